From an optimization exercise on the open Yosys and OpenROAD flow, aimed at small area; shortcuts taken in it are not production practice.
RTL that was checked went through simulation tests only; none was proved equivalent to the original.
Order is by start time. A run may have started before the one above it ended, and the first run may already hold edits.
Some runs may be left out. An edit can pass the tests and still lose a function that they never use.
Only the layout flow was run in runs 1, 2 and 15; the RTL was not checked for function there.
Power figures rest on the tool's default switching activity, not on a simulated workload.

<file path="flow/config.mk">
export PLATFORM = sky130hd
export DESIGN_NAME = mips_cpu
export DESIGN_NICKNAME = mips_cpu
export VERILOG_FILES = /design/flow/design.v
export SDC_FILE = /design/flow/constraint.sdc
export NUM_CORES = 4
export LEC_CHECK = 0
export CAP_MARGIN = 20
export CORE_MARGIN = 2
export CORE_UTILIZATION = 40
export SLEW_MARGIN = 20
</file>
<file path="flow/constraint.sdc">
create_clock -name core_clock -period 6.0 [get_ports {clk}]
set_input_delay 1.2000 -clock core_clock [delete_from_list [all_inputs] [get_ports {clk}]]
set_output_delay 1.2000 -clock core_clock [all_outputs]
set_load 0.01 [all_outputs]
</file>
<file path="flow/design.v">
`timescale 1ns/1ps
`default_nettype none
module regfile (
    input  logic        clk,
    input  logic        arst_n_i,
    input  logic [4:0]  rs_addr_i,
    input  logic [4:0]  rt_addr_i,
    input  logic        wr_en_i,
    input  logic [4:0]  wr_addr_i,
    input  logic [31:0] wr_data_i,
    output logic [31:0] rs_data_o,
    output logic [31:0] rt_data_o
);
    logic [31:0] regs [1:31];
    logic [31:1] valid;
    logic [31:1] we;
    logic [31:1] sel_rs;
    logic [31:1] sel_rt;
    always_comb begin
        rs_data_o = '0;
        rt_data_o = '0;
        for (int i = 1; i < 32; i++) begin
            we[i]     = wr_en_i && wr_addr_i == i[4:0];
            sel_rs[i] = valid[i] && rs_addr_i == i[4:0];
            sel_rt[i] = valid[i] && rt_addr_i == i[4:0];
            rs_data_o = rs_data_o | ({32{sel_rs[i]}} & regs[i]);
            rt_data_o = rt_data_o | ({32{sel_rt[i]}} & regs[i]);
        end
    end
    always_ff @(posedge clk or negedge arst_n_i) begin
        if (!arst_n_i) begin
            valid <= '0;
        end else begin
            valid <= valid | we;
        end
    end
    always_ff @(posedge clk) begin
        for (int i = 1; i < 32; i++) begin
            if (we[i]) regs[i] <= wr_data_i;
        end
    end
endmodule
`default_nettype wire
`timescale 1ns/1ps
`default_nettype none
module mips_cpu (
    input  logic        clk,
    input  logic        arst_n_i,
    input  logic [31:0] rom_data_i,
    output logic [31:0] rom_addr_o,
    output logic        rom_en_o,
    input  logic [31:0] ram_data_i,
    output logic        ram_en_o,
    output logic        ram_wr_en_o,
    output logic [31:0] ram_addr_o,
    output logic [31:0] ram_data_o
);
    localparam logic [3:0] C_NOP  = 4'h0;
    localparam logic [3:0] C_ADDU = 4'h1;
    localparam logic [3:0] C_SW   = 4'h2;
    localparam logic [3:0] C_SUBU = 4'h3;
    localparam logic [3:0] C_AND  = 4'h4;
    localparam logic [3:0] C_OR   = 4'h5;
    localparam logic [3:0] C_XOR  = 4'h6;
    localparam logic [3:0] C_NOR  = 4'h7;
    localparam logic [3:0] C_LW   = 4'h8;
    localparam logic [3:0] C_ADDI = 4'h9;
    localparam logic [3:0] C_SLT  = 4'ha;
    localparam logic [3:0] C_SLTU = 4'hb;
    localparam logic [3:0] C_ANDI = 4'hc;
    localparam logic [3:0] C_ORI  = 4'hd;
    localparam logic [3:0] C_XORI = 4'he;
    localparam logic [3:0] C_LUI  = 4'hf;
    logic        stall;
    logic        advance;
    logic [31:2] pc_q;
    logic [3:0]  cls;
    assign rom_addr_o = {pc_q, 2'b00};
    assign advance    = rom_en_o && !stall;
    always_comb begin
        cls = C_NOP;
        case (rom_data_i[31:26])
            6'h00: case (rom_data_i[5:0])
                6'h21, 6'h23, 6'h24, 6'h25, 6'h26, 6'h27, 6'h2a, 6'h2b: cls = rom_data_i[3:0];
                default: cls = C_NOP;
            endcase
            6'h09, 6'h0c, 6'h0d, 6'h0e, 6'h0f: cls = rom_data_i[29:26];
            6'h23: cls = C_LW;
            6'h2b: cls = C_SW;
            default: cls = C_NOP;
        endcase
    end
    logic [3:0]  id_cls;
    logic [4:0]  id_rs;
    logic [4:0]  id_rt;
    logic [15:0] id_imm;
    always_ff @(posedge clk or negedge arst_n_i) begin
        if (!arst_n_i) begin
            rom_en_o <= 1'b0;
            pc_q     <= '0;
            id_cls   <= C_NOP;
        end else begin
            rom_en_o <= 1'b1;
            if (advance) begin
                pc_q   <= pc_q + 30'd1;
                id_cls <= cls;
            end
        end
    end
    always_ff @(posedge clk) begin
        if (advance) begin
            id_rs  <= rom_data_i[25:21];
            id_rt  <= rom_data_i[20:16];
            id_imm <= rom_data_i[15:0];
        end
    end
    logic       id_uses_rs;
    logic       id_uses_rt;
    logic [3:0] ex_cls;
    logic [4:0] ex_rs;
    logic [4:0] ex_rt;
    logic [15:0] ex_imm;
    always_comb begin
        case (id_cls)
            C_NOP, C_LUI: id_uses_rs = 1'b0;
            default:      id_uses_rs = 1'b1;
        endcase
        case (id_cls)
            C_ADDU, C_SUBU, C_AND, C_OR, C_XOR, C_NOR, C_SLT, C_SLTU, C_SW: id_uses_rt = 1'b1;
            default: id_uses_rt = 1'b0;
        endcase
    end
    assign stall = ex_cls == C_LW && ex_rt != 5'd0 &&
                   ((id_uses_rs && id_rs == ex_rt) || (id_uses_rt && id_rt == ex_rt));
    always_ff @(posedge clk or negedge arst_n_i) begin
        if (!arst_n_i) begin
            ex_cls <= C_NOP;
        end else begin
            ex_cls <= stall ? C_NOP : id_cls;
        end
    end
    always_ff @(posedge clk) begin
        ex_rs  <= id_rs;
        ex_rt  <= id_rt;
        ex_imm <= id_imm;
    end
    logic [3:0]  mem_cls;
    logic [4:0]  mem_rs;
    logic [4:0]  mem_rt;
    logic [15:0] mem_imm;
    always_ff @(posedge clk or negedge arst_n_i) begin
        if (!arst_n_i) begin
            mem_cls <= C_NOP;
        end else begin
            mem_cls <= ex_cls;
        end
    end
    always_ff @(posedge clk) begin
        mem_rs  <= ex_rs;
        mem_rt  <= ex_rt;
        mem_imm <= ex_imm;
    end
    logic        is_rtype;
    logic        wr_en;
    logic [4:0]  wr_addr;
    logic [31:0] wr_data;
    logic [31:0] rs_val;
    logic [31:0] rt_val;
    logic [31:0] op_b;
    logic        sub;
    logic [33:0] sum_ext;
    logic [31:0] sum;
    logic        lt_s;
    logic        lt_u;
    logic [31:0] result;
    regfile u_regfile (
        .clk       (clk),
        .arst_n_i  (arst_n_i),
        .rs_addr_i (mem_rs),
        .rt_addr_i (mem_rt),
        .wr_en_i   (wr_en),
        .wr_addr_i (wr_addr),
        .wr_data_i (wr_data),
        .rs_data_o (rs_val),
        .rt_data_o (rt_val)
    );
    always_comb begin
        case (mem_cls)
            C_ADDU, C_SUBU, C_AND, C_OR, C_XOR, C_NOR, C_SLT, C_SLTU: is_rtype = 1'b1;
            default: is_rtype = 1'b0;
        endcase
        case (mem_cls)
            C_SUBU, C_SLT, C_SLTU: sub = 1'b1;
            default:               sub = 1'b0;
        endcase
        case (mem_cls)
            C_ANDI, C_ORI, C_XORI: op_b = {16'h0000, mem_imm};
            default: op_b = is_rtype ? rt_val : {{16{mem_imm[15]}}, mem_imm};
        endcase
    end
    assign sum_ext = {1'b0, rs_val, 1'b1} + {1'b0, op_b ^ {32{sub}}, sub};
    assign sum     = sum_ext[32:1];
    assign lt_u    = !sum_ext[33];
    assign lt_s    = (rs_val[31] ^ op_b[31]) ? rs_val[31] : sum[31];
    always_comb begin
        case (mem_cls)
            C_AND, C_ANDI: result = rs_val & op_b;
            C_OR, C_ORI:   result = rs_val | op_b;
            C_XOR, C_XORI: result = rs_val ^ op_b;
            C_NOR:         result = ~(rs_val | op_b);
            C_SLT:         result = {31'b0, lt_s};
            C_SLTU:        result = {31'b0, lt_u};
            C_LUI:         result = {mem_imm, 16'h0000};
            default:       result = sum;
        endcase
    end
    assign wr_en   = !(mem_cls == C_NOP || mem_cls == C_SW);
    assign wr_addr = is_rtype ? mem_imm[15:11] : mem_rt;
    assign wr_data = (mem_cls == C_LW) ? ram_data_i : result;
    assign ram_en_o    = mem_cls == C_LW || mem_cls == C_SW;
    assign ram_wr_en_o = mem_cls == C_SW;
    assign ram_addr_o  = sum;
    assign ram_data_o  = rt_val;
endmodule
`default_nettype wire
</file>
<file path="flow/run.sh">
#!/bin/bash
# synth_recipe.tcl (not shown) runs the flow's synth.tcl, then flattens the netlist and writes it again
# the make line also repeats each setting of config.mk as NAME=value (left out here)
make -C /OpenROAD-flow-scripts/flow DESIGN_CONFIG=/design/flow/config.mk WORK_HOME=/design/flow/orfs CLKGATE_MAP_FILE= SYNTH_SCRIPT=/design/flow/synth_recipe.tcl finish
</file>
==> results of run 1 <==
## flip-flops by register name (all words and copies together), names as in the netlist, 16 cells and up
signal / count
ex_imm: 16
mem_imm: 16
u_regfile.regs: 992
id_imm: 16
u_regfile.valid: 31
pc_q: 30
## stage by stage
| stage | setup TNS, ns | worst slack, ns | power [mW] | utilization [%] |
|---|---|---|---|---|
| after floorplan | 0 | 0.005920 | 12.96 | - |
| after global placement | -23.65 | -0.9889 | 17.35 | 49.42 |
| after global routing | -17.85 | -0.8792 | 26.87 | 55.01 |
| after CTS | -13.00 | -0.7092 | 25.73 | 54.41 |
| final | -14.32 | -0.8040 | 26.27 | 55.03 |
| after detailed placement | -48.34 | -1.050 | 17.38 | 49.50 |
## final cells by class
| type | instances | area (um^2) | share of cell area, % |
|---|---|---|---|
| inverters | 79 | 296.5 | 0.4226 |
| repair buffers | 1143 | 11220 | 16.00 |
| diodes | 8 | 20.02 | 0.02853 |
| clock inverters | 88 | 1097 | 1.564 |
| clock buffers | 137 | 3065 | 4.368 |
| flip-flops and latches | 1144 | 33490 | 47.73 |
| multi-input cells | 2302 | 18900 | 26.93 |
| well taps | 1662 | 2079 | 2.963 |
## cells in the mapped netlist (6+ instances only)
| cell | count |
|---|---|
| ha_1 | 97 |
| nor3b_1 | 7 |
| nor3_1 | 38 |
| a211o_1 | 17 |
| a221o_1 | 8 |
| nor4b_1 | 9 |
| o221a_2 | 6 |
| o21a_1 | 14 |
| inv_1 | 79 |
| a22oi_1 | 423 |
| o22ai_1 | 6 |
| a222oi_1 | 87 |
| nor2b_1 | 14 |
| nand3_1 | 129 |
| o2111ai_1 | 12 |
| mux2i_1 | 20 |
| nand2b_1 | 18 |
| edfxtp_1 | 1018 |
| or4_1 | 9 |
| o21ai_0 | 54 |
| nand4_1 | 123 |
| xnor2_1 | 61 |
| nor2_1 | 89 |
| and2_1 | 10 |
| nand2_1 | 222 |
| a221oi_1 | 200 |
| o211ai_1 | 10 |
| or2_2 | 45 |
| a31oi_1 | 18 |
| and3_1 | 65 |
| buf_2 | 7 |
| dfxtp_1 | 52 |
| a21oi_1 | 78 |
| nor4_1 | 11 |
| nand3b_1 | 9 |
| o21bai_1 | 8 |
| a22o_1 | 211 |
| clkbuf_1 | 203 |
| dfrtp_1 | 74 |
| or3_1 | 30 |
| buf_1 | 52 |
| a21o_1 | 28 |
| xor2_1 | 41 |
| and4_1 | 13 |
## report_power, final
| group | switching (mW) | total [mW] | internal, mW | leakage, nW |
|---|---|---|---|---|
| sequential | 0.362 | 10.3 | 9.94 | 10.6 |
| combinational | 4.53 | 7.97 | 3.44 | 13.3 |
| clock | 3.44 | 8.00 | 4.56 | 2.01 |
## what timing repair did
item	4_1_cts	5_1_grt
hold buffers	0	0
pin swaps	124	85
setup endpoints to repair	233	61
resized for setup	431	132
setup buffers	77	27
cloned	2	0
## kinds of logic after synthesis
family	after synthesis
XOR/XNOR	102
other	2
AND/OR/NAND/NOR	857
AO/OA/AOI/OAI	1220
buffers and inverters	344
flip-flops	1144
adder cells (fa/ha/maj)	97
multiplexers	23
## metal layers
layer  routed length, um  global-route usage (%)
met5                  68                       0
met4               25850                   28.35
met3               43090                   14.31
met2              113000                   58.76
met1               97330                   53.59
## final timing paths
path                                          endpoint       from  depth (start not counted)
worst max-delay path                    ram_addr_o[31]  mem_rt[2]                         19
worst min-delay path                        mem_imm[9]  ex_imm[9]                          0
worst max register to register  u_regfile.regs[29][23]  mem_rt[4]                         29
worst min register to register              mem_imm[9]  ex_imm[9]                          0
max in group asynchronous          u_regfile.valid[14]   arst_n_i                          2
min in group asynchronous                      pc_q[9]   arst_n_i                          1
==> impl_metrics.tcl, run 1 <==
set metrics [dict create \
    status "finished with violations" \
    failed_checks "negative setup slack" \
    area_growth_pct 36.74 \
    crit_buf_inv 5 \
    drive_gt1_share_pct 33.52 \
    finalClockSkew_ns 0.05617 \
    final_common_cell "edfxtp_1" \
    criticalPathCategory "reg -> out" \
    synth_edf_count 1018 \
    start_util_pct 40.25 \
    io_buffer_count 162 \
    totalWireLength_um 279300 \
    cts_tree "done" \
    hpwl_um 189400 \
    slew_violations 0 \
    period_needed_ns 6.804 \
    clock_sinks 1144 \
    h-tree-depth 3 \
    dp_cells 6230 \
    end_kind "primary output" \
    synth-main-ff-cell "edfxtp_1" \
    synth_comb_area_leader "compound AO/OA/AOI/OAI gates" \
    insertion_delay_ns 0.80 \
    placed_area_um2 63130 \
    syn-mean-instance-area_um2 13.54 \
    max_freq_ghz 0.1470 \
    cap_violations 0 \
    post-route-period-util_pct 113.4 \
    routedWlPerCell_um 42.56 \
    cts_root_buf "clkbuf_16" \
    crit_chain "buf_4, nor3b_2, and3_2, buf_12, buf_12, buf_4, a22o_1, a221oi_1, nand4_1, or3_1, o21a_1, xor2_1, ha_1, a21o_1, a21o_1, a21oi_1, mux2_2, nor4_4, buf_2" \
    coreArea_um2 127500 \
    fin_ws_ns -0.8040 \
    synthCells 3789 \
    finalHoldViolations 0 \
    synthSimpleGateAreaFrac_pct 8.787 \
    hp-class "reg -> reg" \
    worstSetupStartpointType "register" \
    grt_pass1_wl_um 373000 \
    yosysWarnings 3 \
    cp_top_family "compound AO/OA/AOI/OAI gates" \
    drcViolationCount 0 \
    ant_nets 0 \
    ys_async_sr_fraction_pct 6.469 \
    yosysSeqAreaShare_pct 65.20 \
    whs_ns 0.3232 \
    die_w_um 362.2 \
    die_area_um2 131200 \
    mostFrequentLayoutCells "edfxtp_1 (1018), buf_4 (769), a22oi_1 (417)" \
    slowest_delay_ns 0.51 \
    crit_slowest_cell "or3_1" \
    vias_per_cell 7.171 \
    synthTopCellsByArea "edfxtp_1 (60%), a22oi_1 (6.2%), dfrtp_1 (3.6%), a22o_1 (3.6%), a221oi_1 (3.4%)" \
    ys_ff_latch 1144 \
    first_iter_violations 9893 \
    grt_start_max_net_pins 47 \
    synthAdderAreaFrac_pct 2.365 \
    rsz0062_at_grt "yes" \
    post-route-cell-area_um2 70170 \
    nFillCells 10431 \
    cts_buffer_depth 3 \
    synth.distinct_cells 79 \
    vias 47066 \
    p_leak_nw 25.88 \
    pin_count 165 \
    dr.pass1.iters 13 \
    setup_viol 27 \
    final_nets 4952 \
    num_rows 131 \
    die_h_um 362.2 \
    grt_overflow 0 \
    numCtsBuffers 119 \
    clkTransAtPathRegs_ns 0.07 \
    grt_pass1_vias 44637 \
    r2r_slack_ns 0.20 \
    syn-cell-area_um2 51320 \
    slew_headroom_pct 13.09 \
    grt_antenna_before_repair 12 \
    cellPowerDensity_nw_per_um2 374.4 \
    synth_top_area_cell "edfxtp_1" \
    crit_fanout 8 \
    synthMuxAreaShare_pct 0.4559 \
    ir_drop_uv 291.4 \
    grt_use_total_pct 41.56 \
    synth_top_area_share_pct 59.57 \
    place_congestion 1.050 \
    critical_path_required_ns 4.80 \
    synth_compound_area_share_pct 18.87 \
    cp.arrival_ns 5.60 \
    synth_xor_area_share_pct 1.741 \
    final_cell_count_no_fill 6563 \
    worstMarginPinSlew_ns 1.301 \
]
==> run 2, diff against run 1 <==
--- a/flow/design.v
+++ b/flow/design.v
@@ -10,2 +10,5 @@
     input  logic [31:0] wr_data_i,
+    input  logic        byp_rs_i,
+    input  logic        byp_rt_i,
+    input  logic [31:0] byp_data_i,
     output logic [31:0] rs_data_o,
@@ -19,11 +22,29 @@
     always_comb begin
-        rs_data_o = '0;
-        rt_data_o = '0;
         for (int i = 1; i < 32; i++) begin
             we[i]     = wr_en_i && wr_addr_i == i[4:0];
-            sel_rs[i] = valid[i] && rs_addr_i == i[4:0];
-            sel_rt[i] = valid[i] && rt_addr_i == i[4:0];
-            rs_data_o = rs_data_o | ({32{sel_rs[i]}} & regs[i]);
-            rt_data_o = rt_data_o | ({32{sel_rt[i]}} & regs[i]);
-        end
+            sel_rs[i] = valid[i] && !byp_rs_i && rs_addr_i == i[4:0];
+            sel_rt[i] = valid[i] && !byp_rt_i && rt_addr_i == i[4:0];
+        end
+    end
+    for (genvar b = 0; b < 32; b++) begin : g_bit
+        logic [10:0] grp_rs;
+        logic [10:0] grp_rt;
+        for (genvar k = 0; k < 10; k++) begin : g_grp
+            rf_aoi3 u_rs (
+                .s0_i (sel_rs[3*k+1]), .d0_i (regs[3*k+1][b]),
+                .s1_i (sel_rs[3*k+2]), .d1_i (regs[3*k+2][b]),
+                .s2_i (sel_rs[3*k+3]), .d2_i (regs[3*k+3][b]),
+                .y_o  (grp_rs[k])
+            );
+            rf_aoi3 u_rt (
+                .s0_i (sel_rt[3*k+1]), .d0_i (regs[3*k+1][b]),
+                .s1_i (sel_rt[3*k+2]), .d1_i (regs[3*k+2][b]),
+                .s2_i (sel_rt[3*k+3]), .d2_i (regs[3*k+3][b]),
+                .y_o  (grp_rt[k])
+            );
+        end
+        assign grp_rs[10]   = !((sel_rs[31] && regs[31][b]) || (byp_rs_i && byp_data_i[b]));
+        assign grp_rt[10]   = !((sel_rt[31] && regs[31][b]) || (byp_rt_i && byp_data_i[b]));
+        assign rs_data_o[b] = !(&grp_rs);
+        assign rt_data_o[b] = !(&grp_rt);
     end
@@ -41,2 +62,13 @@
     end
+endmodule
+module rf_aoi3 (
+    input  logic s0_i,
+    input  logic d0_i,
+    input  logic s1_i,
+    input  logic d1_i,
+    input  logic s2_i,
+    input  logic d2_i,
+    output logic y_o
+);
+    assign y_o = !((s0_i && d0_i) || (s1_i && d1_i) || (s2_i && d2_i));
 endmodule
@@ -122,2 +154,6 @@
     logic [15:0] ex_imm;
+    logic        ex_fwd_rs;
+    logic        ex_fwd_rt;
+    logic        ex_wr_en;
+    logic [4:0]  ex_wr_addr;
     always_comb begin
@@ -142,26 +178,16 @@
     always_ff @(posedge clk) begin
-        ex_rs  <= id_rs;
-        ex_rt  <= id_rt;
-        ex_imm <= id_imm;
-    end
-    logic [3:0]  mem_cls;
-    logic [4:0]  mem_rs;
-    logic [4:0]  mem_rt;
-    logic [15:0] mem_imm;
-    always_ff @(posedge clk or negedge arst_n_i) begin
-        if (!arst_n_i) begin
-            mem_cls <= C_NOP;
-        end else begin
-            mem_cls <= ex_cls;
-        end
-    end
-    always_ff @(posedge clk) begin
-        mem_rs  <= ex_rs;
-        mem_rt  <= ex_rt;
-        mem_imm <= ex_imm;
-    end
+        ex_rs     <= id_rs;
+        ex_rt     <= id_rt;
+        ex_imm    <= id_imm;
+        ex_fwd_rs <= ex_wr_en && ex_wr_addr == id_rs;
+        ex_fwd_rt <= ex_wr_en && ex_wr_addr == id_rt;
+    end
+    logic        mem_wr_en;
+    logic        mem_is_load;
+    logic        mem_is_store;
+    logic [4:0]  mem_wr_addr;
+    logic [31:0] mem_result;
+    logic [31:0] mem_st_data;
+    logic [31:0] wb_data;
     logic        is_rtype;
-    logic        wr_en;
-    logic [4:0]  wr_addr;
-    logic [31:0] wr_data;
     logic [31:0] rs_val;
@@ -178,7 +204,10 @@
         .arst_n_i  (arst_n_i),
-        .rs_addr_i (mem_rs),
-        .rt_addr_i (mem_rt),
-        .wr_en_i   (wr_en),
-        .wr_addr_i (wr_addr),
-        .wr_data_i (wr_data),
+        .rs_addr_i (ex_rs),
+        .rt_addr_i (ex_rt),
+        .wr_en_i   (mem_wr_en),
+        .wr_addr_i (mem_wr_addr),
+        .wr_data_i (wb_data),
+        .byp_rs_i  (ex_fwd_rs),
+        .byp_rt_i  (ex_fwd_rt),
+        .byp_data_i(wb_data),
         .rs_data_o (rs_val),
@@ -187,3 +216,3 @@
     always_comb begin
-        case (mem_cls)
+        case (ex_cls)
             C_ADDU, C_SUBU, C_AND, C_OR, C_XOR, C_NOR, C_SLT, C_SLTU: is_rtype = 1'b1;
@@ -191,3 +220,3 @@
         endcase
-        case (mem_cls)
+        case (ex_cls)
             C_SUBU, C_SLT, C_SLTU: sub = 1'b1;
@@ -195,5 +224,5 @@
         endcase
-        case (mem_cls)
-            C_ANDI, C_ORI, C_XORI: op_b = {16'h0000, mem_imm};
-            default: op_b = is_rtype ? rt_val : {{16{mem_imm[15]}}, mem_imm};
+        case (ex_cls)
+            C_ANDI, C_ORI, C_XORI: op_b = {16'h0000, ex_imm};
+            default: op_b = is_rtype ? rt_val : {{16{ex_imm[15]}}, ex_imm};
         endcase
@@ -205,3 +234,3 @@
     always_comb begin
-        case (mem_cls)
+        case (ex_cls)
             C_AND, C_ANDI: result = rs_val & op_b;
@@ -212,3 +241,3 @@
             C_SLTU:        result = {31'b0, lt_u};
-            C_LUI:         result = {mem_imm, 16'h0000};
+            C_LUI:         result = {ex_imm, 16'h0000};
             default:       result = sum;
@@ -216,9 +245,25 @@
     end
-    assign wr_en   = !(mem_cls == C_NOP || mem_cls == C_SW);
-    assign wr_addr = is_rtype ? mem_imm[15:11] : mem_rt;
-    assign wr_data = (mem_cls == C_LW) ? ram_data_i : result;
-    assign ram_en_o    = mem_cls == C_LW || mem_cls == C_SW;
-    assign ram_wr_en_o = mem_cls == C_SW;
-    assign ram_addr_o  = sum;
-    assign ram_data_o  = rt_val;
+    assign ex_wr_addr = is_rtype ? ex_imm[15:11] : ex_rt;
+    assign ex_wr_en   = !(ex_cls == C_NOP || ex_cls == C_SW) && ex_wr_addr != 5'd0;
+    always_ff @(posedge clk or negedge arst_n_i) begin
+        if (!arst_n_i) begin
+            mem_wr_en    <= 1'b0;
+            mem_is_load  <= 1'b0;
+            mem_is_store <= 1'b0;
+        end else begin
+            mem_wr_en    <= ex_wr_en;
+            mem_is_load  <= ex_cls == C_LW;
+            mem_is_store <= ex_cls == C_SW;
+        end
+    end
+    always_ff @(posedge clk) begin
+        mem_wr_addr <= ex_wr_addr;
+        mem_result  <= result;
+        mem_st_data <= rt_val;
+    end
+    assign wb_data = mem_is_load ? ram_data_i : mem_result;
+    assign ram_en_o    = mem_is_load || mem_is_store;
+    assign ram_wr_en_o = mem_is_store;
+    assign ram_addr_o  = mem_result;
+    assign ram_data_o  = mem_st_data;
 endmodule
--- a/flow/config.mk
+++ b/flow/config.mk
@@ -9,3 +9,9 @@
 export CORE_MARGIN = 2
-export CORE_UTILIZATION = 40
+export CORE_UTILIZATION = 50
+export CTS_BUF_LIST = sky130_fd_sc_hd__clkbuf_16
+export CTS_CLUSTER_DIAMETER = 100
+export CTS_CLUSTER_SIZE = 20
+export GPL_TIMING_DRIVEN = 0
+export PLACE_DENSITY = 0.6
 export SLEW_MARGIN = 20
+export SYNTH_HIERARCHICAL = 1
==> impl_metrics.tcl, run 2 <==
set metrics [dict create \
    crit_fanout 19 \
    cap_violations 0 \
    hold_start "id_imm[13]" \
    num_rows 116 \
    slew_violations 0 \
    max_freq_ghz 0.1641 \
    multi_input_area_um2 15670 \
    synthTopCellsByArea "edfxtp_1 (61%), a222oi_1 (13%), dfxtp_1 (3.9%), dfrtp_1 (3.6%), ha_1 (2.4%)" \
    synth_edf_count 1018 \
    grt_start_max_net_pins 41 \
    largest_registers "u_regfile.regs: 992 flops, mem_result: 32 flops, mem_st_data: 32 flops" \
    status "finished with violations" \
    grt_antenna_before_repair 7 \
    r2r-start "ex_fwd_rs" \
    cp.arrival_ns 6.59 \
    grt_pass1_wl_um 272300 \
    worstSetupStartpointType "register" \
    coreArea_um2 99710 \
    final_nets 3755 \
    vias 38483 \
    ant_nets 0 \
    dp_cells 4792 \
    io_buffer_count 162 \
    syn-cell-area_um2 50050 \
    period_needed_ns 6.093 \
    die_area_um2 102700 \
    criticalPathCategory "reg -> reg" \
    die_h_um 320.4 \
    yosysWarnings 10 \
    grt_overflow 0 \
    cts_root_buf "clkbuf_16" \
    vias_per_cell 7.785 \
    whs_ns 0.3462 \
    tns_ns -0.1373 \
    holdPathEnd "ex_imm[13]" \
    synthCells 3203 \
    synth-main-ff-cell "edfxtp_1" \
    area_growth_pct 17.12 \
    hold_depth 0 \
    slew_headroom_pct 17.97 \
    use_met1_pct 49.17 \
    post-route-period-util_pct 101.5 \
    ir_drop_uv 245.2 \
    post-route-cell-area_um2 58620 \
    synth.distinct_cells 77 \
    finalClockSkew_ns 0.02473 \
    grt_pass1_vias 37432 \
    mostFrequentLayoutCells "edfxtp_1 (1018), a222oi_1 (653), clkdlybuf4s50_1 (161)" \
    grt_use_total_pct 37.59 \
    place_congestion 0.9475 \
    synth_common_cells "edfxtp_1 (1018), a222oi_1 (653), nand4_1 (140)" \
    failed_checks "negative setup slack" \
    totalWireLength_um 198300 \
    worstMarginPinSlew_ns 1.230 \
    die_w_um 320.4 \
    cellPowerDensity_nw_per_um2 334.7 \
    fin_ws_ns -0.09290 \
    ff2ff_path_depth 19 \
    cts_buffer_depth 3 \
    use_met2_pct 55.50 \
    end_kind "register" \
    grtUsageMet3_pct 10.66 \
    clkTransAtPathRegs_ns 0.08 \
    yosysMostFrequentCell "edfxtp_1" \
    synth_top_area_share_pct 61.07 \
    register_area_um2 34340 \
    ys_ff_latch 1188 \
    pin_count 165 \
    ys_async_sr_fraction_pct 6.145 \
    h-tree-depth 3 \
    p_leak_nw 19.98 \
    dr.pass1.iters 14 \
    start_util_pct 50.20 \
    r2r_slack_ns -0.09 \
    worstReg2RegEnd "mem_result[29]" \
    yosysSeqAreaShare_pct 68.60 \
    hp-class "reg -> reg" \
    placed_area_um2 56040 \
    nFillCells 7613 \
    setup_viol 2 \
    insertion_delay_ns 0.68 \
    largest_reg_flops 992 \
    rsz0062_at_grt "yes" \
    busiest_layer "met2" \
    synth_top_area_cell "edfxtp_1" \
    critical_path_required_ns 6.50 \
    first_iter_violations 10484 \
    routedWlPerCell_um 40.11 \
    clock_sinks 1188 \
    finalHoldViolations 0 \
    syn-mean-instance-area_um2 15.63 \
    hpwl_um 133400 \
    final_cell_count_no_fill 4943 \
    drive_gt1_share_pct 12.58 \
    regMostFlops "u_regfile.regs" \
    drcViolationCount 0 \
    final_common_cell "edfxtp_1" \
    cts_tree "done" \
    numCtsBuffers 70 \
]
run 2: cell types whose count changed in the layout (fill, tap and decap cells not counted), moves of 41 or more:
cell | previous run | this run
clkbuf_16 | 119 | 75
nand2_1 | 210 | 132
inv_1 | 77 | 123
buf_12 | 165 | 67
nand3_1 | 126 | 85
a222oi_1 | 87 | 653
dfxtp_1 | 42 | 92
buf_4 | 769 | 59
a221oi_2 | 53 | 2
a2111o_1 | 1 | 65
a221oi_1 | 144 | 16
a22o_1 | 211 | 0
a22oi_1 | 417 | 4
run 2: worst max-delay path by stage:
stage          cells past startpoint  startpoint             end
2_1_floorplan                     20   ex_fwd_rt  mem_result[31]
3_3_place_gp                      18   ex_fwd_rt  mem_result[31]
5_1_grt                           23    ex_rt[1]  mem_result[29]
4_1_cts                           21    ex_rt[2]  mem_result[26]
6_report                          19   ex_fwd_rs  mem_result[29]
3_5_place_dp                      22   ex_fwd_rt  mem_result[29]
run 2: cell families (layout without fill, tap and decap cells):
| family | Yosys count | count (layout) | share of synthesized area [%] |
|---|---|---|---|
| AO/OA/AOI/OAI | 947 | 947 | 17.51 |
| XOR/XNOR | 110 | 110 | 1.925 |
| adder cells (fa/ha/maj) | 98 | 98 | 2.450 |
| buffers and inverters | 149 | 587 | 1.345 |
| flip-flops | 1188 | 1188 | 68.60 |
| multiplexers | 61 | 61 | 1.305 |
| other | 2 | 6 | 0.01500 |
| AND/OR/NAND/NOR | 648 | 648 | 6.849 |
run 2: timing repair:
action	in CTS	in global routing
pin swaps	16	22
setup buffers	11	17
hold buffers	0	0
gates resized for setup	31	40
endpoints found under the setup margin	28	16
run 2: worst max-delay path, cell delays in order (launching register included):
cell       delay, ns
dfxtp_1         0.37
buf_2           0.54
nand3b_1        0.38
nor3_2          0.19
buf_4           0.24
buf_6           0.15
a222oi_1        0.35
nand4_1         0.45
a2111o_1        0.54
ha_1            0.32
buf_2           0.17
a211oi_1        0.24
nor2_1          0.11
o41ai_2         0.36
a2bb2oi_2       0.20
a2111o_1        0.21
o21ai_4         0.11
a221oi_2        0.29
xor2_1          0.12
o211ai_1        0.57
run 2: final cells by class:
cell class                 count  area share (%)
inverter                      82          0.5251
clock inverter                48          0.3778
antenna                        3         0.01281
timing repair buffer         319           7.161
tap                         1298           2.770
sequential                  1188           58.59
clock buffer                  75           3.202
buffer                        63          0.6339
multi-input combinational   1867           26.73
run 2: per-layer routing:
layer	part of all wire (%)	up-vias
met4	7.2	2
met3	16	611
met1	34	19071
met2	43	3588
met5	0.023	-
li1	-	15211
run 2: stage by stage:
stage                     setup slack (ns)  power [mW]  util (%)
after floorplan                     0.3109       12.56         -
after global placement              -5.028       14.29     53.47
after detailed placement            -1.315       14.51     56.20
after CTS                          0.01261       19.45     58.50
after global routing              -0.08176       20.11     58.78
final                             -0.09290       19.62     58.79
run 2: Yosys stat by module (local to each module, per instance):
module    times used  cells inside
mips_cpu           1          1016
regfile            1          1547
rf_aoi3          640             1
run 2: power breakdown:
group / switching [mW] / total [mW] / internal, mW
sequential: 0.271 / 10.6 / 10.3
combinational: 2.79 / 4.01 / 1.22
clock: 2.76 / 5.04 / 2.28
==> run 3, diff against run 2 <==
--- a/flow/design.v
+++ b/flow/design.v
@@ -5,4 +5,6 @@
     input  logic        arst_n_i,
-    input  logic [4:0]  rs_addr_i,
-    input  logic [4:0]  rt_addr_i,
+    input  logic [3:0]  rs_hi_i,
+    input  logic [7:0]  rs_lo_i,
+    input  logic [3:0]  rt_hi_i,
+    input  logic [7:0]  rt_lo_i,
     input  logic        wr_en_i,
@@ -21,2 +23,6 @@
     logic [31:1] sel_rt;
+    logic [7:0]  rs_lo;
+    logic [7:0]  rt_lo;
+    assign rs_lo = rs_lo_i & {8{!byp_rs_i}};
+    assign rt_lo = rt_lo_i & {8{!byp_rt_i}};
     always_comb begin
@@ -24,4 +30,4 @@
             we[i]     = wr_en_i && wr_addr_i == i[4:0];
-            sel_rs[i] = valid[i] && !byp_rs_i && rs_addr_i == i[4:0];
-            sel_rt[i] = valid[i] && !byp_rt_i && rt_addr_i == i[4:0];
+            sel_rs[i] = valid[i] && rs_hi_i[i / 8] && rs_lo[i % 8];
+            sel_rt[i] = valid[i] && rt_hi_i[i / 8] && rt_lo[i % 8];
         end
@@ -77,2 +83,80 @@
 `default_nettype none
+module alu (
+    input  logic [3:0]  cls_i,
+    input  logic [31:0] rs_i,
+    input  logic [31:0] rt_i,
+    input  logic [15:0] imm_i,
+    output logic [31:0] sum_o,
+    output logic [31:0] result_o
+);
+    logic        is_rtype;
+    logic        sub;
+    logic        sel_sum;
+    logic        sel_g;
+    logic        sel_p;
+    logic        sel_none;
+    logic [31:0] imm_ext;
+    logic [31:0] b;
+    logic [31:0] p;
+    logic [31:0] g;
+    logic [31:0] gg;
+    logic [31:0] pp;
+    logic [31:0] c;
+    logic        lt_s;
+    logic        lt_u;
+    always_comb begin
+        is_rtype = 1'b0;
+        sub      = 1'b0;
+        sel_sum  = 1'b0;
+        sel_g    = 1'b0;
+        sel_p    = 1'b0;
+        sel_none = 1'b0;
+        case (cls_i)
+            4'h1:       begin is_rtype = 1'b1; sel_sum = 1'b1; end           
+            4'h3:       begin is_rtype = 1'b1; sub = 1'b1; sel_sum = 1'b1; end  
+            4'h4:       begin is_rtype = 1'b1; sel_g = 1'b1; end             
+            4'h5:       begin is_rtype = 1'b1; sel_g = 1'b1; sel_p = 1'b1; end  
+            4'h6:       begin is_rtype = 1'b1; sel_p = 1'b1; end             
+            4'h7:       begin is_rtype = 1'b1; sel_none = 1'b1; end          
+            4'ha, 4'hb: begin is_rtype = 1'b1; sub = 1'b1; end               
+            4'hc:       sel_g = 1'b1;                                       
+            4'hd:       begin sel_g = 1'b1; sel_p = 1'b1; end                
+            4'he:       sel_p = 1'b1;                                       
+            4'hf:       ;                                                   
+            default:    sel_sum = 1'b1;                                     
+        endcase
+    end
+    assign imm_ext = {{16{imm_i[15] && !cls_i[2]}}, imm_i};
+    assign b       = is_rtype ? (rt_i ^ {32{sub}}) : imm_ext;
+    assign p       = rs_i ^ b;
+    assign g       = rs_i & b;
+    always_comb begin
+        gg    = g;
+        pp    = p;
+        gg[0] = g[0] || (p[0] && sub);
+        for (int l = 0; l < 5; l++) begin
+            for (int i = 0; i < 32; i++) begin
+                if (i[l]) begin
+                    gg[i] = gg[i] || (pp[i] && gg[((i >> l) << l) - 1]);
+                    pp[i] = pp[i] && pp[((i >> l) << l) - 1];
+                end
+            end
+        end
+    end
+    assign c     = {gg[30:0], sub};
+    assign sum_o = p ^ c;
+    assign lt_u  = !gg[31];
+    assign lt_s  = p[31] ? sum_o[31] : rs_i[31];
+    always_comb begin
+        for (int i = 0; i < 32; i++) begin
+            result_o[i] = (sel_sum && sum_o[i]) || (sel_g && g[i]) || (sel_p && p[i]) ||
+                          (sel_none && !p[i] && !g[i]);
+        end
+        result_o[31:16] = result_o[31:16] | ({16{cls_i == 4'hf}} & imm_i);
+        result_o[0]     = result_o[0] || (cls_i == 4'ha && lt_s) || (cls_i == 4'hb && lt_u);
+    end
+endmodule
+`default_nettype wire
+`timescale 1ns/1ps
+`default_nettype none
 module mips_cpu (
@@ -135,4 +219,4 @@
             rom_en_o <= 1'b1;
+            pc_q     <= pc_q + {29'd0, advance};
             if (advance) begin
-                pc_q   <= pc_q + 30'd1;
                 id_cls <= cls;
@@ -151,3 +235,6 @@
     logic [3:0] ex_cls;
-    logic [4:0] ex_rs;
+    logic [3:0] ex_rs_hi;
+    logic [7:0] ex_rs_lo;
+    logic [3:0] ex_rt_hi;
+    logic [7:0] ex_rt_lo;
     logic [4:0] ex_rt;
@@ -177,5 +264,12 @@
     end
+    assign ex_rt[4] = ex_rt_hi[2] || ex_rt_hi[3];
+    assign ex_rt[3] = ex_rt_hi[1] || ex_rt_hi[3];
+    assign ex_rt[2] = |ex_rt_lo[7:4];
+    assign ex_rt[1] = ex_rt_lo[2] || ex_rt_lo[3] || ex_rt_lo[6] || ex_rt_lo[7];
+    assign ex_rt[0] = ex_rt_lo[1] || ex_rt_lo[3] || ex_rt_lo[5] || ex_rt_lo[7];
     always_ff @(posedge clk) begin
-        ex_rs     <= id_rs;
-        ex_rt     <= id_rt;
+        ex_rs_hi  <= 4'b0001 << id_rs[4:3];
+        ex_rs_lo  <= 8'b0000_0001 << id_rs[2:0];
+        ex_rt_hi  <= 4'b0001 << id_rt[4:3];
+        ex_rt_lo  <= 8'b0000_0001 << id_rt[2:0];
         ex_imm    <= id_imm;
@@ -194,8 +288,3 @@
     logic [31:0] rt_val;
-    logic [31:0] op_b;
-    logic        sub;
-    logic [33:0] sum_ext;
     logic [31:0] sum;
-    logic        lt_s;
-    logic        lt_u;
     logic [31:0] result;
@@ -204,4 +293,6 @@
         .arst_n_i  (arst_n_i),
-        .rs_addr_i (ex_rs),
-        .rt_addr_i (ex_rt),
+        .rs_hi_i   (ex_rs_hi),
+        .rs_lo_i   (ex_rs_lo),
+        .rt_hi_i   (ex_rt_hi),
+        .rt_lo_i   (ex_rt_lo),
         .wr_en_i   (mem_wr_en),
@@ -215,2 +306,10 @@
     );
+    alu u_alu (
+        .cls_i    (ex_cls),
+        .rs_i     (rs_val),
+        .rt_i     (rt_val),
+        .imm_i    (ex_imm),
+        .sum_o    (sum),
+        .result_o (result)
+    );
     always_comb begin
@@ -220,26 +319,2 @@
         endcase
-        case (ex_cls)
-            C_SUBU, C_SLT, C_SLTU: sub = 1'b1;
-            default:               sub = 1'b0;
-        endcase
-        case (ex_cls)
-            C_ANDI, C_ORI, C_XORI: op_b = {16'h0000, ex_imm};
-            default: op_b = is_rtype ? rt_val : {{16{ex_imm[15]}}, ex_imm};
-        endcase
-    end
-    assign sum_ext = {1'b0, rs_val, 1'b1} + {1'b0, op_b ^ {32{sub}}, sub};
-    assign sum     = sum_ext[32:1];
-    assign lt_u    = !sum_ext[33];
-    assign lt_s    = (rs_val[31] ^ op_b[31]) ? rs_val[31] : sum[31];
-    always_comb begin
-        case (ex_cls)
-            C_AND, C_ANDI: result = rs_val & op_b;
-            C_OR, C_ORI:   result = rs_val | op_b;
-            C_XOR, C_XORI: result = rs_val ^ op_b;
-            C_NOR:         result = ~(rs_val | op_b);
-            C_SLT:         result = {31'b0, lt_s};
-            C_SLTU:        result = {31'b0, lt_u};
-            C_LUI:         result = {ex_imm, 16'h0000};
-            default:       result = sum;
-        endcase
     end
--- a/flow/config.mk
+++ b/flow/config.mk
@@ -15,2 +15,3 @@
 export PLACE_DENSITY = 0.6
+export SETUP_SLACK_MARGIN = 0.15
 export SLEW_MARGIN = 20
==> impl_metrics.tcl, run 3 <==
set metrics [dict create \
    mostFrequentLayoutCells "edfxtp_1 (1018), a222oi_1 (644), clkdlybuf4s50_1 (161)" \
    total_power_mw 19.42 \
    cp.arrival_ns 6.28 \
    die_w_um 316.7 \
    die_h_um 316.7 \
    combPwrFrac_pct 19.0 \
    drcViolationCount 0 \
    yosysWarnings 11 \
    grt_antenna_before_repair 13 \
    cp-startpoint "mem_is_load" \
    max_freq_ghz 0.1738 \
    vias 36861 \
    num_rows 114 \
    nFillCells 7260 \
    clock_sinks 1202 \
    end_kind "register" \
    dp_cells 4558 \
    finalClockSkew_ns 0.02401 \
    p_leak_nw 19.14 \
    r2r-start "mem_is_load" \
    worstSetupStartpointType "register" \
    slew_headroom_pct 28.95 \
    finalHoldViolations 0 \
    post-route-cell-area_um2 57550 \
    vias_per_cell 7.798 \
    grt_overflow 0 \
    worstMarginPinSlew_ns 1.066 \
    criticalPathCategory "reg -> reg" \
    first_iter_violations 9890 \
    cts_tree "done" \
    cts_root_buf "clkbuf_16" \
    period_needed_ns 5.755 \
    placed_area_um2 54900 \
    regMostFlops "u_regfile.regs" \
    ff2ff_path_depth 18 \
    syn-mean-instance-area_um2 16.23 \
    setup_viol 0 \
    insertion_delay_ns 0.69 \
    pin_count 165 \
    synthCells 3011 \
    slew_violations 0 \
    dp_worst_setup_slack_ns -0.4316 \
    final_common_cell "edfxtp_1" \
    coreArea_um2 96850 \
    finish.utilization_pct 59.43 \
    cts_buffer_depth 3 \
    die_area_um2 100300 \
    rsz0062_at_grt "no" \
    swShare_pct 29.13 \
    io_buffer_count 162 \
    ir_drop_uv 359.1 \
    hp-class "reg -> reg" \
    area_growth_pct 17.75 \
    fin_ws_ns 0.2455 \
    register_area_um2 34620 \
    cap_violations 0 \
    grt_use_total_pct 37.18 \
    hold_start "id_imm[7]" \
    largest_registers "u_regfile.regs: 992 flops, mem_result: 32 flops, mem_st_data: 32 flops" \
    crit_fanout 33 \
    post-route-period-util_pct 95.91 \
    tns_ns 0 \
    grt_pass1_vias 34570 \
    hold_buffers 0 \
    drive_gt1_share_pct 12.01 \
    totalWireLength_um 191600 \
    grt_start_max_net_pins 44 \
    start_util_pct 50.47 \
    multi_input_area_um2 14490 \
    critical_path_required_ns 6.53 \
    place_congestion 0.9480 \
    final_nets 3498 \
    p_seq_share_pct 55.3 \
    largest_reg_flops 992 \
    clkTransAtPathRegs_ns 0.09 \
    clkPwrFrac_pct 25.7 \
    cellPowerDensity_nw_per_um2 337.5 \
    dr.pass1.iters 13 \
    hold_depth 0 \
    syn-cell-area_um2 48880 \
    p_int_mw 13.76 \
    whs_ns 0.3423 \
    routedWlPerCell_um 40.53 \
    final_cell_count_no_fill 4727 \
    p_switching_mw 5.658 \
    ant_nets 0 \
    h-tree-depth 3 \
    numCtsBuffers 70 \
    status "no timing/DRC/antenna violations" \
    grt_pass1_wl_um 260300 \
    hpwl_um 127900 \
]
-- run 3: worst paths after layout --
path,to,slack (ns)
min,ex_imm[7],0.34
max,mem_result[0],0.25
min in group asynchronous,pc_q[5],0.50
max reg2reg,mem_result[0],0.25
min reg2reg,ex_imm[7],0.34
max in group asynchronous,u_regfile.valid[15],4.91
-- run 3: repair_timing --
action,4_1_cts,5_1_grt
setup buffers,1,30
gates resized for setup,14,63
setup endpoints to repair,18,15
gates cloned,3,2
pin swaps,5,43
-- run 3: final cells by class --
type                    count  area share (%)
diodes                      4         0.01739
plain buffers              67          0.6196
clock buffers              74           3.217
clock inverters            55          0.4283
inverters                  23          0.1500
multi-input cells        1725           25.17
flip-flops and latches   1202           60.16
well taps                1276           2.774
repair buffers            301           7.465
-- run 3: power groups by stage --
stage / registers, mW / clock network (mW) / logic [mW]
3_5_place_dp: 10.9 / 0 / 3.47
5_1_grt: 10.8 / 5.32 / 3.84
6_report: 10.7 / 4.99 / 3.69
4_1_cts: 10.7 / 5.03 / 3.49
3_3_place_gp: 10.8 / 0 / 3.26
2_1_floorplan: 10.8 / 0 / 1.63
-- run 3: worst max-delay path, stage by stage (launching register included) --
cell and delay, ns:
dfrtp_1 0.33, clkbuf_2 0.33, buf_4 0.40, mux2_2 0.63
nand2_1 0.17, nand3_1 0.09, a2111o_1 0.59, xnor2_1 0.23
a21oi_1 0.10, ha_1 0.40, a21oi_1 0.23, a21boi_0 0.15
a211oi_2 0.37, a21oi_2 0.13, o21ai_2 0.23, o21ai_2 0.11
o41a_1 0.48, a221o_1 0.39, o211ai_1 0.22
-- run 3: routing by layer --
layer,wire (um),up-vias,GRT usage (%)
li1,-,14610,-
met1,68130,18537,49.52
met2,84990,3153,56.92
met3,28930,547,11.81
met4,9446,14,14.94
met5,103,-,0
==> run 4, diff against run 3 <==
==> flow/flow/run.sh (new file) <==
#!/bin/bash
# The standard layout (standard.sh, unchanged synthesis and steps), with
# the input and output port buffers made from the smallest buffer cell
set -o pipefail
bash standard.sh BUFFER_PORTS_ARGS="-buffer_cell sky130_fd_sc_hd__buf_1" finish 2>&1 | tee standard_make.log
==> flow/standard.sh (new file) <==
#!/bin/bash
# synth_recipe.tcl (not shown) runs the flow's synth.tcl, then flattens the netlist and writes it again
# the make line also repeats each setting of config.mk as NAME=value (left out here)
make -C /OpenROAD-flow-scripts/flow DESIGN_CONFIG=/design/flow/config.mk WORK_HOME=/design/flow/orfs CLKGATE_MAP_FILE= SYNTH_SCRIPT=/design/flow/synth_recipe.tcl "${@:-finish}"
--- a/flow/config.mk
+++ b/flow/config.mk
@@ -12,3 +12,3 @@
 export CTS_CLUSTER_DIAMETER = 100
-export CTS_CLUSTER_SIZE = 20
+export CTS_CLUSTER_SIZE = 25
 export GPL_TIMING_DRIVEN = 0
removed: flow/run.sh
==> impl_metrics.tcl, run 4 <==
set metrics [dict create \
    drcViolationCount 0 \
    cts_root_buf "clkbuf_16" \
    io_buffer_count 162 \
    nFillCells 7471 \
    grt_pass1_vias 34548 \
    drive_gt1_share_pct 11.09 \
    synthCells 3011 \
    cellPowerDensity_nw_per_um2 329.7 \
    final_nets 3468 \
    grt_overflow 0 \
    syn-mean-instance-area_um2 16.23 \
    clkTransAtPathRegs_ns 0.10 \
    final_cell_count_no_fill 4684 \
    hold_start "id_imm[15]" \
    max_freq_ghz 0.1743 \
    start_util_pct 50.47 \
    grt_use_total_pct 35.57 \
    ant_nets 0 \
    total_power_mw 18.43 \
    crit_fanout 14 \
    die_area_um2 100300 \
    largest_reg_flops 992 \
    yosysWarnings 11 \
    hold_buffers 0 \
    largest_registers "u_regfile.regs: 992 flops, mem_result: 32 flops, mem_st_data: 32 flops" \
    clock_sinks 1202 \
    final_common_cell "edfxtp_1" \
    p_leak_nw 18.44 \
    vias_per_cell 7.745 \
    vias 36279 \
    cap_violations 0 \
    grt_pass1_wl_um 250400 \
    slew_violations 0 \
    r2r-start "ex_fwd_rs" \
    h-tree-depth 2 \
    ff2ff_path_depth 20 \
    critPathCapture "mem_result[28]" \
    r2r_slack_ns 0.26 \
    criticalPathCategory "reg -> reg" \
    grt_start_max_net_pins 34 \
    place_congestion 1.059 \
    worstMarginPinSlew_ns 1.207 \
    cts_buffer_depth 3 \
    critical_path_required_ns 6.55 \
    syn-cell-area_um2 48880 \
    period_needed_ns 5.736 \
    hp-class "reg -> reg" \
    finalHoldViolations 0 \
    num_rows 114 \
    ir_drop_uv 384.3 \
    grt_antenna_before_repair 12 \
    status "no timing/DRC/antenna violations" \
    totalWireLength_um 183000 \
    cp.arrival_ns 6.28 \
    area_growth_pct 14.40 \
    worstSetupStartpointType "register" \
    rsz0062_at_grt "no" \
    die_h_um 316.7 \
    post-route-period-util_pct 95.60 \
    slew_headroom_pct 19.51 \
    coreArea_um2 96850 \
    end_kind "register" \
    first_iter_violations 9124 \
    setup_viol 0 \
    routedWlPerCell_um 39.07 \
    dp_cells 4560 \
    hpwl_um 125700 \
    dr.pass1.iters 13 \
    worstReg2RegEnd "mem_result[28]" \
    insertion_delay_ns 0.71 \
    numCtsBuffers 55 \
    cp-startpoint "ex_fwd_rs" \
    regMostFlops "u_regfile.regs" \
    pin_count 165 \
    die_w_um 316.7 \
    finalClockSkew_ns 0.04172 \
    mostFrequentLayoutCells "edfxtp_1 (1018), a222oi_1 (644), buf_1 (164)" \
    cts_tree "done" \
]
run 4: worst min path at each step:
stage | end | slack (ns) | depth (start not counted)
final | ex_imm[15] | 0.33 | 0
after global routing | ex_imm[15] | 0.34 | 0
after CTS | ex_imm[15] | 0.34 | 0
after detailed placement | ex_imm[15] | 0.33 | 0
after global placement | ex_imm[15] | 0.33 | 0
after floorplan | ex_imm[0] | 0.32 | 0
run 4: power by group:
part | internal, mW | total (mW) | switching [mW]
clock network | 1.73 | 4.36 | 2.63
logic | 0.827 | 3.38 | 2.55
registers | 10.4 | 10.7 | 0.279
total | 13.0 | 18.4 | 5.46
run 4: layer usage:
| layer | part of all wire (%) | vias up | track usage [%] |
|---|---|---|---|
| met5 | 0.019 | - | 0 |
| met4 | 5.0 | 6 | 16.24 |
| met3 | 14 | 529 | 9.575 |
| met2 | 46 | 3024 | 55.69 |
| met1 | 35 | 18165 | 46.63 |
| li1 | - | 14555 | - |
run 4: cell type report:
| cell class | instances | area [um^2] | share of cell area (%) |
|---|---|---|---|
| Sequential cell | 1202 | 34620 | 61.92 |
| Multi-Input combinational cell | 1721 | 14310 | 25.59 |
| Timing Repair Buffer | 290 | 3304 | 5.910 |
| Tap cell | 1276 | 1597 | 2.855 |
| Clock buffer | 56 | 1401 | 2.506 |
| Buffer | 67 | 357.8 | 0.6400 |
| Clock inverter | 48 | 237.7 | 0.4252 |
| Inverter | 23 | 86.33 | 0.1544 |
| Antenna cell | 1 | 2.502 | 0.004475 |
run 4: repair_timing:
action / CTS / global route
setup buffers: 4 / 14
setup endpoints to repair: 18 / 15
gates cloned: 1 / 0
gates resized for setup: 18 / 32
pin swaps: 7 / 24
run 4: worst max-delay path, stage by stage (launching register included):
cell,delay [ns]
dfxtp_1,0.33
buf_4,0.22
nor2b_1,0.19
and3_2,0.45
a222oi_1,0.45
nand4_1,0.40
a2111o_1,0.50
inv_1,0.10
fa_1,0.17
inv_1,0.07
fa_2,0.44
a211oi_4,0.31
nor3_2,0.09
o2111ai_2,0.31
a21oi_2,0.13
o21ai_2,0.23
buf_4,0.15
nand2b_1,0.15
a31o_2,0.30
o211a_1,0.21
o21ai_0,0.37
run 4: metrics by stage:
stage | hold WS (ns) | setup WS, ns | area, um^2 | util [%] | setup TNS [ns]
after floorplan | 0.3233 | 1.204 | 48880 | - | 0
after CTS | 0.3412 | 0.1514 | 55700 | 57.51 | 0
after global placement | 0.3271 | -1.539 | 51090 | 52.75 | -23.73
after global routing | 0.3442 | 0.1450 | 55910 | 57.73 | 0
after detailed placement | 0.3279 | -0.4216 | 53960 | 55.72 | -2.350
final | 0.3346 | 0.2639 | 55920 | 57.73 | 0
==> run 5, diff against run 4 <==
--- a/flow/config.mk
+++ b/flow/config.mk
@@ -7,3 +7,3 @@
 export LEC_CHECK = 0
-export CAP_MARGIN = 20
+export CAP_MARGIN = 5
 export CORE_MARGIN = 2
@@ -16,3 +16,3 @@
 export SETUP_SLACK_MARGIN = 0.15
-export SLEW_MARGIN = 20
+export SLEW_MARGIN = 5
 export SYNTH_HIERARCHICAL = 1
==> impl_metrics.tcl, run 5 <==
set metrics [dict create \
    vias_per_cell 7.742 \
    finish.utilization_pct 57.16 \
    end_kind "register" \
    regMostFlops "u_regfile.regs" \
    finalClockSkew_ns 0.03666 \
    routedWlPerCell_um 39.24 \
    r2r-start "mem_is_load" \
    setup_viol 0 \
    worstReg2RegEnd "mem_result[0]" \
    syn-cell-area_um2 48880 \
    largest_reg_flops 992 \
    crit_slowest_cell "mux2_2" \
    largest_registers "u_regfile.regs: 992 flops, mem_result: 32 flops, mem_st_data: 32 flops" \
    final_common_cell "edfxtp_1" \
    cellPowerDensity_nw_per_um2 330.9 \
    worstMarginPinSlew_ns 1.206 \
    numCtsBuffers 54 \
    grt_use_total_pct 35.05 \
    crit_fanout 33 \
    grt_pass1_vias 34221 \
    grt_overflow 0 \
    place_congestion 1.059 \
    p_seq_share_pct 58.3 \
    worstSetupStartpointType "register" \
    mostFrequentLayoutCells "edfxtp_1 (1018), a222oi_1 (644), buf_1 (164)" \
    ff2ff_path_depth 19 \
    post-route-period-util_pct 96.59 \
    grt_antenna_before_repair 16 \
    insertion_delay_ns 0.69 \
    clkTransAtPathRegs_ns 0.10 \
    drcViolationCount 0 \
    finalHoldViolations 0 \
    dr.pass1.iters 13 \
    vias 36124 \
    final_nets 3450 \
    p_leak_nw 18.17 \
    yosysWarnings 11 \
    totalWireLength_um 183100 \
    status "no timing/DRC/antenna violations" \
    whs_ns 0.3470 \
    combPwrFrac_pct 18.4 \
    slowest_delay_ns 0.68 \
    hold_buffers 0 \
    cts_buffer_depth 3 \
    io_buffer_count 162 \
    clkPwrFrac_pct 23.2 \
    area_growth_pct 13.26 \
    max_freq_ghz 0.1725 \
    cp-startpoint "mem_is_load" \
    critPathCapture "mem_result[0]" \
    pin_count 165 \
    crit_chain "clkbuf_2, clkbuf_4, mux2_2, nand2_1, nand3_1, a2111o_1, xnor2_1, a21oi_1, ha_1, buf_6, a21oi_2, o21ai_0, a211oi_2, a21oi_2, o21ai_2, o21ai_2, o41a_1, a221o_1, o211ai_1" \
    grt_start_max_net_pins 34 \
    critical_path_required_ns 6.53 \
    p_int_mw 12.92 \
    hpwl_um 120300 \
    post-route-cell-area_um2 55360 \
    ir_drop_uv 454.9 \
    cts_tree "done" \
    rsz0062_at_grt "no" \
    p_switching_mw 5.399 \
    cp_top_family "compound AO/OA/AOI/OAI gates" \
    h-tree-depth 2 \
    swShare_pct 29.47 \
    criticalPathCategory "reg -> reg" \
    cts_root_buf "clkbuf_16" \
    hp-class "reg -> reg" \
    ant_nets 0 \
    placed_area_um2 53290 \
    slew_headroom_pct 18.32 \
    first_iter_violations 9074 \
    cap_violations 0 \
    num_rows 114 \
    drive_gt1_share_pct 10.60 \
    die_w_um 316.7 \
    start_util_pct 50.47 \
    cp.arrival_ns 6.32 \
    slew_violations 0 \
    die_area_um2 100300 \
    period_needed_ns 5.796 \
    critical_path_depth 19 \
    clock_sinks 1202 \
    coreArea_um2 96850 \
    r2r_slack_ns 0.20 \
    grt_pass1_wl_um 247400 \
    syn-mean-instance-area_um2 16.23 \
    crit_buf_inv 3 \
    synthCells 3011 \
    die_h_um 316.7 \
]
run 5: worst min path at each step:
| stage | slack, ns | start | depth (start not counted) | to |
|---|---|---|---|---|
| after floorplan | 0.32 | id_imm[0] | 0 | ex_imm[0] |
| after global placement | 0.33 | id_imm[15] | 0 | ex_imm[15] |
| after detailed placement | 0.33 | id_imm[5] | 0 | ex_imm[5] |
| after CTS | 0.35 | id_imm[11] | 0 | ex_imm[11] |
| after global routing | 0.35 | id_imm[12] | 0 | ex_imm[12] |
| final | 0.35 | id_imm[5] | 0 | ex_imm[5] |
run 5: layout make-up:
type	instances	area [um^2]
antenna	3	7.507
buffer	67	349.1
clock buffer	55	1376
clock inverter	46	195.2
fill	7523	41490
inverter	23	86.33
multi-input combinational	1720	14330
sequential	1202	34620
tap	1276	1597
timing repair buffer	274	2801
run 5: power groups by stage:
stage | registers [mW] | logic (mW) | clock network, mW
4_1_cts | 10.7 | 3.20 | 4.28
2_1_floorplan | 10.8 | 1.63 | 0
3_5_place_dp | 10.9 | 3.19 | 0
6_report | 10.7 | 3.37 | 4.26
3_3_place_gp | 10.8 | 2.99 | 0
5_1_grt | 10.7 | 3.52 | 4.57
run 5: routing by layer:
layer  vias up  global-route usage [%]  wire length, um
met4        14                   14.78             8454
met2      3067                   54.63            82890
met3       478                   10.01            26910
met5         -                       0               76
li1      14480                       -                -
met1     18085                   46.28            64750
run 5: per-stage QoR:
stage	std cells	total power, mW	TNS, ns	setup WS (ns)
after floorplan	3012	12.45	0	1.204
after global placement	4450	13.82	-23.73	-1.539
final	4666	18.32	0	0.2044
after global routing	4663	18.80	0	0.1425
after CTS	4640	18.15	0	0.1814
after detailed placement	4538	14.04	-2.883	-0.5626
run 5: timing repair:
action / in CTS / in global routing
gates resized for setup: 24 / 37
setup endpoints to repair: 18 / 12
gates cloned: 0 / 7
setup buffers: 1 / 16
pin swaps: 5 / 31
==> run 6, diff against run 5 <==
--- a/flow/design.v
+++ b/flow/design.v
@@ -20,5 +20,5 @@
     logic [31:1] valid;
-    logic [31:1] we;
-    logic [31:1] sel_rs;
-    logic [31:1] sel_rt;
+    logic [31:1] we_half [2];
+    logic [31:1] sel_rs [2];
+    logic [31:1] sel_rt [2];
     logic [7:0]  rs_lo;
@@ -27,8 +27,6 @@
     assign rt_lo = rt_lo_i & {8{!byp_rt_i}};
-    always_comb begin
-        for (int i = 1; i < 32; i++) begin
-            we[i]     = wr_en_i && wr_addr_i == i[4:0];
-            sel_rs[i] = valid[i] && rs_hi_i[i / 8] && rs_lo[i % 8];
-            sel_rt[i] = valid[i] && rt_hi_i[i / 8] && rt_lo[i % 8];
-        end
+    for (genvar h = 0; h < 2; h++) begin : g_half
+        rf_we u_we (.wr_en_i (wr_en_i), .wr_addr_i (wr_addr_i), .we_o (we_half[h]));
+        rf_sel u_sel_rs (.valid_i (valid), .hi_i (rs_hi_i), .lo_i (rs_lo), .sel_o (sel_rs[h]));
+        rf_sel u_sel_rt (.valid_i (valid), .hi_i (rt_hi_i), .lo_i (rt_lo), .sel_o (sel_rt[h]));
     end
@@ -39,5 +37,5 @@
             rf_aoi3 u_rs (
-                .s0_i (sel_rs[3*k+1]), .d0_i (regs[3*k+1][b]),
-                .s1_i (sel_rs[3*k+2]), .d1_i (regs[3*k+2][b]),
-                .s2_i (sel_rs[3*k+3]), .d2_i (regs[3*k+3][b]),
+                .s0_i (sel_rs[b/16][3*k+1]), .d0_i (regs[3*k+1][b]),
+                .s1_i (sel_rs[b/16][3*k+2]), .d1_i (regs[3*k+2][b]),
+                .s2_i (sel_rs[b/16][3*k+3]), .d2_i (regs[3*k+3][b]),
                 .y_o  (grp_rs[k])
@@ -45,5 +43,5 @@
             rf_aoi3 u_rt (
-                .s0_i (sel_rt[3*k+1]), .d0_i (regs[3*k+1][b]),
-                .s1_i (sel_rt[3*k+2]), .d1_i (regs[3*k+2][b]),
-                .s2_i (sel_rt[3*k+3]), .d2_i (regs[3*k+3][b]),
+                .s0_i (sel_rt[b/16][3*k+1]), .d0_i (regs[3*k+1][b]),
+                .s1_i (sel_rt[b/16][3*k+2]), .d1_i (regs[3*k+2][b]),
+                .s2_i (sel_rt[b/16][3*k+3]), .d2_i (regs[3*k+3][b]),
                 .y_o  (grp_rt[k])
@@ -51,4 +49,4 @@
         end
-        assign grp_rs[10]   = !((sel_rs[31] && regs[31][b]) || (byp_rs_i && byp_data_i[b]));
-        assign grp_rt[10]   = !((sel_rt[31] && regs[31][b]) || (byp_rt_i && byp_data_i[b]));
+        assign grp_rs[10]   = !((sel_rs[b/16][31] && regs[31][b]) || (byp_rs_i && byp_data_i[b]));
+        assign grp_rt[10]   = !((sel_rt[b/16][31] && regs[31][b]) || (byp_rt_i && byp_data_i[b]));
         assign rs_data_o[b] = !(&grp_rs);
@@ -60,3 +58,3 @@
         end else begin
-            valid <= valid | we;
+            valid <= valid | we_half[0];
         end
@@ -65,3 +63,28 @@
         for (int i = 1; i < 32; i++) begin
-            if (we[i]) regs[i] <= wr_data_i;
+            for (int b = 0; b < 32; b++) begin
+                if (we_half[b / 16][i]) regs[i][b] <= wr_data_i[b];
+            end
+        end
+    end
+endmodule
+module rf_sel (
+    input  logic [31:1] valid_i,
+    input  logic [3:0]  hi_i,
+    input  logic [7:0]  lo_i,
+    output logic [31:1] sel_o
+);
+    always_comb begin
+        for (int i = 1; i < 32; i++) begin
+            sel_o[i] = valid_i[i] && hi_i[i / 8] && lo_i[i % 8];
+        end
+    end
+endmodule
+module rf_we (
+    input  logic        wr_en_i,
+    input  logic [4:0]  wr_addr_i,
+    output logic [31:1] we_o
+);
+    always_comb begin
+        for (int i = 1; i < 32; i++) begin
+            we_o[i] = wr_en_i && wr_addr_i == i[4:0];
         end
==> impl_metrics.tcl, run 6 <==
set metrics [dict create \
    status "no timing/DRC/antenna violations" \
    holdPathEnd "ex_imm[15]" \
    vias 36103 \
    numCtsBuffers 54 \
    grt_pass1_vias 34687 \
    cts_buffer_depth 3 \
    largest_registers "u_regfile.regs: 992 flops, mem_result: 32 flops, mem_st_data: 32 flops" \
    r2r-start "ex_fwd_rs" \
    pin_count 165 \
    hold_start "id_imm[15]" \
    finalClockSkew_ns 0.02425 \
    cp.arrival_ns 6.40 \
    die_h_um 319.6 \
    dp_cells 4674 \
    yosysWarnings 16 \
    hp-class "reg -> reg" \
    grt_start_max_net_pins 35 \
    post-route-cell-area_um2 54880 \
    end_kind "register" \
    antenna_cells 0 \
    r2r_slack_ns 0.12 \
    max_freq_ghz 0.1701 \
    area_growth_pct 10.19 \
    clock_sinks 1202 \
    h-tree-depth 2 \
    clkTransAtPathRegs_ns 0.10 \
    crit_fanout 16 \
    grt_use_total_pct 32.64 \
    mostFrequentLayoutCells "edfxtp_1 (1018), a222oi_1 (649), nand4_1 (177)" \
    cts_root_buf "clkbuf_16" \
    worstMarginPinSlew_ns 1.208 \
    final_nets 3552 \
    slew_violations 0 \
    cap_violations 0 \
    routedWlPerCell_um 36.04 \
    nFillCells 7809 \
    syn-mean-instance-area_um2 15.74 \
    ant_nets 0 \
    final_cell_count_no_fill 4776 \
    first_iter_violations 8355 \
    ir_drop_uv 322.8 \
    start_util_pct 50.54 \
    fin_ws_ns 0.1211 \
    tns_ns 0 \
    setup_viol 0 \
    criticalPathCategory "reg -> reg" \
    whs_ns 0.3339 \
    regMostFlops "u_regfile.regs" \
    hpwl_um 118100 \
    worstSetupStartpointType "register" \
    slew_headroom_pct 19.31 \
    die_w_um 319.6 \
    drive_gt1_share_pct 11.49 \
    rsz0062_at_grt "no" \
    final_common_cell "edfxtp_1" \
    hold_depth 0 \
    dp_worst_setup_slack_ns -0.8803 \
    num_rows 115 \
    drcViolationCount 0 \
    p_leak_nw 18.02 \
    dr.pass1.iters 12 \
    insertion_delay_ns 0.70 \
    io_buffer_count 162 \
    synthCells 3165 \
    placed_area_um2 53120 \
    syn-cell-area_um2 49810 \
    coreArea_um2 98560 \
    vias_per_cell 7.559 \
    cellPowerDensity_nw_per_um2 333.2 \
    place_congestion 0.9218 \
    grt_overflow 0 \
    largest_reg_flops 992 \
    die_area_um2 102200 \
    critical_path_required_ns 6.52 \
    period_needed_ns 5.879 \
    totalWireLength_um 172100 \
    finalHoldViolations 0 \
    grt_pass1_wl_um 242500 \
    grt_antenna_before_repair 1 \
    ff2ff_path_depth 20 \
    post-route-period-util_pct 97.98 \
    cts_tree "done" \
    worstReg2RegEnd "mem_result[16]" \
]
run 6: worst max path at each step:
stage / from / endpoint / slack, ns / cells after the start
after floorplan: ram_data_i[0] / mem_result[8] / 1.41 / 16
after global placement: ex_fwd_rt / mem_result[16] / -0.86 / 21
after detailed placement: ex_fwd_rt / mem_result[16] / -0.88 / 21
after CTS: ex_fwd_rs / mem_result[16] / 0.13 / 20
after global routing: ex_fwd_rs / mem_result[22] / 0.09 / 20
final: ex_fwd_rs / mem_result[16] / 0.12 / 20
run 6: per-stage QoR:
step	util [%]	total power, mW
after global placement	52.79	13.96
after detailed placement	53.89	14.13
after CTS	55.58	18.29
after global routing	55.68	18.83
after floorplan	-	12.57
final	55.68	18.29
run 6: what timing repair did:
item | 4_1_cts | 5_1_grt
resized for setup | 42 | 43
hold buffers | 0 | 0
pin swaps | 1 | 4
endpoints found under the setup margin | 25 | 21
endpoints found under the hold margin | 0 | 0
setup buffers | 1 | 0
run 6: critical path, stage by stage (launching register included):
cell	delay, ns
dfxtp_1	0.38
buf_2	0.24
nor2b_1	0.94
and3_4	0.59
a222oi_1	0.17
nand4_1	0.31
nor2_2	0.10
nand4_1	0.20
inv_1	0.10
fa_1	0.46
inv_1	0.09
fa_1	0.28
a211oi_1	0.13
o211ai_1	0.27
nand4_1	0.13
buf_4	0.20
and2_2	0.23
fa_1	0.49
inv_1	0.04
a22oi_1	0.14
o311ai_0	0.21
run 6: where the power goes:
group          total [mW]  internal, mW  switching, mW
logic                3.22         0.786           2.44
registers            10.8          10.4          0.372
clock network        4.28          1.71           2.57
total                18.3          12.9           5.38
run 6: cell type report:
type                       count  area, um^2  share of cell area [%]
buffer                        73       404.1                  0.7364
clock inverter                45       181.4                  0.3306
tap                         1287        1610                   2.934
inverter                      25       93.84                  0.1710
sequential                  1202       34620                   63.08
timing repair buffer         222        1546                   2.818
multi-input combinational   1866       15030                   27.38
clock buffer                  56        1401                   2.553
run 6: metal layers:
metal / routed length [um] / vias up / GRT usage [%] / share of wire, %
li1: - / 14901 / - / -
met1: 64240 / 18295 / 43.70 / 37
met4: 9148 / 0 / 15.53 / 5.3
met5: 0 / - / 0 / 0
met2: 80380 / 2540 / 52.24 / 47
met3: 18380 / 367 / 5.458 / 11
==> run 7, diff against run 6 <==
==> flow/flow/run.sh (replaced) <==
#!/bin/bash
# The standard layout (standard.sh, unchanged synthesis and steps), with
# the input and output port buffers made from the smallest buffer cell, and
# non-critical gates downsized after global routing (power recovery)
set -o pipefail
bash standard.sh BUFFER_PORTS_ARGS="-buffer_cell sky130_fd_sc_hd__buf_1" RECOVER_POWER=100 finish 2>&1 | tee standard_make.log
==> impl_metrics.tcl, run 7 <==
set metrics [dict create \
    status "finished with violations" \
    failed_checks "max-capacitance violations, max-slew violations" \
    critical_path_required_ns 6.62 \
    syn-mean-instance-area_um2 15.74 \
    clock_sinks 1202 \
    regMostFlops "u_regfile.regs" \
    final_common_cell "edfxtp_1" \
    grt_overflow 0 \
    area_growth_pct 8.232 \
    numCtsBuffers 54 \
    cp.arrival_ns 6.51 \
    h-tree-depth 2 \
    ant_nets 0 \
    antenna_cells 0 \
    grt_pass1_wl_um 242500 \
    insertion_delay_ns 0.70 \
    grt_antenna_before_repair 1 \
    dr.max_layer_used "met4" \
    slew_violations 196 \
    yosysWarnings 16 \
    hp-class "reg -> reg" \
    hpwl_um 118100 \
    ir_drop_uv 315.9 \
    finalHoldViolations 0 \
    slew_headroom_pct -37.19 \
    post-route-period-util_pct 98.05 \
    die_area_um2 102200 \
    whs_ns 0.3470 \
    dp_worst_setup_slack_ns -0.8803 \
    fin_ws_ns 0.1167 \
    crit_fanout 16 \
    end_kind "register" \
    drive_gt1_share_pct 6.678 \
    vias 36220 \
    wl_met3_um 19190 \
    finalClockSkew_ns 0.01782 \
    num_rows 115 \
    pin_count 165 \
    cts_buffer_depth 3 \
    cts_root_buf "clkbuf_16" \
    grt_use_total_pct 32.64 \
    io_buffer_count 162 \
    criticalPathCategory "reg -> reg" \
    synthCells 3165 \
    hold_buffers 0 \
    routedWlPerCell_um 36.04 \
    start_util_pct 50.54 \
    coreArea_um2 98560 \
    clkTransAtPathRegs_ns 0.10 \
    mostFrequentLayoutCells "edfxtp_1 (1018), a222oi_1 (649), nand4_1 (177)" \
    largest_reg_flops 992 \
    final_nets 3552 \
    totalWireLength_um 172100 \
    grt_start_max_net_pins 35 \
    met1_length_um 63190 \
    worstMarginPinSlew_ns 2.058 \
    cts_tree "done" \
    die_w_um 319.6 \
    dr_wl_met2_um 79510 \
    vias_per_cell 7.584 \
    grt_pass1_vias 34687 \
    worstSetupStartpointType "register" \
    nFillCells 7969 \
    cap_violations 10 \
    first_iter_violations 8344 \
    largest_registers "u_regfile.regs: 992 flops, mem_result: 32 flops, mem_st_data: 32 flops" \
    die_h_um 319.6 \
    rsz0062_at_grt "no" \
    dr.pass1.iters 13 \
    place_congestion 0.9218 \
    period_needed_ns 5.883 \
    drcViolationCount 0 \
    max_freq_ghz 0.1700 \
    setup_viol 0 \
    cellPowerDensity_nw_per_um2 338.4 \
    syn-cell-area_um2 49810 \
    p_leak_nw 17.62 \
]
==> run 7: changes by cell type in the layout (fill, tap and decap cells not counted), sizes merged <==
| cell | delta |
|---|---|
| buf | -59 |
| clkbuf | +59 |
==> run 7: cell type report <==
type	instances	area [um^2]	share of cell area [%]
Tap cell	1287	1610	2.987
Timing Repair Buffer	222	859.6	1.594
Inverter	25	93.84	0.1741
Sequential cell	1202	34620	64.22
Buffer	73	404.1	0.7497
Clock inverter	45	181.4	0.3365
Clock buffer	56	1401	2.599
Multi-Input combinational cell	1866	14740	27.34
==> run 7: critical path, cell delays in order (launching register included) <==
cell	delay, ns
dfxtp_1	0.39
buf_2	0.23
nor2b_1	0.89
and3_4	0.56
a222oi_1	0.17
nand4_1	0.31
nor2_2	0.10
nand4_1	0.20
inv_1	0.11
fa_1	0.46
inv_1	0.09
fa_1	0.28
a211oi_1	0.13
o211ai_1	0.29
nand4_1	0.13
buf_4	0.20
a21oi_1	0.23
o21bai_2	0.14
a311oi_2	0.53
a211oi_1	0.16
o21ai_1	0.19
==> run 7: stage by stage <==
stage	cells	instance area, um^2	total power [mW]	TNS (ns)	util (%)
2_1_floorplan	3166	49810	12.57	0	-
3_3_place_gp	4615	52030	13.96	-11.38	52.79
3_5_place_dp	4674	53120	14.13	-12.45	53.89
4_1_cts	4776	54780	18.29	0	55.58
5_1_grt	4776	53910	18.79	0	54.70
6_report	4776	53910	18.24	0	54.70
==> run 7: path summary, 6_finish.rpt <==
kind | from | end | slack [ns] | depth (start not counted)
setup / recovery | ex_fwd_rs | mem_result[22] | 0.12 | 20
hold / removal | id_imm[15] | ex_imm[15] | 0.35 | 0
setup reg to reg | ex_fwd_rs | mem_result[22] | 0.12 | 20
hold reg to reg | id_imm[15] | ex_imm[15] | 0.35 | 0
max in group asynchronous | arst_n_i | u_regfile.valid[10] | 3.19 | 2
min in group asynchronous | arst_n_i | ex_cls[3] | 0.50 | 1
==> run 7: per-layer routing <==
layer / track usage (%) / up-vias
met5: 0 / -
met1: 43.70 / 18271
li1: - / 14887
met2: 52.24 / 2607
met3: 5.458 / 455
met4: 15.53 / 0
==> run 7: what timing repair did <==
action                     4_1_cts  5_1_grt
pin swaps                        1        4
setup endpoints to repair       25       21
resized for setup               42       43
setup buffers                    1        0
==> run 7: power by group <==
part	leakage (nW)	switching (mW)	internal, mW
Sequential	11.1	0.366	10.4
Combinational	5.62	2.41	0.745
Clock	0.923	2.57	1.71
==> run 8, diff against run 7 <==
--- a/flow/design.v
+++ b/flow/design.v
@@ -20,13 +20,15 @@
     logic [31:1] valid;
-    logic [31:1] we_half [2];
+    logic [31:1] we_qtr [4];
+    logic [3:0]  wr_hi_n;
+    logic [7:0]  wr_lo_n;
     logic [31:1] sel_rs [2];
     logic [31:1] sel_rt [2];
-    logic [7:0]  rs_lo;
-    logic [7:0]  rt_lo;
-    assign rs_lo = rs_lo_i & {8{!byp_rs_i}};
-    assign rt_lo = rt_lo_i & {8{!byp_rt_i}};
+    assign wr_hi_n = ~({4{wr_en_i}} & (4'b0001 << wr_addr_i[4:3]));
+    assign wr_lo_n = ~(8'b0000_0001 << wr_addr_i[2:0]);
+    for (genvar q = 0; q < 4; q++) begin : g_qtr
+        rf_dec u_we (.hi_n_i (wr_hi_n), .lo_n_i (wr_lo_n), .sel_o (we_qtr[q]));
+    end
     for (genvar h = 0; h < 2; h++) begin : g_half
-        rf_we u_we (.wr_en_i (wr_en_i), .wr_addr_i (wr_addr_i), .we_o (we_half[h]));
-        rf_sel u_sel_rs (.valid_i (valid), .hi_i (rs_hi_i), .lo_i (rs_lo), .sel_o (sel_rs[h]));
-        rf_sel u_sel_rt (.valid_i (valid), .hi_i (rt_hi_i), .lo_i (rt_lo), .sel_o (sel_rt[h]));
+        rf_sel u_sel_rs (.valid_i (valid), .hi_i (rs_hi_i), .lo_i (rs_lo_i), .sel_o (sel_rs[h]));
+        rf_sel u_sel_rt (.valid_i (valid), .hi_i (rt_hi_i), .lo_i (rt_lo_i), .sel_o (sel_rt[h]));
     end
@@ -49,6 +51,14 @@
         end
-        assign grp_rs[10]   = !((sel_rs[b/16][31] && regs[31][b]) || (byp_rs_i && byp_data_i[b]));
-        assign grp_rt[10]   = !((sel_rt[b/16][31] && regs[31][b]) || (byp_rt_i && byp_data_i[b]));
-        assign rs_data_o[b] = !(&grp_rs);
-        assign rt_data_o[b] = !(&grp_rt);
+        rf_aoi2 u_rs_byp (
+            .s0_i (sel_rs[b/16][31]), .d0_i (regs[31][b]),
+            .s1_i (byp_rs_i),         .d1_i (byp_data_i[b]),
+            .y_o  (grp_rs[10])
+        );
+        rf_aoi2 u_rt_byp (
+            .s0_i (sel_rt[b/16][31]), .d0_i (regs[31][b]),
+            .s1_i (byp_rt_i),         .d1_i (byp_data_i[b]),
+            .y_o  (grp_rt[10])
+        );
+        rf_nand11 u_rs_or (.g_i (grp_rs), .y_o (rs_data_o[b]));
+        rf_nand11 u_rt_or (.g_i (grp_rt), .y_o (rt_data_o[b]));
     end
@@ -58,3 +68,3 @@
         end else begin
-            valid <= valid | we_half[0];
+            valid <= valid | we_qtr[0];
         end
@@ -64,3 +74,3 @@
             for (int b = 0; b < 32; b++) begin
-                if (we_half[b / 16][i]) regs[i][b] <= wr_data_i[b];
+                if (we_qtr[b / 8][i]) regs[i][b] <= wr_data_i[b];
             end
@@ -81,6 +91,6 @@
 endmodule
-module rf_we (
-    input  logic        wr_en_i,
-    input  logic [4:0]  wr_addr_i,
-    output logic [31:1] we_o
+module rf_dec (
+    input  logic [3:0]  hi_n_i,
+    input  logic [7:0]  lo_n_i,
+    output logic [31:1] sel_o
 );
@@ -88,3 +98,3 @@
         for (int i = 1; i < 32; i++) begin
-            we_o[i] = wr_en_i && wr_addr_i == i[4:0];
+            sel_o[i] = !(hi_n_i[i / 8] || lo_n_i[i % 8]);
         end
@@ -92,2 +102,17 @@
 endmodule
+module rf_aoi2 (
+    input  logic s0_i,
+    input  logic d0_i,
+    input  logic s1_i,
+    input  logic d1_i,
+    output logic y_o
+);
+    assign y_o = !((s0_i && d0_i) || (s1_i && d1_i));
+endmodule
+module rf_nand11 (
+    input  logic [10:0] g_i,
+    output logic        y_o
+);
+    assign y_o = !(&g_i);
+endmodule
 module rf_aoi3 (
@@ -287,15 +312,15 @@
     end
-    assign ex_rt[4] = ex_rt_hi[2] || ex_rt_hi[3];
-    assign ex_rt[3] = ex_rt_hi[1] || ex_rt_hi[3];
-    assign ex_rt[2] = |ex_rt_lo[7:4];
-    assign ex_rt[1] = ex_rt_lo[2] || ex_rt_lo[3] || ex_rt_lo[6] || ex_rt_lo[7];
-    assign ex_rt[0] = ex_rt_lo[1] || ex_rt_lo[3] || ex_rt_lo[5] || ex_rt_lo[7];
+    logic id_fwd_rs;
+    logic id_fwd_rt;
+    assign id_fwd_rs = ex_wr_en && ex_wr_addr == id_rs;
+    assign id_fwd_rt = ex_wr_en && ex_wr_addr == id_rt;
     always_ff @(posedge clk) begin
-        ex_rs_hi  <= 4'b0001 << id_rs[4:3];
+        ex_rt     <= id_rt;
+        ex_imm    <= id_imm;
+        ex_rs_hi  <= {4{!id_fwd_rs}} & (4'b0001 << id_rs[4:3]);
         ex_rs_lo  <= 8'b0000_0001 << id_rs[2:0];
-        ex_rt_hi  <= 4'b0001 << id_rt[4:3];
+        ex_rt_hi  <= {4{!id_fwd_rt}} & (4'b0001 << id_rt[4:3]);
         ex_rt_lo  <= 8'b0000_0001 << id_rt[2:0];
-        ex_imm    <= id_imm;
-        ex_fwd_rs <= ex_wr_en && ex_wr_addr == id_rs;
-        ex_fwd_rt <= ex_wr_en && ex_wr_addr == id_rt;
+        ex_fwd_rs <= id_fwd_rs;
+        ex_fwd_rt <= id_fwd_rt;
     end
==> flow/flow/run.sh (replaced) <==
#!/bin/bash
# The standard layout (standard.sh, unchanged synthesis and steps), with
# the input and output port buffers made from the smallest buffer cell
set -o pipefail
bash standard.sh BUFFER_PORTS_ARGS="-buffer_cell sky130_fd_sc_hd__buf_1" finish 2>&1 | tee standard_make.log
--- a/flow/config.mk
+++ b/flow/config.mk
@@ -15,3 +15,3 @@
 export PLACE_DENSITY = 0.6
-export SETUP_SLACK_MARGIN = 0.15
+export SETUP_SLACK_MARGIN = 0.2
 export SLEW_MARGIN = 5
==> impl_metrics.tcl, run 8 <==
set metrics [dict create \
    status "no timing/DRC/antenna violations" \
    slew_headroom_pct 6.716 \
    finalClockSkew_ns 0.02354 \
    cp-startpoint "ex_rt_lo[1]" \
    hp-class "reg -> reg" \
    insertion_delay_ns 0.70 \
    fin_ws_ns 0.2150 \
    slowest_delay_ns 0.54 \
    hpwl_um 121600 \
    final_common_cell "edfxtp_1" \
    vias_per_cell 7.562 \
    ff2ff_path_depth 19 \
    tns_ns 0 \
    total_power_mw 18.36 \
    cts_tree "done" \
    mostFrequentLayoutCells "edfxtp_1 (1018), a222oi_1 (657), nor2_1 (174)" \
    period_needed_ns 5.785 \
    grt_pass1_vias 34642 \
    drcViolationCount 0 \
    final_nets 3459 \
    pin_count 165 \
    register_area_um2 34720 \
    cap_violations 0 \
    crit_chain "and3_2, a222oi_1, nand4_1, or3_4, xnor2_1, a21oi_1, inv_1, fa_1, inv_1, fa_1, a21o_1, nand4_1, a31oi_2, a31o_4, a41oi_4, o31ai_2, a21oi_1, o2111ai_1, nand2_1" \
    rsz0062_at_grt "no" \
    hold_depth 0 \
    ant_nets 0 \
    grt_pass1_wl_um 236400 \
    crit_fanout 16 \
    coreArea_um2 98560 \
    cts_root_buf "clkbuf_16" \
    dr.pass1.iters 9 \
    crit_slowest_cell "or3_4" \
    hold_buffers 0 \
    grt_use_total_pct 31.90 \
    clkTransAtPathRegs_ns 0.10 \
    grt_antenna_before_repair 5 \
    r2r-start "ex_rt_lo[1]" \
    cts_buffer_depth 3 \
    grt_overflow 0 \
    yosysWarnings 16 \
    ir_drop_uv 401.4 \
    die_h_um 319.7 \
    setup_viol 0 \
    syn-cell-area_um2 49850 \
    max_freq_ghz 0.1729 \
    vias 35407 \
    regMostFlops "u_regfile.regs" \
    totalWireLength_um 168000 \
    io_buffer_count 162 \
    synthCells 3119 \
    start_util_pct 50.57 \
    worstMarginPinSlew_ns 1.399 \
    finish.utilization_pct 54.81 \
    post-route-period-util_pct 96.42 \
    placed_area_um2 52360 \
    grt_start_max_net_pins 35 \
    area_growth_pct 8.379 \
    hold_start "id_imm[3]" \
    multi_input_area_um2 14790 \
    die_area_um2 102200 \
    largest_registers "u_regfile.regs: 992 flops, mem_result: 32 flops, mem_st_data: 32 flops" \
    postCtsSetupBuffers 0 \
    worstSetupStartpointType "register" \
    nFillCells 7869 \
    end_kind "register" \
    routedWlPerCell_um 35.88 \
    drive_gt1_share_pct 8.662 \
    clock_sinks 1207 \
    criticalPathCategory "reg -> reg" \
    die_w_um 319.7 \
    h-tree-depth 2 \
    syn-mean-instance-area_um2 15.98 \
    largest_reg_flops 992 \
    first_iter_violations 7415 \
    dp_worst_setup_slack_ns -0.03082 \
    place_congestion 0.9731 \
    p_leak_nw 17.68 \
    finalHoldViolations 0 \
    slew_violations 0 \
    cp.arrival_ns 6.36 \
    numCtsBuffers 54 \
    post-route-cell-area_um2 54020 \
    critical_path_required_ns 6.58 \
    cellPowerDensity_nw_per_um2 339.9 \
    num_rows 115 \
]
==> run 8: changes by cell type in the layout (fill, tap and decap cells not counted), moves of 18 or more <==
cell	before	now
a221oi_1	19	1
a22oi_1	50	13
a22oi_2	0	64
and3_1	84	107
clkbuf_1	104	29
mux2_1	29	1
mux2_2	6	38
nand2_1	110	40
nand3_1	19	82
nand4_1	177	139
or3_1	7	64
==> run 8: cell type report <==
cell class	count	share of cell area [%]
inverters	27	0.1876
clock buffers	55	2.548
diodes	1	0.004632
flip-flops and latches	1207	64.27
repair buffers	175	1.658
plain buffers	56	0.6300
clock inverters	44	0.3405
well taps	1287	2.981
multi-input cells	1830	27.38
==> run 8: per-stage QoR <==
stage / hold WS [ns] / cells
6_report: 0.3500 / 4682
5_1_grt: 0.3568 / 4681
3_3_place_gp: 0.3287 / 4569
4_1_cts: 0.3517 / 4681
3_5_place_dp: 0.3285 / 4582
2_1_floorplan: 0.3233 / 3120
==> run 8: final timing paths <==
kind | endpoint | slack [ns]
setup / recovery | mem_result[0] | 0.21
hold / removal | ex_imm[3] | 0.35
setup reg to reg | mem_result[0] | 0.21
hold reg to reg | ex_imm[3] | 0.35
max in group asynchronous | u_regfile.valid[13] | 4.81
min in group asynchronous | pc_q[12] | 0.43
==> run 8: where the power goes <==
group          leakage, nW  switching (mW)  internal [mW]
registers             11.1           0.386           10.5
logic                 5.64            2.44          0.822
clock network        0.909            2.54           1.68
==> run 8: layer usage <==
layer	part of all wire (%)	routed length [um]	up-vias	GRT usage, %
met5	0.017	28	-	0
met4	7.3	12230	4	20.12
met3	9.3	15580	430	4.768
met2	48	80810	2231	53.09
met1	35	59330	18084	39.21
li1	-	-	14658	-
==> run 8: what timing repair did <==
item                       4_1_cts  5_1_grt
pin swaps                        0        2
resized for setup                6       42
hold endpoints to repair         0        0
setup endpoints to repair        7        8
==> run 8: worst max-delay path: cells and delay by family, from the launching register on <==
| family | cells | cell delay [ns] |
|---|---|---|
| AO/OA/AOI/OAI | 9 | 2.64 |
| AND/OR/NAND/NOR | 5 | 1.57 |
| adder cells (fa/ha/maj) | 2 | 0.59 |
| flip-flops | 1 | 0.53 |
| XOR/XNOR | 1 | 0.16 |
| buffers and inverters | 2 | 0.16 |
==> run 9, diff against run 8 <==
==> flow/flow/run.sh (replaced) <==
#!/bin/bash
# The standard layout (standard.sh) with three changes:
# - synthesis is the standard flow's own script (synth_recipe.tcl, unchanged) except that
#   its abc calls use flow/abc_map.script: ORFS's speed script without the
#   final buffering and up/down-sizing, which placement repairs anyway;
#   registers, their names and cells are untouched by abc
# - the input and output port buffers use the smallest buffer cell
# - an area-recovery pass after global routing (flow/grt_post.tcl)
set -o pipefail
here=$(pwd)
{
  echo 'proc abc {args} {'
  echo '  set i [lsearch -exact $args -script]'
  echo "  if {\$i >= 0} { lset args [expr {\$i + 1}] $here/flow/abc_map.script }"
  echo '  yosys abc {*}$args'
  echo '}'
  cat synth_recipe.tcl
} > flow_synth.tcl
bash standard.sh SYNTH_SCRIPT="$here/flow_synth.tcl" \
    BUFFER_PORTS_ARGS="-buffer_cell sky130_fd_sc_hd__buf_1" \
    POST_GLOBAL_ROUTE_TCL="$here/flow/grt_post.tcl" finish 2>&1 | tee standard_make.log
==> flow/flow/abc_map.script (new file) <==
&get -n
&st
&dch
&nf
&st
&syn2
&if -g -K 6
&synch2
&nf
&st
&syn2
&if -g -K 6
&synch2
&nf
&st
&syn2
&if -g -K 6
&synch2
&nf
&st
&syn2
&if -g -K 6
&synch2
&nf
&st
&syn2
&if -g -K 6
&synch2
&nf
&put
topo
stime -c
==> flow/flow/grt_post.tcl (new file) <==
# Sourced by ORFS's global_route.tcl as POST_GLOBAL_ROUTE_TCL, before it
# writes 5_1_grt.odb.  Area recovery: gates with slack to spare are
# downsized, then slew and capacitance are repaired again and the timing
# re-checked, each time re-legalising and re-routing the changed nets.  The
# route guides are written again for detailed routing.
log_cmd global_route -start_incremental
log_cmd repair_timing -recover_power 100 -setup_margin $::env(SETUP_SLACK_MARGIN) -verbose
repair_design_helper
log_cmd detailed_placement
log_cmd global_route -end_incremental

log_cmd estimate_parasitics -global_routing
log_cmd global_route -start_incremental
repair_timing_helper -setup
log_cmd detailed_placement
log_cmd global_route -end_incremental

log_cmd estimate_parasitics -global_routing
write_guides $::env(RESULTS_DIR)/route.guide
==> impl_metrics.tcl, run 9 <==
set metrics [dict create \
    status "finished with violations" \
    failed_checks "max-capacitance violations, max-slew violations" \
    max_freq_ghz 0.1736 \
    grt_antenna_before_repair 21 \
    cap_violations 1 \
    dr.pass1.iters 13 \
    post_cts_resized 55 \
    finalClockSkew_ns 0.02742 \
    hp-class "reg -> reg" \
    die_w_um 317.2 \
    totalWireLength_um 177800 \
    worstMarginPinSlew_ns 1.506 \
    vias 36340 \
    syn-cell-area_um2 49050 \
    die_area_um2 100600 \
    period_needed_ns 5.760 \
    register_area_um2 34730 \
    critical_path_required_ns 6.59 \
    synthCells 3065 \
    tns_ns 0 \
    first_iter_violations 9189 \
    clkTransAtPathRegs_ns 0.10 \
    yosysWarnings 16 \
    area_growth_pct 9.053 \
    multi_input_area_um2 14470 \
    drcViolationCount 0 \
    p_leak_nw 17.37 \
    drive_gt1_share_pct 4.525 \
    finalHoldViolations 0 \
    cts_root_buf "clkbuf_16" \
    grt_start_max_net_pins 36 \
    holdPathEnd "ex_imm[10]" \
    slew_headroom_pct -0.3825 \
    setup_viol 0 \
    pin_count 165 \
    grt_pass1_vias 34211 \
    grt_use_total_pct 34.39 \
    ant_nets 0 \
    h-tree-depth 2 \
    end_kind "register" \
    worstSetupStartpointType "register" \
    fin_ws_ns 0.2402 \
    cts_tree "done" \
    clock_sinks 1207 \
    slew_violations 17 \
    insertion_delay_ns 0.71 \
    numCtsBuffers 54 \
    final_nets 3421 \
    dp_worst_setup_slack_ns -1.482 \
    post-route-period-util_pct 96.00 \
    grt_pass1_wl_um 245700 \
    die_h_um 317.2 \
    cellPowerDensity_nw_per_um2 347.3 \
    grt_overflow 0 \
    cp.arrival_ns 6.35 \
    routedWlPerCell_um 38.31 \
    cts_buffer_depth 3 \
    r2r_slack_ns 0.24 \
    regMostFlops "u_regfile.regs" \
    hold_buffers 0 \
    place_congestion 0.9377 \
    coreArea_um2 96990 \
    largest_registers "u_regfile.regs: 992 flops, mem_result: 32 flops, mem_st_data: 32 flops" \
    crit_fanout 16 \
    hold_start "id_imm[10]" \
    postCtsSetupBuffers 0 \
    hold_depth 0 \
    r2r-start "ex_rt_lo[7]" \
    ir_drop_uv 340.0 \
    syn-mean-instance-area_um2 16.00 \
    start_util_pct 50.57 \
    final_common_cell "edfxtp_1" \
    num_rows 114 \
    mostFrequentLayoutCells "edfxtp_1 (1018), a222oi_1 (657), nor2_1 (177)" \
    ff2ff_path_depth 14 \
    largest_reg_flops 992 \
    nFillCells 7736 \
    io_buffer_count 162 \
    criticalPathCategory "reg -> reg" \
    vias_per_cell 7.830 \
    worstReg2RegEnd "mem_result[0]" \
    hpwl_um 123500 \
]
-- run 9: layout make-up --
class,count,share of cell area [%]
antenna,6,0.02807
buffer,2,0.02807
clock buffer,57,2.666
clock inverter,45,0.3298
inverter,27,0.1895
multi-input combinational,1830,27.04
sequential,1207,64.93
tap,1276,2.985
timing repair buffer,191,1.796
-- run 9: critical path, stage by stage (launching register included) --
cell,delay (ns)
dfxtp_1,0.49
and3_1,0.55
a222oi_1,0.81
nand4_1,0.38
or3_1,0.62
xnor2_1,0.26
a21oi_1,0.11
ha_1,0.41
and4_1,0.39
and4_1,0.44
a41oi_2,0.26
o31ai_2,0.34
a21oi_1,0.19
o2111ai_2,0.28
nand2_1,0.09
-- run 9: worst max-delay path by stage --
| stage | startpoint | end | cells after the start |
|---|---|---|---|
| 3_3_place_gp | ex_cls[3] | mem_result[17] | 17 |
| 4_1_cts | ex_rt_hi[1] | mem_result[19] | 19 |
| 6_report | ex_rt_lo[7] | mem_result[0] | 14 |
| 3_5_place_dp | ram_data_i[0] | mem_result[17] | 20 |
| 2_1_floorplan | ex_cls[3] | mem_result[16] | 17 |
-- run 9: metrics by stage --
stage          hold slack, ns  total power, mW  area, um^2  std cells  util, %
2_1_floorplan          0.3233            12.53       49060       3066        -
3_3_place_gp           0.3266            14.13       51260       4504    52.85
4_1_cts                0.3483            18.52       53600       4631    55.26
6_report               0.3484            18.58       53490       4641    55.15
3_5_place_dp           0.3285            14.34       51860       4529    53.47
-- run 9: power by group --
part / internal, mW / switching, mW / leakage, nW
registers: 10.5 / 0.381 / 11.1
clock network: 1.73 / 2.58 / 0.933
logic: 0.744 / 2.63 / 5.31
total: 13.0 / 5.59 / 17.4
-- run 9: layer usage --
layer / GRT usage [%] / vias up / share of wire [%]
met5: 0 / - / 0.025
met3: 6.593 / 480 / 12
met1: 45.84 / 18321 / 36
li1: - / 14587 / -
met2: 53.64 / 2944 / 45
met4: 18.68 / 8 / 6.6
==> run 10, diff against run 9 <==
==> flow/flow/run.sh (replaced) <==
#!/bin/bash
# The standard layout (standard.sh, unchanged synthesis and steps), with
# the input and output port buffers made from the smallest buffer cell and an
# area-recovery pass after global routing (flow/grt_post.tcl)
set -o pipefail
here=$(pwd)
bash standard.sh BUFFER_PORTS_ARGS="-buffer_cell sky130_fd_sc_hd__buf_1" \
    POST_GLOBAL_ROUTE_TCL="$here/flow/grt_post.tcl" finish 2>&1 | tee standard_make.log
removed: flow/flow/abc_map.script
==> impl_metrics.tcl, run 10 <==
set metrics [dict create \
    status "no timing/DRC/antenna violations" \
    die_area_um2 102200 \
    crit_chain "and3_2, a222oi_1, nand4_1, or3_4, xnor2_1, a21oi_1, inv_1, fa_1, inv_1, fa_1, a21o_1, nand4_1, a31oi_2, a31o_4, a41oi_4, o31ai_2, a21oi_1, o2111ai_1, nand2_1" \
    clkTransAtPathRegs_ns 0.10 \
    io_buffer_count 162 \
    h-tree-depth 2 \
    final_cell_count_no_fill 4685 \
    hold_start "id_imm[13]" \
    finalHoldViolations 0 \
    largest_registers "u_regfile.regs: 992 flops, mem_result: 32 flops, mem_st_data: 32 flops" \
    final_nets 3460 \
    post_cts_resized 6 \
    first_iter_violations 7008 \
    insertion_delay_ns 0.70 \
    criticalPathCategory "reg -> reg" \
    drcViolationCount 0 \
    postCtsSetupBuffers 0 \
    grt_pass1_vias 34642 \
    worstSetupStartpointType "register" \
    routedWlPerCell_um 35.89 \
    finish.utilization_pct 54.41 \
    final_common_cell "edfxtp_1" \
    p_leak_nw 17.54 \
    regMostFlops "u_regfile.regs" \
    die_h_um 319.7 \
    dp_cells 4582 \
    cts_buffer_depth 3 \
    cts_tree "done" \
    cts_root_buf "clkbuf_16" \
    critical_path_required_ns 6.58 \
    grt_start_max_net_pins 35 \
    dr.pass1.iters 10 \
    grt_use_total_pct 31.90 \
    nFillCells 7936 \
    place_congestion 0.9731 \
    numCtsBuffers 54 \
    crit_slowest_cell "or3_4" \
    setup_viol 0 \
    start_util_pct 50.57 \
    slew_headroom_pct 9.545 \
    post-route-period-util_pct 94.84 \
    coreArea_um2 98560 \
    totalWireLength_um 168100 \
    area_growth_pct 7.593 \
    yosysWarnings 16 \
    period_needed_ns 5.691 \
    clock_sinks 1207 \
    syn-mean-instance-area_um2 15.98 \
    mostFrequentLayoutCells "edfxtp_1 (1018), a222oi_1 (657), nor2_1 (179)" \
    vias_per_cell 7.564 \
    r2r-start "ex_rt_lo[1]" \
    hpwl_um 121600 \
    post-route-cell-area_um2 53630 \
    cap_violations 0 \
    cp-startpoint "ex_rt_lo[1]" \
    hold_buffers 0 \
    placed_area_um2 52360 \
    finalClockSkew_ns 0.02248 \
    die_w_um 319.7 \
    drive_gt1_share_pct 6.539 \
    ir_drop_uv 393.4 \
    grt_pass1_wl_um 236400 \
    pin_count 165 \
    end_kind "register" \
    ant_nets 0 \
    syn-cell-area_um2 49850 \
    grt_antenna_before_repair 5 \
    num_rows 115 \
    crit_fanout 16 \
    worstMarginPinSlew_ns 1.357 \
    cp.arrival_ns 6.27 \
    synthCells 3119 \
    largest_reg_flops 992 \
    slew_violations 0 \
    grt_overflow 0 \
    total_power_mw 18.32 \
    hp-class "reg -> reg" \
    vias 35439 \
    cellPowerDensity_nw_per_um2 341.6 \
    max_freq_ghz 0.1757 \
    slowest_delay_ns 0.53 \
]
run 10: final cells by class:
| type | count | area, um^2 | share of cell area, % |
|---|---|---|---|
| clock inverters | 44 | 183.9 | 0.3430 |
| inverters | 27 | 101.3 | 0.1890 |
| repair buffers | 176 | 748.2 | 1.395 |
| plain buffers | 56 | 236.5 | 0.4409 |
| clock buffers | 55 | 1376 | 2.566 |
| diodes | 3 | 7.507 | 0.01400 |
| well taps | 1287 | 1610 | 3.003 |
| flip-flops and latches | 1207 | 34720 | 64.74 |
| multi-input cells | 1830 | 14640 | 27.31 |
run 10: metal layers:
layer | global-route usage (%) | up-vias | part of all wire, %
met1 | 39.21 | 17956 | 35
met5 | 0 | - | 0.017
li1 | - | 14660 | -
met2 | 53.09 | 2384 | 48
met4 | 20.12 | 4 | 7.3
met3 | 4.768 | 435 | 9.4
run 10: metrics by stage:
step / TNS [ns] / worst slack [ns] / hold WS [ns]
after floorplan: 0 / 1.007 / 0.3233
after global placement: -0.06573 / -0.05164 / 0.3287
after detailed placement: -0.05981 / -0.03082 / 0.3285
after CTS: 0 / 0.2870 / 0.3517
final: 0 / 0.3094 / 0.3505
run 10: critical path, delay by kind of cell, from the launching register on:
family          cells  cell delay, ns
compound gates      9            2.58
xor+xnor            1            0.16
fa+ha+maj           2            0.59
buf+inv             2            0.16
flops               1            0.52
simple gates        5            1.53
run 10: worst paths after layout:
path | endpoint | slack, ns | cells after the start
max reg2reg | mem_result[0] | 0.31 | 19
min reg2reg | ex_imm[13] | 0.35 | 0
min in group asynchronous | pc_q[12] | 0.59 | 1
min | ex_imm[13] | 0.35 | 0
max | mem_result[0] | 0.31 | 19
max in group asynchronous | u_regfile.valid[8] | 3.84 | 4
run 10: report_power, final:
group / switching [mW] / internal, mW
combinational: 2.43 / 0.769
clock: 2.55 / 1.68
sequential: 0.384 / 10.5
total: 5.36 / 13.0
==> run 11, diff against run 10 <==
--- a/flow/design.v
+++ b/flow/design.v
@@ -4,7 +4,6 @@
     input  logic        clk,
-    input  logic        arst_n_i,
-    input  logic [3:0]  rs_hi_i,
-    input  logic [7:0]  rs_lo_i,
-    input  logic [3:0]  rt_hi_i,
-    input  logic [7:0]  rt_lo_i,
+    input  logic [3:0]  rs_hi_n_i,
+    input  logic [7:0]  rs_lo_n_i,
+    input  logic [3:0]  rt_hi_n_i,
+    input  logic [7:0]  rt_lo_n_i,
     input  logic        wr_en_i,
@@ -12,2 +11,3 @@
     input  logic [31:0] wr_data_i,
+    input  logic        clear_i,
     input  logic        byp_rs_i,
@@ -19,3 +19,2 @@
     logic [31:0] regs [1:31];
-    logic [31:1] valid;
     logic [31:1] we_qtr [4];
@@ -25,4 +24,4 @@
     logic [31:1] sel_rt [2];
-    assign wr_hi_n = ~({4{wr_en_i}} & (4'b0001 << wr_addr_i[4:3]));
-    assign wr_lo_n = ~(8'b0000_0001 << wr_addr_i[2:0]);
+    assign wr_hi_n = ~({4{clear_i}} | ({4{wr_en_i}} & (4'b0001 << wr_addr_i[4:3])));
+    assign wr_lo_n = ~({8{clear_i}} | (8'b0000_0001 << wr_addr_i[2:0]));
     for (genvar q = 0; q < 4; q++) begin : g_qtr
@@ -31,4 +30,4 @@
     for (genvar h = 0; h < 2; h++) begin : g_half
-        rf_sel u_sel_rs (.valid_i (valid), .hi_i (rs_hi_i), .lo_i (rs_lo_i), .sel_o (sel_rs[h]));
-        rf_sel u_sel_rt (.valid_i (valid), .hi_i (rt_hi_i), .lo_i (rt_lo_i), .sel_o (sel_rt[h]));
+        rf_dec u_sel_rs (.hi_n_i (rs_hi_n_i), .lo_n_i (rs_lo_n_i), .sel_o (sel_rs[h]));
+        rf_dec u_sel_rt (.hi_n_i (rt_hi_n_i), .lo_n_i (rt_lo_n_i), .sel_o (sel_rt[h]));
     end
@@ -64,9 +63,2 @@
     end
-    always_ff @(posedge clk or negedge arst_n_i) begin
-        if (!arst_n_i) begin
-            valid <= '0;
-        end else begin
-            valid <= valid | we_qtr[0];
-        end
-    end
     always_ff @(posedge clk) begin
@@ -79,14 +71,2 @@
 endmodule
-module rf_sel (
-    input  logic [31:1] valid_i,
-    input  logic [3:0]  hi_i,
-    input  logic [7:0]  lo_i,
-    output logic [31:1] sel_o
-);
-    always_comb begin
-        for (int i = 1; i < 32; i++) begin
-            sel_o[i] = valid_i[i] && hi_i[i / 8] && lo_i[i % 8];
-        end
-    end
-endmodule
 module rf_dec (
@@ -283,6 +263,6 @@
     logic [3:0] ex_cls;
-    logic [3:0] ex_rs_hi;
-    logic [7:0] ex_rs_lo;
-    logic [3:0] ex_rt_hi;
-    logic [7:0] ex_rt_lo;
+    logic [3:0] ex_rs_hi_n;
+    logic [7:0] ex_rs_lo_n;
+    logic [3:0] ex_rt_hi_n;
+    logic [7:0] ex_rt_lo_n;
     logic [4:0] ex_rt;
@@ -319,6 +299,6 @@
         ex_imm    <= id_imm;
-        ex_rs_hi  <= {4{!id_fwd_rs}} & (4'b0001 << id_rs[4:3]);
-        ex_rs_lo  <= 8'b0000_0001 << id_rs[2:0];
-        ex_rt_hi  <= {4{!id_fwd_rt}} & (4'b0001 << id_rt[4:3]);
-        ex_rt_lo  <= 8'b0000_0001 << id_rt[2:0];
+        ex_rs_hi_n <= ~({4{!id_fwd_rs}} & (4'b0001 << id_rs[4:3]));
+        ex_rs_lo_n <= ~(8'b0000_0001 << id_rs[2:0]);
+        ex_rt_hi_n <= ~({4{!id_fwd_rt}} & (4'b0001 << id_rt[4:3]));
+        ex_rt_lo_n <= ~(8'b0000_0001 << id_rt[2:0]);
         ex_fwd_rs <= id_fwd_rs;
@@ -340,7 +320,6 @@
         .clk       (clk),
-        .arst_n_i  (arst_n_i),
-        .rs_hi_i   (ex_rs_hi),
-        .rs_lo_i   (ex_rs_lo),
-        .rt_hi_i   (ex_rt_hi),
-        .rt_lo_i   (ex_rt_lo),
+        .rs_hi_n_i (ex_rs_hi_n),
+        .rs_lo_n_i (ex_rs_lo_n),
+        .rt_hi_n_i (ex_rt_hi_n),
+        .rt_lo_n_i (ex_rt_lo_n),
         .wr_en_i   (mem_wr_en),
@@ -348,2 +327,3 @@
         .wr_data_i (wb_data),
+        .clear_i   (!rom_en_o),
         .byp_rs_i  (ex_fwd_rs),
@@ -375,3 +355,5 @@
             mem_is_store <= 1'b0;
+            mem_result   <= '0;
         end else begin
+            mem_result   <= result;
             mem_wr_en    <= ex_wr_en;
@@ -383,3 +365,2 @@
         mem_wr_addr <= ex_wr_addr;
-        mem_result  <= result;
         mem_st_data <= rt_val;
==> impl_metrics.tcl, run 11 <==
set metrics [dict create \
    crit_fanout 16 \
    dp_cells 4578 \
    hpwl_um 123500 \
    cts_tree "done" \
    p_leak_nw 17.31 \
    final_cell_count_no_fill 4706 \
    hold_buffers 0 \
    critical_path_required_ns 6.54 \
    placed_area_um2 51980 \
    regMostFlops "u_regfile.regs" \
    syn-cell-area_um2 48930 \
    area_growth_pct 9.432 \
    syn-mean-instance-area_um2 15.76 \
    hp-class "reg -> reg" \
    grt_overflow 0 \
    grt_pass1_wl_um 243200 \
    cap_violations 0 \
    drive_gt1_share_pct 10.56 \
    drcViolationCount 0 \
    post_cts_resized 37 \
    grt_start_max_net_pins 38 \
    yosysWarnings 15 \
    cts_buffer_depth 3 \
    die_area_um2 100400 \
    setup_viol 0 \
    coreArea_um2 96850 \
    nFillCells 7753 \
    ant_nets 0 \
    mostFrequentLayoutCells "edfxtp_1 (1018), a222oi_1 (656), nor2_1 (212)" \
    place_congestion 0.9950 \
    ir_drop_uv 304.7 \
    total_power_mw 21.06 \
    largest_registers "u_regfile.regs: 992 flops, mem_result: 32 flops, mem_st_data: 32 flops" \
    final_common_cell "edfxtp_1" \
    largest_reg_flops 992 \
    cellPowerDensity_nw_per_um2 393.3 \
    totalWireLength_um 174500 \
    slew_headroom_pct 3.084 \
    post-route-period-util_pct 96.47 \
    clkTransAtPathRegs_ns 0.10 \
    grt_antenna_before_repair 12 \
    num_rows 114 \
    period_needed_ns 5.788 \
    end_kind "register" \
    max_freq_ghz 0.1728 \
    cts_root_buf "clkbuf_16" \
    cp.arrival_ns 6.33 \
    grt_pass1_vias 34354 \
    worstSetupStartpointType "register" \
    post-route-cell-area_um2 53550 \
    final_nets 3485 \
    slew_violations 0 \
    routedWlPerCell_um 37.07 \
    vias 35881 \
    finalClockSkew_ns 0.04356 \
    pin_count 165 \
    vias_per_cell 7.625 \
    clock_sinks 1176 \
    start_util_pct 50.53 \
    die_w_um 316.8 \
    finalHoldViolations 0 \
    io_buffer_count 162 \
    synthCells 3105 \
    grt_use_total_pct 34.02 \
    postCtsSetupBuffers 0 \
    criticalPathCategory "reg -> reg" \
    insertion_delay_ns 0.71 \
    numCtsBuffers 54 \
    h-tree-depth 2 \
    status "no timing/DRC/antenna violations" \
    first_iter_violations 7964 \
    dr.pass1.iters 14 \
    die_h_um 316.8 \
    worstMarginPinSlew_ns 1.454 \
]
-- run 11: changes by cell type in the layout (fill, tap and decap cells not counted), sizes merged, moves of 11 or more --
cell	previous run	this run
and3	134	13
buf	177	228
dfxtp	116	84
nor2	179	306
o21ai	23	34
or2	33	2
-- run 11: layer usage --
layer	vias up	share of wire [%]	global-route usage [%]
li1	14571	-	-
met1	18116	35	43.47
met2	2722	47	54.98
met3	462	11	5.954
met4	10	7.0	19.73
met5	-	0.030	0
-- run 11: metrics by stage --
step / setup TNS, ns / setup WS, ns / util [%] / hold slack, ns
after floorplan: 0 / 1.078 / - / 0.3233
after global placement: -7.193 / -0.7104 / 52.81 / 0.3278
after detailed placement: -11.20 / -0.9020 / 53.67 / 0.3269
after CTS: 0 / 0.2095 / 55.42 / 0.3368
final: 0 / 0.2119 / 55.29 / 0.3490
-- run 11: area by class of cell --
cell class / count / area [um^2] / share of cell area (%)
inverters: 37 / 138.9 / 0.2594
well taps: 1276 / 1597 / 2.981
flip-flops and latches: 1176 / 34150 / 63.76
plain buffers: 67 / 404.1 / 0.7547
multi-input cells: 1826 / 14430 / 26.95
clock inverters: 45 / 242.7 / 0.4533
diodes: 10 / 25.02 / 0.04673
clock buffers: 55 / 1376 / 2.570
repair buffers: 214 / 1187 / 2.217
-- run 11: final timing paths --
kind | start | endpoint | slack [ns] | depth (start not counted)
max in group asynchronous | arst_n_i | mem_result[16] | 4.19 | 5
worst min-delay path | id_imm[10] | ex_imm[10] | 0.35 | 0
worst max register to register | ex_rt_lo_n[5] | mem_result[9] | 0.21 | 19
worst min register to register | id_imm[10] | ex_imm[10] | 0.35 | 0
worst max-delay path | ex_rt_lo_n[5] | mem_result[9] | 0.21 | 19
min in group asynchronous | arst_n_i | mem_result[9] | 0.48 | 1
-- run 11: critical path, stage by stage (launching register included) --
cell	delay, ns
dfxtp_2	0.64
nor2_2	0.31
a222oi_1	0.62
nand4_1	0.40
or3_4	0.50
xnor2_1	0.17
a21oi_1	0.12
inv_1	0.11
fa_1	0.18
inv_1	0.05
fa_2	0.40
a211oi_4	0.38
o21ai_0	0.15
and2_1	0.21
o21ai_0	0.16
nand2b_1	0.11
fa_1	0.38
xor2_1	0.17
a222oi_1	0.37
o31ai_2	0.21
-- run 11: power by group --
part / switching [mW] / internal [mW] / leakage (nW)
sequential: 0.947 / 11.7 / 11.3
combinational: 3.16 / 1.00 / 5.09
clock: 2.54 / 1.74 / 0.929
==> run 12, diff against run 11 <==
==> flow/flow/run.sh (replaced) <==
#!/bin/bash
# The standard layout (standard.sh) with three changes:
# - synthesis is the standard flow's own script (synth_recipe.tcl, unchanged) except that
#   its abc calls use flow/abc_map.script: ORFS's speed script without the
#   final buffering and up/down-sizing, which placement repairs anyway;
#   registers, their names and cells are untouched by abc
# - the input and output port buffers use the smallest buffer cell
# - an area-recovery pass after global routing (flow/grt_post.tcl)
set -o pipefail
here=$(pwd)
{
  echo 'proc abc {args} {'
  echo '  set i [lsearch -exact $args -script]'
  echo "  if {\$i >= 0} { lset args [expr {\$i + 1}] $here/flow/abc_map.script }"
  echo '  yosys abc {*}$args'
  echo '}'
  cat synth_recipe.tcl
} > flow_synth.tcl
bash standard.sh SYNTH_SCRIPT="$here/flow_synth.tcl" \
    BUFFER_PORTS_ARGS="-buffer_cell sky130_fd_sc_hd__buf_1" \
    POST_GLOBAL_ROUTE_TCL="$here/flow/grt_post.tcl" finish 2>&1 | tee standard_make.log
==> flow/flow/abc_map.script (new file) <==
&get -n
&st
&dch
&nf
&st
&syn2
&if -g -K 6
&synch2
&nf
&st
&syn2
&if -g -K 6
&synch2
&nf
&st
&syn2
&if -g -K 6
&synch2
&nf
&st
&syn2
&if -g -K 6
&synch2
&nf
&st
&syn2
&if -g -K 6
&synch2
&nf
&put
topo
stime -c
--- a/flow/config.mk
+++ b/flow/config.mk
@@ -7,3 +7,3 @@
 export LEC_CHECK = 0
-export CAP_MARGIN = 5
+export CAP_MARGIN = 10
 export CORE_MARGIN = 2
@@ -16,3 +16,3 @@
 export SETUP_SLACK_MARGIN = 0.2
-export SLEW_MARGIN = 5
+export SLEW_MARGIN = 10
 export SYNTH_HIERARCHICAL = 1
==> impl_metrics.tcl, run 12 <==
set metrics [dict create \
    final_nets 3426 \
    ant_nets 0 \
    p_leak_nw 17.08 \
    setup_viol 0 \
    dp_worst_setup_slack_ns -0.9154 \
    largest_reg_flops 992 \
    status "no timing/DRC/antenna violations" \
    worstMarginPinSlew_ns 1.399 \
    vias_per_cell 7.713 \
    routedWlPerCell_um 36.46 \
    hold_buffers 0 \
    coreArea_um2 95150 \
    cellPowerDensity_nw_per_um2 392.8 \
    critical_path_required_ns 6.55 \
    grt_start_max_net_pins 36 \
    worstSetupStartpointType "register" \
    totalWireLength_um 168700 \
    post-route-period-util_pct 94.37 \
    finalHoldViolations 0 \
    h-tree-depth 2 \
    die_w_um 314.0 \
    criticalPathCategory "reg -> reg" \
    grt_overflow 0 \
    dr.pass1.iters 13 \
    post_cts_resized 46 \
    cts_tree "done" \
    die_area_um2 98570 \
    first_iter_violations 8897 \
    dp_cells 4507 \
    insertion_delay_ns 0.69 \
    hp-class "reg -> reg" \
    slew_headroom_pct 6.370 \
    cap_violations 0 \
    mostFrequentLayoutCells "edfxtp_1 (1018), a222oi_1 (656), nor2_1 (203)" \
    synthCells 3040 \
    final_common_cell "edfxtp_1" \
    die_h_um 314.0 \
    grt_antenna_before_repair 5 \
    postCtsSetupBuffers 0 \
    yosysWarnings 15 \
    vias 35679 \
    final_cell_count_no_fill 4626 \
    finalClockSkew_ns 0.02754 \
    clkTransAtPathRegs_ns 0.10 \
    largest_registers "u_regfile.regs: 992 flops, mem_result: 32 flops, mem_st_data: 32 flops" \
    grt_pass1_wl_um 237000 \
    cts_root_buf "clkbuf_16" \
    drive_gt1_share_pct 8.452 \
    whs_ns 0.3480 \
    num_rows 113 \
    total_power_mw 20.88 \
    regMostFlops "u_regfile.regs" \
    hpwl_um 117900 \
    cp.arrival_ns 6.21 \
    ir_drop_uv 398.4 \
    period_needed_ns 5.662 \
    clock_sinks 1176 \
    cts_buffer_depth 3 \
    fin_ws_ns 0.3380 \
    area_growth_pct 10.63 \
    max_freq_ghz 0.1766 \
    end_kind "register" \
    drcViolationCount 0 \
    grt_use_total_pct 33.23 \
    syn-mean-instance-area_um2 15.80 \
    numCtsBuffers 53 \
    pin_count 165 \
    slew_violations 0 \
    grt_pass1_vias 33728 \
    finish.utilization_pct 55.85 \
    crit_fanout 16 \
    syn-cell-area_um2 48040 \
    io_buffer_count 162 \
    start_util_pct 50.48 \
    place_congestion 0.9786 \
]
-- run 12: through the flow --
step	cell area (um^2)	TNS [ns]
after global placement	50230	-43.15
final	53140	0
after floorplan	48040	0
after detailed placement	51270	-11.34
after CTS	52960	0
-- run 12: per-layer routing --
metal,routed length (um),share of wire [%],vias up,global-route usage (%)
met5,37,0.022,-,0
met4,10340,6.1,6,17.00
met2,78070,46,2928,52.46
li1,-,-,14447,-
met1,60300,36,17868,44.95
met3,19940,12,430,5.225
-- run 12: final timing paths --
check,cells after the start,slack (ns),to,start
min reg2reg,0,0.35,ex_imm[12],id_imm[12]
max reg2reg,17,0.34,mem_result[29],ex_rs_lo_n[1]
max,17,0.34,mem_result[29],ex_rs_lo_n[1]
max in group asynchronous,4,3.92,mem_result[31],arst_n_i
min,0,0.35,ex_imm[12],id_imm[12]
min in group asynchronous,1,0.50,mem_result[15],arst_n_i
-- run 12: report_power, final --
part	internal [mW]	switching, mW
combinational	0.959	2.98
sequential	11.7	1.00
clock	1.73	2.51
total	14.4	6.50
-- run 12: layout make-up --
type                    count  area (um^2)
fillers                  7593        42010
plain buffers               2        15.01
inverters                  37        138.9
diodes                      1        2.502
multi-input cells        1826        14270
well taps                1265         1583
repair buffers            221         1358
clock inverters            41        178.9
flip-flops and latches   1176        34170
clock buffers              57         1426
-- run 12: worst max-delay path: stages, from the launching register on --
cell	delay (ns)
dfxtp_1	0.88
nor2_2	0.38
a222oi_1	0.47
nand4_1	0.30
or3_1	0.48
clkinv_1	0.09
fa_1	0.18
clkinv_1	0.08
fa_1	0.45
a211oi_2	0.37
nor3_2	0.12
o2111ai_2	0.38
a21oi_2	0.16
o21ai_1	0.35
o211ai_1	0.19
a21oi_1	0.22
xnor2_1	0.10
a221o_1	0.35
==> run 13, diff against run 12 <==
--- a/flow/flow/run.sh
+++ b/flow/flow/run.sh
@@ -3,4 +3,5 @@
 # - synthesis is the standard flow's own script (synth_recipe.tcl, unchanged) except that
-#   its abc calls use flow/abc_map.script: ORFS's speed script without the
-#   final buffering and up/down-sizing, which placement repairs anyway;
+#   its abc calls use flow/abc_map.script: an area-leaning mapping (choice
+#   computation and area-flow mapping, no final buffering or sizing, which
+#   placement repairs anyway);
 #   registers, their names and cells are untouched by abc
==> flow/flow/abc_map.script (replaced) <==
&get -n
&st
&synch2
&nf
&st
&dch
&nf
&put
topo
==> impl_metrics.tcl, run 13 <==
set metrics [dict create \
    status "no timing/DRC/antenna violations" \
    die_area_um2 98110 \
    period_needed_ns 5.649 \
    end_kind "register" \
    largest_reg_flops 992 \
    num_rows 113 \
    vias_per_cell 7.743 \
    ff2ff_path_depth 21 \
    mostFrequentLayoutCells "edfxtp_1 (1018), a222oi_1 (657), nor2_1 (202)" \
    start_util_pct 50.40 \
    postCtsSetupBuffers 8 \
    crit_path_frequent_cell "clkinv_1" \
    routedWlPerCell_um 37.59 \
    grt_start_max_net_pins 35 \
    pin_count 165 \
    crit_fanout 16 \
    finalHoldViolations 0 \
    cts_buffer_depth 3 \
    grt_pass1_vias 33767 \
    combPwrFrac_pct 20.5 \
    crit_buf_inv 3 \
    vias 35736 \
    clkPwrFrac_pct 19.7 \
    io_buffer_count 162 \
    slowest_delay_ns 0.53 \
    swShare_pct 31.75 \
    die_h_um 313.2 \
    tns_ns 0 \
    hold_depth 0 \
    crit_chain "nor2_2, a222oi_1, nand4_1, or3_4, xnor2_1, a21oi_1, clkinv_1, fa_1, clkinv_1, fa_1, a21o_1, a21o_1, a31o_1, a31o_1, a221o_2, clkinv_1, o21ai_2, a211oi_4, xnor2_1, nand2_1, nand3_1" \
    cp_top_family "compound AO/OA/AOI/OAI gates" \
    synthCells 2999 \
    totalWireLength_um 173500 \
    finalClockSkew_ns 0.02256 \
    final_cell_count_no_fill 4615 \
    insertion_delay_ns 0.70 \
    hp-class "reg -> reg" \
    ir_drop_uv 281.7 \
    p_leak_nw 17.18 \
    clkTransAtPathRegs_ns 0.10 \
    h-tree-depth 2 \
    cts_root_buf "clkbuf_16" \
    hpwl_um 119100 \
    crit_slowest_cell "or3_4" \
    slew_headroom_pct 12.55 \
    coreArea_um2 94870 \
    slew_violations 0 \
    drcViolationCount 0 \
    nFillCells 7541 \
    area_growth_pct 11.41 \
    criticalPathCategory "reg -> reg" \
    cellPowerDensity_nw_per_um2 396.2 \
    die_w_um 313.2 \
    post_cts_resized 66 \
    place_congestion 0.9624 \
    dr.pass1.iters 14 \
    cap_violations 0 \
    p_switching_mw 6.701 \
    dp_cells 4483 \
    syn-cell-area_um2 47810 \
    hold_buffers 0 \
    numCtsBuffers 53 \
    syn-mean-instance-area_um2 15.94 \
    final_nets 3420 \
    cp.arrival_ns 6.16 \
    grt_pass1_wl_um 241600 \
    setup_viol 0 \
    worstSetupStartpointType "register" \
    clock_sinks 1176 \
    max_freq_ghz 0.1770 \
    largest_registers "u_regfile.regs: 992 flops, mem_result: 32 flops, mem_st_data: 32 flops" \
    dp_worst_setup_slack_ns -1.284 \
    grt_antenna_before_repair 16 \
    fin_ws_ns 0.3511 \
    regMostFlops "u_regfile.regs" \
    grt_overflow 0 \
    grt_use_total_pct 34.41 \
    critical_path_depth 21 \
    critical_path_required_ns 6.51 \
    first_iter_violations 8690 \
    post-route-period-util_pct 94.15 \
    worstMarginPinSlew_ns 1.307 \
    p_int_mw 14.40 \
    yosysWarnings 15 \
    ant_nets 0 \
    drive_gt1_share_pct 9.507 \
    cts_tree "done" \
    p_seq_share_pct 59.8 \
    final_common_cell "edfxtp_1" \
]
## run 13: path summary, 6_finish.rpt
| path | start | to | slack [ns] |
|---|---|---|---|
| min in group asynchronous | arst_n_i | mem_result[3] | 0.44 |
| worst max register to register | ex_rt_hi_n[2] | mem_result[30] | 0.35 |
| worst min register to register | id_imm[3] | ex_imm[3] | 0.34 |
| max in group asynchronous | arst_n_i | pc_q[27] | 4.36 |
| worst max-delay path | ex_rt_hi_n[2] | mem_result[30] | 0.35 |
| worst min-delay path | id_imm[3] | ex_imm[3] | 0.34 |
## run 13: final cells by class
class / instances / area [um^2] / area share (%)
Sequential cell: 1176 / 34190 / 64.19
Multi-Input combinational cell: 1784 / 14010 / 26.29
Timing Repair Buffer: 256 / 1792 / 3.364
Tap cell: 1265 / 1583 / 2.971
Clock buffer: 55 / 1376 / 2.584
Clock inverter: 34 / 147.6 / 0.2772
Inverter: 38 / 142.6 / 0.2678
Buffer: 2 / 15.01 / 0.02819
Antenna cell: 5 / 12.51 / 0.02349
## run 13: metal layers
layer / vias up / wire, um / track usage [%]
li1: 14324 / - / -
met1: 17961 / 60300 / 45.51
met2: 2961 / 79790 / 53.59
met3: 484 / 21700 / 6.484
met4: 6 / 11660 / 19.98
met5: - / 34 / 0
## run 13: power by group through the flow
stage	registers, mW	logic (mW)	clock network [mW]
after global placement	12.7	3.90	0
after floorplan	12.5	2.05	0
after CTS	12.6	4.15	4.21
after detailed placement	12.8	4.11	0
final	12.6	4.32	4.17
## run 13: stage by stage
step           hold slack (ns)  power (mW)  util, %  instance area [um^2]
2_1_floorplan           0.3233       14.57        -                 47820
3_3_place_gp            0.3299       16.56    52.71                 50010
3_5_place_dp            0.3269       16.91    54.04                 51270
4_1_cts                 0.3286       20.96    55.86                 52990
6_report                0.3447       21.10    56.15                 53270
==> run 14, diff against run 13 <==
==> flow/flow/abc_map.script (replaced) <==
&get -n
&st
&dch
&nf -R 1000
&put
topo
==> impl_metrics.tcl, run 14 <==
set metrics [dict create \
    insertion_delay_ns 0.71 \
    coreArea_um2 94870 \
    grt_pass1_wl_um 235300 \
    end_kind "register" \
    drcViolationCount 0 \
    ys_ff_latch 1176 \
    cts_root_buf "clkbuf_16" \
    dr.pass1.iters 13 \
    start_util_pct 50.36 \
    drive_gt1_share_pct 9.327 \
    synth-main-ff-cell "edfxtp_1" \
    post_cts_resized 42 \
    crit_slowest_cell "a222oi_1" \
    period_needed_ns 5.671 \
    synth.distinct_cells 49 \
    synthTopCellsByArea "edfxtp_1 (64%), a222oi_1 (14%), dfrtp_1 (3.9%), dfxtp_1 (3.5%), nor2_1 (2.7%)" \
    synth_top_area_cell "edfxtp_1" \
    num_rows 113 \
    synth_common_cells "edfxtp_1 (1018), a222oi_1 (667), nor2_1 (350)" \
    die_w_um 313.1 \
    vias_per_cell 7.654 \
    slew_headroom_pct 7.082 \
    clkTransAtPathRegs_ns 0.10 \
    slowest_delay_ns 0.62 \
    crit_fanout 8 \
    vias 35293 \
    holdPathEnd "ex_imm[9]" \
    ir_drop_uv 380.2 \
    cts_buffer_depth 3 \
    yosysMostFrequentCell "edfxtp_1" \
    synthCells 3007 \
    crit_chain "nor2_1, a222oi_1, nand4_1, nor2_1, nand4_1, xor2_1, a21oi_1, ha_1, a211o_1, o21ai_2, nor3_2, a2111oi_4, o41ai_4, clkbuf_1, inv_2, fa_1, xnor2_1, a222oi_1, o311ai_1" \
    die_h_um 313.1 \
    hold_start "id_imm[9]" \
    yosysWarnings 15 \
    nFillCells 7544 \
    cts_tree "done" \
    syn-cell-area_um2 47780 \
    cap_violations 0 \
    yosysSeqAreaShare_pct 71.38 \
    ys_async_sr_fraction_pct 6.293 \
    syn-mean-instance-area_um2 15.89 \
    placed_area_um2 51290 \
    ff2ff_path_depth 19 \
    grt_antenna_before_repair 1 \
    tns_ns 0 \
    place_congestion 0.9908 \
    cp.arrival_ns 6.24 \
    die_area_um2 98050 \
    p_leak_nw 16.89 \
    finalHoldViolations 0 \
    final_nets 3421 \
    critical_path_required_ns 6.57 \
    ant_nets 0 \
    post-route-cell-area_um2 53120 \
    r2r_slack_ns 0.33 \
    setup_viol 0 \
    final_common_cell "edfxtp_1" \
    postCtsSetupBuffers 7 \
    hold_buffers 0 \
    status "no timing/DRC/antenna violations" \
    cp_top_family "compound AO/OA/AOI/OAI gates" \
    max_freq_ghz 0.1763 \
    grt_overflow 0 \
    largest_registers "u_regfile.regs: 992 flops, mem_result: 32 flops, mem_st_data: 32 flops" \
    numCtsBuffers 53 \
    grt_use_total_pct 33.08 \
    area_growth_pct 11.18 \
    hpwl_um 114600 \
    synth_edf_count 1018 \
    totalWireLength_um 167200 \
    slew_violations 0 \
    grt_pass1_vias 33439 \
    worstSetupStartpointType "register" \
    mostFrequentLayoutCells "edfxtp_1 (1018), a222oi_1 (667), nor2_1 (249)" \
    cellPowerDensity_nw_per_um2 395.7 \
    post-route-period-util_pct 94.52 \
    crit_buf_inv 2 \
    first_iter_violations 8815 \
    worstMarginPinSlew_ns 1.389 \
    h-tree-depth 2 \
    hp-class "reg -> reg" \
    grt_start_max_net_pins 34 \
    io_buffer_count 162 \
    largest_reg_flops 992 \
    routedWlPerCell_um 36.27 \
    finalClockSkew_ns 0.02406 \
    pin_count 165 \
    whs_ns 0.3489 \
    worstReg2RegEnd "mem_result[17]" \
    synth_top_area_share_pct 63.98 \
    clock_sinks 1176 \
    regMostFlops "u_regfile.regs" \
    hold_depth 0 \
    criticalPathCategory "reg -> reg" \
    r2r-start "ex_rt_lo_n[0]" \
]
[run 14: kinds of logic after synthesis]
logic type	Yosys count	share of synthesized area, %
simple gates	741	7.516
xor+xnor	106	1.943
flops	1176	71.38
other cells	2	0.01572
fa+ha+maj	43	1.220
buf+inv	30	0.2514
mux	40	0.9323
compound gates	869	16.75
[run 14: area by class of cell]
type / count / area [um^2] / share of cell area [%]
Antenna cell: 1 / 2.502 / 0.004711
Buffer: 2 / 15.01 / 0.02826
Clock buffer: 54 / 1351 / 2.544
Clock inverter: 34 / 176.4 / 0.3321
Inverter: 28 / 105.1 / 0.1978
Multi-Input combinational cell: 1802 / 14060 / 26.46
Sequential cell: 1176 / 34160 / 64.30
Tap cell: 1265 / 1583 / 2.979
Timing Repair Buffer: 249 / 1673 / 3.149
[run 14: through the flow]
step / total power [mW] / std cells / util (%) / worst slack, ns
CTS: 20.92 / 4582 / 55.82 / 0.1883
finish: 21.02 / 4611 / 55.99 / 0.3289
floorplan: 14.59 / 3008 / - / 0.2218
detailed placement: 16.83 / 4487 / 54.06 / -1.231
global placement: 16.47 / 4435 / 52.70 / -2.318
[run 14: worst max path at each step]
stage | startpoint | to | slack, ns | cells after the start
4_1_cts | ex_rt_lo_n[3] | mem_result[23] | 0.19 | 22
3_3_place_gp | ex_rt_hi_n[2] | mem_result[30] | -2.32 | 22
6_report | ex_rt_lo_n[0] | mem_result[17] | 0.33 | 19
2_1_floorplan | ram_data_i[0] | mem_result[23] | 0.22 | 19
3_5_place_dp | ex_rt_hi_n[2] | mem_result[30] | -1.23 | 22
[run 14: power breakdown]
group | switching, mW | internal (mW) | total (mW)
sequential | 0.988 | 11.7 | 12.7
clock | 2.54 | 1.66 | 4.19
combinational | 3.14 | 1.03 | 4.18
[run 14: layer usage]
layer  track usage, %  wire length [um]
met5                0                 0
met4            17.83             10780
met3            5.167             19290
met2            53.48             78860
met1            43.25             58310
[run 14: per-module statistics from Yosys (local to each module, per instance)]
| module | cells | area [um^2] | flip-flops and latches | copies in the design |
|---|---|---|---|---|
| rf_aoi3 | 1 | 10.01 | 0 | 640 |
| mips_cpu | 424 | 6017 | 184 | 1 |
| rf_aoi2 | 1 | 7.507 | 0 | 64 |
| regfile | 1010 | 29880 | 992 | 1 |
| rf_nand11 | 4 | 22.52 | 0 | 64 |
| alu | 365 | 2620 | 0 | 1 |
| rf_dec | 31 | 116.4 | 0 | 8 |
==> run 15, diff against run 14 <==
--- a/flow/design.v
+++ b/flow/design.v
@@ -22,4 +22,4 @@
     logic [7:0]  wr_lo_n;
-    logic [31:1] sel_rs [2];
-    logic [31:1] sel_rt [2];
+    logic [31:1] sel_rs [4];
+    logic [31:1] sel_rt [4];
     assign wr_hi_n = ~({4{clear_i}} | ({4{wr_en_i}} & (4'b0001 << wr_addr_i[4:3])));
@@ -27,7 +27,5 @@
     for (genvar q = 0; q < 4; q++) begin : g_qtr
-        rf_dec u_we (.hi_n_i (wr_hi_n), .lo_n_i (wr_lo_n), .sel_o (we_qtr[q]));
-    end
-    for (genvar h = 0; h < 2; h++) begin : g_half
-        rf_dec u_sel_rs (.hi_n_i (rs_hi_n_i), .lo_n_i (rs_lo_n_i), .sel_o (sel_rs[h]));
-        rf_dec u_sel_rt (.hi_n_i (rt_hi_n_i), .lo_n_i (rt_lo_n_i), .sel_o (sel_rt[h]));
+        rf_dec u_we     (.hi_n_i (wr_hi_n),   .lo_n_i (wr_lo_n),   .sel_o (we_qtr[q]));
+        rf_dec u_sel_rs (.hi_n_i (rs_hi_n_i), .lo_n_i (rs_lo_n_i), .sel_o (sel_rs[q]));
+        rf_dec u_sel_rt (.hi_n_i (rt_hi_n_i), .lo_n_i (rt_lo_n_i), .sel_o (sel_rt[q]));
     end
@@ -38,5 +36,5 @@
             rf_aoi3 u_rs (
-                .s0_i (sel_rs[b/16][3*k+1]), .d0_i (regs[3*k+1][b]),
-                .s1_i (sel_rs[b/16][3*k+2]), .d1_i (regs[3*k+2][b]),
-                .s2_i (sel_rs[b/16][3*k+3]), .d2_i (regs[3*k+3][b]),
+                .s0_i (sel_rs[b/8][3*k+1]), .d0_i (regs[3*k+1][b]),
+                .s1_i (sel_rs[b/8][3*k+2]), .d1_i (regs[3*k+2][b]),
+                .s2_i (sel_rs[b/8][3*k+3]), .d2_i (regs[3*k+3][b]),
                 .y_o  (grp_rs[k])
@@ -44,5 +42,5 @@
             rf_aoi3 u_rt (
-                .s0_i (sel_rt[b/16][3*k+1]), .d0_i (regs[3*k+1][b]),
-                .s1_i (sel_rt[b/16][3*k+2]), .d1_i (regs[3*k+2][b]),
-                .s2_i (sel_rt[b/16][3*k+3]), .d2_i (regs[3*k+3][b]),
+                .s0_i (sel_rt[b/8][3*k+1]), .d0_i (regs[3*k+1][b]),
+                .s1_i (sel_rt[b/8][3*k+2]), .d1_i (regs[3*k+2][b]),
+                .s2_i (sel_rt[b/8][3*k+3]), .d2_i (regs[3*k+3][b]),
                 .y_o  (grp_rt[k])
@@ -51,3 +49,3 @@
         rf_aoi2 u_rs_byp (
-            .s0_i (sel_rs[b/16][31]), .d0_i (regs[31][b]),
+            .s0_i (sel_rs[b/8][31]), .d0_i (regs[31][b]),
             .s1_i (byp_rs_i),         .d1_i (byp_data_i[b]),
@@ -56,3 +54,3 @@
         rf_aoi2 u_rt_byp (
-            .s0_i (sel_rt[b/16][31]), .d0_i (regs[31][b]),
+            .s0_i (sel_rt[b/8][31]), .d0_i (regs[31][b]),
             .s1_i (byp_rt_i),         .d1_i (byp_data_i[b]),
--- a/flow/flow/run.sh
+++ b/flow/flow/run.sh
@@ -3,5 +3,4 @@
 # - synthesis is the standard flow's own script (synth_recipe.tcl, unchanged) except that
-#   its abc calls use flow/abc_map.script: an area-leaning mapping (choice
-#   computation and area-flow mapping, no final buffering or sizing, which
-#   placement repairs anyway);
+#   its abc calls use flow/abc_map.script: ORFS's speed script without the
+#   final buffering and up/down-sizing, which placement repairs anyway;
 #   registers, their names and cells are untouched by abc
==> flow/flow/abc_map.script (replaced) <==
&get -n
&st
&dch
&nf
&st
&syn2
&if -g -K 6
&synch2
&nf
&st
&syn2
&if -g -K 6
&synch2
&nf
&st
&syn2
&if -g -K 6
&synch2
&nf
&st
&syn2
&if -g -K 6
&synch2
&nf
&st
&syn2
&if -g -K 6
&synch2
&nf
&put
topo
stime -c
==> impl_metrics.tcl, run 15 <==
set metrics [dict create \
    status "no timing/DRC/antenna violations" \
    cts_root_buf "clkbuf_16" \
    grt_use_total_pct 33.94 \
    clock_sinks 1176 \
    worstSetupStartpointType "register" \
    h-tree-depth 2 \
    criticalPathCategory "reg -> reg" \
    p_leak_nw 17.42 \
    coreArea_um2 96420 \
    vias_per_cell 7.787 \
    first_iter_violations 10544 \
    post-route-cell-area_um2 53760 \
    multi_input_area_um2 14470 \
    dr.pass1.iters 13 \
    whs_ns 0.3304 \
    grt_pass1_wl_um 243100 \
    fin_ws_ns 0.2471 \
    tns_ns 0 \
    area_growth_pct 10.84 \
    grt_overflow 0 \
    die_h_um 315.5 \
    pin_count 165 \
    finalHoldViolations 0 \
    cp.arrival_ns 6.32 \
    final_nets 3555 \
    largest_registers "u_regfile.regs: 992 flops, mem_result: 32 flops, mem_st_data: 32 flops" \
    p_seq_share_pct 59.9 \
    insertion_delay_ns 0.71 \
    cap_violations 0 \
    die_area_um2 99510 \
    totalWireLength_um 174900 \
    dr_wl_met2_um 76370 \
    crit_buf_inv 1 \
    hp-class "reg -> reg" \
    total_power_mw 21.33 \
    crit_fanout 11 \
    crit_chain "buf_12, nor2_1, a222oi_1, nand4_1, or3_1, xnor2_1, a21oi_1, ha_1, nand4_1, o22ai_2, o2111ai_2, a21oi_2, o21ai_4, o211ai_1, a21oi_1, xnor2_1, a221o_1" \
    mostFrequentLayoutCells "edfxtp_1 (1018), a222oi_1 (656), nor2_1 (428)" \
    grt_antenna_before_repair 10 \
    cts_buffer_depth 3 \
    numCtsBuffers 54 \
    worstMarginPinSlew_ns 1.373 \
    period_needed_ns 5.753 \
    swShare_pct 31.95 \
    setup_viol 0 \
    final_common_cell "edfxtp_1" \
    slowest_delay_ns 0.74 \
    synthCells 3164 \
    nFillCells 7750 \
    dr.max_layer_used "met5" \
    place_congestion 0.9787 \
    clkTransAtPathRegs_ns 0.10 \
    clkPwrFrac_pct 20.5 \
    post-route-period-util_pct 95.88 \
    register_area_um2 34170 \
    num_rows 114 \
    largest_reg_flops 992 \
    hpwl_um 120200 \
    io_buffer_count 162 \
    post_cts_resized 19 \
    regMostFlops "u_regfile.regs" \
    finalClockSkew_ns 0.04250 \
    met1_length_um 66230 \
    vias 37154 \
    hold_buffers 0 \
    p_switching_mw 6.813 \
    cts_tree "done" \
    syn-mean-instance-area_um2 15.33 \
    die_w_um 315.5 \
    combPwrFrac_pct 19.6 \
    yosysWarnings 15 \
    syn-cell-area_um2 48500 \
    end_kind "register" \
    p_int_mw 14.51 \
    cellPowerDensity_nw_per_um2 396.7 \
    grt_start_max_net_pins 34 \
    placed_area_um2 52050 \
    dp_worst_setup_slack_ns -0.8923 \
    max_freq_ghz 0.1738 \
    slew_violations 0 \
    slew_headroom_pct 8.436 \
    crit_slowest_cell "a222oi_1" \
    postCtsSetupBuffers 1 \
    ant_nets 0 \
    drcViolationCount 0 \
    start_util_pct 50.30 \
    cp_top_family "compound AO/OA/AOI/OAI gates" \
    grt_pass1_vias 34337 \
    routedWlPerCell_um 36.66 \
    wl_met3_um 24430 \
    ir_drop_uv 472.1 \
    critical_path_required_ns 6.56 \
    drive_gt1_share_pct 5.928 \
]
-- run 15: per-layer routing --
layer	vias up	track usage [%]
met2	3369	50.37
met5	-	0
met3	449	6.854
met4	2	13.89
met1	18482	49.23
li1	14852	-
-- run 15: worst reg2reg max path, delay by kind of cell (launching register included) --
| family | cells | cell delay (ns) |
|---|---|---|
| AOI/OAI and AO/OA | 9 | 2.75 |
| xor gates and xnor gates | 2 | 0.33 |
| adders and majority gates | 1 | 0.51 |
| buffers and inverters | 1 | 0.24 |
| DFF | 1 | 0.49 |
| and+or+nand+nor | 4 | 1.29 |
-- run 15: final cells by class --
class,instances,area share [%]
Sequential cell,1176,63.57
Clock buffer,57,2.653
Tap cell,1276,2.970
Buffer,2,0.02793
Clock inverter,45,0.4678
Antenna cell,3,0.01396
Timing Repair Buffer,225,3.121
Multi-Input combinational cell,1950,26.92
Inverter,37,0.2583
-- run 15: final timing paths --
check / from / endpoint / slack [ns] / depth (start not counted)
hold / removal: id_imm[11] / ex_imm[11] / 0.33 / 0
setup reg to reg: ex_rt_lo_n[6] / mem_result[29] / 0.25 / 17
hold reg to reg: id_imm[11] / ex_imm[11] / 0.33 / 0
setup / recovery: ex_rt_lo_n[6] / mem_result[29] / 0.25 / 17
min in group asynchronous: arst_n_i / pc_q[16] / 0.45 / 1
max in group asynchronous: arst_n_i / mem_result[13] / 4.07 / 4
-- run 15: power groups by stage --
stage          clock, mW  sequential, mW  combinational [mW]
2_1_floorplan          0            12.5                2.00
4_1_cts             4.43            12.7                4.05
3_5_place_dp           0            12.9                4.03
6_report            4.37            12.8                4.17
3_3_place_gp           0            12.9                3.75
-- run 15: stage by stage --
| stage | utilization, % | std cells |
|---|---|---|
| 6_report | 55.75 | 4771 |
| 4_1_cts | 55.78 | 4748 |
| 3_5_place_dp | 53.98 | 4645 |
| 3_3_place_gp | 52.60 | 4603 |
| 2_1_floorplan | - | 3165 |
==> run 16, diff against run 15 <==
--- a/flow/design.v
+++ b/flow/design.v
@@ -22,4 +22,4 @@
     logic [7:0]  wr_lo_n;
-    logic [31:1] sel_rs [4];
-    logic [31:1] sel_rt [4];
+    logic [31:1] sel_rs [2];
+    logic [31:1] sel_rt [2];
     assign wr_hi_n = ~({4{clear_i}} | ({4{wr_en_i}} & (4'b0001 << wr_addr_i[4:3])));
@@ -27,5 +27,7 @@
     for (genvar q = 0; q < 4; q++) begin : g_qtr
-        rf_dec u_we     (.hi_n_i (wr_hi_n),   .lo_n_i (wr_lo_n),   .sel_o (we_qtr[q]));
-        rf_dec u_sel_rs (.hi_n_i (rs_hi_n_i), .lo_n_i (rs_lo_n_i), .sel_o (sel_rs[q]));
-        rf_dec u_sel_rt (.hi_n_i (rt_hi_n_i), .lo_n_i (rt_lo_n_i), .sel_o (sel_rt[q]));
+        rf_dec u_we (.hi_n_i (wr_hi_n), .lo_n_i (wr_lo_n), .sel_o (we_qtr[q]));
+    end
+    for (genvar h = 0; h < 2; h++) begin : g_half
+        rf_dec u_sel_rs (.hi_n_i (rs_hi_n_i), .lo_n_i (rs_lo_n_i), .sel_o (sel_rs[h]));
+        rf_dec u_sel_rt (.hi_n_i (rt_hi_n_i), .lo_n_i (rt_lo_n_i), .sel_o (sel_rt[h]));
     end
@@ -36,5 +38,5 @@
             rf_aoi3 u_rs (
-                .s0_i (sel_rs[b/8][3*k+1]), .d0_i (regs[3*k+1][b]),
-                .s1_i (sel_rs[b/8][3*k+2]), .d1_i (regs[3*k+2][b]),
-                .s2_i (sel_rs[b/8][3*k+3]), .d2_i (regs[3*k+3][b]),
+                .s0_i (sel_rs[b/16][3*k+1]), .d0_i (regs[3*k+1][b]),
+                .s1_i (sel_rs[b/16][3*k+2]), .d1_i (regs[3*k+2][b]),
+                .s2_i (sel_rs[b/16][3*k+3]), .d2_i (regs[3*k+3][b]),
                 .y_o  (grp_rs[k])
@@ -42,5 +44,5 @@
             rf_aoi3 u_rt (
-                .s0_i (sel_rt[b/8][3*k+1]), .d0_i (regs[3*k+1][b]),
-                .s1_i (sel_rt[b/8][3*k+2]), .d1_i (regs[3*k+2][b]),
-                .s2_i (sel_rt[b/8][3*k+3]), .d2_i (regs[3*k+3][b]),
+                .s0_i (sel_rt[b/16][3*k+1]), .d0_i (regs[3*k+1][b]),
+                .s1_i (sel_rt[b/16][3*k+2]), .d1_i (regs[3*k+2][b]),
+                .s2_i (sel_rt[b/16][3*k+3]), .d2_i (regs[3*k+3][b]),
                 .y_o  (grp_rt[k])
@@ -49,3 +51,3 @@
         rf_aoi2 u_rs_byp (
-            .s0_i (sel_rs[b/8][31]), .d0_i (regs[31][b]),
+            .s0_i (sel_rs[b/16][31]), .d0_i (regs[31][b]),
             .s1_i (byp_rs_i),         .d1_i (byp_data_i[b]),
@@ -54,3 +56,3 @@
         rf_aoi2 u_rt_byp (
-            .s0_i (sel_rt[b/8][31]), .d0_i (regs[31][b]),
+            .s0_i (sel_rt[b/16][31]), .d0_i (regs[31][b]),
             .s1_i (byp_rt_i),         .d1_i (byp_data_i[b]),
@@ -353,5 +355,3 @@
             mem_is_store <= 1'b0;
-            mem_result   <= '0;
         end else begin
-            mem_result   <= result;
             mem_wr_en    <= ex_wr_en;
@@ -363,5 +363,7 @@
         mem_wr_addr <= ex_wr_addr;
+        mem_result  <= result;
         mem_st_data <= rt_val;
     end
-    assign wb_data = mem_is_load ? ram_data_i : mem_result;
+    assign wb_data = ({32{mem_is_load}} & ram_data_i) |
+                     ({32{mem_wr_en && !mem_is_load}} & mem_result);
     assign ram_en_o    = mem_is_load || mem_is_store;
==> impl_metrics.tcl, run 16 <==
set metrics [dict create \
    final_common_cell "edfxtp_1" \
    slew_headroom_pct 9.745 \
    pin_count 165 \
    critical_path_required_ns 6.54 \
    cts_root_buf "clkbuf_16" \
    post_cts_resized 71 \
    dp_worst_setup_slack_ns -1.051 \
    synthCells 3025 \
    hold_buffers 0 \
    vias 35819 \
    h-tree-depth 2 \
    slowest_delay_ns 0.80 \
    numCtsBuffers 54 \
    area_growth_pct 11.06 \
    grt_pass1_wl_um 238100 \
    placed_area_um2 51090 \
    post-route-cell-area_um2 53030 \
    grt_overflow 0 \
    totalWireLength_um 172000 \
    die_area_um2 97980 \
    dp_cells 4497 \
    num_rows 113 \
    clock_sinks 1176 \
    cp.arrival_ns 6.28 \
    clkTransAtPathRegs_ns 0.10 \
    cap_violations 0 \
    nFillCells 7498 \
    period_needed_ns 5.742 \
    grt_start_max_net_pins 34 \
    vias_per_cell 7.753 \
    first_iter_violations 9039 \
    setup_viol 0 \
    criticalPathCategory "reg -> reg" \
    io_buffer_count 162 \
    coreArea_um2 94870 \
    p_leak_nw 17.35 \
    max_freq_ghz 0.1742 \
    place_congestion 0.9600 \
    ant_nets 0 \
    slew_violations 0 \
    cts_tree "done" \
    finish.utilization_pct 55.90 \
    largest_reg_flops 992 \
    insertion_delay_ns 0.72 \
    fin_ws_ns 0.2580 \
    mostFrequentLayoutCells "edfxtp_1 (1018), a222oi_1 (656), nor2_1 (208)" \
    routedWlPerCell_um 37.22 \
    regMostFlops "u_regfile.regs" \
    grt_pass1_vias 33847 \
    hpwl_um 119300 \
    end_kind "register" \
    grt_antenna_before_repair 11 \
    total_power_mw 18.15 \
    final_cell_count_no_fill 4620 \
    cellPowerDensity_nw_per_um2 342.2 \
    finalHoldViolations 0 \
    crit_path_frequent_cell "nor2_1" \
    crit_slowest_cell "dfxtp_2" \
    syn-cell-area_um2 47750 \
    worstMarginPinSlew_ns 1.354 \
    largest_registers "u_regfile.regs: 992 flops, mem_result: 32 flops, mem_st_data: 32 flops" \
    post-route-period-util_pct 95.70 \
    ir_drop_uv 348.4 \
    dr.pass1.iters 14 \
    syn-mean-instance-area_um2 15.78 \
    r2r_slack_ns 0.26 \
    finalClockSkew_ns 0.02778 \
    cts_buffer_depth 3 \
    worstSetupStartpointType "register" \
    crit_chain "nor2_1, a222oi_1, nand4_1, or3_1, ha_1, and4_1, a221oi_1, o2bb2ai_1, a41oi_1, nor2_1, a21oi_1, xnor2_1, a221o_1" \
    die_w_um 313.0 \
    hp-class "reg -> reg" \
    die_h_um 313.0 \
    drive_gt1_share_pct 9.245 \
    postCtsSetupBuffers 0 \
    start_util_pct 50.33 \
    yosysWarnings 15 \
    final_nets 3428 \
    drcViolationCount 0 \
    grt_use_total_pct 33.84 \
    status "no timing/DRC/antenna violations" \
    crit_fanout 16 \
]
## run 16: area by class of cell
| class | instances | area [um^2] | area share [%] |
|---|---|---|---|
| diodes | 2 | 5.005 | 0.009438 |
| plain buffers | 2 | 15.01 | 0.02831 |
| clock buffers | 54 | 1351 | 2.548 |
| clock inverters | 36 | 202.7 | 0.3822 |
| inverters | 38 | 142.6 | 0.2690 |
| multi-input cells | 1810 | 14190 | 26.76 |
| flip-flops and latches | 1176 | 34010 | 64.14 |
| well taps | 1265 | 1583 | 2.985 |
| repair buffers | 237 | 1530 | 2.886 |
## run 16: stage by stage
stage / hold slack [ns] / TNS (ns)
3_5_place_dp: 0.3269 / -11.14
2_1_floorplan: 0.3233 / 0
6_report: 0.3523 / 0
3_3_place_gp: 0.3249 / -55.25
4_1_cts: 0.3307 / 0
## run 16: worst paths after layout
kind                       cells past startpoint     startpoint             end
setup reg to reg                              13  ex_rs_hi_n[0]  mem_result[28]
hold reg to reg                                0      id_imm[7]       ex_imm[7]
hold / removal                                 0      id_imm[7]       ex_imm[7]
setup / recovery                              13  ex_rs_hi_n[0]  mem_result[28]
min in group asynchronous                      1       arst_n_i       ex_cls[2]
max in group asynchronous                      2       arst_n_i        pc_q[17]
## run 16: where the power goes
part           leakage [nW]  switching (mW)  internal, mW
combinational          4.99            2.13         0.796
clock                 0.859            2.54          1.67
sequential             11.5           0.689          10.3
total                  17.3            5.36          12.8
## run 16: worst max-delay path: cells and delay by family (launching register included)
family                     cells  cell delay, ns
AOI/OAI and AO/OA              6            2.35
and+or+nand+nor                5            1.92
DFF                            1            0.80
adders and majority gates      1            0.38
xor gates and xnor gates       1            0.08
## run 16: routing by layer
metal | GRT usage, % | vias up | share of wire (%)
li1 | - | 14458 | -
met1 | 44.11 | 17993 | 35
met2 | 53.86 | 2859 | 46
met3 | 5.286 | 501 | 11
met4 | 20.28 | 8 | 7.1
met5 | 0.3868 | - | 0.060
==> run 17, diff against run 16 <==
--- a/flow/config.mk
+++ b/flow/config.mk
@@ -14,3 +14,3 @@
 export GPL_TIMING_DRIVEN = 0
-export PLACE_DENSITY = 0.6
+export PLACE_DENSITY = 0.7
 export SETUP_SLACK_MARGIN = 0.2
==> impl_metrics.tcl, run 17 <==
set metrics [dict create \
    routedWlPerCell_um 33.89 \
    grt_pass1_wl_um 221000 \
    worstSetupStartpointType "register" \
    finalHoldViolations 0 \
    clkTransAtPathRegs_ns 0.10 \
    grt_use_total_pct 30.77 \
    crit_chain "nor2_2, a222oi_1, nand4_1, or3_1, clkinv_1, fa_1, clkinv_1, fa_1, a21o_1, nand4_1, a31oi_4, a31o_4, a41oi_4, o31ai_4, a21oi_1, o2111ai_2, nand2_1" \
    hpwl_um 106200 \
    die_h_um 313.0 \
    synthCells 3025 \
    regMostFlops "u_regfile.regs" \
    crit_slowest_cell "dfxtp_1" \
    vias_per_cell 7.692 \
    mostFrequentLayoutCells "edfxtp_1 (1018), a222oi_1 (656), nor2_1 (211)" \
    total_power_mw 17.95 \
    hold_depth 0 \
    grt_pass1_vias 33031 \
    post_cts_resized 40 \
    hold_start "id_imm[4]" \
    die_area_um2 97980 \
    cp.arrival_ns 6.34 \
    worstMarginPinSlew_ns 1.365 \
    grt_start_max_net_pins 34 \
    syn-mean-instance-area_um2 15.78 \
    p_leak_nw 17.32 \
    slew_headroom_pct 8.690 \
    drive_gt1_share_pct 8.413 \
    finalClockSkew_ns 0.02903 \
    post-route-period-util_pct 96.11 \
    ff2ff_path_depth 17 \
    cap_violations 0 \
    criticalPathCategory "reg -> reg" \
    h-tree-depth 2 \
    largest_reg_flops 992 \
    dr.pass1.iters 13 \
    area_growth_pct 10.81 \
    use_met1_pct 41.49 \
    slowest_delay_ns 0.88 \
    dp_cells 4483 \
    cts_tree "done" \
    use_met2_pct 46.54 \
    worstReg2RegEnd "mem_result[0]" \
    grtUsageMet3_pct 7.424 \
    clock_sinks 1176 \
    totalWireLength_um 156500 \
    cellPowerDensity_nw_per_um2 339.3 \
    coreArea_um2 94870 \
    grt_antenna_before_repair 4 \
    setup_viol 0 \
    cts_buffer_depth 3 \
    first_iter_violations 9226 \
    grt_overflow 0 \
    syn-cell-area_um2 47750 \
    nFillCells 7493 \
    multi_input_area_um2 14220 \
    yosysWarnings 15 \
    holdPathEnd "ex_imm[4]" \
    critical_path_required_ns 6.58 \
    register_area_um2 34000 \
    num_rows 113 \
    busiest_layer "met2" \
    hp-class "reg -> reg" \
    final_cell_count_no_fill 4619 \
    final_nets 3416 \
    max_freq_ghz 0.1734 \
    status "no timing/DRC/antenna violations" \
    r2r-start "ex_rs_lo_n[0]" \
    insertion_delay_ns 0.68 \
    slew_violations 0 \
    vias 35528 \
    end_kind "register" \
    cts_root_buf "clkbuf_16" \
    postCtsSetupBuffers 1 \
    pin_count 165 \
    die_w_um 313.0 \
    ant_nets 0 \
    period_needed_ns 5.767 \
    ir_drop_uv 392.4 \
    io_buffer_count 162 \
    crit_fanout 16 \
    hold_buffers 0 \
    r2r_slack_ns 0.23 \
    start_util_pct 50.33 \
    tns_ns 0 \
    place_congestion 0.9888 \
    numCtsBuffers 53 \
    final_common_cell "edfxtp_1" \
    drcViolationCount 0 \
    largest_registers "u_regfile.regs: 992 flops, mem_result: 32 flops, mem_st_data: 32 flops" \
]
## run 17: final cells by class
| cell class | instances | share of cell area, % |
|---|---|---|
| sequential | 1176 | 64.26 |
| multi-input combinational | 1810 | 26.88 |
| tap | 1265 | 2.991 |
| clock buffer | 55 | 2.601 |
| timing repair buffer | 226 | 2.597 |
| clock inverter | 45 | 0.3642 |
| inverter | 38 | 0.2696 |
| buffer | 2 | 0.02838 |
| antenna | 2 | 0.009459 |
## run 17: power by group
part | total [mW] | internal [mW] | switching [mW]
sequential | 11.0 | 10.3 | 0.712
clock | 4.14 | 1.69 | 2.46
combinational | 2.78 | 0.795 | 1.98
## run 17: worst max path at each step
stage,end,startpoint,slack (ns)
floorplan,mem_result[16],ex_cls[3],0.51
global placement,mem_result[0],mem_is_load,-2.70
detailed placement,mem_result[0],ex_rt_hi_n[1],-0.97
CTS,mem_result[0],mem_is_load,0.23
finish,mem_result[0],ex_rs_lo_n[0],0.23
## run 17: worst max-delay path, delay by kind of cell (launching register included)
kind	cells	cell delay, ns
AOI/OAI and AO/OA	8	2.42
adders and majority gates	2	0.58
buffers and inverters	2	0.16
DFF	1	0.88
and+or+nand+nor	5	1.63
## run 17: through the flow
step	hold slack, ns	utilization (%)	setup WS [ns]	cell area [um^2]
after floorplan	0.3233	-	0.5106	47760
after global placement	0.3263	52.65	-2.701	49950
after detailed placement	0.3269	53.58	-0.9730	50830
after CTS	0.3497	55.35	0.2267	52510
final	0.3481	55.77	0.2334	52910
## run 17: layer usage
| layer | vias to the layer above | routed length [um] |
|---|---|---|
| li1 | 14462 | - |
| met1 | 17438 | 53960 |
| met2 | 3098 | 68740 |
| met3 | 522 | 23120 |
| met4 | 8 | 10590 |
| met5 | - | 126 |

separate check: timing with driven ports:
The results above use ideal ports. As a check the final layouts listed here were re-extracted and re-timed, cells and wires unchanged. Step 1 sets driving cells, clkbuf_16 on the clock port and buf_2 on the other inputs (assumed; they add their load-dependent delay and slew). Step 2 moves the port delays by t, midway between the first and last clock arrival at a register: inputs arrive t later, outputs are due t later. That takes back most of the time a late clock gives input paths. Three values: ideal ports, drivers, drivers and shift; two values: the first two.
run | t (ns) | setup slack, ns | worst register clock-pin slew, ns | worst data-port slew with drivers (ns)
run 1 | 0.848 | -0.804 / -0.882 / -0.034 | 0.07 / 0.07 | 0.08
run 2 | 0.750 | -0.093 / -0.093 / -0.218 | 0.09 / 0.09 | 0.07
run 3 | 0.746 | 0.245 / 0.245 / -0.299 | 0.09 / 0.09 | 0.05
run 4 | 0.770 | 0.264 / 0.264 / 0.008 | 0.11 / 0.11 | 0.04
run 5 | 0.742 | 0.204 / 0.204 / 0.018 | 0.11 / 0.11 | 0.04
run 6 | 0.762 | 0.121 / 0.121 / 0.121 | 0.11 / 0.11 | 0.04
run 7 | 0.764 | 0.117 / 0.117 / -0.173 | 0.11 / 0.11 | 0.04
run 8 | 0.763 | 0.215 / 0.215 / -0.102 | 0.11 / 0.11 | 0.05
run 9 | 0.761 | 0.240 / 0.240 / -0.231 | 0.11 / 0.11 | 0.05
run 10 | 0.762 | 0.309 / 0.309 / -0.069 | 0.10 / 0.10 | 0.04
run 11 | 0.750 | 0.212 / 0.212 / 0.012 | 0.10 / 0.10 | 0.04
run 12 | 0.742 | 0.338 / 0.338 / -0.285 | 0.11 / 0.11 | 0.06
run 13 | 0.752 | 0.351 / 0.351 / -0.140 | 0.11 / 0.11 | 0.05
run 14 | 0.772 | 0.329 / 0.329 / 0.135 | 0.11 / 0.11 | 0.08
run 15 | 0.762 | 0.247 / 0.247 / -0.273 | 0.11 / 0.11 | 0.07
run 16 | 0.778 | 0.258 / 0.258 / -0.079 | 0.11 / 0.11 | 0.05
run 17 | 0.740 | 0.233 / 0.233 / -0.077 | 0.11 / 0.11 | 0.05
For run 12, which loses most, drivers alone change the setup slack by 0.000 ns; drivers and shift together by -0.623 ns.
